Source: an optimization exercise on an open RTL-to-GDS flow (aim: small area, a short achievable clock period and few clock cycles per item). Production flows keep margins and buffers that such runs may drop.
RTL that was checked went through simulation tests only; none was proved equivalent to the original.
Runs are listed by start time; runs that overlapped did not see each other's results, and the first one shown may already differ from the original design.
Some runs may be left out. An edit can pass the tests and still lose a function that they never use.
For runs 4 to 9, only the layout was checked, not whether the RTL still works.
Power and IR drop assume default switching activity.

==> flow/design.v <==
package qr_pkg;
	localparam int DATA_W    = 13;
	localparam int DATA_FRAC = 10;
	localparam int K_W    = 11;
	localparam int K_FRAC = 10;
	localparam logic signed [K_W-1:0] K_GAIN = 11'sd622;
	localparam int ROW_NUM = 4;
	localparam int COL_NUM = 2;
	localparam int ROW_W   = 2;
	localparam int COL_W   = 1;
	localparam int ITER_NUM       = 12;
	localparam int ITER_PER_CYCLE = 4;
	localparam int ITER_W         = 4;
	localparam int R_NUM    = 3;
	localparam int WR_IDX_W = 2;
	typedef enum logic [3:0] {
		IDLE, READ0, READ1, LOAD_A, ROT_A, SCALE_A,
		LOAD_B, ROT_B, SCALE_B, WRITE, DONE
	} qr_state_t;
	typedef enum logic [2:0] {
		CELL_HOLD, CELL_CLEAR, CELL_LOAD, CELL_ROT, CELL_SCALE
	} cell_op_t;
endpackage
`timescale 1ns/10ps
import qr_pkg::*;
module qr_step_counter (
	input  logic                  clk,
	input  logic                  rst,
	input  logic                  start,
	input  logic                  iter_step,
	input  logic                  row_step,
	input  logic                  wr_step,
	output logic [ITER_W-1:0]     iter,
	output logic                  iter_last,
	output logic [ROW_W-1:0]      row,
	output logic                  row_last,
	output logic [WR_IDX_W-1:0]   wr_idx
);
	assign iter_last = iter == ITER_W'(ITER_NUM - ITER_PER_CYCLE);
	assign row_last  = row == '0;
	always_ff @(posedge clk or posedge rst) begin
		if (rst) begin
			iter   <= '0;
			row    <= ROW_W'(ROW_NUM - 1);
			wr_idx <= '0;
		end else if (start) begin
			iter   <= '0;
			row    <= ROW_W'(ROW_NUM - 1);
			wr_idx <= '0;
		end else begin
			if (iter_step) begin
				iter <= iter_last ? '0 : iter + ITER_W'(ITER_PER_CYCLE);
			end
			if (row_step) begin
				row <= row - 1'b1;
			end
			if (wr_step) begin
				wr_idx <= wr_idx + 1'b1;
			end
		end
	end
endmodule
`timescale 1ns/10ps
import qr_pkg::*;
module cordic_vector_cell (
	input  logic                         clk,
	input  logic                         rst,
	input  qr_pkg::cell_op_t                     op,
	input  logic [ITER_W-1:0]            iter,
	input  logic signed [DATA_W-1:0]     load_y,
	output logic signed [DATA_W-1:0]     x,
	output logic signed [DATA_W-1:0]     y,
	output logic [ITER_PER_CYCLE-1:0]    dir,
	output logic                         neg
);
	logic signed [DATA_W-1:0] cx;
	logic signed [DATA_W-1:0] cy;
	logic signed [DATA_W-1:0] tx;
	logic signed [DATA_W-1:0] rot_x;
	logic signed [DATA_W-1:0] rot_y;
	logic [ITER_W-1:0]        sh;
	logic signed [DATA_W+K_W-1:0] px;
	logic signed [DATA_W+K_W-1:0] py;
	assign px = x * K_GAIN;
	assign py = y * K_GAIN;
	always_comb begin
		neg = (op == CELL_ROT) && (iter == '0) && x[DATA_W-1];
		cx  = neg ? -x : x;
		cy  = neg ? -y : y;
		for (int k = 0; k < ITER_PER_CYCLE; k++) begin
			sh     = iter + ITER_W'(k);
			dir[k] = ~cy[DATA_W-1];
			tx     = cx;
			if (dir[k]) begin
				cx = cx + (cy >>> sh);
				cy = cy - (tx >>> sh);
			end else begin
				cx = cx - (cy >>> sh);
				cy = cy + (tx >>> sh);
			end
		end
		rot_x = cx;
		rot_y = cy;
	end
	always_ff @(posedge clk or posedge rst) begin
		if (rst) begin
			x <= '0;
			y <= '0;
		end else begin
			case (op)
				CELL_CLEAR: begin
					x <= '0;
					y <= '0;
				end
				CELL_LOAD: y <= load_y;
				CELL_ROT: begin
					x <= rot_x;
					y <= rot_y;
				end
				CELL_SCALE: begin
					x <= px[K_FRAC +: DATA_W];
					y <= py[K_FRAC +: DATA_W];
				end
				default: ;
			endcase
		end
	end
endmodule
`timescale 1ns/10ps
import qr_pkg::*;
module cordic_rotate_cell (
	input  logic                         clk,
	input  logic                         rst,
	input  qr_pkg::cell_op_t                     op,
	input  logic [ITER_W-1:0]            iter,
	input  logic signed [DATA_W-1:0]     load_y,
	input  logic [ITER_PER_CYCLE-1:0]    dir,
	input  logic                         neg,
	output logic signed [DATA_W-1:0]     x,
	output logic signed [DATA_W-1:0]     y
);
	logic signed [DATA_W-1:0] cx;
	logic signed [DATA_W-1:0] cy;
	logic signed [DATA_W-1:0] tx;
	logic signed [DATA_W-1:0] rot_x;
	logic signed [DATA_W-1:0] rot_y;
	logic [ITER_W-1:0]        sh;
	logic signed [DATA_W+K_W-1:0] px;
	logic signed [DATA_W+K_W-1:0] py;
	assign px = x * K_GAIN;
	assign py = y * K_GAIN;
	always_comb begin
		cx = neg ? -x : x;
		cy = neg ? -y : y;
		for (int k = 0; k < ITER_PER_CYCLE; k++) begin
			sh = iter + ITER_W'(k);
			tx = cx;
			if (dir[k]) begin
				cx = cx + (cy >>> sh);
				cy = cy - (tx >>> sh);
			end else begin
				cx = cx - (cy >>> sh);
				cy = cy + (tx >>> sh);
			end
		end
		rot_x = cx;
		rot_y = cy;
	end
	always_ff @(posedge clk or posedge rst) begin
		if (rst) begin
			x <= '0;
			y <= '0;
		end else begin
			case (op)
				CELL_CLEAR: begin
					x <= '0;
					y <= '0;
				end
				CELL_LOAD: y <= load_y;
				CELL_ROT: begin
					x <= rot_x;
					y <= rot_y;
				end
				CELL_SCALE: begin
					x <= px[K_FRAC +: DATA_W];
					y <= py[K_FRAC +: DATA_W];
				end
				default: ;
			endcase
		end
	end
endmodule
`timescale 1ns/10ps
import qr_pkg::*;
module qr_ctrl_fsm (
	input  logic                       clk,
	input  logic                       rst,
	input  logic                       en,
	input  logic                       iter_last,
	input  logic                       row_last,
	input  logic [WR_IDX_W-1:0]        wr_idx,
	input  logic signed [DATA_W-1:0]   r11,
	input  logic signed [DATA_W-1:0]   r12,
	input  logic signed [DATA_W-1:0]   r22,
	input  logic signed [DATA_W-1:0]   resid,
	output qr_pkg::cell_op_t                   vec1_op,
	output qr_pkg::cell_op_t                   vec2_op,
	output qr_pkg::cell_op_t                   rot_op,
	output logic                       iter_step,
	output logic                       row_step,
	output logic                       start,
	output logic                       wr_step,
	output logic                       rd_a,
	output logic [COL_W-1:0]           rd_a_col,
	output logic                       wr_r,
	output logic [ROW_W-1:0]           wr_r_row,
	output logic [COL_W-1:0]           wr_r_col,
	output logic signed [DATA_W-1:0]   wr_r_data,
	output logic                       valid
);
	qr_pkg::qr_state_t state;
	qr_pkg::qr_state_t next_state;
	logic [WR_IDX_W-1:0] sel_idx;
	always_comb begin
		next_state = state;
		case (state)
			IDLE:    next_state = en ? READ0 : IDLE;
			READ0:   next_state = READ1;
			READ1:   next_state = LOAD_A;
			LOAD_A:  next_state = ROT_A;
			ROT_A:   next_state = iter_last ? SCALE_A : ROT_A;
			SCALE_A: next_state = LOAD_B;
			LOAD_B:  next_state = ROT_B;
			ROT_B:   next_state = iter_last ? SCALE_B : ROT_B;
			SCALE_B: next_state = row_last ? WRITE : READ0;
			WRITE:   next_state = (wr_idx == WR_IDX_W'(R_NUM - 1)) ? DONE : WRITE;
			DONE:    next_state = IDLE;
			default: next_state = IDLE;
		endcase
	end
	always_ff @(posedge clk or posedge rst) begin
		if (rst) begin
			state <= IDLE;
		end else begin
			state <= next_state;
		end
	end
	always_ff @(posedge clk or posedge rst) begin
		if (rst) begin
			vec1_op   <= CELL_HOLD;
			vec2_op   <= CELL_HOLD;
			rot_op    <= CELL_HOLD;
			start     <= 1'b0;
			iter_step <= 1'b0;
			row_step  <= 1'b0;
			wr_step   <= 1'b0;
			rd_a      <= 1'b0;
			rd_a_col  <= '0;
			wr_r      <= 1'b0;
			valid     <= 1'b0;
		end else begin
			vec1_op <= CELL_HOLD;
			vec2_op <= CELL_HOLD;
			rot_op  <= CELL_HOLD;
			case (next_state)
				READ0: begin
					if (state == IDLE) begin
						vec1_op <= CELL_CLEAR;
						vec2_op <= CELL_CLEAR;
						rot_op  <= CELL_CLEAR;
					end
				end
				READ1:   vec1_op <= CELL_LOAD;
				LOAD_A:  rot_op <= CELL_LOAD;
				ROT_A: begin
					vec1_op <= CELL_ROT;
					rot_op  <= CELL_ROT;
				end
				SCALE_A: begin
					vec1_op <= CELL_SCALE;
					rot_op  <= CELL_SCALE;
				end
				LOAD_B:  vec2_op <= CELL_LOAD;
				ROT_B:   vec2_op <= CELL_ROT;
				SCALE_B: vec2_op <= CELL_SCALE;
				default: ;
			endcase
			start     <= (state == IDLE) && en;
			iter_step <= (next_state == ROT_A) || (next_state == ROT_B);
			row_step  <= next_state == SCALE_B;
			wr_step   <= next_state == WRITE;
			rd_a      <= (next_state == READ0) || (next_state == READ1);
			rd_a_col  <= (next_state == READ1) ? COL_W'(COL_NUM - 1) : '0;
			wr_r      <= next_state == WRITE;
			valid     <= next_state == DONE;
		end
	end
	assign sel_idx = (state == WRITE) ? wr_idx + 1'b1 : '0;
	always_ff @(posedge clk) begin
		if (next_state == WRITE) begin
			case (sel_idx)
				0: begin
					wr_r_row  <= '0;
					wr_r_col  <= '0;
					wr_r_data <= r11;
				end
				1: begin
					wr_r_row  <= '0;
					wr_r_col  <= COL_W'(1);
					wr_r_data <= r12;
				end
				default: begin
					wr_r_row  <= ROW_W'(1);
					wr_r_col  <= COL_W'(1);
					wr_r_data <= r22;
				end
			endcase
		end
	end
endmodule
`timescale 1ns/10ps
import qr_pkg::*;
module qr_cordic_top (
	input  logic                       clk,
	input  logic                       rst,
	input  logic                       en,
	output logic                       rd_a,
	output logic [ROW_W-1:0]           rd_a_row,
	output logic [COL_W-1:0]           rd_a_col,
	input  logic signed [DATA_W-1:0]   rd_a_data,
	output logic                       wr_r,
	output logic [ROW_W-1:0]           wr_r_row,
	output logic [COL_W-1:0]           wr_r_col,
	output logic signed [DATA_W-1:0]   wr_r_data,
	output logic                       valid
);
	qr_pkg::cell_op_t                  vec1_op;
	qr_pkg::cell_op_t                  vec2_op;
	qr_pkg::cell_op_t                  rot_op;
	logic                      iter_step;
	logic                      row_step;
	logic                      start;
	logic                      wr_step;
	logic [ITER_W-1:0]         iter;
	logic                      iter_last;
	logic                      row_last;
	logic [WR_IDX_W-1:0]       wr_idx;
	logic signed [DATA_W-1:0]  r11;
	logic signed [DATA_W-1:0]  r12;
	logic signed [DATA_W-1:0]  r22;
	logic signed [DATA_W-1:0]  resid;
	logic [ITER_PER_CYCLE-1:0] dir1;
	logic                      neg1;
	qr_ctrl_fsm u_ctrl (
		.clk       (clk),
		.rst       (rst),
		.en        (en),
		.iter_last (iter_last),
		.row_last  (row_last),
		.wr_idx    (wr_idx),
		.r11       (r11),
		.r12       (r12),
		.r22       (r22),
		.resid     (resid),
		.vec1_op   (vec1_op),
		.vec2_op   (vec2_op),
		.rot_op    (rot_op),
		.iter_step (iter_step),
		.row_step  (row_step),
		.start     (start),
		.wr_step   (wr_step),
		.rd_a      (rd_a),
		.rd_a_col  (rd_a_col),
		.wr_r      (wr_r),
		.wr_r_row  (wr_r_row),
		.wr_r_col  (wr_r_col),
		.wr_r_data (wr_r_data),
		.valid     (valid)
	);
	qr_step_counter u_cnt (
		.clk       (clk),
		.rst       (rst),
		.start     (start),
		.iter_step (iter_step),
		.row_step  (row_step),
		.wr_step   (wr_step),
		.iter      (iter),
		.iter_last (iter_last),
		.row       (rd_a_row),
		.row_last  (row_last),
		.wr_idx    (wr_idx)
	);
	cordic_vector_cell u_vec_r11 (
		.clk    (clk),
		.rst    (rst),
		.op     (vec1_op),
		.iter   (iter),
		.load_y (rd_a_data),
		.x      (r11),
		.y      (),
		.dir    (dir1),
		.neg    (neg1)
	);
	cordic_rotate_cell u_rot_r12 (
		.clk    (clk),
		.rst    (rst),
		.op     (rot_op),
		.iter   (iter),
		.load_y (rd_a_data),
		.dir    (dir1),
		.neg    (neg1),
		.x      (r12),
		.y      (resid)
	);
	cordic_vector_cell u_vec_r22 (
		.clk    (clk),
		.rst    (rst),
		.op     (vec2_op),
		.iter   (iter),
		.load_y (resid),
		.x      (r22),
		.y      (),
		.dir    (),
		.neg    ()
	);
endmodule
==> flow/run.sh <==
#!/bin/bash
# synth_recipe.tcl (not shown) runs the flow's synth.tcl, then flattens the netlist and writes it again
# the make line also repeats each setting of config.mk as NAME=value (left out here)
make -C /OpenROAD-flow-scripts/flow DESIGN_CONFIG=/design/flow/config.mk WORK_HOME=/design/flow/orfs CLKGATE_MAP_FILE= SYNTH_SCRIPT=/design/flow/synth_recipe.tcl finish
==> flow/config.mk <==
export PLATFORM = sky130hd
export DESIGN_NAME = qr_cordic_top
export DESIGN_NICKNAME = qr_cordic_top
export VERILOG_FILES = /design/flow/design.v
export SDC_FILE = /design/flow/constraint.sdc
export NUM_CORES = 4
export LEC_CHECK = 0
export CAP_MARGIN = 20
export CORE_MARGIN = 2
export CORE_UTILIZATION = 40
export SLEW_MARGIN = 20
==> flow/constraint.sdc <==
create_clock -name core_clock -period 17.0 [get_ports {clk}]
set_input_delay 3.4000 -clock core_clock [delete_from_list [all_inputs] [get_ports {clk}]]
set_output_delay 3.4000 -clock core_clock [all_outputs]
set_load 0.01 [all_outputs]
==> flow_summary.ini, run 1 <==
[detailed_routing]
vias = 43700
post_drt_via_cell_ratio = 5.94
drcViolationCount = 0
drt_iter0_drc = 4173
ant_nets = 0
dr.pass1.iters = 6
routed_wirelength_mm = 162
wire_per_inst_um = 22.0

[synth]
yosys_register_bits = 119
synth_cells = 5831
synth_area_leaders = ha_1 19%, fa_1 13%, xnor2_1 7.9%, dfrtp_1 5.5%, a21oi_1 5.2%
synth_area_per_cell_um2 = 7.91
yosys_warnings = 4
yosys.area.top_type = ha_1
synth_most_common_cell = ha_1
ys_top_cells_by_count = 711 x ha_1, 625 x inv_1, 480 x a21oi_1
yosysTopAreaCellShare_pct = 19.3
async_reset_ff_share_pct = 87.4
synth_ff_type = dfrtp_1
yosysSeqAreaShare_pct = 6.63
synthesis.area_mm2 = 0.0461
synth-edff-count = 15
synth_cell_type_count = 139
synth_fp_nets = 6852

[floorplan]
die_area_mm2 = 0.118
fp.dieH_um = 344
core_area_mm2 = 0.114
rows = 124
initial_core_util_pct = 40.3
io_pins = 38
die_x_um = 344

[cts]
cts_tree = built
cts_num_sinks = 119
cts-root-buf = clkbuf_16
clock_latency_ns = 0.51
cts_hold_buf = 0
clk_pin_slew_worst_paths_ns = 0.07
clock_path_buffers = 2
numCtsBuffers = 17
htreeDepth = 4

[sta]
holdWs_ns = 0.547
post-route-period-util_pct = 94.8
finalClockSkew_ns = 0.0192
hold_viol = 0
layout_min_cycle_time_ns = 16.12
maxSlewViolCount = 0
worstMarginPinSlew_ns = 1.16
setup_viol = 0
max_slew_margin_pct = 22.2
max_freq_mhz = 62.0

[setup_path]
cp_slowest_cell = or3_1
cpPeakStageDelay_ns = 0.43
worst_ep_arrival_time_ns = 16.53
required_ns = 17.40
worst-setup-path-type = register to register
endpoint_kind = register
cp_max_fo = 24
crit_path_frequent_cell = a21o_1
startpoint_type = register

[global_route]
grt_first_pass_wirelength_mm = 247
grt_overflow = 0
antenna_found_initial = 2
grt_max_degree = 107
track_usage_pct = 26.9
grt_pass1_vias = 41900

[cells_and_area]
diodes = 0
drive_above_1_share_pct = 8.08
num-nets-final = 6861
fillCellCount = 11500
area_delta_synth_final_pct = 8.52

[place]
io_buffers = 36
hpwl_mm = 130
place.gp.congestion = 0.984

[worst_hold_path]
hp-class = register to register

[outcome]
status = complete, no violations

[run]
max_cap_violations = 0
## per-stage QoR
stage	std cells	TNS, ns	setup slack (ns)	util, %	instance area [µm²]
final	7365	0	0.876	43.8	50000
after global routing	7365	-0.620	-0.208	43.8	50000
after CTS	7318	0	0.126	42.9	49100
after detailed placement	7286	0	0.203	42.4	48500
after global placement	7286	0	0.249	42.4	48500
after floorplan	5831	0	0.0434	-	46100
## logic make-up (layout without fill, tap and decap cells)
logic type / Yosys count / count (layout) / share of synthesized area, %
and+or+nand+nor: 1471 / 1472 / 15.5
DFF: 119 / 119 / 6.63
buffers and inverters: 864 / 885 / 7.43
other: 1 / 1 / 0.00813
muxes: 86 / 86 / 2.41
AOI/OAI and AO/OA: 1684 / 1684 / 24.1
adders and majority gates: 1005 / 1005 / 32.1
xor gates and xnor gates: 601 / 601 / 11.9
## per-layer routing
| metal | part of all wire (%) | vias to the layer above | track usage, % |
|---|---|---|---|
| met5 | 0.0080 | - | 0 |
| met4 | 5.0 | 2 | 11.5 |
| met3 | 7.5 | 360 | 3.61 |
| met2 | 45 | 1736 | 43.5 |
| met1 | 42 | 21100 | 35.8 |
| li1 | - | 20600 | - |
## sequential cells by signal, indices dropped and copies added (netlist names), 2 cells and up
signal	flops
u_ctrl.state	4
u_vec_r22.y	13
u_cnt.row	2
u_vec_r11.y	13
u_cnt.wr_idx	2
u_cnt.iter	2
u_ctrl.rot_op	3
u_ctrl.vec1_op	3
u_vec_r22.x	13
u_rot_r12.y	13
u_rot_r12.x	13
u_vec_r11.x	13
u_ctrl.wr_r_data	13
u_ctrl.vec2_op	3
## layout make-up
class | instances | area [µm²] | share of cell area [%]
clock buffer | 17 | 425 | 0.850
timing repair buffer | 221 | 1860 | 3.72
inverter | 632 | 2380 | 4.76
clock inverter | 15 | 159 | 0.318
tap | 1512 | 1890 | 3.78
sequential | 119 | 3070 | 6.14
multi-input combinational | 4849 | 40200 | 80.4
## layout by cell type (no fill, tap or decap), types with 89 or more instances in the layout
cell | synthesis | final
xnor2_1 | 414 | 392
ha_1 | 711 | 711
buf_4 | 9 | 170
a21oi_1 | 480 | 469
nand2_1 | 418 | 418
inv_1 | 625 | 621
nand3_1 | 90 | 89
fa_1 | 294 | 294
o21ai_0 | 325 | 316
a21o_1 | 131 | 131
nor2_1 | 462 | 462
dfrtp_1 | 102 | 94
xor2_1 | 164 | 155
o21bai_1 | 100 | 100
## path summary, 6_finish.rpt
check / from / end / slack [ns] / depth (start not counted)
hold / removal: u_cnt.wr_idx[1]$_DFFE_PP0P_ / u_cnt.wr_idx[1]$_DFFE_PP0P_ / 0.55 / 2
max in group asynchronous: rst / u_cnt.iter[2]$_DFFE_PP0P_ / 12.11 / 3
setup / recovery: u_vec_r11.x[12]$_DFFE_PP0P_ / u_vec_r11.x[12]$_DFFE_PP0P_ / 0.88 / 74
setup reg to reg: u_vec_r11.x[12]$_DFFE_PP0P_ / u_vec_r11.x[12]$_DFFE_PP0P_ / 0.88 / 74
hold reg to reg: u_cnt.wr_idx[1]$_DFFE_PP0P_ / u_cnt.wr_idx[1]$_DFFE_PP0P_ / 0.55 / 2
min in group asynchronous: rst / u_vec_r11.y[3]$_DFFE_PP0P_ / 3.35 / 2
## critical path, delay by kind of cell (launching register included)
family | cells | cell delay, ns
AOI/OAI and AO/OA | 40 | 7.73
buffers and inverters | 3 | 0.69
adders and majority gates | 6 | 1.86
xor gates and xnor gates | 8 | 1.78
DFF | 1 | 0.38
muxes | 3 | 0.66
and+or+nand+nor | 14 | 2.90
## what timing repair did
item                                    in CTS  in global routing
resized for setup                            0                109
setup buffers                                0                 43
endpoints found under the setup margin       0                 52
Testbench counts, summed over its fixed seeds: cycles 10,176, items 192.
Power of run 1 is not shown: default switching activity piles up to over one toggle a cycle in this logic, so the estimate is an artifact.
==> run 2, diff against run 1 <==
==> flow/design.v (replaced) <==
package qr_pkg;
endpackage
`timescale 1ns/10ps
module qr_cordic_top (
	input  logic               clk,
	input  logic               rst,
	input  logic               en,
	output logic               rd_a,
	output logic [1:0]         rd_a_row,
	output logic [0:0]         rd_a_col,
	input  logic signed [12:0] rd_a_data,
	output logic               wr_r,
	output logic [1:0]         wr_r_row,
	output logic [0:0]         wr_r_col,
	output logic signed [12:0] wr_r_data,
	output logic               valid
);
	logic          busy;
	logic [6:0]    cnt;
	logic [6:0]    nc;
	assign nc = cnt + 7'd1;
	logic          st;                  
	logic          v_it, v_ld, r_it, r_ld, g_it, g_ld, yp_cap, yp_k;
	logic          ks_x1, ks_x2, ks_x3;  
	logic [3:0]    jv, jr, jg;          
	logic          w11, w12, w22;       
	always_ff @(posedge clk or posedge rst) begin
		if (rst) begin
			busy  <= 1'b0;
			cnt   <= '0;
			rd_a  <= 1'b0;
			wr_r  <= 1'b0;
			valid <= 1'b0;
		end else begin
			if (en) begin
				busy <= 1'b1;
				cnt  <= 7'd1;
			end else if (busy) begin
				busy <= cnt != 7'd71;
				cnt  <= nc;
			end
			rd_a  <= en || (busy && (nc == 7'd2 || nc == 7'd14 || nc == 7'd15 || nc == 7'd27 || nc == 7'd28 || nc == 7'd40 || nc == 7'd41));
			wr_r  <= busy && (nc == 7'd55 || nc == 7'd56 || nc == 7'd71);
			valid <= busy && (nc == 7'd71);
		end
	end
	always_ff @(posedge clk) begin
		st     <= en;
		v_it   <= busy && (nc == 7'd3 || nc == 7'd4 || nc == 7'd5 || nc == 7'd6 || nc == 7'd7 || nc == 7'd8 || nc == 7'd9 || nc == 7'd10 || nc == 7'd11 || nc == 7'd12 || nc == 7'd13 || nc == 7'd14 || nc == 7'd16 || nc == 7'd17 || nc == 7'd18 || nc == 7'd19 || nc == 7'd20 || nc == 7'd21 || nc == 7'd22 || nc == 7'd23 || nc == 7'd24 || nc == 7'd25 || nc == 7'd26 || nc == 7'd27 || nc == 7'd29 || nc == 7'd30 || nc == 7'd31 || nc == 7'd32 || nc == 7'd33 || nc == 7'd34 || nc == 7'd35 || nc == 7'd36 || nc == 7'd37 || nc == 7'd38 || nc == 7'd39 || nc == 7'd40 || nc == 7'd42 || nc == 7'd43 || nc == 7'd44 || nc == 7'd45 || nc == 7'd46 || nc == 7'd47 || nc == 7'd48 || nc == 7'd49 || nc == 7'd50 || nc == 7'd51 || nc == 7'd52 || nc == 7'd53);
		v_ld   <= busy && (nc == 7'd2 || nc == 7'd15 || nc == 7'd28 || nc == 7'd41);
		r_it   <= busy && (nc == 7'd4 || nc == 7'd5 || nc == 7'd6 || nc == 7'd7 || nc == 7'd8 || nc == 7'd9 || nc == 7'd10 || nc == 7'd11 || nc == 7'd12 || nc == 7'd13 || nc == 7'd14 || nc == 7'd15 || nc == 7'd17 || nc == 7'd18 || nc == 7'd19 || nc == 7'd20 || nc == 7'd21 || nc == 7'd22 || nc == 7'd23 || nc == 7'd24 || nc == 7'd25 || nc == 7'd26 || nc == 7'd27 || nc == 7'd28 || nc == 7'd30 || nc == 7'd31 || nc == 7'd32 || nc == 7'd33 || nc == 7'd34 || nc == 7'd35 || nc == 7'd36 || nc == 7'd37 || nc == 7'd38 || nc == 7'd39 || nc == 7'd40 || nc == 7'd41 || nc == 7'd43 || nc == 7'd44 || nc == 7'd45 || nc == 7'd46 || nc == 7'd47 || nc == 7'd48 || nc == 7'd49 || nc == 7'd50 || nc == 7'd51 || nc == 7'd52 || nc == 7'd53 || nc == 7'd54);
		r_ld   <= busy && (nc == 7'd3 || nc == 7'd16 || nc == 7'd29 || nc == 7'd42);
		g_it   <= busy && (nc == 7'd19 || nc == 7'd20 || nc == 7'd21 || nc == 7'd22 || nc == 7'd23 || nc == 7'd24 || nc == 7'd25 || nc == 7'd26 || nc == 7'd27 || nc == 7'd28 || nc == 7'd29 || nc == 7'd30 || nc == 7'd32 || nc == 7'd33 || nc == 7'd34 || nc == 7'd35 || nc == 7'd36 || nc == 7'd37 || nc == 7'd38 || nc == 7'd39 || nc == 7'd40 || nc == 7'd41 || nc == 7'd42 || nc == 7'd43 || nc == 7'd45 || nc == 7'd46 || nc == 7'd47 || nc == 7'd48 || nc == 7'd49 || nc == 7'd50 || nc == 7'd51 || nc == 7'd52 || nc == 7'd53 || nc == 7'd54 || nc == 7'd55 || nc == 7'd56 || nc == 7'd58 || nc == 7'd59 || nc == 7'd60 || nc == 7'd61 || nc == 7'd62 || nc == 7'd63 || nc == 7'd64 || nc == 7'd65 || nc == 7'd66 || nc == 7'd67 || nc == 7'd68 || nc == 7'd69);
		g_ld   <= busy && (nc == 7'd18 || nc == 7'd31 || nc == 7'd44 || nc == 7'd57);
		yp_cap <= busy && (nc == 7'd16 || nc == 7'd29 || nc == 7'd42 || nc == 7'd55);
		yp_k   <= busy && (nc == 7'd17 || nc == 7'd30 || nc == 7'd43 || nc == 7'd56);
		ks_x1  <= busy && (nc == 7'd2 || nc == 7'd15 || nc == 7'd28 || nc == 7'd41 || nc == 7'd54);
		ks_x2  <= busy && (nc == 7'd3 || nc == 7'd16 || nc == 7'd29 || nc == 7'd42 || nc == 7'd55);
		ks_x3  <= busy && (nc == 7'd18 || nc == 7'd31 || nc == 7'd44 || nc == 7'd57 || nc == 7'd70);
		w11    <= busy && (nc == 7'd54);
		w12    <= busy && (nc == 7'd55);
		w22    <= busy && (nc == 7'd70);
		case (nc)
			7'd3: jv <= 4'd0;
			7'd4: jv <= 4'd1;
			7'd5: jv <= 4'd2;
			7'd6: jv <= 4'd3;
			7'd7: jv <= 4'd4;
			7'd8: jv <= 4'd5;
			7'd9: jv <= 4'd6;
			7'd10: jv <= 4'd7;
			7'd11: jv <= 4'd8;
			7'd12: jv <= 4'd9;
			7'd13: jv <= 4'd10;
			7'd14: jv <= 4'd11;
			7'd16: jv <= 4'd0;
			7'd17: jv <= 4'd1;
			7'd18: jv <= 4'd2;
			7'd19: jv <= 4'd3;
			7'd20: jv <= 4'd4;
			7'd21: jv <= 4'd5;
			7'd22: jv <= 4'd6;
			7'd23: jv <= 4'd7;
			7'd24: jv <= 4'd8;
			7'd25: jv <= 4'd9;
			7'd26: jv <= 4'd10;
			7'd27: jv <= 4'd11;
			7'd29: jv <= 4'd0;
			7'd30: jv <= 4'd1;
			7'd31: jv <= 4'd2;
			7'd32: jv <= 4'd3;
			7'd33: jv <= 4'd4;
			7'd34: jv <= 4'd5;
			7'd35: jv <= 4'd6;
			7'd36: jv <= 4'd7;
			7'd37: jv <= 4'd8;
			7'd38: jv <= 4'd9;
			7'd39: jv <= 4'd10;
			7'd40: jv <= 4'd11;
			7'd42: jv <= 4'd0;
			7'd43: jv <= 4'd1;
			7'd44: jv <= 4'd2;
			7'd45: jv <= 4'd3;
			7'd46: jv <= 4'd4;
			7'd47: jv <= 4'd5;
			7'd48: jv <= 4'd6;
			7'd49: jv <= 4'd7;
			7'd50: jv <= 4'd8;
			7'd51: jv <= 4'd9;
			7'd52: jv <= 4'd10;
			7'd53: jv <= 4'd11;
			default: jv <= 4'd0;
		endcase
		case (nc)
			7'd4: jr <= 4'd0;
			7'd5: jr <= 4'd1;
			7'd6: jr <= 4'd2;
			7'd7: jr <= 4'd3;
			7'd8: jr <= 4'd4;
			7'd9: jr <= 4'd5;
			7'd10: jr <= 4'd6;
			7'd11: jr <= 4'd7;
			7'd12: jr <= 4'd8;
			7'd13: jr <= 4'd9;
			7'd14: jr <= 4'd10;
			7'd15: jr <= 4'd11;
			7'd17: jr <= 4'd0;
			7'd18: jr <= 4'd1;
			7'd19: jr <= 4'd2;
			7'd20: jr <= 4'd3;
			7'd21: jr <= 4'd4;
			7'd22: jr <= 4'd5;
			7'd23: jr <= 4'd6;
			7'd24: jr <= 4'd7;
			7'd25: jr <= 4'd8;
			7'd26: jr <= 4'd9;
			7'd27: jr <= 4'd10;
			7'd28: jr <= 4'd11;
			7'd30: jr <= 4'd0;
			7'd31: jr <= 4'd1;
			7'd32: jr <= 4'd2;
			7'd33: jr <= 4'd3;
			7'd34: jr <= 4'd4;
			7'd35: jr <= 4'd5;
			7'd36: jr <= 4'd6;
			7'd37: jr <= 4'd7;
			7'd38: jr <= 4'd8;
			7'd39: jr <= 4'd9;
			7'd40: jr <= 4'd10;
			7'd41: jr <= 4'd11;
			7'd43: jr <= 4'd0;
			7'd44: jr <= 4'd1;
			7'd45: jr <= 4'd2;
			7'd46: jr <= 4'd3;
			7'd47: jr <= 4'd4;
			7'd48: jr <= 4'd5;
			7'd49: jr <= 4'd6;
			7'd50: jr <= 4'd7;
			7'd51: jr <= 4'd8;
			7'd52: jr <= 4'd9;
			7'd53: jr <= 4'd10;
			7'd54: jr <= 4'd11;
			default: jr <= 4'd0;
		endcase
		case (nc)
			7'd19: jg <= 4'd0;
			7'd20: jg <= 4'd1;
			7'd21: jg <= 4'd2;
			7'd22: jg <= 4'd3;
			7'd23: jg <= 4'd4;
			7'd24: jg <= 4'd5;
			7'd25: jg <= 4'd6;
			7'd26: jg <= 4'd7;
			7'd27: jg <= 4'd8;
			7'd28: jg <= 4'd9;
			7'd29: jg <= 4'd10;
			7'd30: jg <= 4'd11;
			7'd32: jg <= 4'd0;
			7'd33: jg <= 4'd1;
			7'd34: jg <= 4'd2;
			7'd35: jg <= 4'd3;
			7'd36: jg <= 4'd4;
			7'd37: jg <= 4'd5;
			7'd38: jg <= 4'd6;
			7'd39: jg <= 4'd7;
			7'd40: jg <= 4'd8;
			7'd41: jg <= 4'd9;
			7'd42: jg <= 4'd10;
			7'd43: jg <= 4'd11;
			7'd45: jg <= 4'd0;
			7'd46: jg <= 4'd1;
			7'd47: jg <= 4'd2;
			7'd48: jg <= 4'd3;
			7'd49: jg <= 4'd4;
			7'd50: jg <= 4'd5;
			7'd51: jg <= 4'd6;
			7'd52: jg <= 4'd7;
			7'd53: jg <= 4'd8;
			7'd54: jg <= 4'd9;
			7'd55: jg <= 4'd10;
			7'd56: jg <= 4'd11;
			7'd58: jg <= 4'd0;
			7'd59: jg <= 4'd1;
			7'd60: jg <= 4'd2;
			7'd61: jg <= 4'd3;
			7'd62: jg <= 4'd4;
			7'd63: jg <= 4'd5;
			7'd64: jg <= 4'd6;
			7'd65: jg <= 4'd7;
			7'd66: jg <= 4'd8;
			7'd67: jg <= 4'd9;
			7'd68: jg <= 4'd10;
			7'd69: jg <= 4'd11;
			default: jg <= 4'd0;
		endcase
		if (en) begin
			rd_a_row <= 2'd3;
			rd_a_col <= 1'b0;
		end else begin
			case (nc)
				7'd2: begin rd_a_row <= 2'd3; rd_a_col <= 1'b1; end
				7'd14: begin rd_a_row <= 2'd2; rd_a_col <= 1'b0; end
				7'd15: begin rd_a_row <= 2'd2; rd_a_col <= 1'b1; end
				7'd27: begin rd_a_row <= 2'd1; rd_a_col <= 1'b0; end
				7'd28: begin rd_a_row <= 2'd1; rd_a_col <= 1'b1; end
				7'd40: begin rd_a_row <= 2'd0; rd_a_col <= 1'b0; end
				7'd41: begin rd_a_row <= 2'd0; rd_a_col <= 1'b1; end
				default: begin rd_a_row <= 2'd3; rd_a_col <= 1'b0; end
			endcase
		end
	end
	logic signed [11:0] x1, y1, x2, y2, x3, y3, y3p, ain;
	logic                dq;    
	assign ain = rd_a_data[11:0];
	logic signed [11:0] kin, kout;
	always_comb begin
		if (ks_x1)      kin = x1;
		else if (ks_x2) kin = x2;
		else if (ks_x3) kin = x3;
		else            kin = y3p;
	end
	qr_kgain u_k (.v(kin), .k(kout));
	logic d1, d3;
	logic signed [11:0] sx1, sy1, sx2, sy2, sx3, sy3;
	assign sx1 = x1 >>> jv;
	assign sy1 = y1 >>> jv;
	assign sx2 = x2 >>> jr;
	assign sy2 = y2 >>> jr;
	assign sx3 = x3 >>> jg;
	assign sy3 = y3 >>> jg;
	assign d1 = ~y1[11];
	assign d3 = ~y3[11];
	always_ff @(posedge clk) begin
		dq <= d1;
		if (st) x1 <= '0;
		else if (v_it) begin
			x1 <= d1 ? x1 + sy1 : x1 - sy1;
			y1 <= d1 ? y1 - sx1 : y1 + sx1;
		end else if (v_ld) begin
			x1 <= kout;
			y1 <= ain;
		end
		if (st) x2 <= '0;
		else if (r_it) begin
			x2 <= dq ? x2 + sy2 : x2 - sy2;
			y2 <= dq ? y2 - sx2 : y2 + sx2;
		end else if (r_ld) begin
			x2 <= kout;
			y2 <= ain;
		end
		if (yp_cap) y3p <= y2;
		else if (yp_k) y3p <= kout;
		if (st) x3 <= '0;
		else if (g_it) begin
			x3 <= d3 ? x3 + sy3 : x3 - sy3;
			y3 <= d3 ? y3 - sx3 : y3 + sx3;
		end else if (g_ld) begin
			x3 <= kout;
			y3 <= y3p;
		end
	end
	always_ff @(posedge clk) begin
		if (w11 || w12 || w22) wr_r_data <= 13'(kout);
		if (w11) begin
			wr_r_row <= 2'd0;
			wr_r_col <= 1'b0;
		end else if (w12) begin
			wr_r_row <= 2'd0;
			wr_r_col <= 1'b1;
		end else if (w22) begin
			wr_r_row <= 2'd1;
			wr_r_col <= 1'b1;
		end
	end
endmodule
module qr_kgain (
	input  logic signed [11:0] v,
	output logic signed [11:0] k
);
	logic signed [21:0] ve;
	logic signed [21:0] p;
	assign ve = v;
	assign p  = (ve <<< 9) + (ve <<< 7) - (ve <<< 4) - (ve <<< 1);
	assign k  = p[21:10];
endmodule
==> flow_summary.ini, run 2 <==
[synth]
synth_most_common_cell = nor2_1
synth_fp_nets = 1904
synthesis.area_mm2 = 0.0156
async_reset_ff_share_pct = 7.86
synth_area_leaders = edfxtp_1 12%, dfxtp_1 8.9%, ha_1 8.6%, mux4_2 6.9%, xnor2_1 4.3%
synth_cell_type_count = 97
yosys_register_bits = 140
synth_area_per_cell_um2 = 8.88
synth_ff_type = dfxtp_1
ys_top_cells_by_count = 140 x nor2_1, 132 x a21oi_1, 127 x nand2_1
synth_cells = 1758
synth-edff-count = 60
yosys.area.top_type = edfxtp_1
yosysTopAreaCellShare_pct = 11.5
yosys_warnings = 1
yosysSeqAreaShare_pct = 22.2

[cts]
postCtsSetupRepairBufs = 0
cts_hold_buf = 0
cts_num_sinks = 140
cts_tree = built
cts-root-buf = clkbuf_16
htreeDepth = 4
ctsResizeCount = 0
clk_pin_slew_worst_paths_ns = 0.07
numCtsBuffers = 17
clock_path_buffers = 2
clock_latency_ns = 0.45

[worst_hold_path]
hp-class = register to register
hold_start = w11$_DFF_P_
worstHoldEndpoint = wr_r_col$_SDFFE_PP0P_
hold_depth = 1

[sta]
layout_min_cycle_time_ns = 5.85
holdWs_ns = 0.445
hold_viol = 0
setup_viol = 0
post-route-period-util_pct = 34.4
rsz0062_at_grt = false
max_freq_mhz = 171
finalClockSkew_ns = 0.0167
worstMarginPinSlew_ns = 1.11
max_slew_margin_pct = 25.8
maxSlewViolCount = 0
tns_ns = 0

[floorplan]
fp.dieH_um = 202
die_x_um = 202
io_pins = 38
die_area_mm2 = 0.0406
rows = 72
core_area_mm2 = 0.0386
initial_core_util_pct = 40.5

[run]
max_cap_violations = 0

[setup_path]
cpPeakStageDelay_ns = 0.84
r2r_start = ks_x3$_DFF_P_
cp_slowest_cell = xnor2_1
r2r-end = y3p[7]$_DFFE_PP_
r2r_slack_ns = 11.15
required_ns = 17.31
crit_path_frequent_cell = a21oi_1
endpoint_kind = register
startpoint_type = register
cp_max_fo = 19
cp_cell_sequence = mux2i_1 > nor2_1 > a21oi_1 > nor2_1 > a21oi_1 > fa_1 > fa_1 > ha_1 > a21oi_1 > o21ai_0 > a31oi_1 > o21a_1 > o31ai_1 > a21oi_1 > xnor2_1 > mux2_2
worst-path-buf-inv = 0
worst-setup-path-type = register to register
cpLargestDelayFamily = compound AO/OA/AOI/OAI gates
worst_ep_arrival_time_ns = 6.16
r2r_cells = 16

[global_route]
track_usage_pct = 22.3
grt_max_degree = 39
grt_pass1_vias = 12900
antenna_found_initial = 0
grt_first_pass_wirelength_mm = 72.2
grt_overflow = 0

[detailed_routing]
wire_per_inst_um = 20.1
post_drt_via_cell_ratio = 6.10
drt_iter0_drc = 1260
ant_nets = 0
routed_wirelength_mm = 45.2
drcViolationCount = 0
vias = 13800
dr.pass1.iters = 6

[outcome]
status = complete, no violations

[place]
io_buffers = 35
hpwl_mm = 34.0
place.gp.congestion = 0.912

[cells_and_area]
area_delta_synth_final_pct = 8.34
diodes = 0
layout_common_cells = 140 x nor2_1, 132 x a21oi_1, 127 x nand2_1
drive_above_1_share_pct = 11.3
num-nets-final = 1870
final_common_cell = nor2_1
## run 2: cell count changes after synthesis, moves of 291 or more
cell | before | now
inv_1 | 625 | 82
ha_1 | 711 | 107
a21oi_1 | 480 | 132
nand2_1 | 418 | 127
nor2_1 | 462 | 140
xnor2_1 | 414 | 77
## run 2: worst register-to-register path, delay by kind of cell (launching register included)
kind,cells,cell delay (ns)
AOI/OAI and AO/OA,8,2.01
DFF,1,0.82
and+or+nand+nor,2,0.11
adders and majority gates,3,1.35
xor gates and xnor gates,1,0.84
muxes,2,0.59
## run 2: logic make-up after synthesis
group / share of synthesized area, %
AND/OR/NAND/NOR: 16.2
AO/OA/AOI/OAI: 21.7
buffers and inverters: 5.24
multiplexers: 16.0
flip-flops: 22.2
adder cells (fa/ha/maj): 11.5
XOR/XNOR: 7.11
other: 0.0240
## run 2: per-layer routing
layer	GRT usage [%]	vias to the layer above	wire (µm)
li1	-	6528	-
met5	0	-	0
met1	30.8	6713	20600
met2	36.7	449	21400
met4	6.41	0	982
met3	2.43	76	2280
## run 2: cell type report
class | count | area, µm²
Clock buffer | 18 | 450
Fill cell | 3822 | 21700
Clock inverter | 14 | 163
Tap cell | 518 | 648
Sequential cell | 140 | 3460
Inverter | 87 | 327
Timing Repair Buffer | 57 | 515
Multi-Input combinational cell | 1421 | 11300
## run 2: how the worst max path moves through the flow
stage	from	to	slack, ns	depth (start not counted)
after floorplan	ks_x1$_DFF_P_	y3p[9]$_DFFE_PP_	12.23	16
after global placement	ks_x3$_DFF_P_	y3p[7]$_DFFE_PP_	11.34	16
after detailed placement	ks_x3$_DFF_P_	y3p[7]$_DFFE_PP_	11.26	16
after CTS	ks_x3$_DFF_P_	y3p[7]$_DFFE_PP_	11.21	16
after global routing	ks_x3$_DFF_P_	y3p[7]$_DFFE_PP_	10.82	16
final	ks_x3$_DFF_P_	y3p[7]$_DFFE_PP_	11.15	16
## run 2: per-stage QoR
step | utilization (%) | setup WS, ns | instance area [µm²] | cells
global placement | 42.2 | 11.34 | 16300 | 2223
detailed placement | 42.2 | 11.26 | 16300 | 2223
global route | 43.8 | 10.82 | 16900 | 2255
floorplan | - | 12.23 | 15600 | 1758
CTS | 43.8 | 11.21 | 16900 | 2255
finish | 43.8 | 11.15 | 16900 | 2255
Testbench counts for the RTL of run 2, summed over its fixed seeds: cycles 13,824, items 192.
Power of run 2 is not shown: the default activity estimate is doubtful for this run.
==> run 3, diff against run 2 <==
==> flow/flow/run.sh (new file) <==
#!/bin/bash
set -euo pipefail
bash standard.sh finish SETUP_SLACK_MARGIN=12 > orfs_flow.log 2>&1
==> flow/standard.sh (new file) <==
#!/bin/bash
# synth_recipe.tcl (not shown) runs the flow's synth.tcl, then flattens the netlist and writes it again
# the make line also repeats each setting of config.mk as NAME=value (left out here)
make -C /OpenROAD-flow-scripts/flow DESIGN_CONFIG=/design/flow/config.mk WORK_HOME=/design/flow/orfs CLKGATE_MAP_FILE= SYNTH_SCRIPT=/design/flow/synth_recipe.tcl "${@:-finish}"
removed: flow/run.sh
==> flow_summary.ini, run 3 <==
[place]
place.gp.congestion = 0.912
hpwl_mm = 34.0
io_buffers = 35
placed_cells = 2223

[synth]
ys_top_cells_by_count = 140 x nor2_1, 132 x a21oi_1, 127 x nand2_1
synthesis.area_mm2 = 0.0156
synth_ff_type = dfxtp_1
yosys.area.top_type = edfxtp_1
synth_most_common_cell = nor2_1
async_reset_ff_share_pct = 7.86
synth-edff-count = 60
synth_cells = 1758
yosysSeqAreaShare_pct = 22.2
synth_area_per_cell_um2 = 8.88
synth_fp_nets = 1904
synth_area_leaders = edfxtp_1 12%, dfxtp_1 8.9%, ha_1 8.6%, mux4_2 6.9%, xnor2_1 4.3%
yosysTopAreaCellShare_pct = 11.5
yosys_warnings = 1
yosys_register_bits = 140
synth_cell_type_count = 97

[worst_hold_path]
worstHoldEndpoint = wr_r_col$_SDFFE_PP0P_
hold_depth = 1
hold_start = w11$_DFF_P_
hp-class = register to register

[global_route]
grt_pass1_vias = 12900
antenna_found_initial = 0
grt_overflow = 0
grt_max_degree = 39
track_usage_pct = 22.3
grt_first_pass_wirelength_mm = 72.2

[floorplan]
fp.dieH_um = 202
io_pins = 38
initial_core_util_pct = 40.5
die_area_mm2 = 0.0406
die_x_um = 202
core_area_mm2 = 0.0386
rows = 72

[cells_and_area]
drive_above_1_share_pct = 12.6
num-nets-final = 1878
final_common_cell = nor2_1
diodes = 0
fillCellCount = 3807
seq_area_mm2 = 0.00347
area_delta_synth_final_pct = 9.39
layout_common_cells = 140 x nor2_1, 131 x a21oi_1, 127 x nand2_1
final_cells = 2263
multi_input_area_mm2 = 0.0114

[outcome]
status = complete, no violations

[sta]
post-route-period-util_pct = 28.3
finalClockSkew_ns = 0.0151
rsz0062_at_grt = false
hold_viol = 0
worstMarginPinSlew_ns = 1.05
max_freq_mhz = 208
setup_viol = 0
maxSlewViolCount = 0
max_slew_margin_pct = 29.7
layout_min_cycle_time_ns = 4.82
tns_ns = 0

[setup_path]
cp_max_fo = 5
r2r-end = y3p[6]$_DFFE_PP_
startpoint_type = register
worst-setup-path-type = register to register
required_ns = 17.15
r2r_slack_ns = 12.18
r2r_start = y3p[0]$_DFFE_PP_
worst_ep_arrival_time_ns = 4.97
r2r_cells = 14
endpoint_kind = register

[detailed_routing]
drt_iter0_drc = 1354
dr.pass1.iters = 5
routed_wirelength_mm = 45.4
post_drt_via_cell_ratio = 6.10
drcViolationCount = 0
vias = 13800
ant_nets = 0
wire_per_inst_um = 20.0

[cts]
cts-root-buf = clkbuf_16
cts_tree = built
clock_path_buffers = 2
cts_num_sinks = 140
clock_latency_ns = 0.45
cts_hold_buf = 0
clk_pin_slew_worst_paths_ns = 0.07
htreeDepth = 4
numCtsBuffers = 17

[run]
max_cap_violations = 0
## run 3: cell counts after synthesis
Identical to the previous run, type by type.
## run 3: stage by stage
step	util, %	hold WS (ns)	area [µm²]	setup WS (ns)
final	44.3	0.445	17100	12.18
after global placement	42.2	0.424	16300	11.34
after floorplan	-	0.408	15600	12.23
after global routing	44.3	0.471	17100	12.00
after CTS	43.9	0.451	16900	12.04
after detailed placement	42.2	0.436	16300	11.26
## run 3: how the worst max path moves through the flow
stage | start | end | depth (start not counted)
after global routing | y3p[0]$_DFFE_PP_ | y3p[6]$_DFFE_PP_ | 14
after global placement | ks_x3$_DFF_P_ | y3p[7]$_DFFE_PP_ | 16
after floorplan | ks_x1$_DFF_P_ | y3p[9]$_DFFE_PP_ | 16
after detailed placement | ks_x3$_DFF_P_ | y3p[7]$_DFFE_PP_ | 16
after CTS | y1[11]$_DFFE_PP_ | x1[11]$_SDFFE_PP0N_ | 15
final | y3p[0]$_DFFE_PP_ | y3p[6]$_DFFE_PP_ | 14
## run 3: logic make-up after synthesis
| family | synth area share (%) |
|---|---|
| and+or+nand+nor | 16.2 |
| AOI/OAI and AO/OA | 21.7 |
| buffers and inverters | 5.24 |
| muxes | 16.0 |
| DFF | 22.2 |
| adders and majority gates | 11.5 |
| xor gates and xnor gates | 7.11 |
| other | 0.0240 |
## run 3: repair_timing
item / 4_1_cts / 5_1_grt
pin swaps: 0 / 2
resized for setup: 12 / 11
setup buffers: 0 / 8
endpoints found under the setup margin: 49 / 30
## run 3: per-layer routing
metal  vias up  share of wire, %  global-route usage, %
met5         -                 0                      0
met4         0               2.0                   6.30
met2       463                48                   36.8
met1      6730                45                   30.8
li1       6550                 -                      -
met3        65               5.3                   2.41
## run 3: layout make-up
class / count / area share (%)
clock buffer: 18 / 2.64
clock inverter: 14 / 0.953
inverter: 87 / 1.91
multi-input combinational: 1421 / 66.9
sequential: 140 / 20.4
tap: 518 / 3.80
timing repair buffer: 65 / 3.42
## run 3: worst max-delay path, stage by stage (launching register included)
cell and delay [ns]:
edfxtp_1 0.50, mux2_2 0.32, mux2i_2 0.23, o21a_1 0.18, inv_1 0.09, fa_1 0.58, fa_1 0.42, ha_1 0.31
a21oi_1 0.22, o21ai_2 0.12, a31oi_1 0.26, o21a_1 0.19, o31ai_2 0.09, xnor2_1 0.84, o21ai_0 0.17
Power of run 3 is not shown: the default activity estimate is doubtful for this run.
==> run 4, diff against run 3 <==
--- a/flow/design.v
+++ b/flow/design.v
@@ -243,4 +243,5 @@
 	logic d1, d3;
 	logic signed [11:0] sx1, sy1, sx2, sy2, sx3, sy3;
+	logic signed [11:0] nx1, ny1, nx2, ny2, nx3, ny3;
 	assign sx1 = x1 >>> jv;
 	assign sy1 = y1 >>> jv;
@@ -251,10 +252,16 @@
 	assign d1 = ~y1[11];
 	assign d3 = ~y3[11];
+	qr_addsub u_a1 (.a(x1), .b(sy1), .add(d1),  .s(nx1));
+	qr_addsub u_a2 (.a(y1), .b(sx1), .add(~d1), .s(ny1));
+	qr_addsub u_a3 (.a(x2), .b(sy2), .add(dq),  .s(nx2));
+	qr_addsub u_a4 (.a(y2), .b(sx2), .add(~dq), .s(ny2));
+	qr_addsub u_a5 (.a(x3), .b(sy3), .add(d3),  .s(nx3));
+	qr_addsub u_a6 (.a(y3), .b(sx3), .add(~d3), .s(ny3));
 	always_ff @(posedge clk) begin
 		dq <= d1;
 		if (st) x1 <= '0;
 		else if (v_it) begin
-			x1 <= d1 ? x1 + sy1 : x1 - sy1;
-			y1 <= d1 ? y1 - sx1 : y1 + sx1;
+			x1 <= nx1;
+			y1 <= ny1;
 		end else if (v_ld) begin
 			x1 <= kout;
@@ -263,6 +270,6 @@
 		if (st) x2 <= '0;
 		else if (r_it) begin
-			x2 <= dq ? x2 + sy2 : x2 - sy2;
-			y2 <= dq ? y2 - sx2 : y2 + sx2;
+			x2 <= nx2;
+			y2 <= ny2;
 		end else if (r_ld) begin
 			x2 <= kout;
@@ -273,6 +280,6 @@
 		if (st) x3 <= '0;
 		else if (g_it) begin
-			x3 <= d3 ? x3 + sy3 : x3 - sy3;
-			y3 <= d3 ? y3 - sx3 : y3 + sx3;
+			x3 <= nx3;
+			y3 <= ny3;
 		end else if (g_ld) begin
 			x3 <= kout;
@@ -304,2 +311,31 @@
 	assign k  = p[21:10];
 endmodule
+module qr_addsub (
+	input  logic [11:0] a,
+	input  logic [11:0] b,
+	input  logic        add,
+	output logic [11:0] s
+);
+	logic [11:0] bb, g, p;
+	logic [11:0] gl [0:4];
+	logic [11:0] pl [0:4];
+	assign bb = add ? b : ~b;
+	assign g  = a & bb;
+	assign p  = a ^ bb;
+	always_comb begin
+		gl[0] = g;
+		pl[0] = p;
+		gl[0][0] = g[0] | (p[0] & ~add);
+		for (int l = 0; l < 4; l++) begin
+			gl[l+1] = gl[l];
+			pl[l+1] = pl[l];
+			for (int i = 0; i < 12; i++) begin
+				if ((i >> l) & 1) begin
+					gl[l+1][i] = gl[l][i] | (pl[l][i] & gl[l][((i >> l) << l) - 1]);
+					pl[l+1][i] = pl[l][i] & pl[l][((i >> l) << l) - 1];
+				end
+			end
+		end
+	end
+	assign s = p ^ {gl[4][10:0], ~add};
+endmodule
==> flow_summary.ini, run 4 <==
[outcome]
status = complete, no violations

[global_route]
grt_max_degree = 37
antenna_found_initial = 1
grt_first_pass_wirelength_mm = 66.5
track_usage_pct = 23.1
grt_pass1_vias = 12200
grt_overflow = 0

[floorplan]
initial_core_util_pct = 40.3
rows = 69
io_pins = 38
die_x_um = 193
die_area_mm2 = 0.0371
fp.dieH_um = 193
core_area_mm2 = 0.0353

[synth]
synthesis.area_mm2 = 0.0142
yosysSeqAreaShare_pct = 24.3
synth_fp_nets = 1809
ys_top_cells_by_count = 176 x nor2_1, 119 x a21oi_1, 106 x o21ai_0
synth_most_common_cell = nor2_1
yosysTopAreaCellShare_pct = 12.7
yosys.area.top_type = edfxtp_1
synth_cell_type_count = 79
synth_area_leaders = edfxtp_1 13%, dfxtp_1 9.7%, ha_1 7.9%, xnor2_1 5.9%, fa_1 5.8%
synth_area_per_cell_um2 = 8.55
yosys_register_bits = 140
synth-edff-count = 60
synth_cells = 1662
async_reset_ff_share_pct = 7.86
synth_ff_type = dfxtp_1
yosys_warnings = 4

[setup_path]
worst-setup-path-type = register to register
endpoint_kind = register
cp_slowest_cell = fa_1
startpoint_type = register
cpPeakStageDelay_ns = 0.53
r2r_slack_ns = 12.11
cp_cell_sequence = and2b_1 > a211oi_1 > o31a_1 > inv_1 > fa_1 > fa_1 > ha_2 > a21o_1 > a21o_1 > a2111oi_2 > o31ai_1 > or4_4 > and2_4 > mux2_2
cp_max_fo = 11
worst_ep_arrival_time_ns = 5.08
required_ns = 17.19

[place]
io_buffers = 35
dpl_cell_area_mm2 = 0.0149
place.gp.congestion = 0.903
dp_slack_ns = 11.12
hpwl_mm = 31.7

[cells_and_area]
diodes = 0
area_delta_synth_final_pct = 10.1
seq_area_mm2 = 0.00347
num-nets-final = 1784
layout_common_cells = 173 x nor2_1, 116 x a21oi_1, 104 x o21ai_0
final_area_mm2 = 0.0157
final_common_cell = nor2_1
fillCellCount = 3463
multi_input_area_mm2 = 0.0101
drive_above_1_share_pct = 11.0

[sta]
layout_min_cycle_time_ns = 4.89
hold_viol = 0
max_freq_mhz = 205
maxSlewViolCount = 0
finalClockSkew_ns = 0.0126
worstMarginPinSlew_ns = 0.975
setup_viol = 0
max_slew_margin_pct = 35.0
rsz0062_at_grt = true
tns_ns = 0
post-route-period-util_pct = 28.8
fin_ws_ns = 12.11

[worst_hold_path]
hp-class = register to register

[cts]
numCtsBuffers = 17
clock_path_buffers = 2
clk_pin_slew_worst_paths_ns = 0.07
cts-root-buf = clkbuf_16
cts_num_sinks = 140
clock_latency_ns = 0.44
cts_tree = built
cts_hold_buf = 0
htreeDepth = 4

[pwr]
p_leak_nw = 5.98
power_per_cell_area_mw_per_mm2 = 193
ir_worst_vdd_mv = 0.176

[detailed_routing]
drcViolationCount = 0
post_drt_via_cell_ratio = 5.99
drt_iter0_drc = 1051
vias = 12600
ant_nets = 0
routed_wirelength_mm = 42.0
dr.pass1.iters = 5
wire_per_inst_um = 19.9

[run]
max_cap_violations = 0
## run 4: cell types whose count changed in the layout (fill, tap and decap cells not counted), sizes merged, moves of 18 or more
cell	delta
fa	+18
xnor2	+18
a21o	-18
nor2	+36
nand2	-37
o21ai	+27
xor2	-24
mux4	-29
## run 4: final timing paths
check / depth (start not counted) / endpoint / start
setup / recovery: 14 / y3p[8]$_DFFE_PP_ / ks_x3$_DFF_P_
hold / removal: 1 / wr_r_col$_SDFFE_PP0P_ / w11$_DFF_P_
setup reg to reg: 14 / y3p[8]$_DFFE_PP_ / ks_x3$_DFF_P_
hold reg to reg: 1 / wr_r_col$_SDFFE_PP0P_ / w11$_DFF_P_
max in group asynchronous: 2 / valid$_DFF_PP0_ / rst
min in group asynchronous: 2 / rd_a$_DFF_PP0_ / rst
## run 4: final cells by class
cell class              instances  area share, %
well taps                     461           3.69
multi-input cells            1311           64.3
flip-flops and latches        140           22.1
inverters                     102           2.45
clock buffers                  21           2.95
clock inverters                11          0.696
repair buffers                 65           3.74
## run 4: cell families after synthesis
| group | synth area share, % |
|---|---|
| AND/OR/NAND/NOR | 16.4 |
| AO/OA/AOI/OAI | 20.9 |
| buffers and inverters | 5.78 |
| flip-flops | 24.3 |
| adder cells (fa/ha/maj) | 13.7 |
| multiplexers | 12.0 |
| XOR/XNOR | 6.90 |
| other | 0.0264 |
## run 4: power breakdown
group          internal (mW)  switching (mW)
Clock                  0.212           0.165
Combinational          0.874            1.21
Sequential             0.462          0.0940
## run 4: repair_timing
action / in CTS / in global routing
setup buffers: 3 / 7
pin swaps: 2 / 4
setup endpoints to repair: 60 / 47
resized for setup: 11 / 18
## run 4: metrics by stage
| stage | hold slack [ns] | utilization, % | power (mW) | cells |
|---|---|---|---|---|
| 3_5_place_dp | 0.428 | 42.1 | 2.47 | 2069 |
| 2_1_floorplan | 0.408 | - | 1.93 | 1662 |
| 6_report | 0.437 | 44.3 | 3.02 | 2111 |
| 4_1_cts | 0.437 | 43.9 | 2.91 | 2104 |
| 3_3_place_gp | 0.427 | 42.0 | 2.43 | 2067 |
| 5_1_grt | 0.475 | 44.3 | 3.26 | 2111 |
## run 4: worst max-delay path, delay by kind of cell, from the launching register on
family | cells | cell delay [ns]
AO/OA/AOI/OAI | 6 | 1.56
adder cells (fa/ha/maj) | 3 | 1.38
buffers and inverters | 1 | 0.14
flip-flops | 1 | 0.44
multiplexers | 1 | 0.25
AND/OR/NAND/NOR | 3 | 0.86
## run 4: per-layer routing
layer  global-route usage [%]  vias to the layer above  routed length [µm]
met5                        0                        -                  13
met4                     7.75                        2                1050
met3                     3.06                       67                2130
met2                     39.7                      396               20400
met1                     29.8                     6158               18400
li1                         -                     6017                   -
==> run 5, diff against run 4 <==
==> flow/flow/run.sh (replaced) <==
#!/bin/bash
set -euo pipefail
bash standard.sh finish SETUP_SLACK_MARGIN=12.5 > orfs_flow.log 2>&1
==> flow_summary.ini, run 5 <==
[outcome]
status = complete, no violations

[floorplan]
rows = 69
fp.dieH_um = 193
io_pins = 38
die_x_um = 193
core_area_mm2 = 0.0353
die_area_mm2 = 0.0371
initial_core_util_pct = 40.3

[synth]
ys_top_cells_by_count = 176 x nor2_1, 119 x a21oi_1, 106 x o21ai_0
async_reset_ff_share_pct = 7.86
synth_fp_nets = 1809
synth_area_per_cell_um2 = 8.55
synth_most_common_cell = nor2_1
synthesis.area_mm2 = 0.0142
synth_cells = 1662
yosys_register_bits = 140
synth_area_leaders = edfxtp_1 13%, dfxtp_1 9.7%, ha_1 7.9%, xnor2_1 5.9%, fa_1 5.8%
synth-edff-count = 60
synth_cell_type_count = 79
yosys.area.top_type = edfxtp_1
yosysSeqAreaShare_pct = 24.3
yosys_warnings = 4
yosysTopAreaCellShare_pct = 12.7
synth_ff_type = dfxtp_1

[global_route]
grt_max_degree = 37
grt_pass1_vias = 12000
antenna_found_initial = 0
grt_first_pass_wirelength_mm = 66.6
grt_overflow = 0
track_usage_pct = 23.2

[sta]
max_slew_margin_pct = 24.8
layout_min_cycle_time_ns = 4.54
maxSlewViolCount = 0
post-route-period-util_pct = 26.7
tns_ns = 0
setup_viol = 0
max_freq_mhz = 220
hold_viol = 0
finalClockSkew_ns = 0.0148
rsz0062_at_grt = true
worstMarginPinSlew_ns = 1.12

[cts]
clock_path_buffers = 2
htreeDepth = 4
cts_hold_buf = 0
cts-root-buf = clkbuf_16
clk_pin_slew_worst_paths_ns = 0.07
clock_latency_ns = 0.45
numCtsBuffers = 17
cts_tree = built
cts_num_sinks = 140

[detailed_routing]
drcViolationCount = 0
post_drt_via_cell_ratio = 6.01
wire_per_inst_um = 20.1
routed_wirelength_mm = 42.9
dr.pass1.iters = 6
ant_nets = 0
drt_iter0_drc = 1334
vias = 12800

[setup_path]
endpoint_kind = register
worst-setup-path-type = register to register
required_ns = 17.20
r2r_slack_ns = 12.46
cp_max_fo = 8
worst_ep_arrival_time_ns = 4.74
startpoint_type = register

[cells_and_area]
area_delta_synth_final_pct = 13.5
final_common_cell = nor2_1
drive_above_1_share_pct = 14.8
fillCellCount = 3373
diodes = 0
layout_common_cells = 172 x nor2_1, 113 x a21oi_1, 99 x o21ai_0
num-nets-final = 1811

[place]
hpwl_mm = 31.4
io_buffers = 35
place.gp.congestion = 0.899

[run]
max_cap_violations = 0

[worst_hold_path]
hp-class = register to register
[run 5: cell counts after synthesis]
Identical to the previous run, type by type.
[run 5: layout make-up]
type / count / area [µm²] / share of cell area (%)
multi-input cells: 1311 / 10300 / 64.0
clock buffers: 17 / 425 / 2.64
clock inverters: 15 / 148 / 0.915
inverters: 102 / 393 / 2.44
well taps: 461 / 577 / 3.58
flip-flops and latches: 140 / 3480 / 21.6
repair buffers: 92 / 790 / 4.89
[run 5: kinds of logic after synthesis]
family	Yosys count	synth area share (%)
muxes	129	12.0
buffers and inverters	211	5.78
other	1	0.0264
adders and majority gates	131	13.7
xor gates and xnor gates	112	6.90
DFF	140	24.3
AOI/OAI and AO/OA	453	20.9
and+or+nand+nor	485	16.4
[run 5: final timing paths]
check,from,end,cells past startpoint
min,w11$_DFF_P_,wr_r_col$_SDFFE_PP0P_,1
max,ks_x3$_DFF_P_,y3p[8]$_DFFE_PP_,14
min in group asynchronous,rst,rd_a$_DFF_PP0_,2
min reg2reg,w11$_DFF_P_,wr_r_col$_SDFFE_PP0P_,1
max reg2reg,ks_x3$_DFF_P_,y3p[8]$_DFFE_PP_,14
max in group asynchronous,rst,valid$_DFF_PP0_,2
[run 5: worst max-delay path: stages, from the launching register on]
cell and delay [ns]:
dfxtp_4 0.41, and2b_1 0.20, a211oi_2 0.24, o31a_1 0.31, inv_2 0.09, fa_1 0.49, fa_1 0.60, ha_4 0.24
a21o_1 0.16, a21o_1 0.21, a2111oi_4 0.34, o31ai_2 0.13, or4_4 0.44, and2_4 0.18, mux2_2 0.25
[run 5: repair_timing]
action	in CTS	in global routing
setup buffers	21	18
resized for setup	89	46
pin swaps	18	25
setup endpoints to repair	83	53
endpoints found under the hold margin	0	0
[run 5: routing by layer]
metal,vias up,part of all wire [%],global-route usage (%)
met5,-,0,0
met4,0,3.1,7.99
met3,93,5.2,2.76
met2,437,48,39.1
met1,6265,44,30.6
li1,6049,-,-
[run 5: through the flow]
step                      instance area [µm²]  utilization [%]  cells  hold slack [ns]  setup slack (ns)
after global routing                    16100             45.7   2138            0.471             12.35
after CTS                               15800             44.8   2120            0.435             12.45
after detailed placement                14900             42.1   2067            0.427             11.23
final                                   16100             45.7   2138            0.431             12.46
after floorplan                         14300                -   1662            0.408             12.52
after global placement                  14900             42.1   2066            0.426             11.28
Power of run 5 is not shown: the default activity estimate is doubtful for this run.
==> run 6, diff against run 5 <==
--- a/flow/design.v
+++ b/flow/design.v
@@ -20,7 +20,6 @@
 	logic [6:0]    nc;
 	assign nc = cnt + 7'd1;
-	logic          st;                  
 	logic          v_it, v_ld, r_it, r_ld, g_it, g_ld, yp_cap, yp_k;
-	logic          ks_x1, ks_x2, ks_x3;  
+	logic          ks_x1, ks_x2, ks_x3, ks_yp;  
 	logic [3:0]    jv, jr, jg;          
 	logic          w11, w12, w22;       
@@ -46,5 +45,4 @@
 	end
 	always_ff @(posedge clk) begin
-		st     <= en;
 		v_it   <= busy && (nc == 7'd3 || nc == 7'd4 || nc == 7'd5 || nc == 7'd6 || nc == 7'd7 || nc == 7'd8 || nc == 7'd9 || nc == 7'd10 || nc == 7'd11 || nc == 7'd12 || nc == 7'd13 || nc == 7'd14 || nc == 7'd16 || nc == 7'd17 || nc == 7'd18 || nc == 7'd19 || nc == 7'd20 || nc == 7'd21 || nc == 7'd22 || nc == 7'd23 || nc == 7'd24 || nc == 7'd25 || nc == 7'd26 || nc == 7'd27 || nc == 7'd29 || nc == 7'd30 || nc == 7'd31 || nc == 7'd32 || nc == 7'd33 || nc == 7'd34 || nc == 7'd35 || nc == 7'd36 || nc == 7'd37 || nc == 7'd38 || nc == 7'd39 || nc == 7'd40 || nc == 7'd42 || nc == 7'd43 || nc == 7'd44 || nc == 7'd45 || nc == 7'd46 || nc == 7'd47 || nc == 7'd48 || nc == 7'd49 || nc == 7'd50 || nc == 7'd51 || nc == 7'd52 || nc == 7'd53);
 		v_ld   <= busy && (nc == 7'd2 || nc == 7'd15 || nc == 7'd28 || nc == 7'd41);
@@ -55,12 +53,12 @@
 		yp_cap <= busy && (nc == 7'd16 || nc == 7'd29 || nc == 7'd42 || nc == 7'd55);
 		yp_k   <= busy && (nc == 7'd17 || nc == 7'd30 || nc == 7'd43 || nc == 7'd56);
-		ks_x1  <= busy && (nc == 7'd2 || nc == 7'd15 || nc == 7'd28 || nc == 7'd41 || nc == 7'd54);
-		ks_x2  <= busy && (nc == 7'd3 || nc == 7'd16 || nc == 7'd29 || nc == 7'd42 || nc == 7'd55);
-		ks_x3  <= busy && (nc == 7'd18 || nc == 7'd31 || nc == 7'd44 || nc == 7'd57 || nc == 7'd70);
+		ks_x1  <= busy && (nc == 7'd15 || nc == 7'd28 || nc == 7'd41 || nc == 7'd54);
+		ks_x2  <= busy && (nc == 7'd16 || nc == 7'd29 || nc == 7'd42 || nc == 7'd55);
+		ks_x3  <= busy && (nc == 7'd31 || nc == 7'd44 || nc == 7'd57 || nc == 7'd70);
+		ks_yp  <= busy && (nc == 7'd17 || nc == 7'd30 || nc == 7'd43 || nc == 7'd56);
 		w11    <= busy && (nc == 7'd54);
 		w12    <= busy && (nc == 7'd55);
 		w22    <= busy && (nc == 7'd70);
 		case (nc)
-			7'd3: jv <= 4'd0;
 			7'd4: jv <= 4'd1;
 			7'd5: jv <= 4'd2;
@@ -74,5 +72,4 @@
 			7'd13: jv <= 4'd10;
 			7'd14: jv <= 4'd11;
-			7'd16: jv <= 4'd0;
 			7'd17: jv <= 4'd1;
 			7'd18: jv <= 4'd2;
@@ -86,5 +83,4 @@
 			7'd26: jv <= 4'd10;
 			7'd27: jv <= 4'd11;
-			7'd29: jv <= 4'd0;
 			7'd30: jv <= 4'd1;
 			7'd31: jv <= 4'd2;
@@ -98,5 +94,4 @@
 			7'd39: jv <= 4'd10;
 			7'd40: jv <= 4'd11;
-			7'd42: jv <= 4'd0;
 			7'd43: jv <= 4'd1;
 			7'd44: jv <= 4'd2;
@@ -113,5 +108,4 @@
 		endcase
 		case (nc)
-			7'd4: jr <= 4'd0;
 			7'd5: jr <= 4'd1;
 			7'd6: jr <= 4'd2;
@@ -125,5 +119,4 @@
 			7'd14: jr <= 4'd10;
 			7'd15: jr <= 4'd11;
-			7'd17: jr <= 4'd0;
 			7'd18: jr <= 4'd1;
 			7'd19: jr <= 4'd2;
@@ -137,5 +130,4 @@
 			7'd27: jr <= 4'd10;
 			7'd28: jr <= 4'd11;
-			7'd30: jr <= 4'd0;
 			7'd31: jr <= 4'd1;
 			7'd32: jr <= 4'd2;
@@ -149,5 +141,4 @@
 			7'd40: jr <= 4'd10;
 			7'd41: jr <= 4'd11;
-			7'd43: jr <= 4'd0;
 			7'd44: jr <= 4'd1;
 			7'd45: jr <= 4'd2;
@@ -164,5 +155,4 @@
 		endcase
 		case (nc)
-			7'd19: jg <= 4'd0;
 			7'd20: jg <= 4'd1;
 			7'd21: jg <= 4'd2;
@@ -176,5 +166,4 @@
 			7'd29: jg <= 4'd10;
 			7'd30: jg <= 4'd11;
-			7'd32: jg <= 4'd0;
 			7'd33: jg <= 4'd1;
 			7'd34: jg <= 4'd2;
@@ -188,5 +177,4 @@
 			7'd42: jg <= 4'd10;
 			7'd43: jg <= 4'd11;
-			7'd45: jg <= 4'd0;
 			7'd46: jg <= 4'd1;
 			7'd47: jg <= 4'd2;
@@ -200,5 +188,4 @@
 			7'd55: jg <= 4'd10;
 			7'd56: jg <= 4'd11;
-			7'd58: jg <= 4'd0;
 			7'd59: jg <= 4'd1;
 			7'd60: jg <= 4'd2;
@@ -230,46 +217,56 @@
 		end
 	end
-	logic signed [11:0] x1, y1, x2, y2, x3, y3, y3p, ain;
-	logic                dq;    
+	logic signed [11:0] y1, x2, y2, y3, y3p, ain;
+	logic        [10:0] x1, x3;
+	logic signed [11:0] x1e, x3e;
+	logic [0:0]        dq;    
+	assign x1e = {1'b0, x1};
+	assign x3e = {1'b0, x3};
 	assign ain = rd_a_data[11:0];
 	logic signed [11:0] kin, kout;
-	always_comb begin
-		if (ks_x1)      kin = x1;
-		else if (ks_x2) kin = x2;
-		else if (ks_x3) kin = x3;
-		else            kin = y3p;
-	end
+	assign kin = ({12{ks_x1}} & x1e) | ({12{ks_x2}} & x2) | ({12{ks_x3}} & x3e) | ({12{ks_yp}} & y3p);
 	qr_kgain u_k (.v(kin), .k(kout));
-	logic d1, d3;
-	logic signed [11:0] sx1, sy1, sx2, sy2, sx3, sy3;
-	logic signed [11:0] nx1, ny1, nx2, ny2, nx3, ny3;
-	assign sx1 = x1 >>> jv;
-	assign sy1 = y1 >>> jv;
-	assign sx2 = x2 >>> jr;
-	assign sy2 = y2 >>> jr;
-	assign sx3 = x3 >>> jg;
-	assign sy3 = y3 >>> jg;
-	assign d1 = ~y1[11];
-	assign d3 = ~y3[11];
-	qr_addsub u_a1 (.a(x1), .b(sy1), .add(d1),  .s(nx1));
-	qr_addsub u_a2 (.a(y1), .b(sx1), .add(~d1), .s(ny1));
-	qr_addsub u_a3 (.a(x2), .b(sy2), .add(dq),  .s(nx2));
-	qr_addsub u_a4 (.a(y2), .b(sx2), .add(~dq), .s(ny2));
-	qr_addsub u_a5 (.a(x3), .b(sy3), .add(d3),  .s(nx3));
-	qr_addsub u_a6 (.a(y3), .b(sx3), .add(~d3), .s(ny3));
+	logic signed [11:0] vx[0:1], vy[0:1];
+	logic [0:0] vd;
+	assign vx[0] = x1e;
+	assign vy[0] = y1;
+	logic signed [11:0] rx[0:1], ry[0:1];
+	logic [0:0] rd;
+	assign rx[0] = x2;
+	assign ry[0] = y2;
+	logic signed [11:0] gx[0:1], gy[0:1];
+	logic [0:0] gd;
+	assign gx[0] = x3e;
+	assign gy[0] = y3;
+	logic signed [11:0] vsx0, vsy0;
+	assign vsx0 = vx[0] >>> jv;
+	assign vsy0 = vy[0] >>> jv;
+	assign vd[0] = ~vy[0][11];
+	qr_addsub u_vx0 (.a(vx[0]), .b(vsy0), .add(vd[0]),  .s(vx[1]));
+	qr_addsub u_vy0 (.a(vy[0]), .b(vsx0), .add(~vd[0]), .s(vy[1]));
+	logic signed [11:0] rsx0, rsy0;
+	assign rsx0 = rx[0] >>> jr;
+	assign rsy0 = ry[0] >>> jr;
+	assign rd[0] = dq[0];
+	qr_addsub u_rx0 (.a(rx[0]), .b(rsy0), .add(rd[0]),  .s(rx[1]));
+	qr_addsub u_ry0 (.a(ry[0]), .b(rsx0), .add(~rd[0]), .s(ry[1]));
+	logic signed [11:0] gsx0, gsy0;
+	assign gsx0 = gx[0] >>> jg;
+	assign gsy0 = gy[0] >>> jg;
+	assign gd[0] = ~gy[0][11];
+	qr_addsub u_gx0 (.a(gx[0]), .b(gsy0), .add(gd[0]),  .s(gx[1]));
+	qr_addsub u_gy0 (.a(gy[0]), .b(gsx0), .add(~gd[0]), .s(gy[1]));
 	always_ff @(posedge clk) begin
-		dq <= d1;
-		if (st) x1 <= '0;
-		else if (v_it) begin
-			x1 <= nx1;
-			y1 <= ny1;
+		dq <= vd;
+		if (v_it) begin
+			x1 <= vx[1][10:0];
+			y1 <= vy[1];
 		end else if (v_ld) begin
-			x1 <= kout;
+			x1 <= kout[10:0];
 			y1 <= ain;
 		end
-		if (st) x2 <= '0;
-		else if (r_it) begin
-			x2 <= nx2;
-			y2 <= ny2;
+		if (r_it) begin
+			x2 <= rx[1];
+			y2 <= ry[1];
 		end else if (r_ld) begin
 			x2 <= kout;
@@ -278,10 +275,9 @@
 		if (yp_cap) y3p <= y2;
 		else if (yp_k) y3p <= kout;
-		if (st) x3 <= '0;
-		else if (g_it) begin
-			x3 <= nx3;
-			y3 <= ny3;
+		if (g_it) begin
+			x3 <= gx[1][10:0];
+			y3 <= gy[1];
 		end else if (g_ld) begin
-			x3 <= kout;
+			x3 <= kout[10:0];
 			y3 <= y3p;
 		end
==> flow_summary.ini, run 6 <==
[outcome]
status = complete, no violations

[setup_path]
cpPeakStageDelay_ns = 0.36
worst-path-buf-inv = 1
cp_max_fo = 1
startpoint_type = register
r2r_start = ks_x2$_DFF_P_
required_ns = 13.60
cpLargestDelayFamily = flip-flops
cp_cell_sequence = dlygate4sd2_1
worst_ep_arrival_time_ns = 1.07
cp_slowest_cell = dfrtp_1
worst-setup-path-type = register to primary output
endpoint_kind = primary output
worstSetupStartpoint = wr_r$_DFF_PP0_

[pwr]
switchingPower_mw = 1.05
p_leak_nw = 6.04
ir_worst_vdd_mv = 0.139
power_per_cell_area_mw_per_mm2 = 163
internal_power_mw = 1.41
p_seq_share_pct = 22.9
pwr-share-comb_pct = 61.7
p_sw_share_pct = 42.7
fin_total_pwr_mw = 2.46
p_clk_share_pct = 15.4

[sta]
maxSlewViolCount = 0
tns_ns = 0
holdWs_ns = 0.437
max_freq_mhz = 224
hold_viol = 0
layout_min_cycle_time_ns = 4.47
setup_viol = 0
max_slew_margin_pct = 30.1
worstMarginPinSlew_ns = 1.04
fin_ws_ns = 12.53
finalClockSkew_ns = 0.0143
rsz0062_at_grt = true
post-route-period-util_pct = 26.3

[floorplan]
rows = 66
core_area_mm2 = 0.0328
die_x_um = 187
die_area_mm2 = 0.0349
initial_core_util_pct = 40.8
io_pins = 38
fp.dieH_um = 187

[cells_and_area]
layout_common_cells = 125 x nand2_1, 120 x nor2_1, 113 x inv_1
seq_area_mm2 = 0.00373
final_common_cell = nand2_1
final_area_mm2 = 0.0151
area_delta_synth_final_pct = 12.9
drive_above_1_share_pct = 14.3
fillCellCount = 3219
num-nets-final = 1652
diodes = 0
multi_input_area_mm2 = 0.00905
final_cells = 1964
final_core_util_pct = 46.1

[detailed_routing]
ant_nets = 0
drcViolationCount = 0
post_drt_via_cell_ratio = 5.77
drt_iter0_drc = 1253
wire_per_inst_um = 19.3
dr.pass1.iters = 6
routed_wirelength_mm = 38.0
vias = 11300

[cts]
cts-root-buf = clkbuf_16
clk_pin_slew_worst_paths_ns = 0.06
cts_tree = built
htreeDepth = 4
clock_path_buffers = 2
clock_latency_ns = 0.44
numCtsBuffers = 17
cts_hold_buf = 0
cts_num_sinks = 136

[synth]
synth-edff-count = 94
synth_area_per_cell_um2 = 8.93
synth_cells = 1499
yosys.area.top_type = edfxtp_1
ys_top_cells_by_count = 134 x nand2_1, 121 x nor2_1, 116 x inv_1
synth_cell_type_count = 72
yosys_register_bits = 136
synth_ff_type = edfxtp_1
synthesis.area_mm2 = 0.0134
yosysTopAreaCellShare_pct = 21.1
async_reset_ff_share_pct = 8.09
synth_fp_nets = 1642
yosys_warnings = 16
yosysSeqAreaShare_pct = 27.8
synth_area_leaders = edfxtp_1 21%, ha_1 8.0%, xnor2_1 6.9%, fa_1 6.1%, dfxtp_1 4.6%
synth_most_common_cell = nand2_1

[global_route]
track_usage_pct = 21.4
grt_pass1_vias = 10600
antenna_found_initial = 0
grt_overflow = 0
grt_max_degree = 37
grt_first_pass_wirelength_mm = 59.4

[place]
io_buffers = 35
dpl_cell_area_mm2 = 0.0140
place.gp.congestion = 0.905
hpwl_mm = 27.3
placed_cells = 1900
dp_slack_ns = 11.65

[worst_hold_path]
hold_start = w11$_DFF_P_
hp-class = register to register

[run]
max_cap_violations = 0
run 6: changes by cell type after synthesis, sizes merged, moves of 12 or more:
| cell | before | now |
|---|---|---|
| a211oi | 29 | 14 |
| a21oi | 119 | 102 |
| a22oi | 6 | 25 |
| clkbuf | 80 | 66 |
| dfxtp | 69 | 31 |
| edfxtp | 60 | 94 |
| inv | 97 | 118 |
| nand2 | 90 | 134 |
| nand3 | 41 | 29 |
| nor2 | 176 | 121 |
| o211ai | 23 | 9 |
| o21a | 25 | 3 |
| xnor2 | 96 | 108 |
run 6: worst paths after layout:
check	endpoint	slack, ns	cells past startpoint
max in group asynchronous	cnt[2]$_DFFE_PP0P_	13.47	2
setup reg to reg	x2[10]$_DFFE_PP_	12.63	14
min in group asynchronous	rd_a$_DFF_PP0_	3.25	2
setup / recovery	wr_r	12.53	1
hold reg to reg	wr_r_col$_SDFFE_PP0P_	0.44	1
hold / removal	wr_r_col$_SDFFE_PP0P_	0.44	1
run 6: cell families (layout without fill, tap and decap cells):
logic type,Yosys count,count (layout),synth area share (%)
DFF,136,136,27.8
AOI/OAI and AO/OA,364,364,17.2
other,1,1,0.0280
xor gates and xnor gates,133,133,8.82
and+or+nand+nor,397,397,13.4
buffers and inverters,212,235,6.12
muxes,129,129,12.5
adders and majority gates,127,127,14.2
run 6: cell type report:
| class | instances | area share, % |
|---|---|---|
| Timing Repair Buffer | 82 | 4.82 |
| Inverter | 121 | 3.02 |
| Clock buffer | 21 | 3.40 |
| Multi-Input combinational cell | 1151 | 59.9 |
| Clock inverter | 11 | 0.530 |
| Sequential cell | 136 | 24.7 |
| Tap cell | 442 | 3.66 |
run 6: metal layers:
metal | up-vias | part of all wire, % | GRT usage, %
li1 | 5361 | - | -
met1 | 5482 | 45 | 29.9
met2 | 426 | 46 | 34.2
met3 | 61 | 6.1 | 3.47
met4 | 0 | 2.6 | 6.41
met5 | - | 0 | 0
run 6: power by group through the flow:
stage | sequential [mW] | combinational, mW | clock, mW
after floorplan | 0.523 | 1.18 | 0
after global placement | 0.588 | 1.40 | 0
after detailed placement | 0.589 | 1.43 | 0
after global routing | 0.570 | 1.71 | 0.396
final | 0.562 | 1.52 | 0.380
after CTS | 0.576 | 1.47 | 0.384
run 6: worst reg2reg max path, cell delays in order (launching register included):
cell      delay (ns)
dfxtp_2         0.36
buf_12          0.16
a22oi_2         0.22
nand2_2         0.15
fa_1            0.58
fa_1            0.43
ha_1            0.31
and2_1          0.21
a22o_1          0.27
o21ai_2         0.13
nand2_1         0.10
a221o_2         0.46
a211oi_4        0.37
xnor2_4         0.25
mux2i_1         0.13
run 6: timing repair:
item                                    CTS  global route
setup buffers                             8            22
gates resized for setup                  45            45
endpoints found under the setup margin   65            58
gates cloned                              0             1
pin swaps                                 5             6
endpoints found under the hold margin     0             0
==> run 7, diff against run 6 <==
==> flow/design.v (replaced) <==
package qr_pkg;
endpackage
`timescale 1ns/10ps
module qr_cordic_top (
	input  logic               clk,
	input  logic               rst,
	input  logic               en,
	output logic               rd_a,
	output logic [1:0]         rd_a_row,
	output logic [0:0]         rd_a_col,
	input  logic signed [12:0] rd_a_data,
	output logic               wr_r,
	output logic [1:0]         wr_r_row,
	output logic [0:0]         wr_r_col,
	output logic signed [12:0] wr_r_data,
	output logic               valid
);
	logic          busy;
	logic [5:0]    cnt;
	logic [5:0]    nc;
	assign nc = cnt + 6'd1;
	logic          v_it, v_ld, r_it, r_ld, g_it, g_ld, yp_cap, yp_k;
	logic          ks_x1, ks_x2, ks_x3, ks_yp;  
	logic [2:0]    jv, jr, jg;          
	logic          w11, w12, w22;       
	always_ff @(posedge clk or posedge rst) begin
		if (rst) begin
			busy  <= 1'b0;
			cnt   <= '0;
			rd_a  <= 1'b0;
			wr_r  <= 1'b0;
			valid <= 1'b0;
		end else begin
			if (en) begin
				busy <= 1'b1;
				cnt  <= 6'd1;
			end else if (busy) begin
				busy <= cnt != 6'd41;
				cnt  <= nc;
			end
			rd_a  <= en || (busy && (nc == 6'd2 || nc == 6'd8 || nc == 6'd9 || nc == 6'd15 || nc == 6'd16 || nc == 6'd22 || nc == 6'd23));
			wr_r  <= busy && (nc == 6'd31 || nc == 6'd32 || nc == 6'd41);
			valid <= busy && (nc == 6'd41);
		end
	end
	always_ff @(posedge clk) begin
		v_it   <= busy && (nc == 6'd3 || nc == 6'd4 || nc == 6'd5 || nc == 6'd6 || nc == 6'd7 || nc == 6'd8 || nc == 6'd10 || nc == 6'd11 || nc == 6'd12 || nc == 6'd13 || nc == 6'd14 || nc == 6'd15 || nc == 6'd17 || nc == 6'd18 || nc == 6'd19 || nc == 6'd20 || nc == 6'd21 || nc == 6'd22 || nc == 6'd24 || nc == 6'd25 || nc == 6'd26 || nc == 6'd27 || nc == 6'd28 || nc == 6'd29);
		v_ld   <= busy && (nc == 6'd2 || nc == 6'd9 || nc == 6'd16 || nc == 6'd23);
		r_it   <= busy && (nc == 6'd4 || nc == 6'd5 || nc == 6'd6 || nc == 6'd7 || nc == 6'd8 || nc == 6'd9 || nc == 6'd11 || nc == 6'd12 || nc == 6'd13 || nc == 6'd14 || nc == 6'd15 || nc == 6'd16 || nc == 6'd18 || nc == 6'd19 || nc == 6'd20 || nc == 6'd21 || nc == 6'd22 || nc == 6'd23 || nc == 6'd25 || nc == 6'd26 || nc == 6'd27 || nc == 6'd28 || nc == 6'd29 || nc == 6'd30);
		r_ld   <= busy && (nc == 6'd3 || nc == 6'd10 || nc == 6'd17 || nc == 6'd24);
		g_it   <= busy && (nc == 6'd13 || nc == 6'd14 || nc == 6'd15 || nc == 6'd16 || nc == 6'd17 || nc == 6'd18 || nc == 6'd20 || nc == 6'd21 || nc == 6'd22 || nc == 6'd23 || nc == 6'd24 || nc == 6'd25 || nc == 6'd27 || nc == 6'd28 || nc == 6'd29 || nc == 6'd30 || nc == 6'd31 || nc == 6'd32 || nc == 6'd34 || nc == 6'd35 || nc == 6'd36 || nc == 6'd37 || nc == 6'd38 || nc == 6'd39);
		g_ld   <= busy && (nc == 6'd12 || nc == 6'd19 || nc == 6'd26 || nc == 6'd33);
		yp_cap <= busy && (nc == 6'd10 || nc == 6'd17 || nc == 6'd24 || nc == 6'd31);
		yp_k   <= busy && (nc == 6'd11 || nc == 6'd18 || nc == 6'd25 || nc == 6'd32);
		ks_x1  <= busy && (nc == 6'd9 || nc == 6'd16 || nc == 6'd23 || nc == 6'd30);
		ks_x2  <= busy && (nc == 6'd10 || nc == 6'd17 || nc == 6'd24 || nc == 6'd31);
		ks_x3  <= busy && (nc == 6'd19 || nc == 6'd26 || nc == 6'd33 || nc == 6'd40);
		ks_yp  <= busy && (nc == 6'd11 || nc == 6'd18 || nc == 6'd25 || nc == 6'd32);
		w11    <= busy && (nc == 6'd30);
		w12    <= busy && (nc == 6'd31);
		w22    <= busy && (nc == 6'd40);
		case (nc)
			6'd4: jv <= 3'd1;
			6'd5: jv <= 3'd2;
			6'd6: jv <= 3'd3;
			6'd7: jv <= 3'd4;
			6'd8: jv <= 3'd5;
			6'd11: jv <= 3'd1;
			6'd12: jv <= 3'd2;
			6'd13: jv <= 3'd3;
			6'd14: jv <= 3'd4;
			6'd15: jv <= 3'd5;
			6'd18: jv <= 3'd1;
			6'd19: jv <= 3'd2;
			6'd20: jv <= 3'd3;
			6'd21: jv <= 3'd4;
			6'd22: jv <= 3'd5;
			6'd25: jv <= 3'd1;
			6'd26: jv <= 3'd2;
			6'd27: jv <= 3'd3;
			6'd28: jv <= 3'd4;
			6'd29: jv <= 3'd5;
			default: jv <= 3'd0;
		endcase
		case (nc)
			6'd5: jr <= 3'd1;
			6'd6: jr <= 3'd2;
			6'd7: jr <= 3'd3;
			6'd8: jr <= 3'd4;
			6'd9: jr <= 3'd5;
			6'd12: jr <= 3'd1;
			6'd13: jr <= 3'd2;
			6'd14: jr <= 3'd3;
			6'd15: jr <= 3'd4;
			6'd16: jr <= 3'd5;
			6'd19: jr <= 3'd1;
			6'd20: jr <= 3'd2;
			6'd21: jr <= 3'd3;
			6'd22: jr <= 3'd4;
			6'd23: jr <= 3'd5;
			6'd26: jr <= 3'd1;
			6'd27: jr <= 3'd2;
			6'd28: jr <= 3'd3;
			6'd29: jr <= 3'd4;
			6'd30: jr <= 3'd5;
			default: jr <= 3'd0;
		endcase
		case (nc)
			6'd14: jg <= 3'd1;
			6'd15: jg <= 3'd2;
			6'd16: jg <= 3'd3;
			6'd17: jg <= 3'd4;
			6'd18: jg <= 3'd5;
			6'd21: jg <= 3'd1;
			6'd22: jg <= 3'd2;
			6'd23: jg <= 3'd3;
			6'd24: jg <= 3'd4;
			6'd25: jg <= 3'd5;
			6'd28: jg <= 3'd1;
			6'd29: jg <= 3'd2;
			6'd30: jg <= 3'd3;
			6'd31: jg <= 3'd4;
			6'd32: jg <= 3'd5;
			6'd35: jg <= 3'd1;
			6'd36: jg <= 3'd2;
			6'd37: jg <= 3'd3;
			6'd38: jg <= 3'd4;
			6'd39: jg <= 3'd5;
			default: jg <= 3'd0;
		endcase
		if (en) begin
			rd_a_row <= 2'd3;
			rd_a_col <= 1'b0;
		end else begin
			case (nc)
				6'd2: begin rd_a_row <= 2'd3; rd_a_col <= 1'b1; end
				6'd8: begin rd_a_row <= 2'd2; rd_a_col <= 1'b0; end
				6'd9: begin rd_a_row <= 2'd2; rd_a_col <= 1'b1; end
				6'd15: begin rd_a_row <= 2'd1; rd_a_col <= 1'b0; end
				6'd16: begin rd_a_row <= 2'd1; rd_a_col <= 1'b1; end
				6'd22: begin rd_a_row <= 2'd0; rd_a_col <= 1'b0; end
				6'd23: begin rd_a_row <= 2'd0; rd_a_col <= 1'b1; end
				default: begin rd_a_row <= 2'd3; rd_a_col <= 1'b0; end
			endcase
		end
	end
	logic signed [11:0] y1, x2, y2, y3, y3p, ain;
	logic        [10:0] x1, x3;
	logic signed [11:0] x1e, x3e;
	logic [1:0]        dq;    
	assign x1e = {1'b0, x1};
	assign x3e = {1'b0, x3};
	assign ain = rd_a_data[11:0];
	logic signed [11:0] kin, kout;
	assign kin = ({12{ks_x1}} & x1e) | ({12{ks_x2}} & x2) | ({12{ks_x3}} & x3e) | ({12{ks_yp}} & y3p);
	qr_kgain u_k (.v(kin), .k(kout));
	logic signed [11:0] vx[0:2], vy[0:2];
	logic [1:0] vd;
	assign vx[0] = x1e;
	assign vy[0] = y1;
	logic signed [11:0] rx[0:2], ry[0:2];
	logic [1:0] rd;
	assign rx[0] = x2;
	assign ry[0] = y2;
	logic signed [11:0] gx[0:2], gy[0:2];
	logic [1:0] gd;
	assign gx[0] = x3e;
	assign gy[0] = y3;
	logic signed [11:0] vsx0, vsy0;
	always_comb begin
		case (jv)
			3'd0: begin vsx0 = vx[0] >>> 0; vsy0 = vy[0] >>> 0; end
			3'd1: begin vsx0 = vx[0] >>> 2; vsy0 = vy[0] >>> 2; end
			3'd2: begin vsx0 = vx[0] >>> 4; vsy0 = vy[0] >>> 4; end
			3'd3: begin vsx0 = vx[0] >>> 6; vsy0 = vy[0] >>> 6; end
			3'd4: begin vsx0 = vx[0] >>> 8; vsy0 = vy[0] >>> 8; end
			3'd5: begin vsx0 = vx[0] >>> 10; vsy0 = vy[0] >>> 10; end
			default: begin vsx0 = vx[0]; vsy0 = vy[0]; end
		endcase
	end
	assign vd[0] = ~vy[0][11];
	qr_addsub u_vx0 (.a(vx[0]), .b(vsy0), .add(vd[0]),  .s(vx[1]));
	qr_addsub u_vy0 (.a(vy[0]), .b(vsx0), .add(~vd[0]), .s(vy[1]));
	logic signed [11:0] vsx1, vsy1;
	always_comb begin
		case (jv)
			3'd0: begin vsx1 = vx[1] >>> 1; vsy1 = vy[1] >>> 1; end
			3'd1: begin vsx1 = vx[1] >>> 3; vsy1 = vy[1] >>> 3; end
			3'd2: begin vsx1 = vx[1] >>> 5; vsy1 = vy[1] >>> 5; end
			3'd3: begin vsx1 = vx[1] >>> 7; vsy1 = vy[1] >>> 7; end
			3'd4: begin vsx1 = vx[1] >>> 9; vsy1 = vy[1] >>> 9; end
			3'd5: begin vsx1 = vx[1] >>> 11; vsy1 = vy[1] >>> 11; end
			default: begin vsx1 = vx[1]; vsy1 = vy[1]; end
		endcase
	end
	assign vd[1] = ~vy[1][11];
	qr_addsub u_vx1 (.a(vx[1]), .b(vsy1), .add(vd[1]),  .s(vx[2]));
	qr_addsub u_vy1 (.a(vy[1]), .b(vsx1), .add(~vd[1]), .s(vy[2]));
	logic signed [11:0] rsx0, rsy0;
	always_comb begin
		case (jr)
			3'd0: begin rsx0 = rx[0] >>> 0; rsy0 = ry[0] >>> 0; end
			3'd1: begin rsx0 = rx[0] >>> 2; rsy0 = ry[0] >>> 2; end
			3'd2: begin rsx0 = rx[0] >>> 4; rsy0 = ry[0] >>> 4; end
			3'd3: begin rsx0 = rx[0] >>> 6; rsy0 = ry[0] >>> 6; end
			3'd4: begin rsx0 = rx[0] >>> 8; rsy0 = ry[0] >>> 8; end
			3'd5: begin rsx0 = rx[0] >>> 10; rsy0 = ry[0] >>> 10; end
			default: begin rsx0 = rx[0]; rsy0 = ry[0]; end
		endcase
	end
	assign rd[0] = dq[0];
	qr_addsub u_rx0 (.a(rx[0]), .b(rsy0), .add(rd[0]),  .s(rx[1]));
	qr_addsub u_ry0 (.a(ry[0]), .b(rsx0), .add(~rd[0]), .s(ry[1]));
	logic signed [11:0] rsx1, rsy1;
	always_comb begin
		case (jr)
			3'd0: begin rsx1 = rx[1] >>> 1; rsy1 = ry[1] >>> 1; end
			3'd1: begin rsx1 = rx[1] >>> 3; rsy1 = ry[1] >>> 3; end
			3'd2: begin rsx1 = rx[1] >>> 5; rsy1 = ry[1] >>> 5; end
			3'd3: begin rsx1 = rx[1] >>> 7; rsy1 = ry[1] >>> 7; end
			3'd4: begin rsx1 = rx[1] >>> 9; rsy1 = ry[1] >>> 9; end
			3'd5: begin rsx1 = rx[1] >>> 11; rsy1 = ry[1] >>> 11; end
			default: begin rsx1 = rx[1]; rsy1 = ry[1]; end
		endcase
	end
	assign rd[1] = dq[1];
	qr_addsub u_rx1 (.a(rx[1]), .b(rsy1), .add(rd[1]),  .s(rx[2]));
	qr_addsub u_ry1 (.a(ry[1]), .b(rsx1), .add(~rd[1]), .s(ry[2]));
	logic signed [11:0] gsx0, gsy0;
	always_comb begin
		case (jg)
			3'd0: begin gsx0 = gx[0] >>> 0; gsy0 = gy[0] >>> 0; end
			3'd1: begin gsx0 = gx[0] >>> 2; gsy0 = gy[0] >>> 2; end
			3'd2: begin gsx0 = gx[0] >>> 4; gsy0 = gy[0] >>> 4; end
			3'd3: begin gsx0 = gx[0] >>> 6; gsy0 = gy[0] >>> 6; end
			3'd4: begin gsx0 = gx[0] >>> 8; gsy0 = gy[0] >>> 8; end
			3'd5: begin gsx0 = gx[0] >>> 10; gsy0 = gy[0] >>> 10; end
			default: begin gsx0 = gx[0]; gsy0 = gy[0]; end
		endcase
	end
	assign gd[0] = ~gy[0][11];
	qr_addsub u_gx0 (.a(gx[0]), .b(gsy0), .add(gd[0]),  .s(gx[1]));
	qr_addsub u_gy0 (.a(gy[0]), .b(gsx0), .add(~gd[0]), .s(gy[1]));
	logic signed [11:0] gsx1, gsy1;
	always_comb begin
		case (jg)
			3'd0: begin gsx1 = gx[1] >>> 1; gsy1 = gy[1] >>> 1; end
			3'd1: begin gsx1 = gx[1] >>> 3; gsy1 = gy[1] >>> 3; end
			3'd2: begin gsx1 = gx[1] >>> 5; gsy1 = gy[1] >>> 5; end
			3'd3: begin gsx1 = gx[1] >>> 7; gsy1 = gy[1] >>> 7; end
			3'd4: begin gsx1 = gx[1] >>> 9; gsy1 = gy[1] >>> 9; end
			3'd5: begin gsx1 = gx[1] >>> 11; gsy1 = gy[1] >>> 11; end
			default: begin gsx1 = gx[1]; gsy1 = gy[1]; end
		endcase
	end
	assign gd[1] = ~gy[1][11];
	qr_addsub u_gx1 (.a(gx[1]), .b(gsy1), .add(gd[1]),  .s(gx[2]));
	qr_addsub u_gy1 (.a(gy[1]), .b(gsx1), .add(~gd[1]), .s(gy[2]));
	always_ff @(posedge clk) begin
		dq <= vd;
		if (v_it) begin
			x1 <= vx[2][10:0];
			y1 <= vy[2];
		end else if (v_ld) begin
			x1 <= kout[10:0];
			y1 <= ain;
		end
		if (r_it) begin
			x2 <= rx[2];
			y2 <= ry[2];
		end else if (r_ld) begin
			x2 <= kout;
			y2 <= ain;
		end
		if (yp_cap) y3p <= y2;
		else if (yp_k) y3p <= kout;
		if (g_it) begin
			x3 <= gx[2][10:0];
			y3 <= gy[2];
		end else if (g_ld) begin
			x3 <= kout[10:0];
			y3 <= y3p;
		end
	end
	always_ff @(posedge clk) begin
		if (w11 || w12 || w22) wr_r_data <= 13'(kout);
		if (w11) begin
			wr_r_row <= 2'd0;
			wr_r_col <= 1'b0;
		end else if (w12) begin
			wr_r_row <= 2'd0;
			wr_r_col <= 1'b1;
		end else if (w22) begin
			wr_r_row <= 2'd1;
			wr_r_col <= 1'b1;
		end
	end
endmodule
module qr_kgain (
	input  logic signed [11:0] v,
	output logic signed [11:0] k
);
	logic signed [21:0] ve;
	logic signed [21:0] p;
	assign ve = v;
	assign p  = (ve <<< 9) + (ve <<< 7) - (ve <<< 4) - (ve <<< 1);
	assign k  = p[21:10];
endmodule
module qr_addsub (
	input  logic [11:0] a,
	input  logic [11:0] b,
	input  logic        add,
	output logic [11:0] s
);
	logic [11:0] bb, g, p;
	logic [11:0] gl [0:4];
	logic [11:0] pl [0:4];
	assign bb = add ? b : ~b;
	assign g  = a & bb;
	assign p  = a ^ bb;
	always_comb begin
		gl[0] = g;
		pl[0] = p;
		gl[0][0] = g[0] | (p[0] & ~add);
		for (int l = 0; l < 4; l++) begin
			gl[l+1] = gl[l];
			pl[l+1] = pl[l];
			for (int i = 0; i < 12; i++) begin
				if ((i >> l) & 1) begin
					gl[l+1][i] = gl[l][i] | (pl[l][i] & gl[l][((i >> l) << l) - 1]);
					pl[l+1][i] = pl[l][i] & pl[l][((i >> l) << l) - 1];
				end
			end
		end
	end
	assign s = p ^ {gl[4][10:0], ~add};
endmodule
==> flow/flow/run.sh (replaced) <==
#!/bin/bash
set -euo pipefail
bash standard.sh finish SETUP_SLACK_MARGIN=11 > orfs_flow.log 2>&1
==> flow_summary.ini, run 7 <==
[sta]
layout_min_cycle_time_ns = 6.67
setup_viol = 0
rsz0062_at_grt = true
finalClockSkew_ns = 0.0171
post-route-period-util_pct = 39.2
tns_ns = 0
max_slew_margin_pct = 20.6
max_freq_mhz = 150
hold_viol = 0
maxSlewViolCount = 0
worstMarginPinSlew_ns = 1.18

[worst_hold_path]
worstHoldEndpoint = wr_r_col$_SDFFE_PP0P_
hp-class = register to register
hold_depth = 1
hold_start = w11$_DFF_P_

[cells_and_area]
final_cells = 2963
final_common_cell = buf_4
diodes = 0
area_delta_synth_final_pct = 29.9
layout_common_cells = 194 x buf_4, 184 x nand2_1, 163 x nor2_1
drive_above_1_share_pct = 27.2
fillCellCount = 4061
num-nets-final = 2571

[synth]
async_reset_ff_share_pct = 7.52
synth_area_leaders = edfxtp_1 16%, ha_1 9.6%, xnor2_1 7.8%, fa_1 7.2%, nand2_1 4.1%
yosys_register_bits = 133
yosysSeqAreaShare_pct = 20.1
synth_most_common_cell = nand2_1
ys_top_cells_by_count = 197 x nand2_1, 181 x nor2_1, 162 x xnor2_1
synthesis.area_mm2 = 0.0182
yosys_warnings = 16
synth_area_per_cell_um2 = 8.44
synth-edff-count = 94
synth_cell_type_count = 101
yosys.area.top_type = edfxtp_1
synth_fp_nets = 2372
yosysTopAreaCellShare_pct = 15.5
synth_ff_type = edfxtp_1
synth_cells = 2151

[floorplan]
io_pins = 38
die_area_mm2 = 0.0471
rows = 78
initial_core_util_pct = 40.3
die_x_um = 217
fp.dieH_um = 217
core_area_mm2 = 0.0451

[setup_path]
cp_max_fo = 6
cp_slowest_cell = a222oi_1
r2r_slack_ns = 10.33
required_ns = 17.17
endpoint_kind = register
worst-setup-path-type = register to register
worstSetupStartpoint = jv[1]$_SDFF_PN0_
r2r-end = x1[9]$_DFFE_PP_
r2r_start = jv[1]$_SDFF_PN0_
r2r_cells = 29
worst_ep_arrival_time_ns = 6.85
startpoint_type = register
crit_path_frequent_cell = fa_2
cpPeakStageDelay_ns = 0.41

[global_route]
grt_max_degree = 39
antenna_found_initial = 1
track_usage_pct = 27.6
grt_pass1_vias = 17300
grt_overflow = 0
grt_first_pass_wirelength_mm = 101

[cts]
cts_hold_buf = 0
numCtsBuffers = 17
clk_pin_slew_worst_paths_ns = 0.06
clock_latency_ns = 0.43
cts-root-buf = clkbuf_16
htreeDepth = 4
cts_tree = built
clock_path_buffers = 2
cts_num_sinks = 133

[run]
max_cap_violations = 0

[outcome]
status = complete, no violations

[detailed_routing]
ant_nets = 0
post_drt_via_cell_ratio = 6.14
wire_per_inst_um = 22.9
dr.pass1.iters = 6
routed_wirelength_mm = 67.8
drcViolationCount = 0
vias = 18200
drt_iter0_drc = 1907

[place]
placed_cells = 2679
place.gp.congestion = 0.947
hpwl_mm = 45.0
io_buffers = 35
## run 7: worst max path at each step
stage / to / slack, ns / cells after the start
floorplan: x1[9]$_DFFE_PP_ / 10.46 / 25
global placement: x1[9]$_DFFE_PP_ / 9.05 / 26
detailed placement: x1[9]$_DFFE_PP_ / 8.95 / 21
CTS: x1[9]$_DFFE_PP_ / 10.30 / 27
global route: x1[9]$_DFFE_PP_ / 10.0 / 29
finish: x1[9]$_DFFE_PP_ / 10.33 / 29
## run 7: metrics by stage
stage               cell area [µm²]  setup slack [ns]  hold WS, ns  utilization, %
global placement              19000              9.05        0.440            42.2
finish                        23600             10.33        0.468            52.3
global route                  23600              10.0        0.481            52.3
floorplan                     18400             10.46        0.408               -
CTS                           22300             10.30        0.463            49.5
detailed placement            19000              8.95        0.444            42.2
## run 7: cell type report
| cell class | instances | area (µm²) | area share, % |
|---|---|---|---|
| Clock buffer | 26 | 589 | 2.50 |
| Tap cell | 600 | 751 | 3.18 |
| Multi-Input combinational cell | 1769 | 14800 | 62.7 |
| Timing Repair Buffer | 310 | 3210 | 13.6 |
| Sequential cell | 133 | 3690 | 15.6 |
| Timing Repair inverter | 1 | 5.00 | 0.0212 |
| Clock inverter | 6 | 47.5 | 0.202 |
| Inverter | 118 | 502 | 2.13 |
## run 7: cells by family after synthesis
kind of cell / Yosys count / synth area share, %
AO/OA/AOI/OAI: 633 / 23.6
AND/OR/NAND/NOR: 574 / 14.3
buffers and inverters: 250 / 5.66
XOR/XNOR: 238 / 11.8
adder cells (fa/ha/maj): 208 / 17.0
flip-flops: 133 / 20.1
multiplexers: 114 / 7.55
other: 1 / 0.0207
## run 7: worst max-delay path: cells and delay by family (launching register included)
| family | cells | cell delay (ns) |
|---|---|---|
| xor+xnor | 2 | 0.35 |
| simple gates | 9 | 1.00 |
| fa+ha+maj | 4 | 1.46 |
| flops | 1 | 0.40 |
| compound gates | 11 | 2.39 |
| mux | 2 | 0.66 |
| buf+inv | 1 | 0.14 |
## run 7: repair_timing
action	4_1_cts	5_1_grt
resized for setup	217	150
endpoints found under the setup margin	64	42
pin swaps	98	93
gates cloned	18	2
setup buffers	154	78
## run 7: routing by layer
layer  global-route usage (%)  up-vias  share of wire (%)
met5                        0        -              0.016
met4                     13.4        2                5.2
met3                     4.93      245                8.8
met2                     44.1      966                 46
met1                     36.0     8764                 40
li1                         -     8205                  -
Power of run 7 is not shown: default switching activity piles up to over one toggle a cycle in this logic, so the estimate is an artifact.
==> run 8, diff against run 7 <==
==> flow/design.v (replaced) <==
package qr_pkg;
endpackage
`timescale 1ns/10ps
module qr_cordic_top (
	input  logic               clk,
	input  logic               rst,
	input  logic               en,
	output logic               rd_a,
	output logic [1:0]         rd_a_row,
	output logic [0:0]         rd_a_col,
	input  logic signed [12:0] rd_a_data,
	output logic               wr_r,
	output logic [1:0]         wr_r_row,
	output logic [0:0]         wr_r_col,
	output logic signed [12:0] wr_r_data,
	output logic               valid
);
	logic          busy;
	logic [6:0]    cnt;
	logic [6:0]    nc;
	assign nc = cnt + 7'd1;
	logic          v_it, r_it, g_it, yp_cap;
	logic          ks_x1, ks_x2, ks_x3, ks_yp;  
	logic [3:0]    jv, jr, jg;          
	logic          w11, w12, w22;       
	always_ff @(posedge clk or posedge rst) begin
		if (rst) begin
			busy  <= 1'b0;
			cnt   <= '0;
			rd_a  <= 1'b0;
			wr_r  <= 1'b0;
			valid <= 1'b0;
		end else begin
			if (en) begin
				busy <= 1'b1;
				cnt  <= 7'd1;
			end else if (busy) begin
				busy <= cnt != 7'd71;
				cnt  <= nc;
			end
			rd_a  <= en || (busy && (nc == 7'd2 || nc == 7'd14 || nc == 7'd15 || nc == 7'd27 || nc == 7'd28 || nc == 7'd40 || nc == 7'd41));
			wr_r  <= busy && (nc == 7'd55 || nc == 7'd56 || nc == 7'd71);
			valid <= busy && (nc == 7'd71);
		end
	end
	always_ff @(posedge clk) begin
		v_it   <= busy && (nc == 7'd3 || nc == 7'd4 || nc == 7'd5 || nc == 7'd6 || nc == 7'd7 || nc == 7'd8 || nc == 7'd9 || nc == 7'd10 || nc == 7'd11 || nc == 7'd12 || nc == 7'd13 || nc == 7'd14 || nc == 7'd16 || nc == 7'd17 || nc == 7'd18 || nc == 7'd19 || nc == 7'd20 || nc == 7'd21 || nc == 7'd22 || nc == 7'd23 || nc == 7'd24 || nc == 7'd25 || nc == 7'd26 || nc == 7'd27 || nc == 7'd29 || nc == 7'd30 || nc == 7'd31 || nc == 7'd32 || nc == 7'd33 || nc == 7'd34 || nc == 7'd35 || nc == 7'd36 || nc == 7'd37 || nc == 7'd38 || nc == 7'd39 || nc == 7'd40 || nc == 7'd42 || nc == 7'd43 || nc == 7'd44 || nc == 7'd45 || nc == 7'd46 || nc == 7'd47 || nc == 7'd48 || nc == 7'd49 || nc == 7'd50 || nc == 7'd51 || nc == 7'd52 || nc == 7'd53);
		r_it   <= busy && (nc == 7'd4 || nc == 7'd5 || nc == 7'd6 || nc == 7'd7 || nc == 7'd8 || nc == 7'd9 || nc == 7'd10 || nc == 7'd11 || nc == 7'd12 || nc == 7'd13 || nc == 7'd14 || nc == 7'd15 || nc == 7'd17 || nc == 7'd18 || nc == 7'd19 || nc == 7'd20 || nc == 7'd21 || nc == 7'd22 || nc == 7'd23 || nc == 7'd24 || nc == 7'd25 || nc == 7'd26 || nc == 7'd27 || nc == 7'd28 || nc == 7'd30 || nc == 7'd31 || nc == 7'd32 || nc == 7'd33 || nc == 7'd34 || nc == 7'd35 || nc == 7'd36 || nc == 7'd37 || nc == 7'd38 || nc == 7'd39 || nc == 7'd40 || nc == 7'd41 || nc == 7'd43 || nc == 7'd44 || nc == 7'd45 || nc == 7'd46 || nc == 7'd47 || nc == 7'd48 || nc == 7'd49 || nc == 7'd50 || nc == 7'd51 || nc == 7'd52 || nc == 7'd53 || nc == 7'd54);
		g_it   <= busy && (nc == 7'd19 || nc == 7'd20 || nc == 7'd21 || nc == 7'd22 || nc == 7'd23 || nc == 7'd24 || nc == 7'd25 || nc == 7'd26 || nc == 7'd27 || nc == 7'd28 || nc == 7'd29 || nc == 7'd30 || nc == 7'd32 || nc == 7'd33 || nc == 7'd34 || nc == 7'd35 || nc == 7'd36 || nc == 7'd37 || nc == 7'd38 || nc == 7'd39 || nc == 7'd40 || nc == 7'd41 || nc == 7'd42 || nc == 7'd43 || nc == 7'd45 || nc == 7'd46 || nc == 7'd47 || nc == 7'd48 || nc == 7'd49 || nc == 7'd50 || nc == 7'd51 || nc == 7'd52 || nc == 7'd53 || nc == 7'd54 || nc == 7'd55 || nc == 7'd56 || nc == 7'd58 || nc == 7'd59 || nc == 7'd60 || nc == 7'd61 || nc == 7'd62 || nc == 7'd63 || nc == 7'd64 || nc == 7'd65 || nc == 7'd66 || nc == 7'd67 || nc == 7'd68 || nc == 7'd69);
		yp_cap <= busy && (nc == 7'd16 || nc == 7'd29 || nc == 7'd42 || nc == 7'd55);
		ks_x1  <= busy && (nc == 7'd15 || nc == 7'd28 || nc == 7'd41 || nc == 7'd54);
		ks_x2  <= busy && (nc == 7'd16 || nc == 7'd29 || nc == 7'd42 || nc == 7'd55);
		ks_x3  <= busy && (nc == 7'd31 || nc == 7'd44 || nc == 7'd57 || nc == 7'd70);
		ks_yp  <= busy && (nc == 7'd17 || nc == 7'd30 || nc == 7'd43 || nc == 7'd56);
		w11    <= busy && (nc == 7'd54);
		w12    <= busy && (nc == 7'd55);
		w22    <= busy && (nc == 7'd70);
		case (nc)
			7'd4: jv <= 4'd1;
			7'd5: jv <= 4'd2;
			7'd6: jv <= 4'd3;
			7'd7: jv <= 4'd4;
			7'd8: jv <= 4'd5;
			7'd9: jv <= 4'd6;
			7'd10: jv <= 4'd7;
			7'd11: jv <= 4'd8;
			7'd12: jv <= 4'd9;
			7'd13: jv <= 4'd10;
			7'd14: jv <= 4'd11;
			7'd17: jv <= 4'd1;
			7'd18: jv <= 4'd2;
			7'd19: jv <= 4'd3;
			7'd20: jv <= 4'd4;
			7'd21: jv <= 4'd5;
			7'd22: jv <= 4'd6;
			7'd23: jv <= 4'd7;
			7'd24: jv <= 4'd8;
			7'd25: jv <= 4'd9;
			7'd26: jv <= 4'd10;
			7'd27: jv <= 4'd11;
			7'd30: jv <= 4'd1;
			7'd31: jv <= 4'd2;
			7'd32: jv <= 4'd3;
			7'd33: jv <= 4'd4;
			7'd34: jv <= 4'd5;
			7'd35: jv <= 4'd6;
			7'd36: jv <= 4'd7;
			7'd37: jv <= 4'd8;
			7'd38: jv <= 4'd9;
			7'd39: jv <= 4'd10;
			7'd40: jv <= 4'd11;
			7'd43: jv <= 4'd1;
			7'd44: jv <= 4'd2;
			7'd45: jv <= 4'd3;
			7'd46: jv <= 4'd4;
			7'd47: jv <= 4'd5;
			7'd48: jv <= 4'd6;
			7'd49: jv <= 4'd7;
			7'd50: jv <= 4'd8;
			7'd51: jv <= 4'd9;
			7'd52: jv <= 4'd10;
			7'd53: jv <= 4'd11;
			default: jv <= 4'd0;
		endcase
		case (nc)
			7'd5: jr <= 4'd1;
			7'd6: jr <= 4'd2;
			7'd7: jr <= 4'd3;
			7'd8: jr <= 4'd4;
			7'd9: jr <= 4'd5;
			7'd10: jr <= 4'd6;
			7'd11: jr <= 4'd7;
			7'd12: jr <= 4'd8;
			7'd13: jr <= 4'd9;
			7'd14: jr <= 4'd10;
			7'd15: jr <= 4'd11;
			7'd18: jr <= 4'd1;
			7'd19: jr <= 4'd2;
			7'd20: jr <= 4'd3;
			7'd21: jr <= 4'd4;
			7'd22: jr <= 4'd5;
			7'd23: jr <= 4'd6;
			7'd24: jr <= 4'd7;
			7'd25: jr <= 4'd8;
			7'd26: jr <= 4'd9;
			7'd27: jr <= 4'd10;
			7'd28: jr <= 4'd11;
			7'd31: jr <= 4'd1;
			7'd32: jr <= 4'd2;
			7'd33: jr <= 4'd3;
			7'd34: jr <= 4'd4;
			7'd35: jr <= 4'd5;
			7'd36: jr <= 4'd6;
			7'd37: jr <= 4'd7;
			7'd38: jr <= 4'd8;
			7'd39: jr <= 4'd9;
			7'd40: jr <= 4'd10;
			7'd41: jr <= 4'd11;
			7'd44: jr <= 4'd1;
			7'd45: jr <= 4'd2;
			7'd46: jr <= 4'd3;
			7'd47: jr <= 4'd4;
			7'd48: jr <= 4'd5;
			7'd49: jr <= 4'd6;
			7'd50: jr <= 4'd7;
			7'd51: jr <= 4'd8;
			7'd52: jr <= 4'd9;
			7'd53: jr <= 4'd10;
			7'd54: jr <= 4'd11;
			default: jr <= 4'd0;
		endcase
		case (nc)
			7'd20: jg <= 4'd1;
			7'd21: jg <= 4'd2;
			7'd22: jg <= 4'd3;
			7'd23: jg <= 4'd4;
			7'd24: jg <= 4'd5;
			7'd25: jg <= 4'd6;
			7'd26: jg <= 4'd7;
			7'd27: jg <= 4'd8;
			7'd28: jg <= 4'd9;
			7'd29: jg <= 4'd10;
			7'd30: jg <= 4'd11;
			7'd33: jg <= 4'd1;
			7'd34: jg <= 4'd2;
			7'd35: jg <= 4'd3;
			7'd36: jg <= 4'd4;
			7'd37: jg <= 4'd5;
			7'd38: jg <= 4'd6;
			7'd39: jg <= 4'd7;
			7'd40: jg <= 4'd8;
			7'd41: jg <= 4'd9;
			7'd42: jg <= 4'd10;
			7'd43: jg <= 4'd11;
			7'd46: jg <= 4'd1;
			7'd47: jg <= 4'd2;
			7'd48: jg <= 4'd3;
			7'd49: jg <= 4'd4;
			7'd50: jg <= 4'd5;
			7'd51: jg <= 4'd6;
			7'd52: jg <= 4'd7;
			7'd53: jg <= 4'd8;
			7'd54: jg <= 4'd9;
			7'd55: jg <= 4'd10;
			7'd56: jg <= 4'd11;
			7'd59: jg <= 4'd1;
			7'd60: jg <= 4'd2;
			7'd61: jg <= 4'd3;
			7'd62: jg <= 4'd4;
			7'd63: jg <= 4'd5;
			7'd64: jg <= 4'd6;
			7'd65: jg <= 4'd7;
			7'd66: jg <= 4'd8;
			7'd67: jg <= 4'd9;
			7'd68: jg <= 4'd10;
			7'd69: jg <= 4'd11;
			default: jg <= 4'd0;
		endcase
		if (en) begin
			rd_a_row <= 2'd3;
			rd_a_col <= 1'b0;
		end else begin
			case (nc)
				7'd2: begin rd_a_row <= 2'd3; rd_a_col <= 1'b1; end
				7'd14: begin rd_a_row <= 2'd2; rd_a_col <= 1'b0; end
				7'd15: begin rd_a_row <= 2'd2; rd_a_col <= 1'b1; end
				7'd27: begin rd_a_row <= 2'd1; rd_a_col <= 1'b0; end
				7'd28: begin rd_a_row <= 2'd1; rd_a_col <= 1'b1; end
				7'd40: begin rd_a_row <= 2'd0; rd_a_col <= 1'b0; end
				7'd41: begin rd_a_row <= 2'd0; rd_a_col <= 1'b1; end
				default: begin rd_a_row <= 2'd3; rd_a_col <= 1'b0; end
			endcase
		end
	end
	logic signed [11:0] y1, x2, y2, y3, y3p, ain;
	logic        [10:0] x1, x3;
	logic signed [11:0] x1e, x3e;
	logic [0:0]        dq;    
	assign x1e = {1'b0, x1};
	assign x3e = {1'b0, x3};
	assign ain = rd_a_data[11:0];
	logic signed [11:0] kin, kout;
	assign kin = ({12{ks_x1}} & x1e) | ({12{ks_x2}} & x2) | ({12{ks_x3}} & x3e) | ({12{ks_yp}} & y3p);
	qr_kgain u_k (.v(kin), .k(kout));
	logic signed [11:0] vx[0:1], vy[0:1];
	logic [0:0] vd;
	assign vx[0] = x1e;
	assign vy[0] = y1;
	logic signed [11:0] rx[0:1], ry[0:1];
	logic [0:0] rd;
	assign rx[0] = x2;
	assign ry[0] = y2;
	logic signed [11:0] gx[0:1], gy[0:1];
	logic [0:0] gd;
	assign gx[0] = x3e;
	assign gy[0] = y3;
	logic signed [11:0] vsx0, vsy0;
	assign vsx0 = vx[0] >>> jv;
	assign vsy0 = vy[0] >>> jv;
	assign vd[0] = ~vy[0][11];
	qr_addsub u_vx0 (.a(vx[0]), .b(vsy0), .add(vd[0]),  .s(vx[1]));
	qr_addsub u_vy0 (.a(vy[0]), .b(vsx0), .add(~vd[0]), .s(vy[1]));
	logic signed [11:0] rsx0, rsy0;
	assign rsx0 = rx[0] >>> jr;
	assign rsy0 = ry[0] >>> jr;
	assign rd[0] = dq[0];
	qr_addsub u_rx0 (.a(rx[0]), .b(rsy0), .add(rd[0]),  .s(rx[1]));
	qr_addsub u_ry0 (.a(ry[0]), .b(rsx0), .add(~rd[0]), .s(ry[1]));
	logic signed [11:0] gsx0, gsy0;
	assign gsx0 = gx[0] >>> jg;
	assign gsy0 = gy[0] >>> jg;
	assign gd[0] = ~gy[0][11];
	qr_addsub u_gx0 (.a(gx[0]), .b(gsy0), .add(gd[0]),  .s(gx[1]));
	qr_addsub u_gy0 (.a(gy[0]), .b(gsx0), .add(~gd[0]), .s(gy[1]));
	always_ff @(posedge clk) begin
		dq  <= vd;
		x1  <= v_it ? vx[1][10:0] : kout[10:0];
		y1  <= v_it ? vy[1] : ain;
		x2  <= r_it ? rx[1] : kout;
		y2  <= r_it ? ry[1] : ain;
		y3p <= yp_cap ? y2 : kout;
		x3  <= g_it ? gx[1][10:0] : kout[10:0];
		y3  <= g_it ? gy[1] : y3p;
	end
	always_ff @(posedge clk) begin
		if (w11 || w12 || w22) wr_r_data <= 13'(kout);
		if (w11) begin
			wr_r_row <= 2'd0;
			wr_r_col <= 1'b0;
		end else if (w12) begin
			wr_r_row <= 2'd0;
			wr_r_col <= 1'b1;
		end else if (w22) begin
			wr_r_row <= 2'd1;
			wr_r_col <= 1'b1;
		end
	end
endmodule
module qr_kgain (
	input  logic signed [11:0] v,
	output logic signed [11:0] k
);
	logic signed [21:0] ve;
	logic signed [21:0] p;
	assign ve = v;
	assign p  = (ve <<< 9) + (ve <<< 7) - (ve <<< 4) - (ve <<< 1);
	assign k  = p[21:10];
endmodule
module qr_addsub (
	input  logic [11:0] a,
	input  logic [11:0] b,
	input  logic        add,
	output logic [11:0] s
);
	logic [11:0] bb, g, p;
	logic [11:0] gl [0:4];
	logic [11:0] pl [0:4];
	assign bb = add ? b : ~b;
	assign g  = a & bb;
	assign p  = a ^ bb;
	always_comb begin
		gl[0] = g;
		pl[0] = p;
		gl[0][0] = g[0] | (p[0] & ~add);
		for (int l = 0; l < 4; l++) begin
			gl[l+1] = gl[l];
			pl[l+1] = pl[l];
			for (int i = 0; i < 12; i++) begin
				if ((i >> l) & 1) begin
					gl[l+1][i] = gl[l][i] | (pl[l][i] & gl[l][((i >> l) << l) - 1]);
					pl[l+1][i] = pl[l][i] & pl[l][((i >> l) << l) - 1];
				end
			end
		end
	end
	assign s = p ^ {gl[4][10:0], ~add};
endmodule
==> flow/flow/run.sh (replaced) <==
#!/bin/bash
set -euo pipefail
bash standard.sh finish SETUP_SLACK_MARGIN=12.5 > orfs_flow.log 2>&1
==> flow_summary.ini, run 8 <==
[cts]
clock_latency_ns = 0.43
cts-root-buf = clkbuf_16
cts_tree = built
clock_path_buffers = 2
clk_pin_slew_worst_paths_ns = 0.06
cts_hold_buf = 0
htreeDepth = 4
numCtsBuffers = 17
cts_num_sinks = 133

[setup_path]
cp_max_fo = 1
worst-setup-path-type = register to primary output
startpoint_type = register
worst-path-buf-inv = 1
cp_cell_sequence = dlygate4sd2_1
cpLargestDelayFamily = flip-flops
required_ns = 13.60
cpPeakStageDelay_ns = 0.35
endpoint_kind = primary output
worst_ep_arrival_time_ns = 1.06
cp_slowest_cell = edfxtp_1

[sta]
holdWs_ns = 0.438
tns_ns = 0
hold_viol = 0
finalClockSkew_ns = 0.0150
setup_viol = 0
layout_min_cycle_time_ns = 4.46
max_slew_margin_pct = 34.8
maxSlewViolCount = 0
max_freq_mhz = 224
worstMarginPinSlew_ns = 0.971
fin_ws_ns = 12.54
post-route-period-util_pct = 26.2
rsz0062_at_grt = true

[outcome]
status = complete, no violations

[cells_and_area]
num-nets-final = 1627
final_area_mm2 = 0.0140
final_cells = 1897
final_common_cell = nor2_1
drive_above_1_share_pct = 12.3
layout_common_cells = 134 x nor2_1, 123 x nand2_1, 112 x inv_1
area_delta_synth_final_pct = 10.3
diodes = 0

[global_route]
grt_overflow = 0
grt_first_pass_wirelength_mm = 55.0
antenna_found_initial = 0
grt_pass1_vias = 10100
grt_max_degree = 40
track_usage_pct = 20.8

[synth]
synth_most_common_cell = nor2_1
synth_cell_type_count = 83
synthAdderAreaFrac_pct = 15.1
muxShareOfSynthArea_pct = 13.4
yosysSeqAreaShare_pct = 22.3
synth_compound_area_share_pct = 18.7
ys_top_cells_by_count = 134 x nor2_1, 123 x nand2_1, 114 x inv_1
async_reset_ff_share_pct = 8.27
yosysTopAreaCellShare_pct = 17.3
synth_cells = 1503
yosys_warnings = 16
synth_area_leaders = dfxtp_1 17%, ha_1 8.7%, xnor2_1 6.6%, fa_1 6.5%, mux2i_1 5.4%
synth-edff-count = 12
synthesis.area_mm2 = 0.0127
synth_ff_type = dfxtp_1
yosys_register_bits = 133
yosys.area.top_type = dfxtp_1
synth_comb_area_leader = compound AO/OA/AOI/OAI gates
synth_fp_nets = 1648
synth_area_per_cell_um2 = 8.46
yosys.area_share.xor_xnor_pct = 9.09
synth_simple_gate_area_share_pct = 14.5

[detailed_routing]
vias = 10700
wire_per_inst_um = 18.0
dr.pass1.iters = 8
routed_wirelength_mm = 34.1
drcViolationCount = 0
drt_iter0_drc = 942
post_drt_via_cell_ratio = 5.63
ant_nets = 0

[floorplan]
die_area_mm2 = 0.0332
io_pins = 38
core_area_mm2 = 0.0314
rows = 65
initial_core_util_pct = 40.5
die_x_um = 182
fp.dieH_um = 182

[place]
dpl_cell_area_mm2 = 0.0132
io_buffers = 35
dp_slack_ns = 11.80
place.gp.congestion = 0.937
hpwl_mm = 25.3
placed_cells = 1853

[pwr]
ir_worst_vdd_mv = 0.0900
power_per_cell_area_mw_per_mm2 = 156
p_leak_nw = 5.69

[run]
max_cap_violations = 0

[worst_hold_path]
hp-class = register to register
## run 8: changes by cell type in the layout (fill, tap and decap cells not counted), moves of 47 or more
cell / change
buf_4: -172
dfxtp_1: +83
edfxtp_1: -82
nand2_1: -61
xnor2_1: -54
ha_1: -48
buf_6: -47
## run 8: cell type report
cell class,instances,area [µm²]
multi-input cells,1152,9100
fillers,3088,17400
repair buffers,61,574
well taps,402,503
clock buffers,17,425
inverters,117,443
clock inverters,15,136
flip-flops and latches,133,2850
## run 8: report_power, final
group | leakage (nW) | internal, mW | switching [mW]
combinational | 4.27 | 0.633 | 0.683
sequential | 1.16 | 0.388 | 0.133
clock | 0.266 | 0.193 | 0.164
## run 8: stage by stage
stage                     util (%)  total power [mW]
after floorplan                  -              1.54
after global placement        42.2              1.79
after detailed placement      42.2              1.81
after CTS                     44.2              2.19
after global routing          44.7              2.41
final                         44.7              2.19
## run 8: final timing paths
| check | from | slack (ns) | to | depth (start not counted) |
|---|---|---|---|---|
| max reg2reg | ks_x2$_DFF_P_ | 12.66 | x3[9]$_DFF_P_ | 16 |
| min in group asynchronous | rst | 3.27 | cnt[6]$_DFFE_PP0P_ | 2 |
| min | w11$_DFF_P_ | 0.44 | wr_r_col$_SDFFE_PP0P_ | 1 |
| max | wr_r_data[8]$_DFFE_PP_ | 12.54 | wr_r_data[8] | 1 |
| min reg2reg | w11$_DFF_P_ | 0.44 | wr_r_col$_SDFFE_PP0P_ | 1 |
| max in group asynchronous | rst | 13.43 | cnt[5]$_DFFE_PP0P_ | 2 |
## run 8: timing repair
action                     in CTS  in global routing
gates cloned                    0                  1
gates resized for setup        37                 38
setup buffers                   4                  7
pin swaps                       2                  5
setup endpoints to repair      65                 56
hold endpoints to repair        0                  0
## run 8: cell families after synthesis
| group | count (synthesis) |
|---|---|
| AO/OA/AOI/OAI | 370 |
| XOR/XNOR | 123 |
| adder cells (fa/ha/maj) | 129 |
| buffers and inverters | 218 |
| flip-flops | 133 |
| multiplexers | 134 |
| other | 1 |
| AND/OR/NAND/NOR | 395 |
## run 8: metal layers
| metal | track usage [%] | part of all wire, % |
|---|---|---|
| met1 | 30.1 | 48 |
| met4 | 5.32 | 1.5 |
| met2 | 32.9 | 45 |
| met5 | 0 | 0 |
| met3 | 2.53 | 5.0 |
==> run 9, diff against run 8 <==
==> flow/design.v (replaced) <==
package qr_pkg;
endpackage
`timescale 1ns/10ps
module qr_cordic_top (
	input  logic               clk,
	input  logic               rst,
	input  logic               en,
	output logic               rd_a,
	output logic [1:0]         rd_a_row,
	output logic [0:0]         rd_a_col,
	input  logic signed [12:0] rd_a_data,
	output logic               wr_r,
	output logic [1:0]         wr_r_row,
	output logic [0:0]         wr_r_col,
	output logic signed [12:0] wr_r_data,
	output logic               valid
);
	logic       busy;
	logic [2:0] sl;         
	logic [3:0] ph;         
	logic [2:0] sn;         
	logic [3:0] pn;
	assign pn = (ph == 4'd11) ? 4'd0 : ph + 4'd1;
	assign sn = (ph == 4'd11) ? sl + 3'd1 : sl;
	always_ff @(posedge clk or posedge rst) begin
		if (rst) begin
			busy  <= 1'b0;
			sl    <= '0;
			ph    <= '0;
			rd_a  <= 1'b0;
			wr_r  <= 1'b0;
			valid <= 1'b0;
		end else begin
			if (en) begin
				busy <= 1'b1;
				sl   <= 3'd7;
				ph   <= 4'd10;
			end else if (busy) begin
				busy <= !(sl == 3'd5 && ph == 4'd3);
				sl   <= sn;
				ph   <= pn;
			end
			rd_a  <= en || (busy && (sn == 3'd7 || sn <= 3'd2) && (pn == 4'd10 || pn == 4'd11));
			wr_r  <= busy && ((sn == 3'd4 && pn <= 4'd1) || (sn == 3'd5 && pn == 4'd3));
			valid <= busy && sn == 3'd5 && pn == 4'd3;
		end
	end
	logic       v_it, r_it, g_it, yp_cap;
	logic       ks_x1, ks_x2, ks_x3, ks_yp;    
	logic [3:0] jv, jr, jg;                    
	logic       w11, w12, w22;                 
	logic       s03, s14, s25;                 
	assign s03 = sn <= 3'd3;
	assign s14 = sn >= 3'd1 && sn <= 3'd4;
	assign s25 = sn >= 3'd2 && sn <= 3'd5;
	always_ff @(posedge clk) begin
		v_it   <= s03 && pn <= 4'd10;
		r_it   <= s03 && pn >= 4'd1;
		g_it   <= (s14 && pn >= 4'd3) || (s25 && pn <= 4'd1);
		yp_cap <= s14 && pn == 4'd0;
		ks_x1  <= busy && s03 && pn == 4'd11;
		ks_x2  <= busy && s14 && pn == 4'd0;
		ks_yp  <= busy && s14 && pn == 4'd1;
		ks_x3  <= busy && s25 && pn == 4'd2;
		w11    <= busy && sn == 3'd3 && pn == 4'd11;
		w12    <= busy && sn == 3'd4 && pn == 4'd0;
		w22    <= busy && sn == 3'd5 && pn == 4'd2;
		jv     <= pn;
		jr     <= jv;
		jg     <= (pn >= 4'd3) ? pn - 4'd3 : pn + 4'd9;
		rd_a_row <= en ? 2'd3 : 2'd2 - sn[1:0];
		rd_a_col <= !en && pn == 4'd11;
	end
	logic signed [11:0] y1, x2, y2, y3, y3p, ain;
	logic        [10:0] x1, x3;
	logic signed [11:0] x1e, x3e;
	logic [0:0]        dq;    
	assign x1e = {1'b0, x1};
	assign x3e = {1'b0, x3};
	assign ain = rd_a_data[11:0];
	logic signed [11:0] kin, kout;
	assign kin = ({12{ks_x1}} & x1e) | ({12{ks_x2}} & x2) | ({12{ks_x3}} & x3e) | ({12{ks_yp}} & y3p);
	logic dpos, dneg;      
	logic yp_pos, yp_neg;  
	assign dpos = (ks_x1 & y1[11]) | (ks_x2 & ~dq[0] & y2[11]) | (ks_yp & yp_pos) | (ks_x3 & y3[11]);
	assign dneg = (ks_x2 & dq[0] & y2[11]) | (ks_yp & yp_neg);
	qr_kgain u_k (.v(kin), .dpos(dpos), .dneg(dneg), .k(kout));
	logic signed [11:0] vx[0:1], vy[0:1];
	logic [0:0] vd;
	assign vx[0] = x1e;
	assign vy[0] = y1;
	logic signed [11:0] rx[0:1], ry[0:1];
	logic [0:0] rd;
	assign rx[0] = x2;
	assign ry[0] = y2;
	logic signed [11:0] gx[0:1], gy[0:1];
	logic [0:0] gd;
	assign gx[0] = x3e;
	assign gy[0] = y3;
	logic signed [11:0] vsx0, vsy0;
	assign vsx0 = vx[0] >>> jv;
	assign vsy0 = vy[0] >>> jv;
	assign vd[0] = ~vy[0][11];
	qr_addsub u_vx0 (.a(vx[0]), .b(vsy0), .add(vd[0]),  .s(vx[1]));
	qr_addsub u_vy0 (.a(vy[0]), .b(vsx0), .add(~vd[0]), .s(vy[1]));
	logic signed [11:0] rsx0, rsy0;
	assign rsx0 = rx[0] >>> jr;
	assign rsy0 = ry[0] >>> jr;
	assign rd[0] = dq[0];
	qr_addsub u_rx0 (.a(rx[0]), .b(rsy0), .add(rd[0]),  .s(rx[1]));
	qr_addsub u_ry0 (.a(ry[0]), .b(rsx0), .add(~rd[0]), .s(ry[1]));
	logic signed [11:0] gsx0, gsy0;
	assign gsx0 = gx[0] >>> jg;
	assign gsy0 = gy[0] >>> jg;
	assign gd[0] = ~gy[0][11];
	qr_addsub u_gx0 (.a(gx[0]), .b(gsy0), .add(gd[0]),  .s(gx[1]));
	qr_addsub u_gy0 (.a(gy[0]), .b(gsx0), .add(~gd[0]), .s(gy[1]));
	always_ff @(posedge clk) begin
		dq  <= vd;
		if (yp_cap) begin
			yp_pos <= dq[0] & x2[11];
			yp_neg <= ~dq[0] & x2[11];
		end
		x1  <= v_it ? vx[1][10:0] : kout[10:0];
		y1  <= v_it ? vy[1] : ain;
		x2  <= r_it ? rx[1] : kout;
		y2  <= r_it ? ry[1] : ain;
		y3p <= yp_cap ? y2 : kout;
		x3  <= g_it ? gx[1][10:0] : kout[10:0];
		y3  <= g_it ? gy[1] : y3p;
	end
	always_ff @(posedge clk) begin
		if (w11 || w12 || w22) wr_r_data <= 13'(kout);
		if (w11) begin
			wr_r_row <= 2'd0;
			wr_r_col <= 1'b0;
		end else if (w12) begin
			wr_r_row <= 2'd0;
			wr_r_col <= 1'b1;
		end else if (w22) begin
			wr_r_row <= 2'd1;
			wr_r_col <= 1'b1;
		end
	end
endmodule
module qr_kgain (
	input  logic signed [11:0] v,
	input  logic               dpos,
	input  logic               dneg,
	output logic signed [11:0] k
);
	logic signed [21:0] ve;
	logic signed [21:0] dk;
	logic signed [21:0] p;
	assign ve = v;
	assign dk = dpos ? 22'sd622 : (dneg ? -22'sd622 : 22'sd0);
	assign p  = (ve <<< 9) + (ve <<< 7) - (ve <<< 4) - (ve <<< 1) + dk;
	assign k  = p[21:10];
endmodule
module qr_addsub (
	input  logic [11:0] a,
	input  logic [11:0] b,
	input  logic        add,
	output logic [11:0] s
);
	logic [11:0] bb, g, p;
	logic [11:0] gl [0:4];
	logic [11:0] pl [0:4];
	assign bb = add ? b : ~b;
	assign g  = a & bb;
	assign p  = a ^ bb;
	always_comb begin
		gl[0] = g;
		pl[0] = p;
		gl[0][0] = g[0] | (p[0] & ~add);
		for (int l = 0; l < 4; l++) begin
			gl[l+1] = gl[l];
			pl[l+1] = pl[l];
			for (int i = 0; i < 12; i++) begin
				if ((i >> l) & 1) begin
					gl[l+1][i] = gl[l][i] | (pl[l][i] & gl[l][((i >> l) << l) - 1]);
					pl[l+1][i] = pl[l][i] & pl[l][((i >> l) << l) - 1];
				end
			end
		end
	end
	assign s = p ^ {gl[4][10:0], ~add};
endmodule
==> flow_summary.ini, run 9 <==
[outcome]
status = complete, no violations

[cells_and_area]
drive_above_1_share_pct = 19.3
final_cells = 1822
diodes = 0
multi_input_area_mm2 = 0.00891
area_delta_synth_final_pct = 19.3
final_common_cell = inv_1
seq_area_mm2 = 0.00294
fillCellCount = 2785
layout_common_cells = 108 x inv_1, 107 x nor2_1, 106 x nand2_1
num-nets-final = 1589

[global_route]
grt_pass1_vias = 9619
grt_overflow = 0
grt_max_degree = 34
grt_first_pass_wirelength_mm = 52.3
track_usage_pct = 21.5
antenna_found_initial = 0

[place]
place.gp.congestion = 0.886
placed_cells = 1737
hpwl_mm = 24.2
io_buffers = 35

[setup_path]
cp_cell_sequence = buf_4 > a22oi_1 > and2_4 > inv_1 > ha_2 > o21bai_4 > fa_1 > inv_2 > fa_2 > inv_2 > ha_4 > nand2_2 > a21oi_4 > a31oi_4 > buf_4 > nand3b_1 > a21o_1 > a211oi_1 > or3_4 > o21ai_0
r2r_cells = 20
endpoint_kind = register
worst_ep_arrival_time_ns = 4.83
cpLargestDelayFamily = adder cells
r2r-end = y3p[4]$_DFF_P_
worst-setup-path-type = register to register
required_ns = 17.34
path_depth = 20
cpPeakStageDelay_ns = 0.56
worst-path-buf-inv = 5
startpoint_type = register
r2r_start = ks_x1$_DFF_P_
r2r_slack_ns = 12.51
cp_max_fo = 6
cp_slowest_cell = fa_2

[cts]
numCtsBuffers = 17
cts_hold_buf = 0
clock_latency_ns = 0.43
clk_pin_slew_worst_paths_ns = 0.07
clock_path_buffers = 2
htreeDepth = 4
cts-root-buf = clkbuf_16
cts_num_sinks = 136
cts_tree = built

[sta]
max_slew_margin_pct = 43.1
post-route-period-util_pct = 26.4
rsz0062_at_grt = true
maxSlewViolCount = 0
max_freq_mhz = 223
setup_viol = 0
worstMarginPinSlew_ns = 0.853
layout_min_cycle_time_ns = 4.49
finalClockSkew_ns = 0.0130
hold_viol = 0
tns_ns = 0

[synth]
synth_ff_type = dfxtp_1
synthesis.area_mm2 = 0.0119
synth_area_leaders = dfxtp_1 19%, ha_1 12%, xnor2_1 8.0%, fa_1 7.0%, mux2i_1 6.4%
async_reset_ff_share_pct = 8.09
synth_area_per_cell_um2 = 8.70
synth_cell_type_count = 66
yosys.area.top_type = dfxtp_1
ys_top_cells_by_count = 120 x nand2_1, 117 x inv_1, 112 x ha_1
yosysTopAreaCellShare_pct = 18.6
yosys_register_bits = 136
synth_cells = 1373
yosys_warnings = 16
synth_fp_nets = 1543
yosysSeqAreaShare_pct = 24.4
synth-edff-count = 14
synth_most_common_cell = nand2_1

[worst_hold_path]
worstHoldEndpoint = wr_r_col$_SDFFE_PP0P_
hold_start = w11$_DFF_P_
hp-class = register to register
hold_depth = 1

[run]
max_cap_violations = 0

[floorplan]
core_area_mm2 = 0.0296
fp.dieH_um = 177
die_area_mm2 = 0.0313
rows = 63
io_pins = 38
initial_core_util_pct = 40.4
die_x_um = 177

[detailed_routing]
routed-wl-met3_mm = 1.20
wl_met1_mm = 15.5
wl_met2_mm = 15.9
wire_per_inst_um = 18.4
drcViolationCount = 0
dr.pass1.iters = 5
top_layer_used = met4
post_drt_via_cell_ratio = 5.44
routed_wirelength_mm = 33.6
ant_nets = 0
drt_iter0_drc = 696
vias = 9918
[run 9: cell families (layout without fill, tap and decap cells)]
| group | after synthesis | in the layout | share of synthesized area [%] |
|---|---|---|---|
| flip-flops | 136 | 136 | 24.4 |
| multiplexers | 134 | 134 | 13.2 |
| buffers and inverters | 191 | 250 | 6.10 |
| adder cells (fa/ha/maj) | 155 | 155 | 18.8 |
| XOR/XNOR | 137 | 137 | 10.1 |
| AND/OR/NAND/NOR | 327 | 327 | 12.2 |
| AO/OA/AOI/OAI | 292 | 292 | 15.1 |
| other | 1 | 1 | 0.0314 |
[run 9: area by class of cell]
class                           count  area share, %
Clock buffer                       20           3.43
Clock inverter                     12          0.878
Inverter                          122           3.27
Multi-Input combinational cell   1046           62.5
Sequential cell                   136           20.6
Tap cell                          390           3.42
Timing Repair Buffer               96           5.82
[run 9: routing by layer]
| layer | vias up | global-route usage [%] |
|---|---|---|
| li1 | 4825 | - |
| met1 | 4819 | 28.7 |
| met2 | 226 | 36.2 |
| met3 | 48 | 2.73 |
| met4 | 0 | 6.47 |
| met5 | - | 0 |
[run 9: through the flow]
stage / utilization [%] / setup slack [ns] / hold WS [ns] / instance area (µm²)
detailed placement: 42.6 / 11.52 / 0.441 / 12600
global placement: 42.6 / 11.57 / 0.442 / 12600
finish: 48.2 / 12.51 / 0.465 / 14300
CTS: 46.6 / 12.49 / 0.459 / 13800
global route: 48.2 / 12.39 / 0.521 / 14300
floorplan: - / 12.53 / 0.353 / 12000
[run 9: worst reg2reg max path: stages (launching register included)]
cell and delay, ns:
dfxtp_4 0.38, buf_4 0.15, a22oi_1 0.21, and2_4 0.21
inv_1 0.09, ha_2 0.19, o21bai_4 0.17, fa_1 0.51
inv_2 0.05, fa_2 0.56, inv_2 0.04, ha_4 0.27
nand2_2 0.06, a21oi_4 0.17, a31oi_4 0.12, buf_4 0.16
nand3b_1 0.17, a21o_1 0.20, a211oi_1 0.09, or3_4 0.42
o21ai_0 0.19
[run 9: how the worst max path moves through the flow]
stage	start	end	slack (ns)
2_1_floorplan	ks_x2$_DFF_P_	wr_r_data[9]$_DFFE_PP_	12.53
3_3_place_gp	ks_yp$_DFF_P_	wr_r_data[8]$_DFFE_PP_	11.57
3_5_place_dp	ks_yp$_DFF_P_	wr_r_data[8]$_DFFE_PP_	11.52
5_1_grt	ks_x1$_DFF_P_	wr_r_data[9]$_DFFE_PP_	12.39
4_1_cts	ks_x3$_DFF_P_	wr_r_data[8]$_DFFE_PP_	12.49
6_report	ks_x1$_DFF_P_	y3p[4]$_DFF_P_	12.51
[run 9: repair_timing]
| item | CTS | global route |
|---|---|---|
| pin swaps | 22 | 43 |
| setup endpoints to repair | 79 | 61 |
| cloned | 0 | 0 |
| setup buffers | 31 | 22 |
| resized for setup | 105 | 74 |
Power of run 9 is not shown: default switching activity piles up to over one toggle a cycle in this logic, so the estimate is an artifact.
==> run 10, diff against run 9 <==
--- a/flow/design.v
+++ b/flow/design.v
@@ -21,6 +21,6 @@
 	logic [2:0] sn;         
 	logic [3:0] pn;
-	assign pn = (ph == 4'd11) ? 4'd0 : ph + 4'd1;
-	assign sn = (ph == 4'd11) ? sl + 3'd1 : sl;
+	assign pn = (ph == 4'd12) ? 4'd0 : ph + 4'd1;
+	assign sn = (ph == 4'd12) ? sl + 3'd1 : sl;
 	always_ff @(posedge clk or posedge rst) begin
 		if (rst) begin
@@ -35,5 +35,5 @@
 				busy <= 1'b1;
 				sl   <= 3'd7;
-				ph   <= 4'd10;
+				ph   <= 4'd11;
 			end else if (busy) begin
 				busy <= !(sl == 3'd5 && ph == 4'd3);
@@ -41,5 +41,5 @@
 				ph   <= pn;
 			end
-			rd_a  <= en || (busy && (sn == 3'd7 || sn <= 3'd2) && (pn == 4'd10 || pn == 4'd11));
+			rd_a  <= en || (busy && (sn == 3'd7 || sn <= 3'd2) && (pn == 4'd11 || pn == 4'd12));
 			wr_r  <= busy && ((sn == 3'd4 && pn <= 4'd1) || (sn == 3'd5 && pn == 4'd3));
 			valid <= busy && sn == 3'd5 && pn == 4'd3;
@@ -55,20 +55,20 @@
 	assign s25 = sn >= 3'd2 && sn <= 3'd5;
 	always_ff @(posedge clk) begin
-		v_it   <= s03 && pn <= 4'd10;
+		v_it   <= s03 && pn <= 4'd11;
 		r_it   <= s03 && pn >= 4'd1;
 		g_it   <= (s14 && pn >= 4'd3) || (s25 && pn <= 4'd1);
 		yp_cap <= s14 && pn == 4'd0;
-		ks_x1  <= busy && s03 && pn == 4'd11;
+		ks_x1  <= busy && s03 && pn == 4'd12;
 		ks_x2  <= busy && s14 && pn == 4'd0;
 		ks_yp  <= busy && s14 && pn == 4'd1;
 		ks_x3  <= busy && s25 && pn == 4'd2;
-		w11    <= busy && sn == 3'd3 && pn == 4'd11;
+		w11    <= busy && sn == 3'd3 && pn == 4'd12;
 		w12    <= busy && sn == 3'd4 && pn == 4'd0;
 		w22    <= busy && sn == 3'd5 && pn == 4'd2;
 		jv     <= pn;
 		jr     <= jv;
-		jg     <= (pn >= 4'd3) ? pn - 4'd3 : pn + 4'd9;
+		jg     <= (pn >= 4'd3) ? pn - 4'd3 : pn + 4'd10;
 		rd_a_row <= en ? 2'd3 : 2'd2 - sn[1:0];
-		rd_a_col <= !en && pn == 4'd11;
+		rd_a_col <= !en && pn == 4'd12;
 	end
 	logic signed [11:0] y1, x2, y2, y3, y3p, ain;
@@ -81,9 +81,5 @@
 	logic signed [11:0] kin, kout;
 	assign kin = ({12{ks_x1}} & x1e) | ({12{ks_x2}} & x2) | ({12{ks_x3}} & x3e) | ({12{ks_yp}} & y3p);
-	logic dpos, dneg;      
-	logic yp_pos, yp_neg;  
-	assign dpos = (ks_x1 & y1[11]) | (ks_x2 & ~dq[0] & y2[11]) | (ks_yp & yp_pos) | (ks_x3 & y3[11]);
-	assign dneg = (ks_x2 & dq[0] & y2[11]) | (ks_yp & yp_neg);
-	qr_kgain u_k (.v(kin), .dpos(dpos), .dneg(dneg), .k(kout));
+	qr_kgain u_k (.v(kin), .k(kout));
 	logic signed [11:0] vx[0:1], vy[0:1];
 	logic [0:0] vd;
@@ -118,8 +114,4 @@
 	always_ff @(posedge clk) begin
 		dq  <= vd;
-		if (yp_cap) begin
-			yp_pos <= dq[0] & x2[11];
-			yp_neg <= ~dq[0] & x2[11];
-		end
 		x1  <= v_it ? vx[1][10:0] : kout[10:0];
 		y1  <= v_it ? vy[1] : ain;
@@ -146,14 +138,10 @@
 module qr_kgain (
 	input  logic signed [11:0] v,
-	input  logic               dpos,
-	input  logic               dneg,
 	output logic signed [11:0] k
 );
 	logic signed [21:0] ve;
-	logic signed [21:0] dk;
 	logic signed [21:0] p;
 	assign ve = v;
-	assign dk = dpos ? 22'sd622 : (dneg ? -22'sd622 : 22'sd0);
-	assign p  = (ve <<< 9) + (ve <<< 7) - (ve <<< 4) - (ve <<< 1) + dk;
+	assign p  = (ve <<< 9) + (ve <<< 7) - (ve <<< 4) - (ve <<< 1);
 	assign k  = p[21:10];
 endmodule
==> flow_summary.ini, run 10 <==
[sta]
hold_viol = 0
post-route-period-util_pct = 26.1
holdWs_ns = 0.438
finalClockSkew_ns = 0.0106
layout_min_cycle_time_ns = 4.43
tns_ns = 0
max_freq_mhz = 226
rsz0062_at_grt = true
maxSlewViolCount = 0
worstMarginPinSlew_ns = 1.05
setup_viol = 0
max_slew_margin_pct = 29.7

[cells_and_area]
final_common_cell = inv_1
drive_above_1_share_pct = 13.0
diodes = 0
num-nets-final = 1447
layout_common_cells = 112 x inv_1, 109 x nor2_1, 102 x nand2_1
area_delta_synth_final_pct = 12.2
fillCellCount = 2702

[cts]
clock_latency_ns = 0.43
cts_tree = built
htreeDepth = 4
cts_hold_buf = 0
cts-root-buf = clkbuf_16
numCtsBuffers = 17
clk_pin_slew_worst_paths_ns = 0.06
cts_num_sinks = 134
clock_path_buffers = 2

[synth]
synthAdderAreaFrac_pct = 16.8
synth-edff-count = 12
async_reset_ff_share_pct = 8.21
muxShareOfSynthArea_pct = 13.5
synth_area_per_cell_um2 = 8.82
synthesis.area_mm2 = 0.0114
synth_fp_nets = 1435
yosys_register_bits = 134
synth_ff_type = dfxtp_1
synth_cells = 1288
synth_comb_area_leader = adder cells
yosys.area_share.xor_xnor_pct = 9.56
synth_area_leaders = dfxtp_1 20%, ha_1 10%, xnor2_1 7.9%, fa_1 6.3%, mux2i_1 5.3%
synth_compound_area_share_pct = 15.9
synth_simple_gate_area_share_pct = 12.0
yosys_warnings = 16
synth_most_common_cell = inv_1
ys_top_cells_by_count = 112 x inv_1, 111 x dfxtp_1, 109 x nor2_1
yosysTopAreaCellShare_pct = 19.6
yosys.area.top_type = dfxtp_1
yosysSeqAreaShare_pct = 25.2
synth_cell_type_count = 73

[floorplan]
io_pins = 38
die_x_um = 172
die_area_mm2 = 0.0298
core_area_mm2 = 0.0279
fp.dieH_um = 172
initial_core_util_pct = 40.8
rows = 61

[detailed_routing]
vias = 8998
routed_wirelength_mm = 28.6
wire_per_inst_um = 16.9
dr.pass1.iters = 5
drt_iter0_drc = 576
post_drt_via_cell_ratio = 5.32
drcViolationCount = 0
ant_nets = 0

[setup_path]
cp_cell_sequence = clkdlybuf4s15_1
worst-path-buf-inv = 1
worst-setup-path-type = register to primary output
cp_max_fo = 1
cp_slowest_cell = edfxtp_1
cpPeakStageDelay_ns = 0.37
worst_ep_arrival_time_ns = 1.03
required_ns = 13.60
endpoint_kind = primary output
r2r_slack_ns = 12.58
cpLargestDelayFamily = flip-flops
startpoint_type = register

[global_route]
grt_overflow = 0
grt_max_degree = 37
grt_first_pass_wirelength_mm = 46.3
grt_pass1_vias = 8700
antenna_found_initial = 0
track_usage_pct = 20.1

[worst_hold_path]
hp-class = register to register

[place]
io_buffers = 35
hpwl_mm = 21.7
place.gp.congestion = 0.887

[pwr]
p_leak_nw = 5.41
ir_worst_vdd_mv = 0.0727
power_per_cell_area_mw_per_mm2 = 140

[outcome]
status = complete, no violations

[run]
max_cap_violations = 0
## run 10: changes by cell type after synthesis, moves of 5 or more
cell      delta
mux4_2       +5
buf_6        +8
a21oi_1      -6
fa_1         -6
clkbuf_1    -13
buf_1        -5
xor2_1       -6
nand2_1     -17
mux2i_1     -16
xnor2_1      -6
nand3_1      +5
inv_1        -5
ha_1        -17
## run 10: layout make-up
class,instances,area [µm²],area share [%]
clock inverters,14,131,1.03
clock buffers,18,439,3.45
multi-input cells,972,7870,61.8
inverters,121,458,3.59
well taps,378,473,3.71
flip-flops and latches,134,2880,22.6
repair buffers,54,489,3.84
## run 10: routing by layer
layer  up-vias  GRT usage (%)  share of wire, %
li1       4479              -                 -
met1      4290           27.0                47
met2       191           33.5                47
met3        38           3.36               4.2
met4         0           5.33               1.9
met5         -              0                 0
## run 10: what timing repair did
| action | in CTS | in global routing |
|---|---|---|
| setup endpoints to repair | 68 | 63 |
| setup buffers | 4 | 8 |
| resized for setup | 42 | 35 |
| pin swaps | 3 | 4 |
## run 10: worst paths after layout
check                                        end               startpoint  depth (start not counted)
setup / recovery                   wr_r_data[10]  wr_r_data[10]$_DFFE_PP_                          1
hold / removal             wr_r_col$_SDFFE_PP0P_              w11$_DFF_P_                          1
setup reg to reg                 y3p[10]$_DFF_P_            ks_x1$_DFF_P_                         18
hold reg to reg            wr_r_col$_SDFFE_PP0P_              w11$_DFF_P_                          1
max in group asynchronous        valid$_DFF_PP0_                      rst                          2
min in group asynchronous      ph[0]$_DFFE_PP0P_                      rst                          2
## run 10: power by group
group	switching, mW	total (mW)	internal (mW)
Combinational	0.472	0.910	0.438
Clock	0.166	0.364	0.198
Sequential	0.126	0.512	0.387
Total	0.763	1.79	1.02
## run 10: logic make-up (layout without fill, tap and decap cells)
family,after synthesis,in the layout
buffers and inverters,182,207
and+or+nand+nor,307,307
adders and majority gates,131,131
AOI/OAI and AO/OA,286,286
muxes,123,123
DFF,134,134
other,1,1
xor gates and xnor gates,124,124
## run 10: per-stage QoR
step	instances	power, mW	utilization, %	instance area [µm²]	worst slack (ns)
floorplan	1288	1.19	-	11400	12.93
global placement	1647	1.38	42.7	11900	11.76
detailed placement	1647	1.40	42.7	11900	11.79
CTS	1683	1.79	45.1	12600	12.44
global route	1691	1.94	45.7	12700	12.46
finish	1691	1.79	45.7	12700	12.57
## run 10: worst register-to-register path, stage by stage, from the launching register on
cell and delay (ns):
dfxtp_2 0.40, a22oi_2 0.33, nand2_2 0.13, ha_4 0.30
inv_1 0.10, ha_1 0.32, inv_1 0.06, fa_1 0.47
inv_1 0.04, ha_2 0.33, and3_2 0.26, nor2b_1 0.14
o211a_1 0.19, o41ai_4 0.40, buf_4 0.18, o21ai_4 0.08
xnor2_4 0.17, buf_12 0.15, mux2_2 0.25
Testbench counts for the RTL of run 10, summed over its fixed seeds: cycles 13,824, items 192.
==> run 11, diff against run 10 <==
--- a/flow/config.mk
+++ b/flow/config.mk
@@ -9,3 +9,5 @@
 export CORE_MARGIN = 2
 export CORE_UTILIZATION = 40
+export CTS_CLUSTER_DIAMETER = 200
+export CTS_CLUSTER_SIZE = 50
 export SLEW_MARGIN = 20
==> flow_summary.ini, run 11 <==
[detailed_routing]
dr.pass1.iters = 5
drcViolationCount = 0
post_drt_via_cell_ratio = 5.32
routed_wirelength_mm = 28.6
wire_per_inst_um = 16.9
vias = 8998
ant_nets = 0
drt_iter0_drc = 576

[pwr]
internal_power_mw = 1.02
ir_worst_vdd_mv = 0.0727
power_per_cell_area_mw_per_mm2 = 140
p_sw_share_pct = 42.7
switchingPower_mw = 0.763
p_seq_share_pct = 28.7
p_leak_nw = 5.41
fin_total_pwr_mw = 1.79
pwr-share-comb_pct = 50.9
p_clk_share_pct = 20.4

[cells_and_area]
final_area_mm2 = 0.0127
fillCellCount = 2702
area_delta_synth_final_pct = 12.2
final_core_util_pct = 45.7
drive_above_1_share_pct = 13.0
final_common_cell = inv_1
diodes = 0
layout_common_cells = 112 x inv_1, 109 x nor2_1, 102 x nand2_1
num-nets-final = 1447
final_cells = 1691

[setup_path]
worst-path-buf-inv = 1
cp_max_fo = 1
startpoint_type = register
endpoint_kind = primary output
cpLargestDelayFamily = flip-flops
r2r_start = ks_x1$_DFF_P_
required_ns = 13.60
r2r-end = y3p[10]$_DFF_P_
cp_cell_sequence = clkdlybuf4s15_1
r2r_cells = 18
worst_ep_arrival_time_ns = 1.03
r2r_slack_ns = 12.58
cpPeakStageDelay_ns = 0.37
worst-setup-path-type = register to primary output
cp_slowest_cell = edfxtp_1

[floorplan]
die_area_mm2 = 0.0298
fp.dieH_um = 172
rows = 61
die_x_um = 172
io_pins = 38
initial_core_util_pct = 40.8
core_area_mm2 = 0.0279

[cts]
cts_num_sinks = 134
htreeDepth = 4
numCtsBuffers = 17
cts-root-buf = clkbuf_16
clock_path_buffers = 2
cts_tree = built
cts_hold_buf = 0
clk_pin_slew_worst_paths_ns = 0.06
clock_latency_ns = 0.43

[synth]
synthesis.area_mm2 = 0.0114
yosys_register_bits = 134
yosysTopAreaCellShare_pct = 19.6
synth_area_leaders = dfxtp_1 20%, ha_1 10%, xnor2_1 7.9%, fa_1 6.3%, mux2i_1 5.3%
synth_fp_nets = 1435
synth_cell_type_count = 73
yosysSeqAreaShare_pct = 25.2
synth_ff_type = dfxtp_1
yosys_warnings = 16
async_reset_ff_share_pct = 8.21
synth-edff-count = 12
synth_area_per_cell_um2 = 8.82
synth_most_common_cell = inv_1
synth_cells = 1288
yosys.area.top_type = dfxtp_1
ys_top_cells_by_count = 112 x inv_1, 111 x dfxtp_1, 109 x nor2_1

[sta]
layout_min_cycle_time_ns = 4.43
holdWs_ns = 0.438
finalClockSkew_ns = 0.0106
post-route-period-util_pct = 26.1
setup_viol = 0
hold_viol = 0
max_freq_mhz = 226
max_slew_margin_pct = 29.7
worstMarginPinSlew_ns = 1.05
rsz0062_at_grt = true
fin_ws_ns = 12.57
tns_ns = 0
maxSlewViolCount = 0

[place]
dpl_cell_area_mm2 = 0.0119
dp_slack_ns = 11.79
place.gp.congestion = 0.887
placed_cells = 1647
hpwl_mm = 21.7
io_buffers = 35

[worst_hold_path]
hold_depth = 1
worstHoldEndpoint = wr_r_col$_SDFFE_PP0P_
hold_start = w11$_DFF_P_
hp-class = register to register

[global_route]
grt_first_pass_wirelength_mm = 46.3
grt_pass1_vias = 8700
track_usage_pct = 20.1
grt_max_degree = 37
antenna_found_initial = 0
grt_overflow = 0

[run]
max_cap_violations = 0

[outcome]
status = complete, no violations
run 11: cell type report:
class	count	area (µm²)	share of cell area, %
multi-input combinational	972	7870	61.8
tap	378	473	3.71
sequential	134	2880	22.6
timing repair buffer	54	489	3.84
clock inverter	14	131	1.03
inverter	121	458	3.59
clock buffer	18	439	3.45
run 11: power groups by stage:
stage,logic (mW),clock network [mW],registers [mW]
CTS,0.907,0.371,0.509
global route,1.03,0.385,0.523
detailed placement,0.886,0,0.513
floorplan,0.751,0,0.440
global placement,0.867,0,0.513
finish,0.910,0.364,0.512
run 11: worst max-delay path by stage:
| stage | from | endpoint | slack (ns) | cells past startpoint |
|---|---|---|---|---|
| after floorplan | jr[0]$_DFF_P_ | y2[9]$_DFF_P_ | 12.93 | 16 |
| after global placement | ks_x2$_DFF_P_ | y3p[10]$_DFF_P_ | 11.76 | 14 |
| after detailed placement | ks_x2$_DFF_P_ | x2[10]$_DFF_P_ | 11.79 | 14 |
| after CTS | ks_x1$_DFF_P_ | y3p[10]$_DFF_P_ | 12.44 | 17 |
| after global routing | ks_yp$_DFF_P_ | x2[11]$_DFF_P_ | 12.46 | 17 |
| final | wr_r_data[10]$_DFFE_PP_ | wr_r_data[10] | 12.57 | 1 |
run 11: cells by family after synthesis:
group                      Yosys count  synth area share (%)
DFF                                134                  25.2
AOI/OAI and AO/OA                  286                  15.9
adders and majority gates          131                  16.8
and+or+nand+nor                    307                  12.0
muxes                              123                  13.5
xor gates and xnor gates           124                  9.56
other                                1                0.0330
buffers and inverters              182                  6.99
run 11: timing repair:
item	CTS	global route
setup endpoints to repair	68	63
setup buffers	4	8
pin swaps	3	4
gates resized for setup	42	35
run 11: routing by layer:
metal	GRT usage [%]	part of all wire [%]	vias up
li1	-	-	4479
met1	27.0	47	4290
met2	33.5	47	191
met3	3.36	4.2	38
met4	5.33	1.9	0
met5	0	0	-
==> run 12, diff against run 11 <==
--- a/flow/config.mk
+++ b/flow/config.mk
@@ -8,5 +8,5 @@
 export CAP_MARGIN = 20
 export CORE_MARGIN = 2
-export CORE_UTILIZATION = 40
+export CORE_UTILIZATION = 60
 export CTS_CLUSTER_DIAMETER = 200
 export CTS_CLUSTER_SIZE = 50
==> flow_summary.ini, run 12 <==
[synth]
yosys.area_share.xor_xnor_pct = 9.56
yosys.area.top_type = dfxtp_1
synth-edff-count = 12
synth_compound_area_share_pct = 15.9
synth_cell_type_count = 73
synth_fp_nets = 1435
async_reset_ff_share_pct = 8.21
synth_most_common_cell = inv_1
synth_area_per_cell_um2 = 8.82
yosys_warnings = 16
yosysSeqAreaShare_pct = 25.2
synth_comb_area_leader = adder cells
yosysTopAreaCellShare_pct = 19.6
ys_top_cells_by_count = 112 x inv_1, 111 x dfxtp_1, 109 x nor2_1
synthAdderAreaFrac_pct = 16.8
synth_simple_gate_area_share_pct = 12.0
synth_ff_type = dfxtp_1
synth_cells = 1288
muxShareOfSynthArea_pct = 13.5
yosys_register_bits = 134
synth_area_leaders = dfxtp_1 20%, ha_1 10%, xnor2_1 7.9%, fa_1 6.3%, mux2i_1 5.3%
synthesis.area_mm2 = 0.0114

[setup_path]
cp_cell_sequence = dlygate4sd2_1
worst-path-buf-inv = 1
cpPeakStageDelay_ns = 0.35
cpLargestDelayFamily = flip-flops
startpoint_type = register
worst_ep_arrival_time_ns = 1.06
endpoint_kind = primary output
cp_slowest_cell = edfxtp_1
required_ns = 13.60
cp_max_fo = 1
r2r_slack_ns = 12.65
worst-setup-path-type = register to primary output

[global_route]
grt_overflow = 0
track_usage_pct = 29.5
grt_first_pass_wirelength_mm = 46.0
grt_max_degree = 37
antenna_found_initial = 0
grt_pass1_vias = 8729

[floorplan]
die_area_mm2 = 0.0200
core_area_mm2 = 0.0186
io_pins = 38
rows = 50
die_x_um = 142
initial_core_util_pct = 60.9
fp.dieH_um = 142

[cts]
clk_pin_slew_worst_paths_ns = 0.06
clock_latency_ns = 0.44
htreeDepth = 4
cts_hold_buf = 0
cts_num_sinks = 134
cts-root-buf = clkbuf_16
clock_path_buffers = 2
cts_tree = built
numCtsBuffers = 17

[cells_and_area]
drive_above_1_share_pct = 12.6
num-nets-final = 1444
final_common_cell = inv_1
fillCellCount = 1635
final_core_util_pct = 66.8
area_delta_synth_final_pct = 9.65
diodes = 0
layout_common_cells = 112 x inv_1, 109 x nor2_1, 103 x nand2_1
final_area_mm2 = 0.0125

[sta]
max_slew_margin_pct = 41.0
holdWs_ns = 0.449
max_freq_mhz = 224
maxSlewViolCount = 0
setup_viol = 0
hold_viol = 0
rsz0062_at_grt = true
layout_min_cycle_time_ns = 4.46
tns_ns = 0
post-route-period-util_pct = 26.2
worstMarginPinSlew_ns = 0.878
finalClockSkew_ns = 0.0181

[detailed_routing]
ant_nets = 0
post_drt_via_cell_ratio = 5.84
dr.pass1.iters = 5
drcViolationCount = 0
routed_wirelength_mm = 28.2
wire_per_inst_um = 18.3
drt_iter0_drc = 568
vias = 9022

[run]
max_cap_violations = 0

[outcome]
status = complete, no violations

[place]
place.gp.congestion = 0.895
dpl_cell_area_mm2 = 0.0117
io_buffers = 35
hpwl_mm = 21.3

[pwr]
ir_worst_vdd_mv = 0.0803
p_leak_nw = 5.38
fin_total_pwr_mw = 1.78
power_per_cell_area_mw_per_mm2 = 143

[worst_hold_path]
hp-class = register to register
## run 12: kinds of logic after synthesis
logic type	count (synthesis)
adders and majority gates	131
buffers and inverters	182
muxes	123
xor gates and xnor gates	124
AOI/OAI and AO/OA	286
other	1
and+or+nand+nor	307
DFF	134
## run 12: worst paths after layout
kind	startpoint	end	cells after the start
max in group asynchronous	rst	ph[1]$_DFFE_PP0P_	2
min in group asynchronous	rst	valid$_DFF_PP0_	2
max	wr_r_data[6]$_DFFE_PP_	wr_r_data[6]	1
min reg2reg	w12$_DFF_P_	wr_r_row[0]$_SDFFE_PP0P_	1
max reg2reg	ks_yp$_DFF_P_	y3p[10]$_DFF_P_	18
min	w12$_DFF_P_	wr_r_row[0]$_SDFFE_PP0P_	1
## run 12: area by class of cell
cell class | instances | area, µm² | share of cell area (%)
inverter | 121 | 458 | 3.68
clock inverter | 14 | 128 | 1.02
clock buffer | 18 | 439 | 3.53
timing repair buffer | 51 | 462 | 3.71
multi-input combinational | 972 | 7800 | 62.6
tap | 234 | 293 | 2.35
sequential | 134 | 2870 | 23.1
## run 12: timing repair
action                                  in CTS  in global routing
pin swaps                                    1                  6
resized for setup                           36                 31
endpoints found under the setup margin      70                 64
hold endpoints to repair                     0                  0
setup buffers                                2                  6
## run 12: through the flow
step                worst slack, ns  instances
floorplan                     12.93       1288
global placement              11.93       1503
detailed placement            11.90       1503
CTS                           12.49       1537
global route                  12.46       1544
finish                        12.54       1544
## run 12: metal layers
metal	GRT usage (%)	share of wire, %	up-vias	wire length (µm)
li1	-	-	4482	-
met1	41.0	48	4303	13500
met2	48.6	47	205	13200
met3	3.91	3.6	32	1020
met4	8.47	1.9	0	540
met5	0	0	-	0
## run 12: where the power goes
part | switching [mW] | total [mW] | leakage, nW | internal (mW)
Combinational | 0.477 | 0.913 | 3.94 | 0.436
Clock | 0.163 | 0.360 | 0.282 | 0.197
Sequential | 0.122 | 0.508 | 1.16 | 0.387
Total | 0.761 | 1.78 | 5.38 | 1.02
==> run 13, diff against run 12 <==
--- a/flow/config.mk
+++ b/flow/config.mk
@@ -8,6 +8,4 @@
 export CAP_MARGIN = 20
 export CORE_MARGIN = 2
-export CORE_UTILIZATION = 60
-export CTS_CLUSTER_DIAMETER = 200
-export CTS_CLUSTER_SIZE = 50
+export CORE_UTILIZATION = 70
 export SLEW_MARGIN = 20
==> flow_summary.ini, run 13 <==
[pwr]
power_per_cell_area_mw_per_mm2 = 144
ir_worst_vdd_mv = 0.101
p_leak_nw = 5.35

[cells_and_area]
num-nets-final = 1437
final_common_cell = inv_1
fillCellCount = 1176
drive_above_1_share_pct = 11.7
diodes = 0
layout_common_cells = 112 x inv_1, 109 x nor2_1, 102 x nand2_1
final_cells = 1518
area_delta_synth_final_pct = 8.98

[detailed_routing]
drt_iter0_drc = 825
post_drt_via_cell_ratio = 6.09
vias = 9249
routed_wirelength_mm = 27.9
dr.pass1.iters = 5
ant_nets = 0
drcViolationCount = 0
wire_per_inst_um = 18.4

[global_route]
track_usage_pct = 33.1
grt_overflow = 0
grt_pass1_vias = 8845
grt_first_pass_wirelength_mm = 45.4
grt_max_degree = 37
antenna_found_initial = 0

[sta]
tns_ns = 0
max_freq_mhz = 223
maxSlewViolCount = 0
fin_ws_ns = 12.52
setup_viol = 0
layout_min_cycle_time_ns = 4.48
hold_viol = 0
finalClockSkew_ns = 0.00970
worstMarginPinSlew_ns = 1.04
max_slew_margin_pct = 30.6
post-route-period-util_pct = 26.3
rsz0062_at_grt = true

[cts]
numCtsBuffers = 17
cts_hold_buf = 0
cts_num_sinks = 134
clock_path_buffers = 2
cts_tree = built
clk_pin_slew_worst_paths_ns = 0.06
clock_latency_ns = 0.42
htreeDepth = 4
cts-root-buf = clkbuf_16

[worst_hold_path]
hp-class = register to register
hold_depth = 1
worstHoldEndpoint = wr_r_col$_SDFFE_PP0P_
hold_start = w11$_DFF_P_

[setup_path]
r2r_cells = 18
cpPeakStageDelay_ns = 0.37
worst-path-buf-inv = 1
cp_cell_sequence = dlygate4sd2_1
startpoint_type = register
cp_slowest_cell = edfxtp_1
endpoint_kind = primary output
worst_ep_arrival_time_ns = 1.08
cp_max_fo = 2
worst-setup-path-type = register to primary output
cpLargestDelayFamily = flip-flops
r2r_start = ks_x1$_DFF_P_
required_ns = 13.60
r2r_slack_ns = 12.64
r2r-end = x2[10]$_DFF_P_

[synth]
synth-edff-count = 12
synth_area_per_cell_um2 = 8.82
yosys.area.top_type = dfxtp_1
synth_ff_type = dfxtp_1
yosysTopAreaCellShare_pct = 19.6
async_reset_ff_share_pct = 8.21
synth_most_common_cell = inv_1
synth_area_leaders = dfxtp_1 20%, ha_1 10%, xnor2_1 7.9%, fa_1 6.3%, mux2i_1 5.3%
synth_fp_nets = 1435
yosys_warnings = 16
yosys_register_bits = 134
synth_cells = 1288
yosysSeqAreaShare_pct = 25.2
synth_cell_type_count = 73
ys_top_cells_by_count = 112 x inv_1, 111 x dfxtp_1, 109 x nor2_1
synthesis.area_mm2 = 0.0114

[floorplan]
die_area_mm2 = 0.0173
fp.dieH_um = 131
initial_core_util_pct = 71.5
core_area_mm2 = 0.0159
rows = 46
io_pins = 38
die_x_um = 131

[place]
dp_slack_ns = 12.07
io_buffers = 35
hpwl_mm = 20.8
placed_cells = 1481
place.gp.congestion = 0.973

[outcome]
status = complete, no violations

[run]
max_cap_violations = 0
==> run 13: cell families (layout without fill, tap and decap cells) <==
| group | after synthesis | in the layout | share of synthesized area (%) |
|---|---|---|---|
| compound gates | 286 | 286 | 15.9 |
| xor+xnor | 124 | 124 | 9.56 |
| fa+ha+maj | 131 | 131 | 16.8 |
| buf+inv | 182 | 196 | 6.99 |
| flops | 134 | 134 | 25.2 |
| mux | 123 | 123 | 13.5 |
| other cells | 1 | 1 | 0.0330 |
| simple gates | 307 | 307 | 12.0 |
==> run 13: layer usage <==
metal	share of wire, %	up-vias	global-route usage, %	routed length, µm
met3	7.1	82	5.40	1970
met4	4.1	0	15.9	1140
met5	0	-	0	0
met2	46	358	52.1	12700
li1	-	4458	-	-
met1	43	4351	44.6	12100
==> run 13: timing repair <==
| item | CTS | global route |
|---|---|---|
| resized for setup | 35 | 23 |
| endpoints found under the setup margin | 70 | 55 |
| pin swaps | 1 | 6 |
| setup buffers | 2 | 4 |
==> run 13: how the worst max path moves through the flow <==
stage                       startpoint                      to  slack, ns  cells past startpoint
3_5_place_dp             ks_yp$_DFF_P_         y3p[10]$_DFF_P_      12.07                     13
3_3_place_gp             ks_yp$_DFF_P_  wr_r_data[9]$_DFFE_PP_      12.11                     13
5_1_grt        wr_r_data[11]$_DFFE_PP_           wr_r_data[11]      12.49                      1
6_report       wr_r_data[11]$_DFFE_PP_           wr_r_data[12]      12.52                      1
2_1_floorplan            jr[0]$_DFF_P_           y2[9]$_DFF_P_      12.93                     16
4_1_cts        wr_r_data[11]$_DFFE_PP_           wr_r_data[12]      12.50                      1
==> run 13: report_power, final <==
| group | internal (mW) | switching, mW |
|---|---|---|
| Combinational | 0.428 | 0.461 |
| Sequential | 0.388 | 0.142 |
| Clock | 0.225 | 0.143 |
==> run 13: area by class of cell <==
class / count / area, µm² / area share (%)
clock inverter: 10 / 121 / 0.981
tap: 216 / 270 / 2.18
inverter: 121 / 454 / 3.67
sequential: 134 / 2880 / 23.2
multi-input combinational: 972 / 7790 / 63.0
timing repair buffer: 44 / 399 / 3.23
clock buffer: 21 / 462 / 3.73
==> run 13: through the flow <==
stage | utilization (%) | cell area (µm²) | power [mW] | hold WS, ns
floorplan | - | 11400 | 1.19 | 0.329
global placement | 73.4 | 11700 | 1.37 | 0.432
detailed placement | 73.4 | 11700 | 1.39 | 0.440
CTS | 77.4 | 12300 | 1.78 | 0.447
global route | 77.9 | 12400 | 1.93 | 0.485
finish | 77.9 | 12400 | 1.79 | 0.454
==> run 14, diff against run 13 <==
--- a/flow/config.mk
+++ b/flow/config.mk
@@ -6,6 +6,7 @@
 export NUM_CORES = 4
 export LEC_CHECK = 0
+export ABC_AREA = 1
 export CAP_MARGIN = 20
 export CORE_MARGIN = 2
-export CORE_UTILIZATION = 70
+export CORE_UTILIZATION = 60
 export SLEW_MARGIN = 20
==> flow_summary.ini, run 14 <==
[sta]
hold_viol = 0
max_slew_margin_pct = 34.0
rsz0062_at_grt = false
worstMarginPinSlew_ns = 0.984
setup_viol = 0
tns_ns = 0
max_freq_mhz = 223
finalClockSkew_ns = 0.0123
fin_ws_ns = 12.52
maxSlewViolCount = 0
layout_min_cycle_time_ns = 4.48
post-route-period-util_pct = 26.3

[global_route]
track_usage_pct = 32.8
antenna_found_initial = 0
grt_pass1_vias = 9885
grt_max_degree = 37
grt_first_pass_wirelength_mm = 51.8
grt_overflow = 0

[place]
hpwl_mm = 25.5
io_buffers = 35
dp_slack_ns = 12.28
place.gp.congestion = 0.954
placed_cells = 1908

[detailed_routing]
ant_nets = 0
routed_wirelength_mm = 32.8
drt_iter0_drc = 967
dr.pass1.iters = 6
post_drt_via_cell_ratio = 5.63
wire_per_inst_um = 16.9
drcViolationCount = 0
vias = 10900

[floorplan]
initial_core_util_pct = 61.4
fp.dieH_um = 143
die_x_um = 143
rows = 50
die_area_mm2 = 0.0204
core_area_mm2 = 0.0188
io_pins = 38

[synth]
yosysSeqAreaShare_pct = 24.7
yosys_warnings = 16
synth_most_common_cell = nand2_1
muxShareOfSynthArea_pct = 0.260
ys_top_cells_by_count = 456 x nand2_1, 194 x inv_1, 184 x o21ai_0
yosys_register_bits = 134
synth_compound_area_share_pct = 17.6
synth_ff_type = dfxtp_1
synth_comb_area_leader = simple AND/OR/NAND/NOR gates
yosys.area.top_type = dfxtp_1
yosys.area_share.xor_xnor_pct = 7.25
synth_area_leaders = dfxtp_1 19%, nand2_1 15%, ha_1 10%, o21ai_0 8.0%, inv_1 6.3%
synth_simple_gate_area_share_pct = 24.4
async_reset_ff_share_pct = 8.21
synth_cells = 1665
synth-edff-count = 12
synthesis.area_mm2 = 0.0116
synth_fp_nets = 1812
synthAdderAreaFrac_pct = 16.5
yosysTopAreaCellShare_pct = 19.2
synth_area_per_cell_um2 = 6.95
synth_cell_type_count = 58

[cells_and_area]
drive_above_1_share_pct = 6.07
final_common_cell = nand2_1
seq_area_mm2 = 0.00287
area_delta_synth_final_pct = 9.13
layout_common_cells = 456 x nand2_1, 194 x inv_1, 183 x o21ai_0
fillCellCount = 1699
num-nets-final = 1815
diodes = 0
multi_input_area_mm2 = 0.00767
final_cells = 1941

[setup_path]
required_ns = 13.60
worst_ep_arrival_time_ns = 1.08
cp_cell_sequence = dlygate4sd2_1
endpoint_kind = primary output
worst-setup-path-type = register to primary output
cpPeakStageDelay_ns = 0.36
worst-path-buf-inv = 1
cpLargestDelayFamily = flip-flops
worstSetupStartpoint = wr_r_data[10]$_DFFE_PP_
r2r_start = ks_yp$_DFF_P_
cp_max_fo = 1
startpoint_type = register
cp_slowest_cell = edfxtp_1

[pwr]
power_per_cell_area_mw_per_mm2 = 158
fin_total_pwr_mw = 2.00
p_leak_nw = 6.08
ir_worst_vdd_mv = 0.0966

[cts]
htreeDepth = 4
cts_tree = built
numCtsBuffers = 17
clk_pin_slew_worst_paths_ns = 0.06
cts_num_sinks = 134
cts-root-buf = clkbuf_16
clock_latency_ns = 0.43
clock_path_buffers = 2

[outcome]
status = complete, no violations

[worst_hold_path]
hold_start = w11$_DFF_P_
hp-class = register to register

[run]
max_cap_violations = 0
[run 14: cell types whose count changed after synthesis, moves of 26 or more]
cell,before,now
nand2_1,103,456
o21ai_0,79,184
xnor2_1,103,16
inv_1,112,194
mux2i_1,60,3
nand3_1,19,72
xor2_1,21,71
mux2_2,43,0
nor2_1,109,83
[run 14: metal layers]
layer	wire (µm)	share of wire, %	vias to the layer above	track usage, %
li1	-	-	5445	-
met2	14400	44	371	51.3
met5	0	0	-	0
met3	2620	8.0	73	4.63
met1	14800	45	5033	47.0
met4	992	3.0	0	10.1
[run 14: final timing paths]
kind,to,slack [ns],cells after the start
max in group asynchronous,ph[1]$_DFFE_PP0P_,13.45,2
min in group asynchronous,sl[0]$_DFFE_PP0P_,3.26,2
setup reg to reg,wr_r_data[9]$_DFFE_PP_,12.67,17
hold / removal,wr_r_col$_SDFFE_PP0P_,0.41,1
setup / recovery,wr_r_data[10],12.52,1
hold reg to reg,wr_r_col$_SDFFE_PP0P_,0.41,1
[run 14: cell type report]
type | count | area share [%]
clock buffers | 17 | 3.37
clock inverters | 15 | 1.32
inverters | 212 | 6.33
multi-input cells | 1264 | 60.8
flip-flops and latches | 134 | 22.7
well taps | 260 | 2.58
repair buffers | 38 | 2.86
repair inverters | 1 | 0.0595
[run 14: cell families (layout without fill, tap and decap cells)]
kind of cell | after synthesis | count (layout)
muxes | 3 | 3
adders and majority gates | 131 | 131
buffers and inverters | 267 | 283
AOI/OAI and AO/OA | 360 | 360
DFF | 134 | 134
xor gates and xnor gates | 91 | 91
other | 1 | 1
and+or+nand+nor | 678 | 678
[run 14: what timing repair did]
| item | 4_1_cts | 5_1_grt |
|---|---|---|
| gates cloned | 0 | 1 |
| hold buffers | 0 | 0 |
| setup buffers | 0 | 0 |
| setup endpoints to repair | 45 | 53 |
| gates resized for setup | 26 | 25 |
[run 14: where the power goes]
group | leakage [nW] | internal (mW) | switching (mW) | total, mW
combinational | 4.66 | 0.405 | 0.699 | 1.10
clock | 0.276 | 0.219 | 0.158 | 0.377
sequential | 1.14 | 0.404 | 0.111 | 0.515
total | 6.08 | 1.03 | 0.968 | 2.00
[run 14: per-stage QoR]
| stage | hold slack (ns) | cell area, µm² | util, % |
|---|---|---|---|
| 2_1_floorplan | 0.326 | 11600 | - |
| 3_3_place_gp | 0.396 | 12000 | 63.6 |
| 3_5_place_dp | 0.400 | 12000 | 63.6 |
| 4_1_cts | 0.409 | 12600 | 66.7 |
| 5_1_grt | 0.443 | 12600 | 67.0 |
| 6_report | 0.409 | 12600 | 67.0 |
==> run 15, diff against run 14 <==
--- a/flow/config.mk
+++ b/flow/config.mk
@@ -6,7 +6,7 @@
 export NUM_CORES = 4
 export LEC_CHECK = 0
-export ABC_AREA = 1
 export CAP_MARGIN = 20
 export CORE_MARGIN = 2
 export CORE_UTILIZATION = 60
+export CTS_BUF_LIST = sky130_fd_sc_hd__clkbuf_8
 export SLEW_MARGIN = 20
==> flow_summary.ini, run 15 <==
[detailed_routing]
routed_wirelength_mm = 28.1
dr.pass1.iters = 5
post_drt_via_cell_ratio = 5.84
vias = 9021
wire_per_inst_um = 18.2
drcViolationCount = 0
ant_nets = 0
drt_iter0_drc = 588

[setup_path]
worst-path-buf-inv = 1
cpLargestDelayFamily = flip-flops
cp_max_fo = 1
cpPeakStageDelay_ns = 0.36
r2r_slack_ns = 12.62
cp_slowest_cell = edfxtp_1
r2r_cells = 18
endpoint_kind = primary output
required_ns = 13.60
r2r_start = ks_x2$_DFF_P_
cp_cell_sequence = clkdlybuf4s15_1
worst-setup-path-type = register to primary output
worst_ep_arrival_time_ns = 1.05
worstSetupStartpoint = wr_r_data[6]$_DFFE_PP_
startpoint_type = register
r2r-end = y3p[10]$_DFF_P_

[place]
dp_slack_ns = 11.90
placed_cells = 1503
io_buffers = 35
hpwl_mm = 21.3
dpl_cell_area_mm2 = 0.0117
place.gp.congestion = 0.895

[floorplan]
initial_core_util_pct = 60.9
rows = 50
io_pins = 38
core_area_mm2 = 0.0186
die_area_mm2 = 0.0200
fp.dieH_um = 142
die_x_um = 142

[cells_and_area]
diodes = 0
final_cells = 1544
final_area_mm2 = 0.0122
layout_common_cells = 112 x inv_1, 109 x nor2_1, 102 x nand2_1, 102 x dfxtp_1, 99 x xnor2_1
final_common_cell = inv_1
area_delta_synth_final_pct = 7.50
drive_above_1_share_pct = 13.5
num-nets-final = 1444

[cts]
clock_path_buffers = 2
cts-root-buf = clkbuf_8
cts_tree = built
numCtsBuffers = 17
clock_latency_ns = 0.47
htreeDepth = 4
cts_hold_buf = 0
cts_num_sinks = 134
clk_pin_slew_worst_paths_ns = 0.08

[synth]
yosysTopAreaCellShare_pct = 19.6
yosys_register_bits = 134
yosys_warnings = 16
synth_fp_nets = 1435
synth_cells = 1288
yosysSeqAreaShare_pct = 25.2
synth_cell_type_count = 73
synth_most_common_cell = inv_1
synth-edff-count = 12
synth_area_per_cell_um2 = 8.82
yosys.area.top_type = dfxtp_1
synth_ff_type = dfxtp_1
ys_top_cells_by_count = 112 x inv_1, 111 x dfxtp_1, 109 x nor2_1
synth_area_leaders = dfxtp_1 20%, ha_1 10%, xnor2_1 7.9%, fa_1 6.3%, mux2i_1 5.3%
synthesis.area_mm2 = 0.0114
async_reset_ff_share_pct = 8.21

[global_route]
grt_overflow = 0
grt_max_degree = 37
grt_pass1_vias = 8665
track_usage_pct = 29.3
antenna_found_initial = 0
grt_first_pass_wirelength_mm = 45.7

[sta]
layout_min_cycle_time_ns = 4.45
max_slew_margin_pct = 40.8
tns_ns = 0
hold_viol = 0
rsz0062_at_grt = false
max_freq_mhz = 225
setup_viol = 0
post-route-period-util_pct = 26.2
finalClockSkew_ns = 0.0210
maxSlewViolCount = 0
worstMarginPinSlew_ns = 0.882
fin_ws_ns = 12.55

[pwr]
power_per_cell_area_mw_per_mm2 = 137
ir_worst_vdd_mv = 0.0733
p_leak_nw = 5.28
fin_total_pwr_mw = 1.68

[worst_hold_path]
hold_start = w12$_DFF_P_
worstHoldEndpoint = wr_r_row[0]$_SDFFE_PP0P_
hold_depth = 1
hp-class = register to register

[run]
max_cap_violations = 0

[outcome]
status = complete, no violations
## run 15: cell count changes in the layout (fill, tap and decap cells not counted), sizes merged, moves of 53 or more
cell and delta:
mux2i +57, nand2 -372, xnor2 +86, inv -80
o21ai -119, xor2 -53, nand3 -54
## run 15: per-stage QoR
step           util (%)  hold WS (ns)
6_report           65.5         0.451
2_1_floorplan         -         0.329
5_1_grt            65.5         0.472
3_3_place_gp       62.8         0.437
4_1_cts            65.1         0.446
3_5_place_dp       62.8         0.432
## run 15: logic make-up after synthesis
family          count (synthesis)  share of synthesized area, %
fa+ha+maj                     131                          16.8
flops                         134                          25.2
simple gates                  307                          12.0
other cells                     1                        0.0330
compound gates                286                          15.9
mux                           123                          13.5
xor+xnor                      124                          9.56
buf+inv                       182                          6.99
## run 15: repair_timing
| item | in CTS | in global routing |
|---|---|---|
| setup endpoints to repair | 70 | 65 |
| setup buffers | 2 | 6 |
| pin swaps | 1 | 5 |
| gates resized for setup | 55 | 32 |
## run 15: how the worst max path moves through the flow
stage	to	slack, ns	cells after the start
global placement	y3p[10]$_DFF_P_	11.93	14
detailed placement	y3p[10]$_DFF_P_	11.90	14
CTS	y3p[10]$_DFF_P_	12.48	17
floorplan	y2[9]$_DFF_P_	12.93	16
global route	y3p[10]$_DFF_P_	12.46	18
finish	wr_r_data[6]	12.55	1
## run 15: metal layers
layer / share of wire, % / vias up / GRT usage, %
met5: 0 / - / 0
met3: 4.6 / 46 / 4.62
met4: 2.4 / 0 / 8.00
met1: 47 / 4263 / 40.8
li1: - / 4474 / -
met2: 46 / 238 / 47.6
## run 15: layout make-up
type                       count  area (µm²)
clock buffer                  18         248
clock inverter                14         128
fill                        1672        6430
inverter                     121         454
multi-input combinational    972        7810
sequential                   134        2870
tap                          234         293
timing repair buffer          51         400
## run 15: report_power, final
part	switching (mW)	internal (mW)	total (mW)	leakage (nW)
combinational	0.475	0.433	0.908	3.92
sequential	0.122	0.386	0.508	1.16
clock	0.148	0.112	0.260	0.195
==> run 16, diff against run 15 <==
--- a/flow/config.mk
+++ b/flow/config.mk
@@ -8,5 +8,5 @@
 export CAP_MARGIN = 20
 export CORE_MARGIN = 2
-export CORE_UTILIZATION = 60
+export CORE_UTILIZATION = 70
 export CTS_BUF_LIST = sky130_fd_sc_hd__clkbuf_8
 export SLEW_MARGIN = 20
==> flow_summary.ini, run 16 <==
[cells_and_area]
final_common_cell = inv_1
final_core_util_pct = 76.7
seq_area_mm2 = 0.00288
fillCellCount = 1201
area_delta_synth_final_pct = 7.35
drive_above_1_share_pct = 11.7
layout_common_cells = 115 x inv_1, 109 x nor2_1, 103 x nand2_1
diodes = 0
multi_input_area_mm2 = 0.00779
num-nets-final = 1437

[global_route]
grt_overflow = 0
grt.met2_usage_pct = 50.5
grt_busiest_layer = met2
use_met1_pct = 44.0
grt_max_degree = 37
track_usage_pct = 32.3
grt_util_met3_pct = 5.36
grt_first_pass_wirelength_mm = 44.4
grt_pass1_vias = 8683
antenna_found_initial = 0

[setup_path]
cp_max_fo = 1
r2r_start = ks_x2$_DFF_P_
worst_ep_arrival_time_ns = 1.05
cpLargestDelayFamily = flip-flops
cp_cell_sequence = clkdlybuf4s15_1
startpoint_type = register
worstSetupStartpoint = wr_r_data[7]$_DFFE_PP_
worst-path-buf-inv = 1
cp_slowest_cell = edfxtp_1
endpoint_kind = primary output
required_ns = 13.60
worst-setup-path-type = register to primary output
cpPeakStageDelay_ns = 0.38

[synth]
synth_area_leaders = dfxtp_1 20%, ha_1 10%, xnor2_1 7.9%, fa_1 6.3%, mux2i_1 5.3%
synth_fp_nets = 1435
synth_cells = 1288
synth-edff-count = 12
synthesis.area_mm2 = 0.0114
synth_cell_type_count = 73
yosysTopAreaCellShare_pct = 19.6
yosys_warnings = 16
synth_most_common_cell = inv_1
yosys_register_bits = 134
yosysSeqAreaShare_pct = 25.2
synth_area_per_cell_um2 = 8.82
synth_ff_type = dfxtp_1
yosys.area.top_type = dfxtp_1
async_reset_ff_share_pct = 8.21
ys_top_cells_by_count = 112 x inv_1, 111 x dfxtp_1, 109 x nor2_1

[sta]
layout_min_cycle_time_ns = 4.45
post-route-period-util_pct = 26.2
setup_viol = 0
worstMarginPinSlew_ns = 1.04
maxSlewViolCount = 0
tns_ns = 0
rsz0062_at_grt = false
max_slew_margin_pct = 30.4
finalClockSkew_ns = 0.0138
max_freq_mhz = 225
hold_viol = 0

[pwr]
p_leak_nw = 5.26
ir_worst_vdd_mv = 0.102
power_per_cell_area_mw_per_mm2 = 138

[worst_hold_path]
hold_start = w12$_DFF_P_
hp-class = register to register

[cts]
clock_path_buffers = 2
clk_pin_slew_worst_paths_ns = 0.07
cts_hold_buf = 0
htreeDepth = 4
cts-root-buf = clkbuf_8
numCtsBuffers = 17
cts_tree = built
clock_latency_ns = 0.45
cts_num_sinks = 134

[run]
max_cap_violations = 0

[floorplan]
core_area_mm2 = 0.0159
fp.dieH_um = 131
die_x_um = 131
die_area_mm2 = 0.0173
io_pins = 38
initial_core_util_pct = 71.5
rows = 46

[detailed_routing]
dr.pass1.iters = 5
wire_per_inst_um = 18.1
drcViolationCount = 0
routed_wirelength_mm = 27.4
ant_nets = 0
post_drt_via_cell_ratio = 6.03
vias = 9150
drt_iter0_drc = 713

[outcome]
status = complete, no violations

[place]
place.gp.congestion = 0.973
io_buffers = 35
hpwl_mm = 20.8
run 16: timing repair:
item	CTS	global route
resized for setup	45	24
cloned	0	0
endpoints found under the hold margin	0	0
setup buffers	2	4
setup endpoints to repair	70	55
pin swaps	1	7
run 16: kinds of logic after synthesis:
logic type,after synthesis,synth area share (%)
fa+ha+maj,131,16.8
other cells,1,0.0330
xor+xnor,124,9.56
mux,123,13.5
flops,134,25.2
buf+inv,182,6.99
simple gates,307,12.0
compound gates,286,15.9
run 16: layout make-up:
type / count / area share (%)
multi-input cells: 972 / 63.9
flip-flops and latches: 134 / 23.6
inverters: 121 / 3.73
repair buffers: 44 / 3.29
well taps: 216 / 2.22
clock buffers: 17 / 1.92
clock inverters: 14 / 1.33
run 16: per-layer routing:
| metal | part of all wire [%] | wire [µm] |
|---|---|---|
| met4 | 4.1 | 1120 |
| met3 | 6.8 | 1870 |
| met5 | 0 | 0 |
| met2 | 45 | 12300 |
| met1 | 44 | 12100 |
run 16: through the flow:
stage               total power, mW  worst slack (ns)  hold slack, ns  cells  cell area (µm²)
floorplan                      1.19             12.93           0.329   1288            11400
global placement               1.37             12.11           0.432   1481            11700
detailed placement             1.39             12.07           0.440   1481            11700
CTS                            1.67             12.46           0.449   1514            12100
global route                   1.83             12.48           0.497   1518            12200
finish                         1.68             12.55           0.456   1518            12200
run 16: worst reg2reg max path, cell delays in order (launching register included):
cell     delay, ns
dfxtp_2       0.42
a22oi_1       0.26
nand2_1       0.15
inv_1         0.19
ha_1          0.27
ha_1          0.29
ha_1          0.28
and3_1        0.15
a311o_1       0.41
o311a_1       0.37
o41a_1        0.43
xnor2_1       0.75
inv_1         0.09
run 16: where the power goes:
| group | total, mW | switching (mW) | internal, mW |
|---|---|---|---|
| sequential | 0.527 | 0.140 | 0.387 |
| combinational | 0.885 | 0.457 | 0.428 |
| clock | 0.272 | 0.129 | 0.143 |
| total | 1.68 | 0.726 | 0.958 |
run 16: final timing paths:
| check | slack (ns) | end | depth (start not counted) |
|---|---|---|---|
| worst min register to register | 0.46 | wr_r_row[0]$_SDFFE_PP0P_ | 1 |
| worst max-delay path | 12.55 | wr_r_data[7] | 1 |
| worst min-delay path | 0.46 | wr_r_row[0]$_SDFFE_PP0P_ | 1 |
| min in group asynchronous | 3.25 | ph[3]$_DFFE_PP0P_ | 2 |
| worst max register to register | 12.67 | wr_r_data[3]$_DFFE_PP_ | 12 |
| max in group asynchronous | 13.44 | ph[1]$_DFFE_PP0P_ | 2 |
==> run 17, diff against run 16 <==
--- a/flow/config.mk
+++ b/flow/config.mk
@@ -6,7 +6,7 @@
 export NUM_CORES = 4
 export LEC_CHECK = 0
-export CAP_MARGIN = 20
+export CAP_MARGIN = 0
 export CORE_MARGIN = 2
 export CORE_UTILIZATION = 70
 export CTS_BUF_LIST = sky130_fd_sc_hd__clkbuf_8
-export SLEW_MARGIN = 20
+export SLEW_MARGIN = 0
==> flow_summary.ini, run 17 <==
[setup_path]
worst-path-buf-inv = 1
endpoint_kind = primary output
cpPeakStageDelay_ns = 0.38
cp_slowest_cell = edfxtp_1
worst-setup-path-type = register to primary output
worst_ep_arrival_time_ns = 1.05
cp_max_fo = 1
startpoint_type = register
required_ns = 13.60
cpLargestDelayFamily = flip-flops
cp_cell_sequence = clkdlybuf4s15_1

[worst_hold_path]
hp-class = register to register

[floorplan]
fp.dieH_um = 131
die_area_mm2 = 0.0173
rows = 46
core_area_mm2 = 0.0159
die_x_um = 131
io_pins = 38
initial_core_util_pct = 71.5

[global_route]
grt_overflow = 0
grt_pass1_vias = 8683
grt_first_pass_wirelength_mm = 44.4
track_usage_pct = 32.3
grt_max_degree = 37
antenna_found_initial = 0

[synth]
synthesis.area_mm2 = 0.0114
synth_cell_type_count = 73
yosys.area.top_type = dfxtp_1
yosys_register_bits = 134
yosys_warnings = 16
synth_area_per_cell_um2 = 8.82
yosysSeqAreaShare_pct = 25.2
synth_fp_nets = 1435
ys_top_cells_by_count = 112 x inv_1, 111 x dfxtp_1, 109 x nor2_1
async_reset_ff_share_pct = 8.21
synth_most_common_cell = inv_1
yosysTopAreaCellShare_pct = 19.6
synth_area_leaders = dfxtp_1 20%, ha_1 10%, xnor2_1 7.9%, fa_1 6.3%, mux2i_1 5.3%
synth_cells = 1288
synth_ff_type = dfxtp_1
synth-edff-count = 12

[pwr]
power_per_cell_area_mw_per_mm2 = 138
ir_worst_vdd_mv = 0.102
p_leak_nw = 5.26

[cts]
clock_path_buffers = 2
clk_pin_slew_worst_paths_ns = 0.07
htreeDepth = 4
cts-root-buf = clkbuf_8
numCtsBuffers = 17
cts_tree = built
cts_num_sinks = 134
clock_latency_ns = 0.45

[cells_and_area]
final_common_cell = inv_1
area_delta_synth_final_pct = 7.35
final_core_util_pct = 76.7
num-nets-final = 1437
layout_common_cells = 115 x inv_1, 109 x nor2_1, 103 x nand2_1
diodes = 0
drive_above_1_share_pct = 11.7

[sta]
tns_ns = 0
finalClockSkew_ns = 0.0138
fin_ws_ns = 12.55
rsz0062_at_grt = false
post-route-period-util_pct = 26.2
worstMarginPinSlew_ns = 1.04
maxSlewViolCount = 0
layout_min_cycle_time_ns = 4.45
max_freq_mhz = 225
setup_viol = 0
max_slew_margin_pct = 30.4
hold_viol = 0

[place]
hpwl_mm = 20.8
io_buffers = 35
place.gp.congestion = 0.973
dp_slack_ns = 12.07

[detailed_routing]
post_drt_via_cell_ratio = 6.03
drcViolationCount = 0
ant_nets = 0
routed_wirelength_mm = 27.4
drt_iter0_drc = 713
dr.pass1.iters = 5
vias = 9150
wire_per_inst_um = 18.1

[outcome]
status = complete, no violations

[run]
max_cap_violations = 0
run 17: cell counts after synthesis:
No cell type changed its count.
run 17: per-stage QoR:
step                instances  total power, mW  hold slack, ns  area (µm²)
global placement         1481             1.37           0.432       11700
detailed placement       1481             1.39           0.440       11700
CTS                      1514             1.67           0.449       12100
global route             1518             1.83           0.497       12200
floorplan                1288             1.19           0.329       11400
finish                   1518             1.68           0.456       12200
run 17: timing repair:
action,CTS,global route
endpoints found under the hold margin,0,0
pin swaps,1,7
setup buffers,2,4
gates resized for setup,45,24
hold buffers,0,0
setup endpoints to repair,70,55
run 17: per-layer routing:
metal	vias up	GRT usage, %	wire [µm]
met5	-	0	0
met4	0	15.1	1120
met3	72	5.36	1870
met2	359	50.5	12300
met1	4258	44.0	12100
li1	4461	-	-
run 17: power breakdown:
| part | switching, mW | leakage [nW] | total, mW | internal (mW) |
|---|---|---|---|---|
| clock | 0.129 | 0.206 | 0.272 | 0.143 |
| combinational | 0.457 | 3.89 | 0.885 | 0.428 |
| sequential | 0.140 | 1.16 | 0.527 | 0.387 |
run 17: area by class of cell:
class | count | area, µm²
inverters | 121 | 454
multi-input cells | 972 | 7790
clock buffers | 17 | 234
well taps | 216 | 270
flip-flops and latches | 134 | 2880
clock inverters | 14 | 163
repair buffers | 44 | 402
fillers | 1201 | 3690
run 17: logic make-up after synthesis:
logic type | after synthesis | share of synthesized area, %
AO/OA/AOI/OAI | 286 | 15.9
XOR/XNOR | 124 | 9.56
adder cells (fa/ha/maj) | 131 | 16.8
buffers and inverters | 182 | 6.99
flip-flops | 134 | 25.2
multiplexers | 123 | 13.5
other | 1 | 0.0330
AND/OR/NAND/NOR | 307 | 12.0
run 17: worst paths after layout:
check | from | endpoint | slack [ns] | cells after the start
worst max-delay path | wr_r_data[7]$_DFFE_PP_ | wr_r_data[7] | 12.55 | 1
worst min-delay path | w12$_DFF_P_ | wr_r_row[0]$_SDFFE_PP0P_ | 0.46 | 1
worst max register to register | ks_x2$_DFF_P_ | wr_r_data[3]$_DFFE_PP_ | 12.67 | 12
worst min register to register | w12$_DFF_P_ | wr_r_row[0]$_SDFFE_PP0P_ | 0.46 | 1
max in group asynchronous | rst | ph[1]$_DFFE_PP0P_ | 13.44 | 2
min in group asynchronous | rst | ph[3]$_DFFE_PP0P_ | 3.25 | 2
==> run 18, diff against run 17 <==
==> flow/flow/run.sh (replaced) <==
#!/bin/bash
set -euo pipefail
bash standard.sh finish SETUP_SLACK_MARGIN=12.9 > orfs_flow.log 2>&1
--- a/flow/config.mk
+++ b/flow/config.mk
@@ -6,7 +6,7 @@
 export NUM_CORES = 4
 export LEC_CHECK = 0
-export CAP_MARGIN = 0
+export CAP_MARGIN = 20
 export CORE_MARGIN = 2
 export CORE_UTILIZATION = 70
 export CTS_BUF_LIST = sky130_fd_sc_hd__clkbuf_8
-export SLEW_MARGIN = 0
+export SLEW_MARGIN = 20
==> flow_summary.ini, run 18 <==
[outcome]
status = complete, no violations

[cts]
htreeDepth = 4
numCtsBuffers = 17
clock_path_buffers = 2
clock_latency_ns = 0.45
clk_pin_slew_worst_paths_ns = 0.08
cts_tree = built
cts_num_sinks = 134
cts-root-buf = clkbuf_8
cts_hold_buf = 0

[pwr]
fin_total_pwr_mw = 1.76
internal_power_mw = 0.992
switchingPower_mw = 0.766
p_clk_share_pct = 15.6
p_seq_share_pct = 30.1
p_sw_share_pct = 43.6
ir_worst_vdd_mv = 0.105
pwr-share-comb_pct = 54.3
power_per_cell_area_mw_per_mm2 = 136
p_leak_nw = 5.58

[setup_path]
startpoint_type = register
cpPeakStageDelay_ns = 0.40
cp_max_fo = 2
cp_cell_sequence = buf_2
required_ns = 13.60
endpoint_kind = primary output
cp_slowest_cell = edfxtp_1
r2r_cells = 12
path_depth = 1
cpLargestDelayFamily = flip-flops
r2r_slack_ns = 12.61
worst-setup-path-type = register to primary output
worst-path-buf-inv = 1
worst_ep_arrival_time_ns = 1.00

[detailed_routing]
vias = 9719
routed_wirelength_mm = 31.7
wire_per_inst_um = 20.3
drt_iter0_drc = 1028
post_drt_via_cell_ratio = 6.23
ant_nets = 0
dr.pass1.iters = 5
drcViolationCount = 0

[place]
io_buffers = 35
placed_cells = 1481
hpwl_mm = 20.8
place.gp.congestion = 0.973

[synth]
synth_cell_type_count = 73
yosys_register_bits = 134
ys_top_cells_by_count = 112 x inv_1, 111 x dfxtp_1, 109 x nor2_1
synth_cells = 1288
synth_area_per_cell_um2 = 8.82
yosys_warnings = 16
synth_area_leaders = dfxtp_1 20%, ha_1 10%, xnor2_1 7.9%, fa_1 6.3%, mux2i_1 5.3%
yosysSeqAreaShare_pct = 25.2
yosysTopAreaCellShare_pct = 19.6
synth-edff-count = 12
synth_most_common_cell = inv_1
yosys.area.top_type = dfxtp_1
async_reset_ff_share_pct = 8.21
synth_ff_type = dfxtp_1
synth_fp_nets = 1435
synthesis.area_mm2 = 0.0114

[global_route]
antenna_found_initial = 0
grt_pass1_vias = 8957
grt_max_degree = 37
track_usage_pct = 33.7
grt_first_pass_wirelength_mm = 46.4
grt_overflow = 0

[floorplan]
die_x_um = 131
die_area_mm2 = 0.0173
initial_core_util_pct = 71.5
fp.dieH_um = 131
rows = 46
core_area_mm2 = 0.0159
io_pins = 38

[sta]
setup_viol = 0
tns_ns = 0
layout_min_cycle_time_ns = 4.40
rsz0062_at_grt = true
max_slew_margin_pct = 38.6
maxSlewViolCount = 0
hold_viol = 0
holdWs_ns = 0.449
post-route-period-util_pct = 25.9
finalClockSkew_ns = 0.0124
max_freq_mhz = 227
worstMarginPinSlew_ns = 0.914

[cells_and_area]
num-nets-final = 1480
diodes = 0
final_cells = 1561
layout_common_cells = 109 x inv_1, 107 x nor2_1, 99 x nand2_1
area_delta_synth_final_pct = 13.6
final_common_cell = inv_1
drive_above_1_share_pct = 20.9
seq_area_mm2 = 0.00291
fillCellCount = 1026
multi_input_area_mm2 = 0.00814

[worst_hold_path]
hp-class = register to register
hold_depth = 1

[run]
max_cap_violations = 0
-- run 18: cell counts after synthesis --
Identical to the previous run, type by type.
-- run 18: power by group through the flow --
stage | sequential [mW] | clock, mW | combinational [mW]
floorplan | 0.440 | 0 | 0.751
global placement | 0.526 | 0 | 0.843
detailed placement | 0.527 | 0 | 0.867
CTS | 0.524 | 0.276 | 0.889
global route | 0.537 | 0.290 | 1.06
finish | 0.529 | 0.275 | 0.954
-- run 18: routing by layer --
metal  global-route usage, %  part of all wire [%]  up-vias
li1                        -                     -     4548
met1                    44.8                    40     4520
met2                    53.6                    46      519
met3                    5.59                   7.7      132
met4                    16.5                   6.0        0
met5                       0                     0        -
-- run 18: cell families after synthesis --
family,count (synthesis),synth area share (%)
AND/OR/NAND/NOR,307,12.0
AO/OA/AOI/OAI,286,15.9
buffers and inverters,182,6.99
flip-flops,134,25.2
adder cells (fa/ha/maj),131,16.8
XOR/XNOR,124,9.56
multiplexers,123,13.5
other,1,0.0330
-- run 18: metrics by stage --
step                cell area, µm²  setup WS [ns]  utilization [%]
global route                 12900          12.56             81.2
CTS                          12300          12.61             77.5
finish                       12900          12.60             81.2
global placement             11700          12.11             73.4
floorplan                    11400          12.93                -
detailed placement           11700          12.07             73.4
-- run 18: worst paths after layout --
check,to,start
max in group asynchronous,ph[1]$_DFFE_PP0P_,rst
max,wr_r_data[11],wr_r_data[11]$_DFFE_PP_
min,wr_r_row[0]$_SDFFE_PP0P_,w12$_DFF_P_
max reg2reg,y3p[2]$_DFF_P_,y3p[6]$_DFF_P_
min reg2reg,wr_r_row[0]$_SDFFE_PP0P_,w12$_DFF_P_
min in group asynchronous,ph[3]$_DFFE_PP0P_,rst
-- run 18: layout make-up --
| cell class | count | share of cell area (%) |
|---|---|---|
| Tap cell | 216 | 2.09 |
| Timing Repair Buffer | 87 | 5.56 |
| Inverter | 121 | 3.58 |
| Multi-Input combinational cell | 972 | 63.1 |
| Clock buffer | 17 | 1.81 |
| Clock inverter | 14 | 1.26 |
| Sequential cell | 134 | 22.6 |
-- run 18: what timing repair did --
action	4_1_cts	5_1_grt
setup buffers	15	34
gates resized for setup	141	86
setup endpoints to repair	91	80
pin swaps	12	37
==> run 19, diff against run 18 <==
--- a/flow/design.v
+++ b/flow/design.v
@@ -49,5 +49,4 @@
 	logic       ks_x1, ks_x2, ks_x3, ks_yp;    
 	logic [3:0] jv, jr, jg;                    
-	logic       w11, w12, w22;                 
 	logic       s03, s14, s25;                 
 	assign s03 = sn <= 3'd3;
@@ -63,7 +62,6 @@
 		ks_yp  <= busy && s14 && pn == 4'd1;
 		ks_x3  <= busy && s25 && pn == 4'd2;
-		w11    <= busy && sn == 3'd3 && pn == 4'd12;
-		w12    <= busy && sn == 3'd4 && pn == 4'd0;
-		w22    <= busy && sn == 3'd5 && pn == 4'd2;
+		wr_r_row <= {1'b0, sn == 3'd5};
+		wr_r_col <= sn == 3'd5 || pn == 4'd1;
 		jv     <= pn;
 		jr     <= jv;
@@ -123,15 +121,5 @@
 	end
 	always_ff @(posedge clk) begin
-		if (w11 || w12 || w22) wr_r_data <= 13'(kout);
-		if (w11) begin
-			wr_r_row <= 2'd0;
-			wr_r_col <= 1'b0;
-		end else if (w12) begin
-			wr_r_row <= 2'd0;
-			wr_r_col <= 1'b1;
-		end else if (w22) begin
-			wr_r_row <= 2'd1;
-			wr_r_col <= 1'b1;
-		end
+		wr_r_data <= 13'(kout);
 	end
 endmodule
==> flow/flow/run.sh (replaced) <==
#!/bin/bash
set -euo pipefail
bash standard.sh finish SETUP_SLACK_MARGIN=12.7 > orfs_flow.log 2>&1
==> flow_summary.ini, run 19 <==
[sta]
setup_viol = 0
max_freq_mhz = 228
post-route-period-util_pct = 25.8
hold_viol = 0
tns_ns = 0
maxSlewViolCount = 0
rsz0062_at_grt = true
layout_min_cycle_time_ns = 4.39
fin_ws_ns = 12.61
worstMarginPinSlew_ns = 0.903
max_slew_margin_pct = 39.1
finalClockSkew_ns = 0.0173

[synth]
synth-edff-count = 0
ys_top_cells_by_count = 120 x dfxtp_1, 118 x nor2_1, 109 x inv_1
yosys_warnings = 16
synth_area_leaders = dfxtp_1 21%, ha_1 10%, xnor2_1 7.9%, fa_1 6.8%, mux2i_1 5.3%
synth_ff_type = dfxtp_1
synthesis.area_mm2 = 0.0112
synth_cells = 1312
synth_fp_nets = 1457
async_reset_ff_share_pct = 8.40
yosysTopAreaCellShare_pct = 21.4
synth_cell_type_count = 74
yosysSeqAreaShare_pct = 23.8
yosys_register_bits = 131
synth_most_common_cell = dfxtp_1
yosys.area.top_type = dfxtp_1
synth_area_per_cell_um2 = 8.57

[detailed_routing]
vias = 9542
ant_nets = 0
wire_per_inst_um = 18.6
post_drt_via_cell_ratio = 6.11
dr.pass1.iters = 8
routed_wirelength_mm = 29.0
drt_iter0_drc = 776
drcViolationCount = 0

[place]
io_buffers = 35
hpwl_mm = 21.4
place.gp.congestion = 0.939
dp_slack_ns = 12.27
dpl_cell_area_mm2 = 0.0117

[cts]
cts_hold_buf = 0
clk_pin_slew_worst_paths_ns = 0.10
clock_path_buffers = 2
cts_num_sinks = 131
htreeDepth = 4
clock_latency_ns = 0.48
cts_tree = built
numCtsBuffers = 17
cts-root-buf = clkbuf_8

[global_route]
grt_overflow = 0
grt_first_pass_wirelength_mm = 45.1
antenna_found_initial = 0
grt_max_degree = 39
track_usage_pct = 34.7
grt_pass1_vias = 8732

[cells_and_area]
num-nets-final = 1477
final_common_cell = nor2_1
area_delta_synth_final_pct = 10.7
final_area_mm2 = 0.0124
layout_common_cells = 118 x nor2_1, 104 x inv_1, 104 x nand2_1
diodes = 0
drive_above_1_share_pct = 17.0
final_core_util_pct = 78.9

[worst_hold_path]
hold_start = y3p[2]$_DFF_P_
hp-class = register to register

[setup_path]
cp_cell_sequence = buf_2
r2r_start = x2[9]$_DFF_P_
worst-path-buf-inv = 1
worst-setup-path-type = register to primary output
worstSetupStartpoint = wr_r$_DFF_PP0_
cpLargestDelayFamily = flip-flops
cp_slowest_cell = dfrtp_1
required_ns = 13.60
endpoint_kind = primary output
startpoint_type = register
worst_ep_arrival_time_ns = 0.99
cpPeakStageDelay_ns = 0.38
cp_max_fo = 1

[pwr]
internal_power_mw = 0.916
p_clk_share_pct = 18.2
p_sw_share_pct = 43.9
p_leak_nw = 5.30
pwr-share-comb_pct = 50.8
power_per_cell_area_mw_per_mm2 = 131
switchingPower_mw = 0.718
ir_worst_vdd_mv = 0.0875
p_seq_share_pct = 31.0

[floorplan]
rows = 46
die_x_um = 131
die_area_mm2 = 0.0171
core_area_mm2 = 0.0158
fp.dieH_um = 131
initial_core_util_pct = 71.3
io_pins = 38

[outcome]
status = complete, no violations

[run]
max_cap_violations = 0
[run 19: changes by cell type in the layout (fill, tap and decap cells not counted), sizes merged, moves of 5 or more]
cell	delta
buf	-19
nor2	+9
and2	+5
o31ai	+13
o21bai	-6
o21ai	-8
mux2	-5
dfxtp	+9
nand2b	+6
edfxtp	-12
[run 19: final timing paths]
kind | to | slack [ns] | depth (start not counted)
max | wr_r | 12.61 | 1
min | y3[2]$_DFF_P_ | 0.52 | 2
max reg2reg | y3p[10]$_DFF_P_ | 12.75 | 17
min reg2reg | y3[2]$_DFF_P_ | 0.52 | 2
max in group asynchronous | ph[3]$_DFFE_PP0P_ | 13.51 | 2
min in group asynchronous | sl[2]$_DFFE_PP0P_ | 3.20 | 2
[run 19: cell families (layout without fill, tap and decap cells)]
| kind of cell | Yosys count | in the layout | share of synthesized area, % |
|---|---|---|---|
| and+or+nand+nor | 340 | 340 | 13.8 |
| AOI/OAI and AO/OA | 292 | 292 | 16.7 |
| xor gates and xnor gates | 119 | 119 | 9.34 |
| muxes | 118 | 118 | 13.2 |
| buffers and inverters | 182 | 215 | 6.26 |
| DFF | 131 | 131 | 23.8 |
| adders and majority gates | 129 | 129 | 16.9 |
| other | 1 | 1 | 0.0334 |
[run 19: metal layers]
metal  part of all wire (%)  GRT usage [%]  vias to the layer above
li1                       -              -                     4577
met1                     44           48.4                     4545
met2                     46           54.7                      366
met3                    7.4           7.04                       54
met4                    2.3           10.5                        0
met5                      0              0                        -
[run 19: through the flow]
step	std cells	power (mW)	hold slack, ns
after floorplan	1312	1.10	0.353
after global placement	1506	1.28	0.499
after detailed placement	1506	1.31	0.514
after CTS	1541	1.60	0.515
after global routing	1561	1.76	0.520
final	1561	1.63	0.517
[run 19: power groups by stage]
stage / sequential [mW] / clock, mW / combinational [mW]
finish: 0.507 / 0.297 / 0.829
global route: 0.517 / 0.313 / 0.926
CTS: 0.496 / 0.300 / 0.805
detailed placement: 0.502 / 0 / 0.807
global placement: 0.501 / 0 / 0.783
floorplan: 0.440 / 0 / 0.661
[run 19: layout make-up]
| type | count | area [µm²] |
|---|---|---|
| Clock buffer | 17 | 234 |
| Inverter | 117 | 447 |
| Timing Repair Buffer | 66 | 556 |
| Fill cell | 1158 | 3330 |
| Sequential cell | 131 | 2720 |
| Tap cell | 216 | 270 |
| Multi-Input combinational cell | 999 | 8010 |
| Clock inverter | 15 | 209 |
[run 19: timing repair]
| action | CTS | global route |
|---|---|---|
| resized for setup | 112 | 59 |
| setup buffers | 3 | 20 |
| pin swaps | 3 | 9 |
| setup endpoints to repair | 49 | 57 |
Testbench counts for the RTL of run 19, summed over its fixed seeds: cycles 13,824, items 192.
==> run 20, diff against run 19 <==
--- a/flow/design.v
+++ b/flow/design.v
@@ -49,4 +49,5 @@
 	logic       ks_x1, ks_x2, ks_x3, ks_yp;    
 	logic [3:0] jv, jr, jg;                    
+	logic       w11, w12, w22;                 
 	logic       s03, s14, s25;                 
 	assign s03 = sn <= 3'd3;
@@ -62,6 +63,7 @@
 		ks_yp  <= busy && s14 && pn == 4'd1;
 		ks_x3  <= busy && s25 && pn == 4'd2;
-		wr_r_row <= {1'b0, sn == 3'd5};
-		wr_r_col <= sn == 3'd5 || pn == 4'd1;
+		w11    <= busy && sn == 3'd3 && pn == 4'd12;
+		w12    <= busy && sn == 3'd4 && pn == 4'd0;
+		w22    <= busy && sn == 3'd5 && pn == 4'd2;
 		jv     <= pn;
 		jr     <= jv;
@@ -121,5 +123,15 @@
 	end
 	always_ff @(posedge clk) begin
-		wr_r_data <= 13'(kout);
+		if (w11 || w12 || w22) wr_r_data <= 13'(kout);
+		if (w11) begin
+			wr_r_row <= 2'd0;
+			wr_r_col <= 1'b0;
+		end else if (w12) begin
+			wr_r_row <= 2'd0;
+			wr_r_col <= 1'b1;
+		end else if (w22) begin
+			wr_r_row <= 2'd1;
+			wr_r_col <= 1'b1;
+		end
 	end
 endmodule
==> flow_summary.ini, run 20 <==
[setup_path]
cp_max_fo = 2
r2r_slack_ns = 12.76
endpoint_kind = primary output
worst_ep_arrival_time_ns = 0.97
cp_slowest_cell = edfxtp_1
cpLargestDelayFamily = flip-flops
r2r_start = ks_x1$_DFF_P_
required_ns = 13.60
cpPeakStageDelay_ns = 0.38
worst-path-buf-inv = 1
r2r-end = x2[10]$_DFF_P_
startpoint_type = register
cp_cell_sequence = buf_2
worst-setup-path-type = register to primary output
r2r_cells = 18

[synth]
synthAdderAreaFrac_pct = 16.8
yosys.area.top_type = dfxtp_1
ys_top_cells_by_count = 112 x inv_1, 111 x dfxtp_1, 109 x nor2_1
yosys.area_share.xor_xnor_pct = 9.56
synth_cell_type_count = 73
synth_area_leaders = dfxtp_1 20%, ha_1 10%, xnor2_1 7.9%, fa_1 6.3%, mux2i_1 5.3%
synth_ff_type = dfxtp_1
synth_most_common_cell = inv_1
synth_compound_area_share_pct = 15.9
synth_simple_gate_area_share_pct = 12.0
muxShareOfSynthArea_pct = 13.5
yosys_register_bits = 134
yosys_warnings = 16
synth_cells = 1288
synth_area_per_cell_um2 = 8.82
yosysSeqAreaShare_pct = 25.2
synth-edff-count = 12
synth_comb_area_leader = adder cells
synthesis.area_mm2 = 0.0114
synth_fp_nets = 1435
async_reset_ff_share_pct = 8.21
yosysTopAreaCellShare_pct = 19.6

[cells_and_area]
final_cells = 1529
multi_input_area_mm2 = 0.00788
diodes = 0
seq_area_mm2 = 0.00290
layout_common_cells = 114 x inv_1, 109 x nor2_1, 100 x nand2_1
num-nets-final = 1448
fillCellCount = 1163
final_common_cell = inv_1
area_delta_synth_final_pct = 8.56
drive_above_1_share_pct = 15.5

[sta]
max_slew_margin_pct = 40.8
hold_viol = 0
rsz0062_at_grt = true
layout_min_cycle_time_ns = 4.37
finalClockSkew_ns = 0.0156
post-route-period-util_pct = 25.7
tns_ns = 0
worstMarginPinSlew_ns = 0.887
fin_ws_ns = 12.63
holdWs_ns = 0.449
maxSlewViolCount = 0
setup_viol = 0
max_freq_mhz = 229

[detailed_routing]
routed_wirelength_mm = 28.2
vias = 9269
ant_nets = 0
drcViolationCount = 0
post_drt_via_cell_ratio = 6.06
drt_iter0_drc = 834
wire_per_inst_um = 18.4
dr.pass1.iters = 6

[global_route]
grt_pass1_vias = 8718
grt_overflow = 0
grt_max_degree = 37
grt_first_pass_wirelength_mm = 44.8
track_usage_pct = 32.5
antenna_found_initial = 0

[place]
place.gp.congestion = 0.973
io_buffers = 35
placed_cells = 1481
dp_slack_ns = 12.07
hpwl_mm = 20.8

[worst_hold_path]
hold_depth = 1
hold_start = w12$_DFF_P_
hp-class = register to register
worstHoldEndpoint = wr_r_row[0]$_SDFFE_PP0P_

[floorplan]
die_x_um = 131
initial_core_util_pct = 71.5
rows = 46
io_pins = 38
fp.dieH_um = 131
core_area_mm2 = 0.0159
die_area_mm2 = 0.0173

[cts]
cts_num_sinks = 134
clk_pin_slew_worst_paths_ns = 0.07
cts-root-buf = clkbuf_8
cts_tree = built
cts_hold_buf = 0
clock_latency_ns = 0.45
htreeDepth = 4
numCtsBuffers = 17
clock_path_buffers = 2

[outcome]
status = complete, no violations

[run]
max_cap_violations = 0

[pwr]
ir_worst_vdd_mv = 0.101
fin_total_pwr_mw = 1.70
power_per_cell_area_mw_per_mm2 = 137
p_leak_nw = 5.33
-- run 20: how the worst max path moves through the flow --
stage / startpoint / to / slack (ns) / depth (start not counted)
after detailed placement: ks_yp$_DFF_P_ / y3p[10]$_DFF_P_ / 12.07 / 13
after global placement: ks_yp$_DFF_P_ / wr_r_data[9]$_DFFE_PP_ / 12.11 / 13
after CTS: wr_r_data[11]$_DFFE_PP_ / wr_r_data[12] / 12.61 / 1
final: wr_r_data[11]$_DFFE_PP_ / wr_r_data[12] / 12.63 / 1
after global routing: wr_r_data[11]$_DFFE_PP_ / wr_r_data[12] / 12.58 / 1
after floorplan: jr[0]$_DFF_P_ / y2[9]$_DFF_P_ / 12.93 / 16
-- run 20: final cells by class --
cell class	instances	share of cell area (%)
Clock buffer	17	1.90
Multi-Input combinational cell	972	63.9
Sequential cell	134	23.5
Inverter	121	3.71
Timing Repair Buffer	55	3.39
Clock inverter	14	1.32
Tap cell	216	2.19
-- run 20: routing by layer --
| layer | global-route usage, % | vias to the layer above | share of wire, % | wire [µm] |
|---|---|---|---|---|
| li1 | - | 4498 | - | - |
| met1 | 44.5 | 4354 | 44 | 12400 |
| met2 | 51.3 | 341 | 46 | 12900 |
| met3 | 5.09 | 76 | 6.2 | 1750 |
| met4 | 14.1 | 0 | 4.0 | 1120 |
| met5 | 0 | - | 0 | 0 |
-- run 20: cells by family (layout without fill, tap and decap cells) --
group,count (synthesis),after routing
AOI/OAI and AO/OA,286,286
xor gates and xnor gates,124,124
adders and majority gates,131,131
buffers and inverters,182,207
DFF,134,134
muxes,123,123
other,1,1
and+or+nand+nor,307,307
-- run 20: repair_timing --
| action | in CTS | in global routing |
|---|---|---|
| gates resized for setup | 116 | 32 |
| endpoints found under the setup margin | 83 | 66 |
| setup buffers | 6 | 11 |
| pin swaps | 5 | 10 |
-- run 20: power breakdown --
| part | internal, mW | total (mW) | switching (mW) |
|---|---|---|---|
| combinational | 0.432 | 0.893 | 0.461 |
| sequential | 0.387 | 0.529 | 0.141 |
| clock | 0.143 | 0.273 | 0.130 |
-- run 20: through the flow --
stage,cell area [µm²],util (%)
2_1_floorplan,11400,-
3_3_place_gp,11700,73.4
3_5_place_dp,11700,73.4
4_1_cts,12100,76.3
5_1_grt,12300,77.6
6_report,12300,77.6
Testbench counts for the RTL of run 20, summed over its fixed seeds: cycles 13,824, items 192.
==> run 21, diff against run 20 <==
==> flow/flow/run.sh (replaced) <==
#!/bin/bash
set -euo pipefail
bash standard.sh finish SETUP_SLACK_MARGIN=12.6 > orfs_flow.log 2>&1
--- a/flow/config.mk
+++ b/flow/config.mk
@@ -8,5 +8,5 @@
 export CAP_MARGIN = 20
 export CORE_MARGIN = 2
-export CORE_UTILIZATION = 70
+export CORE_UTILIZATION = 80
 export CTS_BUF_LIST = sky130_fd_sc_hd__clkbuf_8
 export SLEW_MARGIN = 20
==> flow_summary.ini, run 21 <==
[detailed_routing]
drcViolationCount = 0
dr.pass1.iters = 6
drt_iter0_drc = 1167
vias = 9871
post_drt_via_cell_ratio = 6.63
wire_per_inst_um = 21.1
routed_wirelength_mm = 31.4
ant_nets = 0

[worst_hold_path]
hold_start = w12$_DFF_P_
worstHoldEndpoint = wr_r_row[0]$_SDFFE_PP0P_
hold_depth = 1
hp-class = register to register

[sta]
hold_viol = 0
setup_viol = 0
max_slew_margin_pct = 36.2
worstMarginPinSlew_ns = 0.951
layout_min_cycle_time_ns = 4.50
maxSlewViolCount = 0
rsz0062_at_grt = true
post-route-period-util_pct = 26.5
finalClockSkew_ns = 0.0189
tns_ns = 0
max_freq_mhz = 222

[setup_path]
r2r_cells = 18
endpoint_kind = register
cp_max_fo = 12
startpoint_type = register
r2r_slack_ns = 12.50
r2r_start = ks_yp$_DFF_P_
required_ns = 17.36
worst_ep_arrival_time_ns = 4.86
worst-setup-path-type = register to register
r2r-end = x2[10]$_DFF_P_

[synth]
synth_cell_type_count = 73
synth_area_leaders = dfxtp_1 20%, ha_1 10%, xnor2_1 7.9%, fa_1 6.3%, mux2i_1 5.3%
synth_fp_nets = 1435
yosys.area.top_type = dfxtp_1
synth_most_common_cell = inv_1
yosys_warnings = 16
synth-edff-count = 12
synth_cells = 1288
async_reset_ff_share_pct = 8.21
yosys_register_bits = 134
yosysSeqAreaShare_pct = 25.2
yosys.area_share.xor_xnor_pct = 9.56
yosysTopAreaCellShare_pct = 19.6
synthAdderAreaFrac_pct = 16.8
ys_top_cells_by_count = 112 x inv_1, 111 x dfxtp_1, 109 x nor2_1
synthesis.area_mm2 = 0.0114
synth_compound_area_share_pct = 15.9
synth_comb_area_leader = adder cells
synth_ff_type = dfxtp_1
synth_area_per_cell_um2 = 8.82
muxShareOfSynthArea_pct = 13.5
synth_simple_gate_area_share_pct = 12.0

[cts]
clk_pin_slew_worst_paths_ns = 0.09
clock_path_buffers = 2
cts_hold_buf = 0
numCtsBuffers = 17
cts_num_sinks = 134
htreeDepth = 4
clock_latency_ns = 0.47
cts_tree = built
cts-root-buf = clkbuf_8

[global_route]
grt_overflow = 0
grt_pass1_vias = 9517
track_usage_pct = 41.3
grt_max_degree = 37
antenna_found_initial = 0
grt_first_pass_wirelength_mm = 47.9

[cells_and_area]
multi_input_area_mm2 = 0.00782
final_area_mm2 = 0.0121
drive_above_1_share_pct = 14.4
final_core_util_pct = 87.4
layout_common_cells = 111 x inv_1, 109 x nor2_1, 103 x nand2_1
fillCellCount = 737
area_delta_synth_final_pct = 6.84
diodes = 0
seq_area_mm2 = 0.00288
final_common_cell = inv_1
num-nets-final = 1443

[outcome]
status = complete, no violations

[floorplan]
initial_core_util_pct = 81.8
fp.dieH_um = 123
core_area_mm2 = 0.0139
io_pins = 38
die_x_um = 123
rows = 43
die_area_mm2 = 0.0152

[place]
place.gp.congestion = 0.959
io_buffers = 35
hpwl_mm = 21.7
dpl_cell_area_mm2 = 0.0116

[pwr]
ir_worst_vdd_mv = 0.0993
p_leak_nw = 5.28
power_per_cell_area_mw_per_mm2 = 142

[run]
max_cap_violations = 0
-- run 21: cell counts after synthesis --
Identical to the previous run, type by type.
-- run 21: cell families after synthesis --
kind of cell | after synthesis
AND/OR/NAND/NOR | 307
flip-flops | 134
multiplexers | 123
adder cells (fa/ha/maj) | 131
AO/OA/AOI/OAI | 286
buffers and inverters | 182
other | 1
XOR/XNOR | 124
-- run 21: worst max-delay path by stage --
stage	startpoint	depth (start not counted)	endpoint	slack, ns
floorplan	jr[0]$_DFF_P_	16	y2[9]$_DFF_P_	12.93
global placement	ks_x2$_DFF_P_	14	y3p[10]$_DFF_P_	12.22
detailed placement	ks_yp$_DFF_P_	13	wr_r_data[4]$_DFFE_PP_	12.17
CTS	wr_r_data[4]$_DFFE_PP_	1	wr_r_data[4]	12.57
global route	x1[9]$_DFF_P_	18	x2[10]$_DFF_P_	12.39
finish	ks_yp$_DFF_P_	18	x2[10]$_DFF_P_	12.50
-- run 21: worst max-delay path, stage by stage (launching register included) --
cell and delay (ns):
dfxtp_2 0.42, a22oi_2 0.20, and2_4 0.20, inv_1 0.08, ha_1 0.37, inv_1 0.10, ha_1 0.20, a21oi_1 0.19
fa_1 0.46, inv_1 0.08, ha_2 0.32, and3_2 0.27, nor2b_1 0.14, o211a_1 0.17, o41ai_4 0.44, o21ai_2 0.14
xnor2_2 0.16, buf_4 0.18, mux2_2 0.27
-- run 21: final cells by class --
| type | instances | share of cell area, % |
|---|---|---|
| Clock buffer | 17 | 1.93 |
| Sequential cell | 134 | 23.8 |
| Inverter | 121 | 3.77 |
| Timing Repair Buffer | 50 | 3.00 |
| Clock inverter | 15 | 1.26 |
| Multi-Input combinational cell | 972 | 64.4 |
| Tap cell | 180 | 1.86 |
-- run 21: layer usage --
metal  part of all wire, %  up-vias  GRT usage [%]
met5                     0        -              0
met3                   9.8      203           9.46
met1                    37     4544           51.0
met2                    46      644           66.3
li1                      -     4480              -
met4                   6.5        0           24.1
-- run 21: what timing repair did --
| action | in CTS | in global routing |
|---|---|---|
| gates resized for setup | 101 | 24 |
| gates cloned | 0 | 0 |
| setup endpoints to repair | 74 | 71 |
| setup buffers | 0 | 9 |
| pin swaps | 0 | 8 |
-- run 21: per-stage QoR --
stage,setup WS (ns),power (mW),std cells,hold slack (ns)
floorplan,12.93,1.19,1288,0.329
global placement,12.22,1.36,1448,0.430
detailed placement,12.17,1.40,1448,0.435
CTS,12.57,1.68,1480,0.442
global route,12.39,1.85,1489,0.472
finish,12.50,1.72,1489,0.454
-- run 21: power by group --
part,switching [mW],internal [mW]
sequential,0.129,0.386
combinational,0.509,0.437
clock,0.154,0.110
total,0.792,0.933
==> run 22, diff against run 21 <==
==> flow/run.sh (new file) <==
#!/bin/bash
# synth_recipe.tcl (not shown) runs the flow's synth.tcl, then flattens the netlist and writes it again
# the make line also repeats each setting of config.mk as NAME=value (left out here)
make -C /OpenROAD-flow-scripts/flow DESIGN_CONFIG=/design/flow/config.mk WORK_HOME=/design/flow/orfs CLKGATE_MAP_FILE= SYNTH_SCRIPT=/design/flow/synth_recipe.tcl finish
--- a/flow/config.mk
+++ b/flow/config.mk
@@ -8,5 +8,5 @@
 export CAP_MARGIN = 20
 export CORE_MARGIN = 2
-export CORE_UTILIZATION = 80
+export CORE_UTILIZATION = 70
 export CTS_BUF_LIST = sky130_fd_sc_hd__clkbuf_8
 export SLEW_MARGIN = 20
removed: flow/flow/run.sh
removed: flow/standard.sh
==> flow_summary.ini, run 22 <==
[detailed_routing]
routed_wirelength_mm = 27.1
wire_per_inst_um = 17.9
vias = 9087
dr.pass1.iters = 5
drt_iter0_drc = 886
post_drt_via_cell_ratio = 6.01
ant_nets = 0
drcViolationCount = 0

[cts]
ctsResizeCount = 0
htreeDepth = 4
cts_num_sinks = 134
cts_hold_buf = 0
postCtsSetupRepairBufs = 0
clock_latency_ns = 0.45
clk_pin_slew_worst_paths_ns = 0.08
cts-root-buf = clkbuf_8
cts_tree = built
numCtsBuffers = 17
clock_path_buffers = 2

[synth]
yosys_register_bits = 134
async_reset_ff_share_pct = 8.21
synth_ff_type = dfxtp_1
synth_fp_nets = 1435
yosysTopAreaCellShare_pct = 19.6
synth_cell_type_count = 73
synth_cells = 1288
synth-edff-count = 12
ys_top_cells_by_count = 112 x inv_1, 111 x dfxtp_1, 109 x nor2_1
synth_most_common_cell = inv_1
yosys.area.top_type = dfxtp_1
yosys_warnings = 16
synthesis.area_mm2 = 0.0114
synth_area_per_cell_um2 = 8.82
yosysSeqAreaShare_pct = 25.2
synth_area_leaders = dfxtp_1 20%, ha_1 10%, xnor2_1 7.9%, fa_1 6.3%, mux2i_1 5.3%

[worst_hold_path]
hp-class = register to register
hold_start = w12$_DFF_P_

[cells_and_area]
layout_common_cells = 115 x inv_1, 109 x nor2_1, 108 x dfxtp_1
final_common_cell = inv_1
drive_above_1_share_pct = 9.41
area_delta_synth_final_pct = 6.20
final_area_mm2 = 0.0121
diodes = 0
num-nets-final = 1431

[global_route]
grt_overflow = 0
track_usage_pct = 32.2
grt_first_pass_wirelength_mm = 44.2
grt_max_degree = 37
grt_pass1_vias = 8629
antenna_found_initial = 0

[pwr]
fin_total_pwr_mw = 1.67
power_per_cell_area_mw_per_mm2 = 139
p_leak_nw = 5.18
ir_worst_vdd_mv = 0.102

[sta]
max_freq_mhz = 199
post-route-period-util_pct = 29.6
max_slew_margin_pct = 27.9
setup_viol = 0
rsz0062_at_grt = false
maxSlewViolCount = 0
hold_viol = 0
worstMarginPinSlew_ns = 1.08
finalClockSkew_ns = 0.0147
fin_ws_ns = 11.97
tns_ns = 0
holdWs_ns = 0.456
layout_min_cycle_time_ns = 5.03

[floorplan]
die_x_um = 131
initial_core_util_pct = 71.5
core_area_mm2 = 0.0159
rows = 46
fp.dieH_um = 131
io_pins = 38
die_area_mm2 = 0.0173

[setup_path]
crit_path_frequent_cell = inv_1
endpoint_kind = register
cp_max_fo = 12
worst_ep_arrival_time_ns = 5.20
cp_cell_sequence = a22oi_1 > inv_1 > fa_1 > fa_1 > inv_1 > ha_1 > a21o_1 > a21o_1 > a21oi_1 > o21bai_1 > o41ai_4 > o21bai_1 > xnor2_1 > inv_1
worst-setup-path-type = register to register
worstSetupStartpoint = ks_x2$_DFF_P_
cpPeakStageDelay_ns = 0.78
required_ns = 17.17
cp_slowest_cell = a22oi_1
startpoint_type = register
r2r_start = ks_x2$_DFF_P_

[run]
max_cap_violations = 0

[place]
dp_slack_ns = 12.07
hpwl_mm = 20.8
io_buffers = 35
dpl_cell_area_mm2 = 0.0117
place.gp.congestion = 0.973

[outcome]
status = complete, no violations
run 22: routing by layer:
metal / GRT usage [%] / part of all wire (%)
met1: 44.1 / 44
met4: 14.8 / 4.0
met5: 0 / 0
met3: 5.09 / 6.9
met2: 50.4 / 45
run 22: layout make-up:
type	count	area, µm²
multi-input cells	972	7700
flip-flops and latches	134	2860
clock inverters	14	163
well taps	216	270
fillers	1225	3820
inverters	121	454
repair buffers	38	373
clock buffers	17	234
run 22: power breakdown:
group / switching, mW / total, mW / internal [mW]
registers: 0.138 / 0.524 / 0.386
clock network: 0.128 / 0.271 / 0.143
logic: 0.453 / 0.876 / 0.423
total: 0.719 / 1.67 / 0.953
run 22: cells by family (layout without fill, tap and decap cells):
family	Yosys count	in the layout	synth area share [%]
other	1	1	0.0330
adders and majority gates	131	131	16.8
buffers and inverters	182	190	6.99
AOI/OAI and AO/OA	286	286	15.9
and+or+nand+nor	307	307	12.0
DFF	134	134	25.2
xor gates and xnor gates	124	124	9.56
muxes	123	123	13.5
run 22: worst max-delay path: cells and delay by family, from the launching register on:
family / cells / cell delay, ns
xor gates and xnor gates: 1 / 0.66
adders and majority gates: 3 / 1.36
buffers and inverters: 3 / 0.37
AOI/OAI and AO/OA: 7 / 1.90
DFF: 1 / 0.46
run 22: final timing paths:
| kind | end | slack [ns] | cells after the start |
|---|---|---|---|
| max | wr_r_data[9]$_DFFE_PP_ | 11.97 | 14 |
| min | wr_r_row[0]$_SDFFE_PP0P_ | 0.46 | 1 |
| max reg2reg | wr_r_data[9]$_DFFE_PP_ | 11.97 | 14 |
| min reg2reg | wr_r_row[0]$_SDFFE_PP0P_ | 0.46 | 1 |
| max in group asynchronous | ph[1]$_DFFE_PP0P_ | 13.45 | 2 |
| min in group asynchronous | sl[2]$_DFFE_PP0P_ | 3.25 | 2 |
run 22: through the flow:
step,utilization (%),instances
global placement,73.4,1481
floorplan,-,1288
detailed placement,73.4,1481
global route,75.9,1512
CTS,75.9,1512
finish,75.9,1512
==> run 23, diff against run 22 <==
--- a/flow/design.v
+++ b/flow/design.v
@@ -49,5 +49,4 @@
 	logic       ks_x1, ks_x2, ks_x3, ks_yp;    
 	logic [3:0] jv, jr, jg;                    
-	logic       w11, w12, w22;                 
 	logic       s03, s14, s25;                 
 	assign s03 = sn <= 3'd3;
@@ -63,7 +62,6 @@
 		ks_yp  <= busy && s14 && pn == 4'd1;
 		ks_x3  <= busy && s25 && pn == 4'd2;
-		w11    <= busy && sn == 3'd3 && pn == 4'd12;
-		w12    <= busy && sn == 3'd4 && pn == 4'd0;
-		w22    <= busy && sn == 3'd5 && pn == 4'd2;
+		wr_r_row <= {1'b0, sn == 3'd5};
+		wr_r_col <= sn == 3'd5 || pn == 4'd1;
 		jv     <= pn;
 		jr     <= jv;
@@ -123,15 +121,5 @@
 	end
 	always_ff @(posedge clk) begin
-		if (w11 || w12 || w22) wr_r_data <= 13'(kout);
-		if (w11) begin
-			wr_r_row <= 2'd0;
-			wr_r_col <= 1'b0;
-		end else if (w12) begin
-			wr_r_row <= 2'd0;
-			wr_r_col <= 1'b1;
-		end else if (w22) begin
-			wr_r_row <= 2'd1;
-			wr_r_col <= 1'b1;
-		end
+		wr_r_data <= 13'(kout);
 	end
 endmodule
==> flow/flow/run.sh (new file) <==
#!/bin/bash
set -euo pipefail
bash standard.sh finish SETUP_SLACK_MARGIN=12.6 > orfs_flow.log 2>&1
==> flow/standard.sh (new file) <==
#!/bin/bash
# synth_recipe.tcl (not shown) runs the flow's synth.tcl, then flattens the netlist and writes it again
# the make line also repeats each setting of config.mk as NAME=value (left out here)
make -C /OpenROAD-flow-scripts/flow DESIGN_CONFIG=/design/flow/config.mk WORK_HOME=/design/flow/orfs CLKGATE_MAP_FILE= SYNTH_SCRIPT=/design/flow/synth_recipe.tcl "${@:-finish}"
removed: flow/run.sh
==> flow_summary.ini, run 23 <==
[setup_path]
cpLargestDelayFamily = flip-flops
r2r_cells = 15
r2r_slack_ns = 12.71
worst-path-buf-inv = 1
worst-setup-path-type = register to primary output
cpPeakStageDelay_ns = 0.38
endpoint_kind = primary output
cp_max_fo = 1
cp_cell_sequence = buf_2
worst_ep_arrival_time_ns = 0.99
required_ns = 13.60
r2r_start = ks_x2$_DFF_P_
cp_slowest_cell = dfrtp_1
startpoint_type = register
r2r-end = y3p[10]$_DFF_P_

[sta]
post-route-period-util_pct = 25.8
rsz0062_at_grt = true
max_slew_margin_pct = 38.9
layout_min_cycle_time_ns = 4.39
max_freq_mhz = 228
fin_ws_ns = 12.61
maxSlewViolCount = 0
worstMarginPinSlew_ns = 0.906
finalClockSkew_ns = 0.0159
hold_viol = 0
setup_viol = 0
holdWs_ns = 0.523
tns_ns = 0

[cells_and_area]
drive_above_1_share_pct = 14.5
area_delta_synth_final_pct = 8.63
multi_input_area_mm2 = 0.00794
diodes = 0
final_core_util_pct = 77.4
fillCellCount = 1202
final_common_cell = nor2_1
layout_common_cells = 118 x nor2_1, 106 x inv_1, 105 x dfxtp_1
num-nets-final = 1467
seq_area_mm2 = 0.00271

[synth]
synth-edff-count = 0
synth_ff_type = dfxtp_1
yosys_warnings = 16
yosysSeqAreaShare_pct = 23.8
synth_area_per_cell_um2 = 8.57
ys_top_cells_by_count = 120 x dfxtp_1, 118 x nor2_1, 109 x inv_1
yosys.area.top_type = dfxtp_1
synth_cell_type_count = 74
async_reset_ff_share_pct = 8.40
yosys_register_bits = 131
synth_cells = 1312
synth_area_leaders = dfxtp_1 21%, ha_1 10%, xnor2_1 7.9%, fa_1 6.8%, mux2i_1 5.3%
synth_fp_nets = 1457
synth_most_common_cell = dfxtp_1
yosysTopAreaCellShare_pct = 21.4
synthesis.area_mm2 = 0.0112

[pwr]
p_seq_share_pct = 31.2
p_sw_share_pct = 44.1
p_clk_share_pct = 18.5
p_leak_nw = 5.22
ir_worst_vdd_mv = 0.0883
pwr-share-comb_pct = 50.4
switchingPower_mw = 0.711
power_per_cell_area_mw_per_mm2 = 132
fin_total_pwr_mw = 1.61
internal_power_mw = 0.900

[floorplan]
core_area_mm2 = 0.0158
rows = 46
die_x_um = 131
initial_core_util_pct = 71.3
die_area_mm2 = 0.0171
fp.dieH_um = 131
io_pins = 38

[cts]
numCtsBuffers = 17
cts-root-buf = clkbuf_8
cts_num_sinks = 131
clock_latency_ns = 0.47
cts_hold_buf = 0
clock_path_buffers = 2
cts_tree = built
htreeDepth = 4
clk_pin_slew_worst_paths_ns = 0.10

[worst_hold_path]
worstHoldEndpoint = y3[2]$_DFF_P_
hold_start = y3p[2]$_DFF_P_
hold_depth = 2
hp-class = register to register

[place]
io_buffers = 35
hpwl_mm = 21.4
place.gp.congestion = 0.939
dp_slack_ns = 12.27

[detailed_routing]
dr.pass1.iters = 5
ant_nets = 0
post_drt_via_cell_ratio = 6.12
vias = 9485
drcViolationCount = 0
wire_per_inst_um = 18.5
routed_wirelength_mm = 28.7
drt_iter0_drc = 838

[global_route]
grt_max_degree = 39
grt_pass1_vias = 8716
antenna_found_initial = 0
grt_first_pass_wirelength_mm = 45.0
grt_overflow = 0
track_usage_pct = 34.6

[run]
max_cap_violations = 0

[outcome]
status = complete, no violations
run 23: power groups by stage:
stage | Combinational [mW] | Clock, mW | Sequential, mW
6_report | 0.811 | 0.298 | 0.502
5_1_grt | 0.908 | 0.313 | 0.512
4_1_cts | 0.802 | 0.300 | 0.496
3_5_place_dp | 0.807 | 0 | 0.502
3_3_place_gp | 0.783 | 0 | 0.501
2_1_floorplan | 0.661 | 0 | 0.440
run 23: how the worst max path moves through the flow:
| stage | from | to | slack [ns] | depth (start not counted) |
|---|---|---|---|---|
| finish | wr_r$_DFF_PP0_ | wr_r | 12.61 | 1 |
| global route | ks_x3$_DFF_P_ | y3p[10]$_DFF_P_ | 12.53 | 17 |
| CTS | wr_r$_DFF_PP0_ | wr_r | 12.59 | 1 |
| detailed placement | ks_x2$_DFF_P_ | y3p[10]$_DFF_P_ | 12.27 | 14 |
| global placement | ks_x2$_DFF_P_ | y3p[10]$_DFF_P_ | 12.29 | 14 |
| floorplan | ks_x2$_DFF_P_ | x1[10]$_DFF_P_ | 12.70 | 17 |
run 23: per-stage QoR:
step | cells | cell area [µm²]
floorplan | 1312 | 11200
global placement | 1506 | 11700
detailed placement | 1506 | 11700
CTS | 1540 | 12100
global route | 1551 | 12200
finish | 1551 | 12200
run 23: area by class of cell:
class | instances | share of cell area [%]
timing repair buffer | 56 | 3.28
tap | 216 | 2.21
inverter | 117 | 3.66
clock buffer | 17 | 1.92
multi-input combinational | 999 | 65.1
sequential | 131 | 22.2
clock inverter | 15 | 1.71
run 23: repair_timing:
item | in CTS | in global routing
setup buffers | 2 | 11
cloned | 0 | 0
pin swaps | 3 | 6
gates resized for setup | 100 | 29
setup endpoints to repair | 47 | 30
run 23: kinds of logic after synthesis:
logic type,after synthesis,share of synthesized area [%]
buffers and inverters,182,6.26
multiplexers,118,13.2
other,1,0.0334
XOR/XNOR,119,9.34
AO/OA/AOI/OAI,292,16.7
adder cells (fa/ha/maj),129,16.9
AND/OR/NAND/NOR,340,13.8
flip-flops,131,23.8
run 23: per-layer routing:
metal / GRT usage [%] / wire length (µm) / up-vias
met1: 48.5 / 12700 / 4541
met5: 0 / 0 / -
met2: 54.4 / 13300 / 343
met4: 10.7 / 644 / 0
li1: - / - / 4555
met3: 6.68 / 2090 / 46
Testbench counts for the RTL of run 23, summed over its fixed seeds: cycles 13,824, items 192.
==> run 24, diff against run 23 <==
--- a/flow/design.v
+++ b/flow/design.v
@@ -26,19 +26,10 @@
 		if (rst) begin
 			busy  <= 1'b0;
-			sl    <= '0;
-			ph    <= '0;
 			rd_a  <= 1'b0;
 			wr_r  <= 1'b0;
 			valid <= 1'b0;
 		end else begin
-			if (en) begin
-				busy <= 1'b1;
-				sl   <= 3'd7;
-				ph   <= 4'd11;
-			end else if (busy) begin
-				busy <= !(sl == 3'd5 && ph == 4'd3);
-				sl   <= sn;
-				ph   <= pn;
-			end
+			if (en)        busy <= 1'b1;
+			else if (busy) busy <= !(sl == 3'd5 && ph == 4'd3);
 			rd_a  <= en || (busy && (sn == 3'd7 || sn <= 3'd2) && (pn == 4'd11 || pn == 4'd12));
 			wr_r  <= busy && ((sn == 3'd4 && pn <= 4'd1) || (sn == 3'd5 && pn == 4'd3));
@@ -46,7 +37,12 @@
 		end
 	end
+	always_ff @(posedge clk) begin
+		sl <= en ? 3'd7 : sn;
+		ph <= en ? 4'd11 : pn;
+	end
 	logic       v_it, r_it, g_it, yp_cap;
 	logic       ks_x1, ks_x2, ks_x3, ks_yp;    
 	logic [3:0] jv, jr, jg;                    
+	assign jv = ph;                            
 	logic       s03, s14, s25;                 
 	assign s03 = sn <= 3'd3;
@@ -64,6 +60,5 @@
 		wr_r_row <= {1'b0, sn == 3'd5};
 		wr_r_col <= sn == 3'd5 || pn == 4'd1;
-		jv     <= pn;
-		jr     <= jv;
+		jr     <= ph;
 		jg     <= (pn >= 4'd3) ? pn - 4'd3 : pn + 4'd10;
 		rd_a_row <= en ? 2'd3 : 2'd2 - sn[1:0];
==> flow_summary.ini, run 24 <==
[cts]
numCtsBuffers = 17
cts-root-buf = clkbuf_8
cts_hold_buf = 0
cts_num_sinks = 126
clock_path_buffers = 2
cts_tree = built
htreeDepth = 4
clk_pin_slew_worst_paths_ns = 0.08
clock_latency_ns = 0.46

[detailed_routing]
dr.pass1.iters = 5
routed_wirelength_mm = 26.9
drt_iter0_drc = 815
vias = 9044
post_drt_via_cell_ratio = 6.15
ant_nets = 0
drcViolationCount = 0
wire_per_inst_um = 18.3

[worst_hold_path]
worstHoldEndpoint = y3[8]$_DFF_P_
hp-class = register to register
hold_start = y3p[8]$_DFF_P_
hold_depth = 2

[cells_and_area]
final_common_cell = dfxtp_1
diodes = 0
num-nets-final = 1418
layout_common_cells = 109 x dfxtp_1, 104 x inv_1, 102 x nand2_1
area_delta_synth_final_pct = 9.11
drive_above_1_share_pct = 15.2
fillCellCount = 1080
final_core_util_pct = 78.1

[pwr]
power_per_cell_area_mw_per_mm2 = 136
ir_worst_vdd_mv = 0.0914
p_leak_nw = 5.11

[sta]
tns_ns = 0
post-route-period-util_pct = 25.8
maxSlewViolCount = 0
layout_min_cycle_time_ns = 4.38
finalClockSkew_ns = 0.0138
hold_viol = 0
setup_viol = 0
max_slew_margin_pct = 31.2
rsz0062_at_grt = false
max_freq_mhz = 228
worstMarginPinSlew_ns = 1.03

[floorplan]
core_area_mm2 = 0.0152
fp.dieH_um = 129
rows = 45
die_x_um = 129
io_pins = 38
die_area_mm2 = 0.0165
initial_core_util_pct = 71.5

[setup_path]
cp_cell_sequence = a22oi_2 > and2_4 > inv_1 > ha_1 > inv_1 > ha_1 > fa_1 > ha_2 > nand4_1 > nor2_1 > a221o_1 > a21o_1 > o211ai_1 > nor2b_2 > xor2_2 > buf_4 > o21ai_1
r2r_slack_ns = 12.62
required_ns = 17.31
cp_max_fo = 12
endpoint_kind = register
worst-setup-path-type = register to register
cp_slowest_cell = fa_1
r2r_cells = 17
worst_ep_arrival_time_ns = 4.69
cpPeakStageDelay_ns = 0.52
r2r-end = y3p[8]$_DFF_P_
startpoint_type = register
r2r_start = ks_x2$_DFF_P_

[synth]
synth_fp_nets = 1402
synth_area_leaders = dfxtp_1 22%, ha_1 11%, xnor2_1 8.1%, fa_1 6.6%, mux2i_1 6.6%
ys_top_cells_by_count = 122 x dfxtp_1, 105 x nand2_1, 104 x inv_1
synth_most_common_cell = dfxtp_1
async_reset_ff_share_pct = 3.17
synth_ff_type = dfxtp_1
synth_cells = 1255
yosys.area.top_type = dfxtp_1
synth_area_per_cell_um2 = 8.67
synth_cell_type_count = 68
yosys_register_bits = 126
synth-edff-count = 0
synthesis.area_mm2 = 0.0109
yosysTopAreaCellShare_pct = 22.5
yosysSeqAreaShare_pct = 23.4
yosys_warnings = 16

[global_route]
track_usage_pct = 33.0
antenna_found_initial = 0
grt_overflow = 0
grt_first_pass_wirelength_mm = 42.5
grt_pass1_vias = 8423
grt_max_degree = 33

[place]
hpwl_mm = 19.6
io_buffers = 35
place.gp.congestion = 0.937

[run]
max_cap_violations = 0

[outcome]
status = complete, no violations
-- run 24: cell count changes after synthesis, moves of 8 or more --
| cell | delta |
|---|---|
| nor2_1 | -21 |
| clkbuf_1 | -18 |
| o31ai_1 | -14 |
| mux2i_1 | +12 |
| o21ai_1 | +9 |
| nor3_1 | -8 |
-- run 24: timing repair --
action,in CTS,in global routing
setup endpoints to repair,67,62
setup buffers,4,11
pin swaps,4,5
gates resized for setup,79,52
-- run 24: power breakdown --
group / leakage (nW) / internal [mW] / switching [mW] / total [mW]
combinational: 3.86 / 0.405 / 0.440 / 0.845
sequential: 1.05 / 0.375 / 0.133 / 0.507
clock: 0.192 / 0.136 / 0.127 / 0.262
-- run 24: per-layer routing --
metal	track usage, %	up-vias	wire length (µm)
met3	6.15	78	1720
met1	42.4	4240	11500
met5	0	-	0
li1	-	4366	-
met2	54.2	360	12600
met4	15.0	0	1030
-- run 24: worst max-delay path by stage --
stage	startpoint	to	slack [ns]	cells after the start
floorplan	ks_x2$_DFF_P_	x2[9]$_DFF_P_	12.81	14
global placement	ks_x2$_DFF_P_	x3[8]$_DFF_P_	12.20	13
detailed placement	ks_x2$_DFF_P_	x2[8]$_DFF_P_	12.15	13
CTS	ks_x1$_DFF_P_	y3p[9]$_DFF_P_	12.57	16
global route	ks_x2$_DFF_P_	x1[9]$_DFF_P_	12.56	16
finish	ks_x2$_DFF_P_	y3p[8]$_DFF_P_	12.62	17
-- run 24: cell families after synthesis --
group / synth area share [%]
DFF: 23.4
other: 0.0345
and+or+nand+nor: 12.9
AOI/OAI and AO/OA: 15.3
adders and majority gates: 17.6
muxes: 14.6
xor gates and xnor gates: 10.2
buffers and inverters: 6.06
-- run 24: worst max-delay path, delay by kind of cell, from the launching register on --
kind	cells	cell delay [ns]
DFF	1	0.41
buffers and inverters	3	0.33
adders and majority gates	4	1.50
xor gates and xnor gates	1	0.20
AOI/OAI and AO/OA	5	1.15
and+or+nand+nor	4	0.64
-- run 24: layout make-up --
cell class | instances | area, µm² | area share, %
sequential | 126 | 2570 | 21.7
multi-input combinational | 960 | 7850 | 66.2
timing repair buffer | 57 | 410 | 3.46
clock inverter | 12 | 121 | 1.02
inverter | 109 | 417 | 3.51
clock buffer | 19 | 262 | 2.20
tap | 188 | 235 | 1.98
-- run 24: stage by stage --
stage	cells	power (mW)	area, µm²	hold slack, ns	worst slack (ns)
2_1_floorplan	1255	1.12	10900	0.368	12.81
5_1_grt	1471	1.74	11900	0.508	12.56
3_5_place_dp	1425	1.33	11300	0.483	12.15
6_report	1471	1.61	11900	0.495	12.62
3_3_place_gp	1425	1.31	11300	0.482	12.20
4_1_cts	1460	1.60	11700	0.491	12.57
Testbench counts for the RTL of run 24, summed over its fixed seeds: cycles 13,824, items 192.

## static timing again, ports no longer ideal
No port has a modelled driver above. Below, the same layouts with a new extraction and two added sets of constraints. Step 1 assumes that a clkbuf_16 drives the clock port and a buf_2 every other input. Step 2 times the ports against the registers' clock, not the clock port: input delays grow and output delays shrink by t, the midpoint of the rising clock arrivals with the driver on. Three values: ideal ports, drivers, drivers and shift; two values: the first two.
run | t, ns | slack for setup (ns) | hold WS [ns] | slew at the worst register clock pin (ns) | pins driven straight from the clock port
run 1 | 0.564 | 0.876 / 0.876 / 0.876 | 0.547 / 0.547 / 0.547 | 0.08 / 0.08 | 1
run 2 | 0.497 | 11.152 / 11.152 / 11.152 | 0.445 / 0.445 / 0.445 | 0.07 / 0.07 | 1
run 3 | 0.497 | 12.181 / 12.181 / 12.181 | 0.445 / 0.445 / 0.445 | 0.07 / 0.07 | 1
run 4 | 0.490 | 12.112 / 12.112 / 12.112 | 0.437 / 0.437 / 0.437 | 0.07 / 0.07 | 1
run 5 | 0.494 | 12.457 / 12.457 / 12.457 | 0.431 / 0.431 / 0.431 | 0.07 / 0.07 | 1
run 6 | 0.482 | 12.529 / 12.478 / 12.494 | 0.437 / 0.437 / 0.437 | 0.07 / 0.07 | 1
run 7 | 0.463 | 10.328 / 10.328 / 10.328 | 0.468 / 0.468 / 0.468 | 0.07 / 0.07 | 1
run 8 | 0.470 | 12.538 / 12.490 / 12.219 | 0.438 / 0.438 / 0.438 | 0.07 / 0.07 | 1
run 9 | 0.477 | 12.506 / 12.490 / 12.477 | 0.465 / 0.465 / 0.465 | 0.07 / 0.07 | 1
run 10 | 0.473 | 12.568 / 12.521 / 12.497 | 0.438 / 0.438 / 0.438 | 0.07 / 0.07 | 1
run 11 | 0.473 | 12.568 / 12.521 / 12.497 | 0.438 / 0.438 / 0.438 | 0.07 / 0.07 | 1
run 12 | 0.485 | 12.538 / 12.487 / 12.544 | 0.449 / 0.449 / 0.449 | 0.07 / 0.07 | 1
run 13 | 0.467 | 12.521 / 12.474 / 12.550 | 0.454 / 0.454 / 0.454 | 0.06 / 0.06 | 1
run 14 | 0.471 | 12.523 / 12.476 / 12.425 | 0.409 / 0.409 / 0.409 | 0.07 / 0.07 | 1
run 15 | 0.499 | 12.550 / 12.509 / 12.554 | 0.451 / 0.451 / 0.451 | 0.10 / 0.10 | 1
run 16 | 0.484 | 12.547 / 12.504 / 12.549 | 0.456 / 0.456 / 0.456 | 0.08 / 0.08 | 1
run 17 | 0.484 | 12.547 / 12.504 / 12.549 | 0.456 / 0.456 / 0.456 | 0.08 / 0.08 | 1
run 18 | 0.490 | 12.598 / 12.554 / 12.554 | 0.449 / 0.449 / 0.449 | 0.08 / 0.08 | 1
run 19 | 0.516 | 12.606 / 12.558 / 12.553 | 0.517 / 0.517 / 0.517 | 0.10 / 0.10 | 1
run 20 | 0.485 | 12.631 / 12.588 / 12.548 | 0.449 / 0.449 / 0.449 | 0.09 / 0.09 | 1
run 21 | 0.510 | 12.499 / 12.499 / 12.499 | 0.454 / 0.454 / 0.454 | 0.10 / 0.10 | 1
run 22 | 0.480 | 11.973 / 11.973 / 11.973 | 0.456 / 0.456 / 0.456 | 0.08 / 0.08 | 1
run 23 | 0.511 | 12.606 / 12.561 / 12.540 | 0.523 / 0.523 / 0.523 | 0.10 / 0.10 | 1
run 24 | 0.491 | 12.621 / 12.609 / 12.516 | 0.495 / 0.495 / 0.495 | 0.08 / 0.08 | 1
After both steps setup and hold are still met in every run listed. The setup slack of run 8, which loses most, moves by -0.048 ns with the drivers and by -0.319 ns with both steps.
